This design comes from an exercise in tuning for small area, a short achievable clock period and few clock cycles per item on the open sky130 flow, not from production work. At most, simulation tests tie the RTL to the original design; equivalence was not proved. Order is by start time. A run may have started before the one above it ended, and the first run may already hold edits. Some runs may be left out. An edit can pass the tests and still lose a function that they never use. No functional check of the RTL was part of runs 4 to 6, 9 to 11, 15 to 17 and 19. Power is estimated from default activity; no workload was simulated.

**flow/run.sh**
```bash
#!/bin/bash
# synth_recipe.tcl (not shown) runs the flow's synth.tcl, then flattens the netlist and writes it again
# the make line also repeats each setting of config.mk as NAME=value (left out here)
make -C /OpenROAD-flow-scripts/flow DESIGN_CONFIG=/design/flow/config.mk WORK_HOME=/design/flow/orfs CLKGATE_MAP_FILE= SYNTH_SCRIPT=/design/flow/synth_recipe.tcl finish
```
**flow/config.mk**
```make
export PLATFORM = sky130hd
export DESIGN_NAME = start_byte_frame_reassembler
export DESIGN_NICKNAME = start_byte_frame_reassembler
export VERILOG_FILES = /design/flow/design.v
export SDC_FILE = /design/flow/constraint.sdc
export NUM_CORES = 4
export LEC_CHECK = 0
export CAP_MARGIN = 20
export CORE_MARGIN = 2
export CORE_UTILIZATION = 40
export SLEW_MARGIN = 20
```
**flow/constraint.sdc**
```tcl
create_clock -name core_clock -period 6.0 [get_ports {clk}]
set_input_delay 1.2000 -clock core_clock [delete_from_list [all_inputs] [get_ports {clk}]]
set_output_delay 1.2000 -clock core_clock [all_outputs]
set_load 0.01 [all_outputs]
```
**flow/design.v**
```verilog
package sbfr_pkg;
  localparam int FRAME_BYTES_DEF = 121;
  localparam int SLOTS_DEF       = 3;
  localparam logic [7:0] MARKER_RESET = 8'hB0;
  localparam int SLOT_W      = 2;
  localparam int IN_TDATA_W  = 16;
  localparam int OUT_TDATA_W = 40;
  localparam logic [2:0] CHARS_ONE_BYTE = 3'd2;
  localparam logic [2:0] CHARS_TWO_BYTE = 3'd4;
  typedef enum logic [2:0] {
    RD_IDLE,
    RD_FETCH,
    RD_HI,
    RD_LO,
    RD_PUSH
  } sbfr_rd_state_t;
  typedef struct packed {
    logic              valid;
    logic [SLOT_W-1:0] slot;
  } sbfr_start_t;
  function automatic logic [7:0] hex_char(input logic [3:0] nib);
    if (nib < 4'd10) begin
      hex_char = 8'h30 + {4'd0, nib};
    end else begin
      hex_char = 8'h37 + {4'd0, nib};
    end
  endfunction
  function automatic logic [15:0] hex_pair(input logic [7:0] b);
    hex_pair = {hex_char(b[7:4]), hex_char(b[3:0])};
  endfunction
endpackage
module sbfr_frame_mem #(
  parameter int DEPTH = 363,
  parameter int AW    = 9
) (
  input  logic          clk,
  input  logic          we,
  input  logic [AW-1:0] waddr,
  input  logic [7:0]    wdata,
  input  logic [AW-1:0] raddr,
  output logic [7:0]    rdata
);
  logic [7:0] mem [DEPTH];
  logic [7:0] rdata_r;
  always_ff @(posedge clk) begin
    if (we) begin
      mem[waddr] <= wdata;
    end
  end
  always_ff @(posedge clk) begin
    rdata_r <= mem[raddr];
  end
  assign rdata = rdata_r;
endmodule
module sbfr_intake #(
  parameter int FRAME_BYTES = sbfr_pkg::FRAME_BYTES_DEF,
  parameter int SLOTS       = sbfr_pkg::SLOTS_DEF,
  parameter int AW          = 9
) (
  input  logic              clk,
  input  logic              rst_n,
  input  logic              cfg_wr_en,
  input  logic [7:0]        cfg_wr_data,
  input  logic              accept,
  input  logic              func,
  input  logic [sbfr_pkg::SLOT_W-1:0] slot,
  input  logic [7:0]        data_byte,
  input  logic              chunk_first,
  input  logic              chunk_last,
  output logic              mem_we,
  output logic [AW-1:0]     mem_waddr,
  output logic [7:0]        mem_wdata,
  output sbfr_pkg::sbfr_start_t       start
);
  localparam int SIW = (SLOTS > 1) ? $clog2(SLOTS) : 1;
  localparam int FW  = $clog2(FRAME_BYTES);
  logic [7:0]    marker_r;
  logic [FW-1:0] fill_r [SLOTS];
  logic          hunt_r [SLOTS];
  logic [31:0]    slot_ext;
  logic [SIW-1:0] si;
  logic           slot_ok;
  logic [FW-1:0]  fill_base;
  logic           hunt_base;
  logic [FW:0]    fill_inc;
  logic           drop;
  logic           done;
  logic [FW-1:0]  fill_nxt;
  logic           hunt_nxt;
  assign slot_ext = 32'(slot);
  assign si       = slot_ext[SIW-1:0];
  assign slot_ok  = slot_ext < 32'(SLOTS);
  always_comb begin
    fill_base = (chunk_first && data_byte == marker_r) ? '0 : fill_r[si];
    hunt_base = chunk_first ? 1'b0 : hunt_r[si];
    drop      = hunt_base && (data_byte != marker_r);
    fill_inc  = {1'b0, fill_base} + (FW+1)'(1);
    done      = !drop && (fill_inc == (FW+1)'(FRAME_BYTES));
    fill_nxt  = fill_base;
    hunt_nxt  = 1'b0;
    if (func) begin
      fill_nxt = '0;
      hunt_nxt = 1'b0;
    end else if (drop) begin
      hunt_nxt = !chunk_last;
    end else if (done) begin
      fill_nxt = '0;
      hunt_nxt = !chunk_last;
    end else begin
      fill_nxt = fill_inc[FW-1:0];
    end
  end
  always_ff @(posedge clk) begin
    if (!rst_n) begin
      marker_r <= sbfr_pkg::MARKER_RESET;
    end else if (cfg_wr_en) begin
      marker_r <= cfg_wr_data;
    end
  end
  always_ff @(posedge clk) begin
    if (!rst_n) begin
      for (int i = 0; i < SLOTS; i++) begin
        fill_r[i] <= '0;
        hunt_r[i] <= 1'b0;
      end
    end else if (accept && slot_ok) begin
      fill_r[si] <= fill_nxt;
      hunt_r[si] <= hunt_nxt;
    end
  end
  assign mem_we      = accept && slot_ok && !func && !drop;
  assign mem_waddr   = AW'(AW'(si) * AW'(FRAME_BYTES)) + AW'(fill_base);
  assign mem_wdata   = data_byte;
  assign start.valid = mem_we && done;
  assign start.slot  = slot;
endmodule
module sbfr_readout #(
  parameter int FRAME_BYTES = sbfr_pkg::FRAME_BYTES_DEF,
  parameter int SLOTS       = sbfr_pkg::SLOTS_DEF,
  parameter int AW          = 9
) (
  input  logic                   clk,
  input  logic                   rst_n,
  input  sbfr_pkg::sbfr_start_t            start,
  output logic                   busy,
  output logic [AW-1:0]          mem_raddr,
  input  logic [7:0]             mem_rdata,
  output logic                   out_tvalid,
  input  logic                   out_tready,
  output logic [sbfr_pkg::OUT_TDATA_W-1:0] out_tdata,
  output logic                   out_tlast
);
  localparam int SIW = (SLOTS > 1) ? $clog2(SLOTS) : 1;
  localparam int FW  = $clog2(FRAME_BYTES);
  sbfr_pkg::sbfr_rd_state_t state_r, state_nxt;
  logic [FW-1:0]     idx_r, idx_nxt;
  logic [sbfr_pkg::SLOT_W-1:0] slot_r, slot_nxt;
  logic [7:0]        hi_r, hi_nxt;
  logic [7:0]        lo_r, lo_nxt;
  logic              pair_r, pair_nxt;
  logic              end_r, end_nxt;
  logic                   ovalid_r, ovalid_nxt;
  logic [sbfr_pkg::OUT_TDATA_W-1:0] odata_r, odata_nxt;
  logic                   olast_r, olast_nxt;
  logic [31:0]    slot_ext;
  logic [SIW-1:0] si;
  logic [FW+1:0]  idx_ext;
  logic           load;
  logic [31:0]    text;
  logic [2:0]     count;
  assign slot_ext  = 32'(slot_r);
  assign si        = slot_ext[SIW-1:0];
  assign idx_ext   = (FW+2)'(idx_r);
  assign mem_raddr = AW'(AW'(si) * AW'(FRAME_BYTES)) + AW'(idx_r)
                   + ((state_r == sbfr_pkg::RD_HI) ? AW'(1) : AW'(0));
  assign text  = {sbfr_pkg::hex_pair(hi_r), pair_r ? sbfr_pkg::hex_pair(lo_r) : 16'h0000};
  assign count = pair_r ? sbfr_pkg::CHARS_TWO_BYTE : sbfr_pkg::CHARS_ONE_BYTE;
  assign load  = (state_r == sbfr_pkg::RD_PUSH) && (!ovalid_r || out_tready);
  always_comb begin
    state_nxt = state_r;
    idx_nxt   = idx_r;
    slot_nxt  = slot_r;
    hi_nxt    = hi_r;
    lo_nxt    = lo_r;
    pair_nxt  = pair_r;
    end_nxt   = end_r;
    unique case (state_r)
      sbfr_pkg::RD_IDLE: begin
        if (start.valid) begin
          slot_nxt  = start.slot;
          idx_nxt   = '0;
          state_nxt = sbfr_pkg::RD_FETCH;
        end
      end
      sbfr_pkg::RD_FETCH: begin
        state_nxt = sbfr_pkg::RD_HI;
      end
      sbfr_pkg::RD_HI: begin
        hi_nxt = mem_rdata;
        if (idx_ext + (FW+2)'(1) < (FW+2)'(FRAME_BYTES)) begin
          state_nxt = sbfr_pkg::RD_LO;
        end else begin
          pair_nxt  = 1'b0;
          lo_nxt    = '0;
          end_nxt   = 1'b1;
          state_nxt = sbfr_pkg::RD_PUSH;
        end
      end
      sbfr_pkg::RD_LO: begin
        lo_nxt    = mem_rdata;
        pair_nxt  = 1'b1;
        end_nxt   = idx_ext + (FW+2)'(2) >= (FW+2)'(FRAME_BYTES);
        state_nxt = sbfr_pkg::RD_PUSH;
      end
      sbfr_pkg::RD_PUSH: begin
        if (load) begin
          if (end_r) begin
            state_nxt = sbfr_pkg::RD_IDLE;
          end else begin
            idx_nxt   = FW'(idx_ext + (FW+2)'(2));
            state_nxt = sbfr_pkg::RD_FETCH;
          end
        end
      end
      default: begin
        state_nxt = sbfr_pkg::RD_IDLE;
      end
    endcase
  end
  always_comb begin
    ovalid_nxt = ovalid_r;
    odata_nxt  = odata_r;
    olast_nxt  = olast_r;
    if (load) begin
      ovalid_nxt = 1'b1;
      odata_nxt  = {3'b000, count, text, slot_r};
      olast_nxt  = end_r;
    end else if (out_tready) begin
      ovalid_nxt = 1'b0;
    end
  end
  always_ff @(posedge clk) begin
    if (!rst_n) begin
      state_r  <= sbfr_pkg::RD_IDLE;
      ovalid_r <= 1'b0;
    end else begin
      state_r  <= state_nxt;
      ovalid_r <= ovalid_nxt;
    end
  end
  always_ff @(posedge clk) begin
    idx_r   <= idx_nxt;
    slot_r  <= slot_nxt;
    hi_r    <= hi_nxt;
    lo_r    <= lo_nxt;
    pair_r  <= pair_nxt;
    end_r   <= end_nxt;
    odata_r <= odata_nxt;
    olast_r <= olast_nxt;
  end
  assign busy       = (state_r != sbfr_pkg::RD_IDLE);
  assign out_tvalid = ovalid_r;
  assign out_tdata  = odata_r;
  assign out_tlast  = olast_r;
endmodule
module start_byte_frame_reassembler #(
  parameter int FRAME_BYTES = sbfr_pkg::FRAME_BYTES_DEF,
  parameter int SLOTS       = sbfr_pkg::SLOTS_DEF
) (
  input  logic                   clk,
  input  logic                   rst_n,
  input  logic                   cfg_wr_en,
  input  logic [7:0]             cfg_wr_data,
  input  logic                   in_tvalid,
  output logic                   in_tready,
  input  logic [sbfr_pkg::IN_TDATA_W-1:0]  in_tdata,
  input  logic                   in_tuser,
  input  logic                   in_tlast,
  output logic                   out_tvalid,
  input  logic                   out_tready,
  output logic [sbfr_pkg::OUT_TDATA_W-1:0] out_tdata,
  output logic                   out_tlast
);
  localparam int DEPTH = SLOTS * FRAME_BYTES;
  localparam int AW    = (DEPTH > 1) ? $clog2(DEPTH) : 1;
  logic          accept;
  logic          mem_we;
  logic [AW-1:0] mem_waddr;
  logic [7:0]    mem_wdata;
  logic [AW-1:0] mem_raddr;
  logic [7:0]    mem_rdata;
  sbfr_pkg::sbfr_start_t   start;
  logic          busy;
  assign in_tready = !busy;
  assign accept    = in_tvalid && in_tready;
  sbfr_intake #(
    .FRAME_BYTES(FRAME_BYTES),
    .SLOTS      (SLOTS),
    .AW         (AW)
  ) u_intake (
    .clk        (clk),
    .rst_n      (rst_n),
    .cfg_wr_en  (cfg_wr_en),
    .cfg_wr_data(cfg_wr_data),
    .accept     (accept),
    .func       (in_tuser),
    .slot       (in_tdata[1:0]),
    .data_byte  (in_tdata[9:2]),
    .chunk_first(in_tdata[10]),
    .chunk_last (in_tlast),
    .mem_we     (mem_we),
    .mem_waddr  (mem_waddr),
    .mem_wdata  (mem_wdata),
    .start      (start)
  );
  sbfr_frame_mem #(
    .DEPTH(DEPTH),
    .AW   (AW)
  ) u_mem (
    .clk  (clk),
    .we   (mem_we),
    .waddr(mem_waddr),
    .wdata(mem_wdata),
    .raddr(mem_raddr),
    .rdata(mem_rdata)
  );
  sbfr_readout #(
    .FRAME_BYTES(FRAME_BYTES),
    .SLOTS      (SLOTS),
    .AW         (AW)
  ) u_readout (
    .clk       (clk),
    .rst_n     (rst_n),
    .start     (start),
    .busy      (busy),
    .mem_raddr (mem_raddr),
    .mem_rdata (mem_rdata),
    .out_tvalid(out_tvalid),
    .out_tready(out_tready),
    .out_tdata (out_tdata),
    .out_tlast (out_tlast)
  );
endmodule
```
==> results of run 1 <==
[synth_stat cells (12+ instances only)]
master    instances
nor2_1          450
mux2i_1          51
o211ai_1         14
buf_2           105
buf_6            33
dfxtp_1          23
a21oi_1          52
and2_1           20
mux4_2          840
ha_1             31
inv_1            40
xnor2_1          13
nand4_1          20
edfxtp_1       2992
and3_1           25
a31oi_1          21
o21ai_0          26
buf_4            72
nand2_1         350
a311oi_1         17
xor2_1           12
nand3_1          90
nor3_1           25
clkbuf_1         95
a22oi_1          26
buf_1            15
[power by group through the flow]
stage	clock network, W	registers, W	logic, W
after detailed placement	0	0.0237	0.00184
after floorplan	0	0.0237	0.000813
after CTS	0.0189	0.0232	0.00184
after global routing	0.0197	0.0232	0.00193
final	0.0186	0.0232	0.00182
after global placement	0	0.0237	0.00181
[routing by layer]
metal	global-route usage (%)	part of all wire (%)
met4	6.00	3.1
met2	33.7	49
met1	28.4	41
met3	3.71	7.4
met5	0	0.015
[how the worst max path moves through the flow]
stage                   startpoint                 to  cells past startpoint
2_1_floorplan          in_tdata[5]  u_mem.mem[225][0]                     17
3_3_place_gp           in_tdata[0]  u_mem.mem[302][6]                     17
3_5_place_dp           in_tdata[0]  u_mem.mem[299][0]                     17
4_1_cts        u_readout.slot_r[1]   u_mem.rdata_r[6]                     11
5_1_grt        u_readout.slot_r[1]   u_mem.rdata_r[6]                     11
6_report       u_readout.slot_r[1]   u_mem.rdata_r[6]                     11
[registers in the layout, indices dropped and copies added, names as in the netlist, 2 cells and up]
signal,count
u_intake.fill_r,28
u_intake.hunt_r,4
u_intake.marker_r,8
u_mem.mem,2904
u_mem.rdata_r,8
u_readout.hi_r,8
u_readout.idx_r,6
u_readout.lo_r,8
u_readout.odata_r,32
u_readout.slot_r,2
u_readout.state_r,3
[layout make-up]
type / instances / area, um^2 / share of cell area [%]
flip-flops and latches: 3015 / 90300 / 65.3
multi-input cells: 2229 / 26400 / 19.1
clock buffers: 378 / 8150 / 5.89
repair buffers: 781 / 6810 / 4.92
well taps: 3919 / 4900 / 3.55
clock inverters: 162 / 1510 / 1.09
inverters: 42 / 158 / 0.114
diodes: 6 / 15.0 / 0.0109
[kinds of logic (layout without fill, tap and decap cells)]
kind of cell / count (synthesis) / in the layout
flops: 3015 / 3015
simple gates: 1017 / 1017
mux: 898 / 898
buf+inv: 364 / 1363
compound gates: 231 / 231
fa+ha+maj: 38 / 38
xor+xnor: 29 / 29
other cells: 1 / 22
[through the flow]
step | setup slack [ns] | util [%] | std cells | setup TNS (ns) | hold slack, ns
3_3_place_gp | -0.0330 | 43.7 | 9986 | -0.886 | 0.414
4_1_cts | 0.847 | 47.0 | 10500 | 0 | 0.445
3_5_place_dp | -0.0117 | 43.7 | 9986 | -0.0876 | 0.428
5_1_grt | 0.630 | 47.0 | 10500 | 0 | 0.456
2_1_floorplan | 0.853 | - | 5608 | 0 | 0.400
6_report | 0.741 | 47.0 | 10500 | 0 | 0.438
==> results.tsv, run 1 <==
metric	value	unit
xor/xnor share of the synthesized area	0.249	%
library cells used by synthesis	76	
number of remaining DRC errors	0	
CP Capture Type	flip-flop	
adder-cell share of the synthesized area	0.445	%
row cnt	199	
Main synth FF type	edfxtp_1	
yosys warns	3	
Reg power frac	53.2	%
die area	301000	um^2
family with the most delay on the worst path	simple AND/OR/NAND/NOR gates	
critical path data required time	6.66	ns
worst-path maximum fanout	9	
R2R setup slack	0.74	ns
io pins	74	
GRT overflow	0	
vias	59300	
Final Power	0.0436	W
Nets	6447	
synthesized area per cell	21.2	um^2
worst r2r src	u_readout.slot_r[1]	
vias in the first global route	60200	
Critical Path AT	5.92	ns
CTS tree	built	
post-synthesis compound-gate area fraction	1.36	%
Mapped Cells	5593	
Final Hold Viols	0	
DRT Wirelength	312000	um
Hold Crit Start	u_mem.rdata_r[4]	
RSZ-0062 raised after global routing	false	
Critical Path Source Type	flip-flop	
#FFs+latches synth	3015	
Tot GR Track Use	20.6	%
maximum VDD drop	0.000233	V
number of post-CTS setup repair buffers	0	
Psw	0.00915	W
Slowest-stage cell, CP	nor4_1	
simple-gate share of the synthesized area	3.59	%
max-slew violations	0	
Pre-antenna DRT Iters	5	
hold crit path type	flip-flop to flip-flop	
Logic pwr share	4.2	%
top cell type's share of synthesized area	75.8	%
first-pass GRT wire length	446000	um
leading area contributor after synthesis	edfxtp_1	
placed cell area	129000	um^2
FF-to-FF path depth	11	
multiplexer share of the synthesized area	16.5	%
wire per inst	29.6	um
Hold Path Depth	0	
CTS Root Cell	clkbuf_16	
Reg clk slew, reported paths	0.06	ns
CP most frequent cell	ha_1	
chip height	548	um
worst slew pin tran	1.18	ns
clock power share	42.6	%
pwr/cell area	316	nW/um^2
endpoints failing setup	0	
core region area	294000	um^2
Synth area leaders	edfxtp_1, mux4_2, nor2_1	
Max Buffers Root-to-Sink	4	
sw frac	21.0	%
Clock Sinks	3015	
pin count of the biggest net entering global routing	176	
fillers	24300	
initial DRC count	6958	
Via density	5.63	
WP buf/inv	1	
Placer Congestion	0.829	
Post-CTS Hold Fix Bufs	0	
later-pin clock latency in the skew report	0.87	ns
most common cell after layout, fill and taps aside	edfxtp_1	
antenna viol nets, final	0	
Hold Path End	u_readout.hi_r[4]	
Relative slew margins	21.4	%
period utilization	87.6	%
async set-reset flop share out of synthesis	0	%
register area share after synthesis	76.2	%
H-tree levels	5	
Area Overhead vs Synth	16.6	%
internal power	0.0345	W
status	finished clean	
synthesized area	119000	um^2
FF-to-FF End	u_mem.rdata_r[6]	
worst-case clock skew	0.0451	ns
Die X	548	um
commonest cells after routing, fill and taps aside	edfxtp_1, mux4_2, buf_4	
maxcap violations	0	
Final min period	5.26	ns
Starting Density	40.3	%
share of cells above drive strength 1	31.0	%
antenna violations before repair	11	
critical-path cell list	ha_1 -> ha_1 -> a31o_4 -> xnor2_4 -> buf_4 -> mux4_2 -> or2_2 -> o211ai_1 -> o21ai_0 -> nor4_1 -> nor3_1	
Crit Path Class	flip-flop to flip-flop	
Post-synth EDFFs	2992	
largest family of logic cells by synthesized area	multiplexers	
PostCTS Resize Cnt	0	
post-DP HPWL	193000	um
Leak	44.4	nW
final instance area	138000	um^2
worst stage delay on the critical path	0.69	ns
TritonCTS buffer count	309	
max frequency	190	MHz
PortBufs	60	
Testbench counts, summed over its fixed seeds: cycles 67,203, items 30,995.
==> run 2, diff against run 1 <==
==> flow/design.v (replaced) <==
package sbfr_pkg;
  localparam int FRAME_BYTES_DEF = 121;
  localparam int SLOTS_DEF       = 3;
  localparam logic [7:0] MARKER_RESET = 8'hB0;
  localparam int SLOT_W      = 2;
  localparam int IN_TDATA_W  = 16;
  localparam int OUT_TDATA_W = 40;
  localparam int PAIRS = (FRAME_BYTES_DEF + 1) / 2;
endpackage
module sbfr_frame_mem #(
  parameter int PAIRS = 61
) (
  input  logic             clk,
  input  logic [PAIRS-1:0] tsel,
  input  logic             step_a,    
  input  logic             step_b,    
  input  logic             wr_odd,
  input  logic [7:0]       wdata,
  output logic [15:0]      tail
);
  logic [15:0] pos [PAIRS];
  always_ff @(posedge clk) begin
    if (tsel[0] ? step_a : step_b) pos[0][7:0] <= wdata;
    if (wr_odd) pos[0][15:8] <= wdata;
    for (int p = 1; p < PAIRS; p++) begin
      if (tsel[p] ? step_a : step_b) pos[p] <= pos[p-1];
    end
  end
  assign tail = pos[PAIRS-1];
endmodule
module sbfr_intake (
  input  logic       clk,
  input  logic       rst_n,
  input  logic       go,           
  input  logic [1:0] slot,
  input  logic       func,
  input  logic       eq,           
  input  logic       chunk_first,
  input  logic       chunk_last,
  output logic       wr,           
  output logic       even,         
  output logic       complete      
);
  logic [6:0] fill_r [3];
  logic       hunt_r [3];
  logic       sv;
  logic [6:0] f;
  logic       h;
  logic       restart;
  logic       drop;
  logic [6:0] fill_nxt;
  logic       hunt_nxt;
  always_comb begin
    sv       = (slot != 2'd3);
    f        = fill_r[0];
    h        = hunt_r[0];
    if (slot == 2'd1) begin
      f = fill_r[1];
      h = hunt_r[1];
    end else if (slot == 2'd2) begin
      f = fill_r[2];
      h = hunt_r[2];
    end
    restart  = chunk_first && eq;
    drop     = !chunk_first && h && !eq;
    wr       = sv && !func && !drop;
    even     = restart || !f[0];
    complete = wr && !restart && (f == 7'd120);
    fill_nxt = f;
    hunt_nxt = 1'b0;
    if (func) begin
      fill_nxt = '0;
    end else if (drop) begin
      hunt_nxt = !chunk_last;
    end else if (complete) begin
      fill_nxt = '0;
      hunt_nxt = !chunk_last;
    end else begin
      fill_nxt = (restart ? 7'd0 : f) + 7'd1;
    end
  end
  always_ff @(posedge clk) begin
    if (!rst_n) begin
      for (int i = 0; i < 3; i++) begin
        fill_r[i] <= '0;
        hunt_r[i] <= 1'b0;
      end
    end else if (go && sv) begin
      fill_r[slot] <= fill_nxt;
      hunt_r[slot] <= hunt_nxt;
    end
  end
endmodule
module sbfr_readout (
  input  logic        clk,
  input  logic        rst_n,
  input  logic        push,
  input  logic [1:0]  push_slot,
  input  logic        push_last,
  input  logic [15:0] push_pair,    
  output logic        full,         
  output logic        out_tvalid,
  input  logic        out_tready,
  output logic [39:0] out_tdata,
  output logic        out_tlast
);
  localparam int EW = 4 * 6 + 2 + 2;
  function automatic logic [5:0] hex6(input logic [3:0] n, input logic zero);
    logic ge;
    logic [3:0] lo;
    ge = n[3] && (n[2] || n[1]);
    lo = ge ? (n + 4'd7) : n;
    if (zero) hex6 = 6'b0;
    else      hex6 = {ge, !ge, lo};
  endfunction
  logic [EW-1:0] new_e;
  assign new_e = {!push_last, push_last, push_slot,
                  hex6(push_pair[7:4], 1'b0), hex6(push_pair[3:0], 1'b0),
                  hex6(push_pair[15:12], push_last), hex6(push_pair[11:8], push_last)};
  logic          o_v, s_v;
  logic [EW-1:0] o_e, s_e;
  logic          pop;
  assign pop  = o_v && out_tready;
  assign full = s_v;
  always_ff @(posedge clk) begin
    if (!rst_n) begin
      o_v <= 1'b0;
      s_v <= 1'b0;
    end else begin
      o_v <= (o_v && !pop) || s_v || push;
      s_v <= s_v ? !pop : (push && o_v && !pop);
    end
  end
  always_ff @(posedge clk) begin
    if ((!o_v || pop) && (s_v || push)) o_e <= s_v ? s_e : new_e;
    if (!s_v) s_e <= new_e;
  end
  function automatic logic [7:0] chr(input logic [5:0] c);
    chr = {1'b0, c[5], c[4], c[4], c[3:0]};
  endfunction
  assign out_tvalid = o_v;
  assign out_tlast  = o_e[EW-2];
  assign out_tdata  = {3'b000, o_e[EW-1], o_e[EW-2], 1'b0,
                       chr(o_e[23:18]), chr(o_e[17:12]), chr(o_e[11:6]), chr(o_e[5:0]),
                       o_e[25:24]};
endmodule
module start_byte_frame_reassembler #(
  parameter int FRAME_BYTES = sbfr_pkg::FRAME_BYTES_DEF,
  parameter int SLOTS       = sbfr_pkg::SLOTS_DEF
) (
  input  logic                   clk,
  input  logic                   rst_n,
  input  logic                   cfg_wr_en,
  input  logic [7:0]             cfg_wr_data,
  input  logic                   in_tvalid,
  output logic                   in_tready,
  input  logic [sbfr_pkg::IN_TDATA_W-1:0]  in_tdata,
  input  logic                   in_tuser,
  input  logic                   in_tlast,
  output logic                   out_tvalid,
  input  logic                   out_tready,
  output logic [sbfr_pkg::OUT_TDATA_W-1:0] out_tdata,
  output logic                   out_tlast
);
  localparam int NP = sbfr_pkg::PAIRS;
  logic [7:0] marker_r;
  always_ff @(posedge clk) begin
    if (!rst_n)         marker_r <= sbfr_pkg::MARKER_RESET;
    else if (cfg_wr_en) marker_r <= cfg_wr_data;
  end
  typedef struct packed {
    logic       func;
    logic [1:0] slot;
    logic [7:0] data;
    logic       cf;
    logic       cl;
    logic       eq;
  } item_t;
  item_t pin_item, ir, sk;
  logic  ir_v, sk_v;
  logic  go, take, accept;
  assign pin_item = {in_tuser, in_tdata[1:0], in_tdata[9:2], in_tdata[10], in_tlast,
                     in_tdata[9:2] == marker_r};
  assign in_tready = !sk_v;
  assign accept    = in_tvalid && !sk_v;
  assign take      = !ir_v || go;
  always_ff @(posedge clk) begin
    if (!rst_n) begin
      ir_v <= 1'b0;
      sk_v <= 1'b0;
    end else if (take) begin
      ir_v <= sk_v || accept;
      sk_v <= 1'b0;
    end else begin
      sk_v <= sk_v || accept;
    end
  end
  always_ff @(posedge clk) begin
    if (take)  ir <= sk_v ? sk : pin_item;
    if (!sk_v) sk <= pin_item;
  end
  logic wr, even, complete;
  sbfr_intake u_intake (
    .clk        (clk),
    .rst_n      (rst_n),
    .go         (go),
    .slot       (ir.slot),
    .func       (ir.func),
    .eq         (ir.eq),
    .chunk_first(ir.cf),
    .chunk_last (ir.cl),
    .wr         (wr),
    .even       (even),
    .complete   (complete)
  );
  logic [1:0] q_s [3];
  logic [1:0] qn;
  logic [2:0] inq;
  logic [5:0] k_eng;      
  logic [5:0] dmar;       
  logic       rd_step, last_rd;
  logic [2:0] act;
  logic [2:0] w_we, w_wo;
  logic [7:0] w_d;
  logic       w_cmp;
  logic [1:0] w_cslot;
  logic       full;
  logic       blocked;
  logic       wdec;
  always_comb begin
    for (int s = 0; s < 3; s++) act[s] = (qn != 2'd0) && (q_s[0] == 2'(s));
  end
  always_comb begin
    blocked = 1'b0;
    for (int s = 0; s < 3; s++) begin
      if (ir.slot == 2'(s)) begin
        blocked = (w_cmp && w_cslot == 2'(s)) || (inq[s] && !(act[s] && dmar != 6'd0));
      end
    end
  end
  assign go      = ir_v && !(wr && even && blocked);
  assign wdec    = go && wr && even && (qn != 2'd0) && (ir.slot == q_s[0]);
  assign rd_step = (qn != 2'd0) && !full;
  assign last_rd = rd_step && (k_eng == 6'(NP - 1));
  always_ff @(posedge clk) begin
    if (!rst_n) begin
      w_we  <= '0;
      w_wo  <= '0;
      w_cmp <= 1'b0;
    end else begin
      for (int s = 0; s < 3; s++) begin
        w_we[s] <= go && wr && even && (ir.slot == 2'(s));
        w_wo[s] <= go && wr && !even && (ir.slot == 2'(s));
      end
      w_cmp <= go && complete;
    end
  end
  always_ff @(posedge clk) begin
    w_d     <= ir.data;
    w_cslot <= ir.slot;
  end
  logic [1:0] qn_pop;
  assign qn_pop = qn - (last_rd ? 2'd1 : 2'd0);
  always_ff @(posedge clk) begin
    if (!rst_n) begin
      qn    <= '0;
      inq   <= '0;
      k_eng <= '0;
      dmar  <= '0;
    end else begin
      if (last_rd) begin
        q_s[0] <= q_s[1];
        q_s[1] <= q_s[2];
      end
      if (w_cmp) q_s[qn_pop] <= w_cslot;
      qn <= qn_pop + (w_cmp ? 2'd1 : 2'd0);
      for (int s = 0; s < 3; s++) begin
        if (w_cmp && w_cslot == 2'(s))   inq[s] <= 1'b1;
        else if (last_rd && act[s])      inq[s] <= 1'b0;
      end
      if (last_rd) begin
        k_eng <= '0;
        dmar  <= '0;
      end else begin
        if (rd_step) k_eng <= k_eng + 6'd1;
        dmar <= dmar + (rd_step ? 6'd1 : 6'd0) - (wdec ? 6'd1 : 6'd0);
      end
    end
  end
  logic [NP-1:0] teng;
  logic [15:0]   tail [3];
  always_comb begin
    for (int p = 0; p < NP; p++) teng[p] = (6'(p) < k_eng);
  end
  for (genvar s = 0; s < 3; s++) begin : g_lane
    sbfr_frame_mem #(.PAIRS(NP)) u_lane (
      .clk   (clk),
      .tsel  (teng),
      .step_a(w_we[s]),
      .step_b((rd_step && act[s]) || (w_we[s] && !inq[s])),
      .wr_odd(w_wo[s]),
      .wdata (w_d),
      .tail  (tail[s])
    );
  end
  logic [15:0] rd_pair;
  always_comb begin
    rd_pair = tail[0];
    if (q_s[0] == 2'd1) rd_pair = tail[1];
    if (q_s[0] == 2'd2) rd_pair = tail[2];
  end
  sbfr_readout u_readout (
    .clk       (clk),
    .rst_n     (rst_n),
    .push      (rd_step),
    .push_slot (q_s[0]),
    .push_last (k_eng == 6'(NP - 1)),
    .push_pair (rd_pair),
    .full      (full),
    .out_tvalid(out_tvalid),
    .out_tready(out_tready),
    .out_tdata (out_tdata),
    .out_tlast (out_tlast)
  );
endmodule
==> run 2 against run 1 <==
- power decreased by 5.1%
- die area decreased by 18%
- clock skew increased by 0.0070 ns
- still clean
- sequential cell count increased by 73
- first-iteration DRC count decreased by 64%
==> results.tsv, run 2 <==
metric	value	unit
placed cell area	103000	um^2
Tot GR Track Use	9.95	%
Final Hold Viols	0	
library cells used by synthesis	58	
number of flip-flops under the largest register name	2928	
Crit Path Class	flip-flop to flip-flop	
async set-reset flop share out of synthesis	0	%
worst hold slack	0.340	ns
maximum VDD drop	0.000319	V
vias in the first global route	36100	
endpoints failing setup	0	
yosys warns	6	
worst-case clock skew	0.0521	ns
row cnt	181	
antenna violations before repair	2	
synthesized area	97300	um^2
worst slew pin tran	1.08	ns
Main synth FF type	edfxtp_1	
top cell type's share of synthesized area	92.5	%
leading area contributor after synthesis	edfxtp_1	
fillers	19600	
commonest cells after routing, fill and taps aside	edfxtp_1, clkbuf_16, nor2_1	
CP Capture Type	flip-flop	
Max Buffers Root-to-Sink	4	
Leak	33.6	nW
pwr/cell area	368	nW/um^2
TritonCTS buffer count	300	
Nets	4548	
CTS Root Cell	clkbuf_16	
number of remaining DRC errors	0	
later-pin clock latency in the skew report	0.91	ns
H-tree levels	5	
Critical Path AT	5.42	ns
die area	247000	um^2
Die X	497	um
#FFs+latches synth	3088	
max frequency	214	MHz
period utilization	77.8	%
max-slew violations	0	
GRT overflow	0	
Post-CTS Hold Fix Bufs	0	
first-pass GRT wire length	194000	um
critical path data required time	6.75	ns
initial DRC count	2479	
synthesized area per cell	24.0	um^2
PostCTS Resize Cnt	0	
Relative slew margins	27.3	%
DRT Wirelength	126000	um
number of post-CTS setup repair buffers	0	
Starting Density	40.1	%
most frequent cell after synthesis	edfxtp_1	
RSZ-0062 raised after global routing	false	
post-DP HPWL	83600	um
maxcap violations	0	
Via density	4.49	
share of cells above drive strength 1	14.8	%
Mapped Cells	4050	
Final min period	4.67	ns
core region area	243000	um^2
vias	35600	
PortBufs	60	
synth cell count leaders	edfxtp_1, nor2_1, a21oi_1, nand2_1, o21ai_0	
hold crit path type	flip-flop to flip-flop	
Area Overhead vs Synth	15.5	%
pin count of the biggest net entering global routing	55	
Placer Congestion	0.882	
CTS tree	built	
io pins	74	
most common cell after layout, fill and taps aside	edfxtp_1	
Synth area leaders	edfxtp_1, dfxtp_1, nor2_1	
Critical Path Source Type	flip-flop	
final instance area	112000	um^2
status	finished clean	
Post-Route Setup TNS	0	ns
Pre-antenna DRT Iters	5	
chip height	497	um
Reg clk slew, reported paths	0.06	ns
Post-synth EDFFs	2997	
wire per inst	15.9	um
antenna viol nets, final	0	
Clock Sinks	3088	
biggest regs	g_lane.u_lane.pos (2928), u_readout.o_e (28), u_readout.s_e (28)	
register area share after synthesis	94.4	%
worst-path maximum fanout	26	
largest register by flop count	g_lane.u_lane.pos	
run 2: cell count changes after synthesis, sizes merged, moves of 82 or more:
cell / previous run / this run
nand2: 350 / 123
nor2: 450 / 194
buf: 227 / 21
mux4: 840 / 0
a21oi: 52 / 144
nand3: 90 / 8
run 2: worst paths after layout:
path         depth (start not counted)  startpoint      end  slack, ns
max                                 16   q_s[0][1]  dmar[5]       1.33
min                                  0       ir[7]   w_d[4]       0.34
max reg2reg                         16   q_s[0][1]  dmar[5]       1.33
min reg2reg                          0       ir[7]   w_d[4]       0.34
run 2: area by class of cell:
type / count / area [um^2] / area share (%)
Clock buffer: 365 / 7980 / 7.10
Inverter: 28 / 105 / 0.0935
Tap cell: 3202 / 4010 / 3.56
Clock inverter: 156 / 1390 / 1.24
Sequential cell: 3088 / 91800 / 81.7
Multi-Input combinational cell: 851 / 5200 / 4.62
Timing Repair Buffer: 230 / 1870 / 1.67
Antenna cell: 3 / 7.51 / 0.00668
run 2: cells by family after synthesis:
family	synth area share (%)
AOI/OAI and AO/OA	1.74
xor gates and xnor gates	0.270
adders and majority gates	0.239
buffers and inverters	0.534
DFF	94.4
muxes	1.03
other	0.00386
and+or+nand+nor	1.77
run 2: report_power, final:
part,internal (W),switching (W)
clock,0.0105,0.00727
combinational,0.0000614,0.000122
sequential,0.0234,0.0000363
run 2: routing by layer:
metal	routed length, um	global-route usage [%]
met4	3660	3.79
met2	66800	18.3
met3	8200	2.92
met1	47400	10.7
met5	0	0
run 2: through the flow:
| stage | total power (W) | worst slack, ns | instances | utilization, % |
|---|---|---|---|---|
| global placement | 0.0241 | 1.39 | 7399 | 42.5 |
| floorplan | 0.0240 | 2.62 | 4057 | - |
| detailed placement | 0.0241 | 1.41 | 7399 | 42.5 |
| finish | 0.0414 | 1.33 | 7923 | 46.3 |
| global route | 0.0428 | 1.11 | 7921 | 46.3 |
| CTS | 0.0420 | 1.36 | 7920 | 46.3 |
run 2: critical path, stage by stage, from the launching register on:
cell	delay [ns]
edfxtp_1	0.36
buf_4	0.24
nand2b_1	0.47
o31ai_1	0.39
a21oi_1	0.13
o211ai_1	0.62
nand3_1	0.31
nor4_1	0.44
ha_1	0.23
inv_1	0.07
ha_1	0.29
a21o_1	0.18
a21oi_1	0.27
o21bai_1	0.10
a21oi_1	0.19
xnor2_1	0.17
nor2_1	0.07
Testbench counts for the RTL of run 2, summed over its fixed seeds: cycles 32,036, items 30,995.
==> run 3, diff against run 2 <==
--- a/flow/config.mk
+++ b/flow/config.mk
@@ -10,2 +10,3 @@
 export CORE_UTILIZATION = 40
+export SETUP_SLACK_MARGIN = 3.0
 export SLEW_MARGIN = 20
==> run 3 against run 2 <==
- utilization is 0.32 points higher
- area after synthesis is the same
- cell count is 0.37% higher
- clock skew decreased by 0.0077 ns
- hold slack better by 0.0025 ns
- still clean on timing, DRC and antenna
- critical path type unchanged
- wire length grew 2.3%
- critical path depth unchanged
- fmax grew 40%
- die area is the same
- worst setup slack gained 1.3 ns
- non-clock buffer count is 37 higher
==> results.tsv, run 3 <==
metric	value	unit
pwr/cell area	361	nW/um^2
Multi-input gate area	5890	um^2
CP most frequent cell	nor2_1	
Area Overhead vs Synth	16.4	%
fillers	19600	
xor/xnor share of the synthesized area	0.270	%
Mapped Cells	4050	
worst-path maximum fanout	3	
Critical Path Source Type	flip-flop	
Cells after DPL	7393	
worst stage delay on the critical path	0.48	ns
number of remaining DRC errors	0	
worst-case clock skew	0.0445	ns
Leak	33.9	nW
critical path data required time	6.74	ns
Post-Route Setup TNS	0	ns
largest family of logic cells by synthesized area	simple AND/OR/NAND/NOR gates	
Max Buffers Root-to-Sink	4	
multiplexer share of the synthesized area	1.03	%
post-DP HPWL	83600	um
period utilization	55.4	%
CP Capture Type	flip-flop	
Critical Path AT	4.06	ns
pin count of the biggest net entering global routing	55	
chip height	497	um
top cell type's share of synthesized area	92.5	%
Clock Sinks	3088	
max frequency	301	MHz
row cnt	181	
post-synthesis compound-gate area fraction	1.74	%
share of cells above drive strength 1	16.6	%
Main synth FF type	edfxtp_1	
Finished Layout Cells	7952	
most common cell after layout, fill and taps aside	edfxtp_1	
later-pin clock latency in the skew report	0.87	ns
Placer Congestion	0.875	
initial DRC count	2465	
Pre-antenna DRT Iters	6	
synthesized area per cell	24.0	um^2
CTS Root Cell	clkbuf_16	
TritonCTS buffer count	297	
max-slew violations	0	
first-pass GRT wire length	197000	um
biggest regs	g_lane.u_lane.pos (2928), u_readout.o_e (28), u_readout.s_e (28)	
family with the most delay on the worst path	adder cells	
Post-synth EDFFs	2997	
simple-gate share of the synthesized area	1.77	%
number of flip-flops under the largest register name	2928	
vias in the first global route	36600	
endpoints failing setup	0	
synth cell count leaders	edfxtp_1, nor2_1, a21oi_1, nand2_1, o21ai_0	
Reg clk slew, reported paths	0.06	ns
vias	36000	
register area share after synthesis	94.4	%
Tot GR Track Use	10.2	%
Synth area leaders	edfxtp_1, dfxtp_1, nor2_1	
core region area	243000	um^2
Nets	4583	
leading area contributor after synthesis	edfxtp_1	
DRT Wirelength	129000	um
RSZ-0062 raised after global routing	true	
GRT overflow	0	
hold crit path type	flip-flop to flip-flop	
Via density	4.52	
antenna viol nets, final	0	
die area	247000	um^2
CTS tree	built	
commonest cells after routing, fill and taps aside	edfxtp_1, clkbuf_16, buf_4	
largest register by flop count	g_lane.u_lane.pos	
PortBufs	60	
yosys warns	6	
WP buf/inv	3	
io pins	74	
Relative slew margins	25.9	%
antenna violations before repair	2	
Final Hold Viols	0	
#FFs+latches synth	3088	
maxcap violations	0	
async set-reset flop share out of synthesis	0	%
Starting Density	40.1	%
library cells used by synthesis	58	
Seq. cell area	91800	um^2
most frequent cell after synthesis	edfxtp_1	
maximum VDD drop	0.000314	V
Slowest-stage cell, CP	edfxtp_1	
Crit Path Class	flip-flop to flip-flop	
adder-cell share of the synthesized area	0.239	%
worst slew pin tran	1.11	ns
synthesized area	97300	um^2
H-tree levels	5	
Die X	497	um
critical-path cell list	buf_6 -> or3_4 -> o211ai_1 -> buf_4 -> nor2_1 -> nand3_2 -> nor4_4 -> ha_2 -> inv_1 -> ha_2 -> fa_2 -> a21oi_2 -> nor2_1 -> nor2_1 -> xor2_1 -> nor2_1	
wire per inst	16.2	um
Final min period	3.32	ns
status	finished clean	
run 3: what timing repair did:
item,4_1_cts,5_1_grt
pin swaps,12,4
resized for setup,128,42
setup endpoints to repair,1817,1638
setup buffers,29,12
gates cloned,1,2
hold buffers,0,0
run 3: worst register-to-register path, stage by stage, from the launching register on:
cell and delay (ns):
edfxtp_1 0.48, buf_6 0.18, or3_4 0.39, o211ai_1 0.21, buf_4 0.18, nor2_1 0.07
nand3_2 0.13, nor4_4 0.05, ha_2 0.35, inv_1 0.04, ha_2 0.18, fa_2 0.37
a21oi_2 0.14, nor2_1 0.05, nor2_1 0.11, xor2_1 0.18, nor2_1 0.06
run 3: area by class of cell:
| cell class | instances | area share [%] |
|---|---|---|
| inverter | 28 | 0.0984 |
| clock inverter | 121 | 0.822 |
| clock buffer | 390 | 7.13 |
| tap | 3202 | 3.54 |
| multi-input combinational | 852 | 5.21 |
| sequential | 3088 | 81.2 |
| antenna | 4 | 0.00885 |
| timing repair buffer | 267 | 2.04 |
run 3: report_power, final:
part	total (W)	leakage, nW	internal [W]	switching (W)
logic	0.000207	3.76	0.0000757	0.000132
clock network	0.0172	4.44	0.0100	0.00716
registers	0.0235	25.6	0.0234	0.0000364
total	0.0409	33.9	0.0335	0.00732
run 3: path summary, 6_finish.rpt:
kind              slack, ns  startpoint  endpoint  cells after the start
setup / recovery       2.68      ir[11]   dmar[4]                     16
hold / removal         0.34       ir[9]    w_d[6]                      0
setup reg to reg       2.68      ir[11]   dmar[4]                     16
hold reg to reg        0.34       ir[9]    w_d[6]                      0
run 3: routing by layer:
layer	GRT usage, %	routed length, um	vias up
li1	-	-	16900
met1	10.9	48500	17900
met2	18.3	67200	832
met3	3.18	8640	296
met4	4.49	4450	2
met5	0	146	-
run 3: metrics by stage:
step	instance area, um^2	setup slack, ns	hold slack [ns]	util (%)	power (W)
final	113000	2.68	0.343	46.7	0.0409
after global routing	113000	2.50	0.327	46.7	0.0423
after CTS	113000	2.70	0.328	46.5	0.0414
after detailed placement	103000	1.46	0.334	42.4	0.0241
after global placement	103000	1.30	0.323	42.4	0.0241
after floorplan	97300	2.76	0.323	-	0.0240
run 3: logic make-up after synthesis:
kind of cell | count (synthesis)
flip-flops | 3088
AND/OR/NAND/NOR | 395
AO/OA/AOI/OAI | 305
buffers and inverters | 118
multiplexers | 95
XOR/XNOR | 30
adder cells (fa/ha/maj) | 18
other | 1
==> run 4, diff against run 3 <==
==> flow/design.v (replaced) <==
package sbfr_pkg;
  localparam int FRAME_BYTES_DEF = 121;
  localparam int SLOTS_DEF       = 3;
  localparam logic [7:0] MARKER_RESET = 8'hB0;
  localparam int SLOT_W      = 2;
  localparam int IN_TDATA_W  = 16;
  localparam int OUT_TDATA_W = 40;
  localparam int PAIRS = FRAME_BYTES_DEF / 2;
endpackage
module sbfr_frame_mem #(
  parameter int PAIRS = 60
) (
  input  logic             clk,
  input  logic [PAIRS-1:0] tsel,
  input  logic             step_a,    
  input  logic             step_b,    
  input  logic             wr_odd,
  input  logic             wr_last,
  input  logic [7:0]       wdata,
  output logic [15:0]      tail,
  output logic [7:0]       last
);
  logic [15:0] pos [PAIRS];
  logic [7:0]  last_r;
  always_ff @(posedge clk) begin
    if (tsel[0] ? step_a : step_b) pos[0][7:0] <= wdata;
    if (wr_odd) pos[0][15:8] <= wdata;
    for (int p = 1; p < PAIRS; p++) begin
      if (tsel[p] ? step_a : step_b) pos[p] <= pos[p-1];
    end
    if (wr_last) last_r <= wdata;
  end
  assign tail = pos[PAIRS-1];
  assign last = last_r;
endmodule
module sbfr_readout (
  input  logic        clk,
  input  logic        rst_n,
  input  logic        load,         
  input  logic [1:0]  slot,
  input  logic        last,
  input  logic [15:0] pair,         
  output logic        out_tvalid,
  input  logic        out_tready,
  output logic [39:0] out_tdata,
  output logic        out_tlast
);
  localparam int EW = 4 * 6 + 2 + 2;
  function automatic logic [5:0] hex6(input logic [3:0] n, input logic zero);
    logic ge;
    logic [3:0] lo;
    ge = n[3] && (n[2] || n[1]);
    lo = ge ? (n + 4'd7) : n;
    if (zero) hex6 = 6'b0;
    else      hex6 = {ge, !ge, lo};
  endfunction
  function automatic logic [7:0] chr(input logic [5:0] c);
    chr = {1'b0, c[5], c[4], c[4], c[3:0]};
  endfunction
  logic          o_v;
  logic [EW-1:0] o_e;
  always_ff @(posedge clk) begin
    if (!rst_n) o_v <= 1'b0;
    else        o_v <= load || (o_v && !out_tready);
  end
  always_ff @(posedge clk) begin
    if (load) o_e <= {!last, last, slot,
                      hex6(pair[7:4], 1'b0), hex6(pair[3:0], 1'b0),
                      hex6(pair[15:12], last), hex6(pair[11:8], last)};
  end
  assign out_tvalid = o_v;
  assign out_tlast  = o_e[EW-2];
  assign out_tdata  = {3'b000, o_e[EW-1], o_e[EW-2], 1'b0,
                       chr(o_e[23:18]), chr(o_e[17:12]), chr(o_e[11:6]), chr(o_e[5:0]),
                       o_e[25:24]};
endmodule
module start_byte_frame_reassembler #(
  parameter int FRAME_BYTES = sbfr_pkg::FRAME_BYTES_DEF,
  parameter int SLOTS       = sbfr_pkg::SLOTS_DEF
) (
  input  logic                   clk,
  input  logic                   rst_n,
  input  logic                   cfg_wr_en,
  input  logic [7:0]             cfg_wr_data,
  input  logic                   in_tvalid,
  output logic                   in_tready,
  input  logic [sbfr_pkg::IN_TDATA_W-1:0]  in_tdata,
  input  logic                   in_tuser,
  input  logic                   in_tlast,
  output logic                   out_tvalid,
  input  logic                   out_tready,
  output logic [sbfr_pkg::OUT_TDATA_W-1:0] out_tdata,
  output logic                   out_tlast
);
  localparam int NP = sbfr_pkg::PAIRS;    
  logic [7:0] marker_r;
  always_ff @(posedge clk) begin
    if (!rst_n)         marker_r <= sbfr_pkg::MARKER_RESET;
    else if (cfg_wr_en) marker_r <= cfg_wr_data;
  end
  typedef struct packed {
    logic       func;
    logic [2:0] oh;
    logic [7:0] data;
    logic       cf;
    logic       cl;
    logic       eq;
  } item_t;
  item_t pin_item, ir, sk;
  logic  ir_v, sk_v, rdy_r;
  logic  go, take, accept;
  assign pin_item = {in_tuser,
                     in_tdata[1:0] == 2'd2, in_tdata[1:0] == 2'd1, in_tdata[1:0] == 2'd0,
                     in_tdata[9:2], in_tdata[10], in_tlast,
                     in_tdata[9:2] == marker_r};
  assign in_tready = rdy_r;
  assign accept    = in_tvalid && rdy_r;
  assign take      = !ir_v || go;
  always_ff @(posedge clk) begin
    if (!rst_n) begin
      ir_v  <= 1'b0;
      sk_v  <= 1'b0;
      rdy_r <= 1'b1;
    end else if (take) begin
      ir_v  <= !rdy_r || accept;
      sk_v  <= 1'b0;
      rdy_r <= 1'b1;
    end else begin
      sk_v  <= !rdy_r || accept;
      rdy_r <= rdy_r && !accept;
    end
  end
  always_ff @(posedge clk) begin
    if (take)  ir <= rdy_r ? pin_item : sk;
    if (rdy_r) sk <= pin_item;
  end
  logic [6:0] fill_r [3];
  logic [2:0] hunt_r, full_r, allow_r;
  logic h, par, fl, al;
  logic restart, drop, wr, even, complete, wevn;
  always_comb begin
    h   = |(ir.oh & hunt_r);
    fl  = |(ir.oh & full_r);
    al  = |(ir.oh & allow_r);
    par = (ir.oh[0] && fill_r[0][0]) || (ir.oh[1] && fill_r[1][0]) || (ir.oh[2] && fill_r[2][0]);
    restart  = ir.cf && ir.eq;
    drop     = !ir.cf && h && !ir.eq;
    wr       = (|ir.oh) && !ir.func && !drop;
    even     = restart || !par;
    complete = wr && !restart && fl;
    wevn     = wr && even && !complete;
  end
  assign go = ir_v && !(wr && even && !al);
  always_ff @(posedge clk) begin
    if (!rst_n) begin
      for (int s = 0; s < 3; s++) fill_r[s] <= '0;
      hunt_r <= '0;
      full_r <= '0;
    end else begin
      for (int s = 0; s < 3; s++) begin
        if (go && ir.oh[s]) begin
          if (ir.func) begin
            fill_r[s] <= '0;
            hunt_r[s] <= 1'b0;
            full_r[s] <= 1'b0;
          end else if (drop) begin
            hunt_r[s] <= !ir.cl;
          end else if (complete) begin
            fill_r[s] <= '0;
            hunt_r[s] <= !ir.cl;
            full_r[s] <= 1'b0;
          end else if (restart) begin
            fill_r[s] <= 7'd1;
            hunt_r[s] <= 1'b0;
            full_r[s] <= 1'b0;
          end else begin
            fill_r[s] <= fill_r[s] + 7'd1;
            hunt_r[s] <= 1'b0;
            full_r[s] <= (fill_r[s] == 7'd119);
          end
        end
      end
    end
  end
  logic [2:0] w_we, w_wo, w_cmp;
  logic [7:0] w_d;
  always_ff @(posedge clk) begin
    if (!rst_n) begin
      w_we  <= '0;
      w_wo  <= '0;
      w_cmp <= '0;
    end else begin
      w_we  <= (go && wevn) ? ir.oh : 3'b000;
      w_wo  <= (go && wr && !even) ? ir.oh : 3'b000;
      w_cmp <= (go && complete) ? ir.oh : 3'b000;
    end
  end
  always_ff @(posedge clk) w_d <= ir.data;
  logic [2:0] q0, q1, q2;
  logic [2:0] inq;
  logic [5:0] k_eng;      
  logic [5:0] dmar;       
  logic       dnz, dis1;
  logic       head_v, rd_step, klast, last_rd, wdec;
  assign head_v  = |q0;
  assign rd_step = head_v && (!out_tvalid || out_tready);
  assign klast   = (k_eng == 6'(NP));
  assign last_rd = rd_step && klast;
  assign wdec    = go && wevn && (|(ir.oh & q0));
  logic [2:0] q0_n, q1_n, q2_n, inq_n;
  logic       dnz_n;
  always_comb begin
    q0_n = q0;
    q1_n = q1;
    q2_n = q2;
    if (last_rd) begin
      q0_n = q1;
      q1_n = q2;
      q2_n = 3'b000;
    end
    if (w_cmp != 3'b000) begin
      if (q0_n == 3'b000)      q0_n = w_cmp;
      else if (q1_n == 3'b000) q1_n = w_cmp;
      else                     q2_n = w_cmp;
    end
    inq_n = w_cmp | (inq & ~(last_rd ? q0 : 3'b000));
    if (last_rd)              dnz_n = 1'b0;
    else if (rd_step && !wdec) dnz_n = 1'b1;
    else if (!rd_step && wdec) dnz_n = !dis1;
    else                       dnz_n = dnz;
  end
  always_ff @(posedge clk) begin
    if (!rst_n) begin
      q0      <= '0;
      q1      <= '0;
      q2      <= '0;
      inq     <= '0;
      k_eng   <= '0;
      dmar    <= '0;
      dnz     <= 1'b0;
      dis1    <= 1'b0;
      allow_r <= 3'b111;
    end else begin
      q0  <= q0_n;
      q1  <= q1_n;
      q2  <= q2_n;
      inq <= inq_n;
      dnz <= dnz_n;
      if (last_rd) begin
        k_eng <= '0;
        dmar  <= '0;
        dis1  <= 1'b0;
      end else begin
        if (rd_step) k_eng <= k_eng + 6'd1;
        if (rd_step && !wdec) begin
          dmar <= dmar + 6'd1;
          dis1 <= !dnz;
        end else if (!rd_step && wdec) begin
          dmar <= dmar - 6'd1;
          dis1 <= (dmar == 6'd2);
        end
      end
      for (int s = 0; s < 3; s++) begin
        allow_r[s] <= !(go && complete && ir.oh[s]) && (!inq_n[s] || (q0_n[s] && dnz_n));
      end
    end
  end
  logic [NP-1:0] teng;
  logic [15:0]   tail [3];
  logic [7:0]    lastb [3];
  always_comb begin
    for (int p = 0; p < NP; p++) teng[p] = (6'(p) < k_eng);
  end
  for (genvar s = 0; s < 3; s++) begin : g_lane
    sbfr_frame_mem #(.PAIRS(NP)) u_lane (
      .clk    (clk),
      .tsel   (teng),
      .step_a (w_we[s]),
      .step_b ((rd_step && q0[s]) || (w_we[s] && !inq[s])),
      .wr_odd (w_wo[s]),
      .wr_last(w_cmp[s]),
      .wdata  (w_d),
      .tail   (tail[s]),
      .last   (lastb[s])
    );
  end
  logic [15:0] rd_pair;
  logic [1:0]  rd_slot;
  always_comb begin
    rd_pair = '0;
    for (int s = 0; s < 3; s++) begin
      if (q0[s]) rd_pair = rd_pair | (klast ? {8'h00, lastb[s]} : tail[s]);
    end
    rd_slot = {q0[2], q0[1]};
  end
  sbfr_readout u_readout (
    .clk       (clk),
    .rst_n     (rst_n),
    .load      (rd_step),
    .slot      (rd_slot),
    .last      (klast),
    .pair      (rd_pair),
    .out_tvalid(out_tvalid),
    .out_tready(out_tready),
    .out_tdata (out_tdata),
    .out_tlast (out_tlast)
  );
endmodule
--- a/flow/config.mk
+++ b/flow/config.mk
@@ -9,4 +9,7 @@
 export CORE_MARGIN = 2
-export CORE_UTILIZATION = 40
-export SETUP_SLACK_MARGIN = 3.0
+export CORE_UTILIZATION = 60
+export CTS_BUF_LIST = sky130_fd_sc_hd__clkbuf_8
+export CTS_CLUSTER_DIAMETER = 50
+export CTS_CLUSTER_SIZE = 16
+export SETUP_SLACK_MARGIN = 3.6
 export SLEW_MARGIN = 20
==> run 4 against run 3 <==
- count of clock-buffer cells in the layout decreased by 160
- area after synthesis decreased by 1.3%
- via count increased by 2.9%
- power decreased by 18%
- sequential share of layout area increased by 1.0 points
- still clean
- cell area decreased by 2.7%
- sequential power about the same
- critical endpoint is now dmar[5]
- wire length increased by 19%
==> results.tsv, run 4 <==
metric	value	unit
xor/xnor share of the synthesized area	0.182	%
post-DP HPWL	96200	um
synthesized area per cell	23.7	um^2
Critical Path Source Type	flip-flop	
post-synthesis compound-gate area fraction	2.14	%
Final min period	3.34	ns
worst slew pin tran	1.15	ns
PortBufs	60	
simple-gate share of the synthesized area	2.10	%
Final Hold Viols	0	
antenna viol nets, final	0	
CTS Root Cell	clkbuf_8	
TritonCTS buffer count	223	
Post-synth EDFFs	2947	
antenna violations before repair	9	
#FFs+latches synth	3046	
yosys warns	8	
most frequent cell after synthesis	edfxtp_1	
Placer Congestion	0.802	
core region area	159000	um^2
later-pin clock latency in the skew report	0.93	ns
row cnt	146	
die area	163000	um^2
CTS tree	built	
Pre-antenna DRT Iters	5	
RSZ-0062 raised after global routing	true	
Psw	0.00629	W
Nets	4645	
max frequency	300	MHz
adder-cell share of the synthesized area	0.216	%
Final Power	0.0336	W
largest family of logic cells by synthesized area	compound AO/OA/AOI/OAI gates	
Clock Sinks	3046	
Seq. cell area	90500	um^2
Critical Path AT	4.13	ns
Logic pwr share	0.8	%
CP Capture Type	flip-flop	
pwr/cell area	305	nW/um^2
first-pass GRT wire length	223000	um
Area Overhead vs Synth	14.7	%
worst-path maximum fanout	5	
wire per inst	22.6	um
placed cell area	101000	um^2
Reg power frac	69.0	%
WP buf/inv	3	
Synth area leaders	edfxtp_1, dfxtp_1, a21oi_1	
Multi-input gate area	7660	um^2
biggest regs	g_lane.u_lane.pos (2880), u_readout.o_e (28), g_lane.u_lane.last_r (24)	
largest register by flop count	g_lane.u_lane.pos	
leading area contributor after synthesis	edfxtp_1	
Main synth FF type	edfxtp_1	
post-place setup slack	1.82	ns
family with the most delay on the worst path	compound AO/OA/AOI/OAI gates	
critical-path cell list	a222oi_1 -> buf_4 -> nand2_1 -> nor2_2 -> o211ai_1 -> nor4_2 -> inv_1 -> ha_4 -> inv_6 -> ha_4 -> a21o_1 -> a21oi_2 -> nand4b_1 -> nand4_1 -> xnor2_1 -> nor2_1	
maxcap violations	0	
GRT overflow	0	
synthesized area	96000	um^2
period utilization	55.6	%
number of flip-flops under the largest register name	2880	
final instance area	110000	um^2
Leak	34.8	nW
Via density	5.46	
Slowest-stage cell, CP	edfxtp_1	
Crit Path Class	flip-flop to flip-flop	
vias in the first global route	37200	
Starting Density	60.5	%
commonest cells after routing, fill and taps aside	edfxtp_1, clkbuf_8, nor2_1	
Cells after DPL	6160	
multiplexer share of the synthesized area	0.526	%
Post-CTS Hold Fix Bufs	0	
io pins	74	
pin count of the biggest net entering global routing	56	
Max Buffers Root-to-Sink	3	
synth cell count leaders	edfxtp_1, nor2_1, a21oi_1, dfxtp_1, nand2_1	
Worst Setup Slack, final	2.66	ns
library cells used by synthesis	62	
async set-reset flop share out of synthesis	0	%
top cell type's share of synthesized area	92.2	%
share of cells above drive strength 1	21.3	%
DRT Wirelength	153000	um
clock power share	30.2	%
Finished Layout Cells	6780	
number of remaining DRC errors	0	
worst-case clock skew	0.0310	ns
max-slew violations	0	
fillers	9624	
Tot GR Track Use	18.8	%
H-tree levels	4	
chip height	404	um
maximum VDD drop	0.000234	V
hold crit path type	flip-flop to flip-flop	
sw frac	18.7	%
worst stage delay on the critical path	0.51	ns
Reg clk slew, reported paths	0.10	ns
critical path data required time	6.79	ns
Mapped Cells	4055	
Die X	404	um
Relative slew margins	23.5	%
register area share after synthesis	94.2	%
initial DRC count	3283	
vias	37000	
internal power	0.0273	W
endpoints failing setup	0	
Post-Route Setup TNS	0	ns
status	finished clean	
CP most frequent cell	ha_4	
most common cell after layout, fill and taps aside	edfxtp_1	
run 4: layout make-up:
type,count,area share [%]
diodes,2,0.00455
clock buffers,230,2.87
clock inverters,103,0.780
inverters,31,0.135
multi-input cells,885,6.95
flip-flops and latches,3046,82.2
well taps,2072,2.35
repair buffers,410,4.69
repair inverters,1,0.00682
run 4: final timing paths:
| path | startpoint | end | slack [ns] | depth (start not counted) |
|---|---|---|---|---|
| max reg2reg | ir[13] | dmar[5] | 2.66 | 16 |
| min | ir[9] | w_d[6] | 0.33 | 0 |
| max | ir[13] | dmar[5] | 2.66 | 16 |
| min reg2reg | ir[9] | w_d[6] | 0.33 | 0 |
run 4: timing repair:
item,CTS,global route
cloned,5,1
setup buffers,246,33
endpoints found under the setup margin,2980,1485
pin swaps,139,28
hold endpoints to repair,0,0
resized for setup,287,75
run 4: routing by layer:
| metal | GRT usage, % | routed length, um | vias to the layer above |
|---|---|---|---|
| met4 | 6.18 | 3840 | 0 |
| met1 | 23.6 | 60500 | 19000 |
| met5 | 0 | 0 | - |
| li1 | - | - | 16900 |
| met3 | 3.99 | 8690 | 256 |
| met2 | 32.8 | 80000 | 834 |
run 4: stage by stage:
| stage | utilization, % | hold slack [ns] |
|---|---|---|
| 2_1_floorplan | - | 0.323 |
| 3_3_place_gp | 63.8 | 0.324 |
| 3_5_place_dp | 63.8 | 0.330 |
| 4_1_cts | 69.0 | 0.321 |
| 5_1_grt | 69.4 | 0.329 |
| 6_report | 69.4 | 0.335 |
run 4: kinds of logic (layout without fill, tap and decap cells):
| group | count (synthesis) | in the layout |
|---|---|---|
| muxes | 48 | 48 |
| adders and majority gates | 16 | 16 |
| DFF | 3046 | 3046 |
| buffers and inverters | 134 | 775 |
| and+or+nand+nor | 440 | 440 |
| AOI/OAI and AO/OA | 350 | 353 |
| other | 1 | 10 |
| xor gates and xnor gates | 20 | 20 |
run 4: power by group through the flow:
| stage | clock network [W] | registers, W | logic [W] |
|---|---|---|---|
| 2_1_floorplan | 0 | 0.0236 | 0.000130 |
| 3_3_place_gp | 0 | 0.0237 | 0.000181 |
| 3_5_place_dp | 0 | 0.0237 | 0.000185 |
| 4_1_cts | 0.0106 | 0.0232 | 0.000252 |
| 5_1_grt | 0.0113 | 0.0232 | 0.000280 |
| 6_report | 0.0102 | 0.0232 | 0.000262 |
==> run 5, diff against run 4 <==
--- a/flow/config.mk
+++ b/flow/config.mk
@@ -9,7 +9,7 @@
 export CORE_MARGIN = 2
-export CORE_UTILIZATION = 60
+export CORE_UTILIZATION = 40
 export CTS_BUF_LIST = sky130_fd_sc_hd__clkbuf_8
 export CTS_CLUSTER_DIAMETER = 50
-export CTS_CLUSTER_SIZE = 16
-export SETUP_SLACK_MARGIN = 3.6
+export CTS_CLUSTER_SIZE = 20
+export SETUP_SLACK_MARGIN = 3.3
 export SLEW_MARGIN = 20
==> run 5 against run 4 <==
- still clean on timing, DRC and antenna
- non-clock buffer count shrank 121
- cell count grew 14%
- count of clock-buffer cells in the layout shrank 26
- largest cell class unchanged
- largest power group unchanged
==> results.tsv, run 5 <==
metric	value	unit
met3 Resource Use GR	2.75	%
Nets	4497	
synth cell count leaders	edfxtp_1, nor2_1, a21oi_1, dfxtp_1, nand2_1	
commonest cells after routing, fill and taps aside	edfxtp_1, nor2_1, clkbuf_8	
TritonCTS buffer count	196	
met1 GRT Util	13.7	%
Post-Route Setup TNS	0	ns
R2R setup slack	2.66	ns
RSZ-0062 raised after global routing	true	
CP Capture Type	flip-flop	
Synth area leaders	edfxtp_1, dfxtp_1, a21oi_1	
most common cell after layout, fill and taps aside	edfxtp_1	
die area	244000	um^2
wire per inst	18.4	um
Placer Congestion	0.780	
synthesized area per cell	23.7	um^2
top cell type's share of synthesized area	92.2	%
global-route met2 utilization	20.7	%
Crit Path Class	flip-flop to flip-flop	
antenna violations before repair	9	
antenna viol nets, final	0	
Tot GR Track Use	11.5	%
largest register by flop count	g_lane.u_lane.pos	
worst-path maximum fanout	5	
pin count of the biggest net entering global routing	61	
Critical Path Source Type	flip-flop	
Relative slew margins	39.3	%
maxcap violations	0	
leading area contributor after synthesis	edfxtp_1	
CTS Root Cell	clkbuf_8	
worst hold slack	0.333	ns
chip height	494	um
placed cell area	102000	um^2
Seq. cell area	90500	um^2
async set-reset flop share out of synthesis	0	%
Mapped Cells	4055	
endpoints failing setup	0	
Die X	494	um
Final Hold Viols	0	
Area Overhead vs Synth	13.5	%
FF-to-FF path depth	16	
Critical Path AT	4.17	ns
H-tree levels	4	
first-pass GRT wire length	212000	um
Cells after DPL	7262	
biggest regs	g_lane.u_lane.pos (2880), u_readout.o_e (28), g_lane.u_lane.last_r (24)	
number of flip-flops under the largest register name	2880	
maximum VDD drop	0.000264	V
number of remaining DRC errors	0	
initial DRC count	2733	
Multi-input gate area	7320	um^2
GRT overflow	0	
#FFs+latches synth	3046	
status	finished clean	
Post-CTS Hold Fix Bufs	0	
yosys warns	8	
later-pin clock latency in the skew report	0.97	ns
Max Buffers Root-to-Sink	3	
pwr/cell area	307	nW/um^2
core region area	238000	um^2
fillers	19500	
Clock Sinks	3046	
synthesized area	96000	um^2
period utilization	55.7	%
Final min period	3.34	ns
hold crit path type	flip-flop to flip-flop	
worst-case clock skew	0.0839	ns
worst slew pin tran	0.909	ns
max-slew violations	0	
max frequency	299	MHz
most frequent cell after synthesis	edfxtp_1	
critical path data required time	6.83	ns
Leak	33.6	nW
library cells used by synthesis	62	
Finished Layout Cells	7738	
most used routing layer	met2	
Hold Path Depth	0	
Main synth FF type	edfxtp_1	
post-DP HPWL	90400	um
vias in the first global route	36100	
PortBufs	60	
io pins	74	
share of cells above drive strength 1	18.5	%
Starting Density	40.3	%
vias	35900	
final instance area	109000	um^2
row cnt	179	
CTS tree	built	
register area share after synthesis	94.2	%
Post-synth EDFFs	2947	
Reg clk slew, reported paths	0.10	ns
Via density	4.64	
DRT Wirelength	142000	um
Pre-antenna DRT Iters	6	
==> run 5: cell families (layout without fill, tap and decap cells) <==
| kind of cell | count (synthesis) | in the layout | share of synthesized area, % |
|---|---|---|---|
| AND/OR/NAND/NOR | 440 | 440 | 2.10 |
| AO/OA/AOI/OAI | 350 | 352 | 2.14 |
| XOR/XNOR | 20 | 20 | 0.182 |
| adder cells (fa/ha/maj) | 16 | 16 | 0.216 |
| other | 1 | 15 | 0.00391 |
| buffers and inverters | 134 | 634 | 0.598 |
| multiplexers | 48 | 48 | 0.526 |
| flip-flops | 3046 | 3046 | 94.2 |
==> run 5: worst max-delay path: stages (launching register included) <==
cell and delay [ns]:
edfxtp_1 0.48, buf_6 0.16, a222oi_1 0.43, nand2_1 0.13
nor2_1 0.13, o211ai_1 0.14, nor4_2 0.23, inv_1 0.12
ha_4 0.19, inv_6 0.07, ha_4 0.19, a21o_1 0.16
a21oi_2 0.18, nand4b_1 0.16, nand4_1 0.14, xnor2_1 0.23
nor2_1 0.06
==> run 5: path summary, 6_finish.rpt <==
check                           startpoint       to
worst max-delay path                ir[13]  dmar[5]
worst min-delay path                 ir[9]   w_d[6]
worst max register to register      ir[13]  dmar[5]
worst min register to register       ir[9]   w_d[6]
==> run 5: repair_timing <==
| action | in CTS | in global routing |
|---|---|---|
| gates resized for setup | 283 | 41 |
| endpoints found under the setup margin | 2708 | 1239 |
| pin swaps | 32 | 34 |
| setup buffers | 115 | 38 |
| gates cloned | 4 | 0 |
==> run 5: layout make-up <==
type	count	area share [%]
clock buffer	204	2.58
timing repair inverter	2	0.0115
tap	3167	3.64
timing repair buffer	289	2.84
sequential	3046	83.0
multi-input combinational	884	6.72
inverter	31	0.131
clock inverter	108	1.04
antenna	7	0.0161
==> run 5: through the flow <==
stage                     power (W)  setup WS, ns  utilization, %
after CTS                    0.0340          2.65            45.4
after detailed placement     0.0239          1.78            42.9
final                        0.0335          2.66            45.7
after global routing         0.0347          2.42            45.7
after global placement       0.0239          1.81            42.9
after floorplan              0.0238          3.01               -
==> run 5: routing by layer <==
layer / wire (um) / vias up
met5: 0 / -
met4: 3430 / 0
met3: 7970 / 226
met2: 74000 / 728
met1: 57000 / 18300
li1: - / 16600
==> run 5: power by group <==
part	internal [W]	switching, W
Clock	0.00387	0.00622
Combinational	0.0000813	0.000161
Sequential	0.0231	0.0000563
Total	0.0271	0.00643
==> run 6, diff against run 5 <==
--- a/flow/design.v
+++ b/flow/design.v
@@ -201,4 +201,5 @@
   logic [5:0] k_eng;      
-  logic [5:0] dmar;       
-  logic       dnz, dis1;
+  logic [5:0] j_eng;      
+  logic       dnz;        
+  logic       e1;         
   logic       head_v, rd_step, klast, last_rd, wdec;
@@ -226,5 +227,5 @@
     inq_n = w_cmp | (inq & ~(last_rd ? q0 : 3'b000));
-    if (last_rd)              dnz_n = 1'b0;
+    if (last_rd)               dnz_n = 1'b0;
     else if (rd_step && !wdec) dnz_n = 1'b1;
-    else if (!rd_step && wdec) dnz_n = !dis1;
+    else if (!rd_step && wdec) dnz_n = !e1;
     else                       dnz_n = dnz;
@@ -238,5 +239,5 @@
       k_eng   <= '0;
-      dmar    <= '0;
+      j_eng   <= '0;
       dnz     <= 1'b0;
-      dis1    <= 1'b0;
+      e1      <= 1'b0;
       allow_r <= 3'b111;
@@ -250,13 +251,12 @@
         k_eng <= '0;
-        dmar  <= '0;
-        dis1  <= 1'b0;
+        j_eng <= '0;
+        e1    <= 1'b0;
       end else begin
         if (rd_step) k_eng <= k_eng + 6'd1;
-        if (rd_step && !wdec) begin
-          dmar <= dmar + 6'd1;
-          dis1 <= !dnz;
-        end else if (!rd_step && wdec) begin
-          dmar <= dmar - 6'd1;
-          dis1 <= (dmar == 6'd2);
-        end
+        if (wdec)    j_eng <= j_eng + 6'd1;
+        case ({rd_step, wdec})
+          2'b10:   e1 <= !dnz;
+          2'b01:   e1 <= (k_eng == j_eng + 6'd2);
+          default: e1 <= e1;
+        endcase
       end
--- a/flow/config.mk
+++ b/flow/config.mk
@@ -12,3 +12,3 @@
 export CTS_CLUSTER_DIAMETER = 50
-export CTS_CLUSTER_SIZE = 20
+export CTS_CLUSTER_SIZE = 16
 export SETUP_SLACK_MARGIN = 3.3
==> run 6 against run 5 <==
- wire length shrank 7.7%
- power fell by 1.0%
- clock skew shrank 0.031 ns
- critical path depth did not move
- area after synthesis barely moved
- sequential share of layout area decreased by 0.46 points
- global-route usage decreased by 1.1 points
- synthesized cell count fell by 0.17%
- via count is 0.67% lower
- utilization rose by 0.25 points
- critical endpoint is now allow_r[1]
- largest power group unchanged
- highest routed layer is now met5
==> results.tsv, run 6 <==
metric	value	unit
critical path data required time	6.88	ns
Pre-antenna DRT Iters	8	
Final Power	0.0332	W
yosys warns	8	
Nets	4520	
commonest cells after routing, fill and taps aside	edfxtp_1, clkbuf_8, nor2_1	
TritonCTS buffer count	217	
die area	244000	um^2
Max Buffers Root-to-Sink	3	
H-tree levels	4	
period utilization	50.2	%
Post-Route Setup TNS	0	ns
register area share after synthesis	94.2	%
status	finished clean	
pwr/cell area	303	nW/um^2
Reg clk slew, reported paths	0.09	ns
GRT overflow	0	
row cnt	179	
wire per inst	17.0	um
initial DRC count	2510	
library cells used by synthesis	69	
synthesized area per cell	23.7	um^2
pin count of the biggest net entering global routing	56	
Worst Setup Slack, final	2.99	ns
Clock Sinks	3046	
most common cell after layout, fill and taps aside	edfxtp_1	
Crit Path Class	flip-flop to flip-flop	
io pins	74	
post-place setup slack	1.84	ns
worst slew pin tran	0.887	ns
largest register by flop count	g_lane.u_lane.pos	
Layout Utilization	46.0	%
vias	35600	
post-DP HPWL	85100	um
Critical Path Source Type	flip-flop	
later-pin clock latency in the skew report	0.97	ns
RSZ-0062 raised after global routing	true	
Area Overhead vs Synth	14.1	%
leading area contributor after synthesis	edfxtp_1	
top cell type's share of synthesized area	92.1	%
worst-path maximum fanout	5	
hold crit path type	flip-flop to flip-flop	
placed cell area	103000	um^2
Tot GR Track Use	10.4	%
Leak	33.9	nW
async set-reset flop share out of synthesis	0	%
CTS Root Cell	clkbuf_8	
biggest regs	g_lane.u_lane.pos (2880), u_readout.o_e (28), g_lane.u_lane.last_r (24)	
synthesized area	96100	um^2
maxcap violations	0	
first-pass GRT wire length	195000	um
DRT Wirelength	131000	um
Final Hold Viols	0	
CTS tree	built	
worst-case clock skew	0.0525	ns
Placer Congestion	0.874	
maximum VDD drop	0.000230	V
Mapped Cells	4048	
PortBufs	60	
most frequent cell after synthesis	edfxtp_1	
number of flip-flops under the largest register name	2880	
share of cells above drive strength 1	18.9	%
#FFs+latches synth	3046	
Post-synth EDFFs	2947	
Critical Path AT	3.89	ns
chip height	494	um
Main synth FF type	edfxtp_1	
Via density	4.61	
final instance area	110000	um^2
vias in the first global route	35800	
synth cell count leaders	edfxtp_1, nor2_1, a21oi_1, nand2_1, dfxtp_1	
endpoints failing setup	0	
Starting Density	40.3	%
Final min period	3.01	ns
core region area	238000	um^2
Relative slew margins	40.8	%
antenna viol nets, final	0	
Synth area leaders	edfxtp_1, dfxtp_1, a21oi_1	
max frequency	332	MHz
CP Capture Type	flip-flop	
Die X	494	um
max-slew violations	0	
antenna violations before repair	11	
number of remaining DRC errors	0	
fillers	19500	
## run 6: repair_timing
action / CTS / global route
pin swaps: 46 / 85
hold buffers: 0 / 0
resized for setup: 271 / 64
setup buffers: 93 / 88
endpoints found under the setup margin: 2816 / 1897
cloned: 1 / 1
## run 6: per-stage QoR
step           instances  hold WS (ns)
3_3_place_gp        7239         0.324
3_5_place_dp        7240         0.328
2_1_floorplan       4055         0.323
5_1_grt             7734         0.356
4_1_cts             7637         0.351
6_report            7736         0.348
## run 6: where the power goes
group          internal [W]  switching, W
clock               0.00365       0.00594
sequential           0.0232     0.0000609
combinational      0.000116      0.000217
## run 6: final cells by class
cell class	instances	area, um^2	share of cell area (%)
diodes	9	22.5	0.0205
clock buffers	226	3110	2.84
clock inverters	77	557	0.508
inverters	28	138	0.126
multi-input cells	881	7710	7.03
flip-flops and latches	3046	90500	82.6
well taps	3167	3960	3.62
repair buffers	302	3610	3.29
## run 6: worst max-delay path, cell delays in order, from the launching register on
cell	delay [ns]
edfxtp_1	0.39
buf_6	0.14
buf_6	0.11
buf_6	0.12
a222oi_1	0.35
buf_4	0.20
o211a_1	0.16
o21ai_2	0.07
buf_6	0.15
nor3_4	0.30
ha_4	0.22
nor2_4	0.05
a21oi_4	0.13
nor2_4	0.07
nor2_4	0.14
nand3_2	0.10
a31oi_1	0.22
## run 6: path summary, 6_finish.rpt
path	end	cells after the start	from	slack [ns]
max	allow_r[1]	16	ir[11]	2.99
min	w_d[4]	0	ir[7]	0.35
max reg2reg	allow_r[1]	16	ir[11]	2.99
min reg2reg	w_d[4]	0	ir[7]	0.35
## run 6: metal layers
layer,global-route usage (%),part of all wire [%],vias up
met5,0,0.14,-
met4,3.60,2.7,12
met3,3.76,8.3,258
met2,18.5,51,820
met1,11.6,38,17900
li1,-,-,16700
## run 6: cell families after synthesis
| group | Yosys count | synth area share [%] |
|---|---|---|
| buffers and inverters | 129 | 0.603 |
| other | 1 | 0.00390 |
| AO/OA/AOI/OAI | 345 | 2.17 |
| multiplexers | 51 | 0.557 |
| adder cells (fa/ha/maj) | 13 | 0.169 |
| flip-flops | 3046 | 94.2 |
| XOR/XNOR | 25 | 0.228 |
| AND/OR/NAND/NOR | 438 | 2.12 |
==> run 7, diff against run 6 <==
--- a/flow/design.v
+++ b/flow/design.v
@@ -8,2 +8,10 @@
   localparam int PAIRS = FRAME_BYTES_DEF / 2;
+  function automatic logic [6:0] inc7(input logic [6:0] x);
+    logic c;
+    c = 1'b1;
+    for (int i = 0; i < 7; i++) begin
+      inc7[i] = x[i] ^ c;
+      c       = c & x[i];
+    end
+  endfunction
 endpackage
@@ -136,2 +144,4 @@
   end
+  logic [2:0] q0, q1, q2;
+  logic       head_v, rd_step, klast, last_rd, wdec;
   logic [6:0] fill_r [3];
@@ -143,3 +153,3 @@
     fl  = |(ir.oh & full_r);
-    al  = |(ir.oh & allow_r);
+    al  = |(ir.oh & (allow_r | (q0 & {3{rd_step}})));
     par = (ir.oh[0] && fill_r[0][0]) || (ir.oh[1] && fill_r[1][0]) || (ir.oh[2] && fill_r[2][0]);
@@ -176,3 +186,3 @@
           end else begin
-            fill_r[s] <= fill_r[s] + 7'd1;
+            fill_r[s] <= sbfr_pkg::inc7(fill_r[s]);
             hunt_r[s] <= 1'b0;
@@ -198,3 +208,2 @@
   always_ff @(posedge clk) w_d <= ir.data;
-  logic [2:0] q0, q1, q2;
   logic [2:0] inq;
@@ -204,3 +213,2 @@
   logic       e1;         
-  logic       head_v, rd_step, klast, last_rd, wdec;
   assign head_v  = |q0;
@@ -254,4 +262,4 @@
       end else begin
-        if (rd_step) k_eng <= k_eng + 6'd1;
-        if (wdec)    j_eng <= j_eng + 6'd1;
+        if (rd_step) k_eng <= 6'(sbfr_pkg::inc7({1'b0, k_eng}));
+        if (wdec)    j_eng <= 6'(sbfr_pkg::inc7({1'b0, j_eng}));
         case ({rd_step, wdec})
--- a/flow/config.mk
+++ b/flow/config.mk
@@ -13,3 +13,3 @@
 export CTS_CLUSTER_SIZE = 16
-export SETUP_SLACK_MARGIN = 3.3
+export SETUP_SLACK_MARGIN = 2.5
 export SLEW_MARGIN = 20
==> run 7 against run 6 <==
- sequential cell count unchanged
- critical path type unchanged
- cell area decreased by 3.6%
- clock power about the same
- synthesized cell count decreased by 0.52%
- power decreased by 1.1%
- worst setup slack got worse by 0.48 ns
- largest cell class unchanged
==> results.tsv, run 7 <==
metric	value	unit
global-route met2 utilization	19.6	%
R2R setup slack	2.50	ns
max frequency	286	MHz
Finished Layout Cells	7666	
library cells used by synthesis	70	
async set-reset flop share out of synthesis	0	%
worst-path maximum fanout	16	
core region area	238000	um^2
Critical Path Source Type	flip-flop	
met3 Resource Use GR	3.10	%
Relative slew margins	22.2	%
Pre-antenna DRT Iters	5	
later-pin clock latency in the skew report	1.03	ns
status	finished clean	
Leak	31.3	nW
Max Buffers Root-to-Sink	3	
Area Overhead vs Synth	10.0	%
antenna violations before repair	12	
Synth area leaders	edfxtp_1, dfxtp_1, a21oi_1	
vias in the first global route	35400	
Tot GR Track Use	11.4	%
FF-to-FF End	g_lane[1].u_lane.pos[19][14]	
#FFs+latches synth	3046	
pwr/cell area	310	nW/um^2
biggest regs	g_lane.u_lane.pos (2880), u_readout.o_e (28), g_lane.u_lane.last_r (24)	
row cnt	179	
CTS Root Cell	clkbuf_8	
H-tree levels	4	
Reg clk slew, reported paths	0.10	ns
CP most frequent cell	a21oi_1	
largest register by flop count	g_lane.u_lane.pos	
Worst Setup Slack, final	2.50	ns
pin count of the biggest net entering global routing	56	
CTS tree	built	
DRT Wirelength	141000	um
endpoints failing setup	0	
met1 GRT Util	14.0	%
Final min period	3.50	ns
first-pass GRT wire length	208000	um
antenna viol nets, final	0	
Final Power	0.0328	W
max-slew violations	0	
Post-Route Setup TNS	0	ns
register area share after synthesis	94.2	%
most frequent cell after synthesis	edfxtp_1	
io pins	74	
Post-synth EDFFs	2947	
post-place setup slack	1.53	ns
number of flip-flops under the largest register name	2880	
Starting Density	40.3	%
fillers	19800	
critical path data required time	6.63	ns
synth cell count leaders	edfxtp_1, nor2_1, a21oi_1, nand2_1, dfxtp_1	
PortBufs	60	
share of cells above drive strength 1	12.4	%
top cell type's share of synthesized area	92.1	%
Cells after DPL	7358	
Slowest-stage cell, CP	a21oi_1	
vias	35300	
Hold Path End	w_d[7]	
Placer Congestion	0.767	
initial DRC count	3054	
worst-case clock skew	0.0927	ns
wire per inst	18.4	um
die area	244000	um^2
critical-path cell list	inv_1 -> nand2_1 -> a21oi_1 -> nor2_1 -> a21oi_1 -> buf_4	
TritonCTS buffer count	218	
Hold Crit Start	ir[10]	
Main synth FF type	edfxtp_1	
synthesized area per cell	23.9	um^2
most used routing layer	met2	
Crit Path Class	flip-flop to flip-flop	
maximum VDD drop	0.000194	V
Nets	4475	
period utilization	58.3	%
Mapped Cells	4027	
worst r2r src	k_eng[2]	
worst stage delay on the critical path	1.03	ns
CP Capture Type	flip-flop	
hold crit path type	flip-flop to flip-flop	
yosys warns	8	
Layout Utilization	44.4	%
synthesized area	96100	um^2
post-DP HPWL	94400	um
Final Hold Viols	0	
most common cell after layout, fill and taps aside	edfxtp_1	
GRT overflow	0	
Critical Path AT	4.13	ns
Die X	494	um
chip height	494	um
commonest cells after routing, fill and taps aside	edfxtp_1, clkbuf_8, buf_4	
number of remaining DRC errors	0	
Hold Path Depth	0	
worst slew pin tran	1.17	ns
FF-to-FF path depth	6	
Post-CTS Hold Fix Bufs	0	
Via density	4.60	
leading area contributor after synthesis	edfxtp_1	
RSZ-0062 raised after global routing	true	
Clock Sinks	3046	
maxcap violations	0	
==> run 7: cell families after synthesis <==
kind of cell    Yosys count  share of synthesized area (%)
mux                      65                          0.698
buf+inv                 125                          0.587
xor+xnor                 20                          0.182
simple gates            412                           1.93
flops                  3046                           94.2
other cells               1                        0.00390
fa+ha+maj                31                          0.404
compound gates          327                           2.03
==> run 7: worst max-delay path, delay by kind of cell (launching register included) <==
kind | cells | cell delay [ns]
compound gates | 2 | 1.19
flops | 1 | 0.47
buf+inv | 2 | 0.85
simple gates | 2 | 0.57
==> run 7: metrics by stage <==
| stage | area, um^2 | hold WS [ns] |
|---|---|---|
| after CTS | 106000 | 0.305 |
| after detailed placement | 102000 | 0.328 |
| after global routing | 106000 | 0.315 |
| final | 106000 | 0.300 |
| after floorplan | 96100 | 0.323 |
| after global placement | 102000 | 0.329 |
==> run 7: how the worst max path moves through the flow <==
stage | from | end | slack [ns] | cells after the start
2_1_floorplan | out_tready | g_lane[1].u_lane.pos[12][0] | 2.39 | 7
3_3_place_gp | out_tready | g_lane[0].u_lane.pos[0][3] | 1.45 | 4
3_5_place_dp | k_eng[1] | u_readout.o_e[20] | 1.53 | 11
4_1_cts | k_eng[1] | u_readout.o_e[20] | 2.42 | 11
5_1_grt | k_eng[1] | g_lane[2].u_lane.pos[54][8] | 2.44 | 6
6_report | k_eng[2] | g_lane[1].u_lane.pos[19][14] | 2.50 | 6
==> run 7: what timing repair did <==
| item | in CTS | in global routing |
|---|---|---|
| gates resized for setup | 23 | 10 |
| pin swaps | 0 | 2 |
| setup endpoints to repair | 304 | 123 |
| setup buffers | 0 | 2 |
==> run 7: layer usage <==
layer,vias up,share of wire (%)
met5,-,0.0092
met4,2,2.6
met3,242,6.8
met2,807,50
met1,17700,41
li1,16500,-
==> run 7: layout make-up <==
type                            count  area (um^2)  share of cell area, %
Clock buffer                      221         3040                   2.88
Multi-Input combinational cell    863         5420                   5.13
Antenna cell                        8         20.0                 0.0189
Timing Repair Buffer              260         2110                   1.99
Inverter                           24         95.1                 0.0900
Tap cell                         3167         3960                   3.75
Sequential cell                  3046        90500                   85.6
Clock inverter                     77          572                  0.541
==> run 7: power by group <==
part	internal, W	switching [W]
combinational	0.0000469	0.0000958
sequential	0.0231	0.0000621
clock	0.00354	0.00602
Testbench counts for the RTL of run 7, summed over its fixed seeds: cycles 31,989, items 30,995.
==> run 8, diff against run 7 <==
--- a/flow/config.mk
+++ b/flow/config.mk
@@ -13,3 +13,3 @@
 export CTS_CLUSTER_SIZE = 16
-export SETUP_SLACK_MARGIN = 2.5
+export SETUP_SLACK_MARGIN = 3.3
 export SLEW_MARGIN = 20
==> run 8 against run 7 <==
- cell area grew 4.5%
- sequential share of layout area shrank 3.7 points
- register-to-register slack gained 0.77 ns
- highest routed layer is now met4
- area after synthesis is the same
- die area is the same
- utilization grew 2.0 points
- first-iteration DRC count shrank 7.0%
- largest power group unchanged
- hold slack gained 0.046 ns
- critical endpoint is now in_tready
- sequential cell count is the same
- cell count grew 1.4%
- worst setup slack gained 0.72 ns
- count of clock-buffer cells in the layout grew 6
==> results.tsv, run 8 <==
metric	value	unit
Placer Congestion	0.763	
GRT overflow	0	
post-place setup slack	2.02	ns
fillers	19300	
Starting Density	40.3	%
async set-reset flop share out of synthesis	0	%
Synth area leaders	edfxtp_1, dfxtp_1, a21oi_1	
Psw	0.00630	W
most common cell after layout, fill and taps aside	edfxtp_1	
Tot GR Track Use	11.9	%
chip height	494	um
H-tree levels	4	
hold crit path type	flip-flop to flip-flop	
leading area contributor after synthesis	edfxtp_1	
R2R setup slack	3.27	ns
Pre-antenna DRT Iters	6	
synth cell count leaders	edfxtp_1, nor2_1, a21oi_1, nand2_1, dfxtp_1	
FF-to-FF path depth	11	
#FFs+latches synth	3046	
Via density	4.66	
Crit Path Class	flip-flop to primary output	
Post-Route Setup TNS	0	ns
antenna viol nets, final	0	
Final min period	2.78	ns
clock power share	29.6	%
pin count of the biggest net entering global routing	55	
library cells used by synthesis	70	
final instance area	110000	um^2
maximum VDD drop	0.000198	V
Relative slew margins	28.3	%
Post-CTS Hold Fix Bufs	0	
biggest regs	g_lane.u_lane.pos (2880), u_readout.o_e (28), g_lane.u_lane.last_r (24)	
critical path data required time	4.80	ns
row cnt	179	
worst r2r src	ir[13]	
Max Buffers Root-to-Sink	3	
Die X	494	um
worst slew pin tran	1.07	ns
wire per inst	19.0	um
Layout Utilization	46.4	%
share of cells above drive strength 1	19.0	%
Clock Sinks	3046	
PortBufs	60	
CTS tree	built	
Critical Path Source Type	flip-flop	
commonest cells after routing, fill and taps aside	edfxtp_1, clkbuf_8, nor2_1	
FF-to-FF End	e1	
Critical Path End	in_tready	
Logic pwr share	0.6	%
Nets	4553	
Post-synth EDFFs	2947	
RSZ-0062 raised after global routing	true	
Main synth FF type	edfxtp_1	
core region area	238000	um^2
CP Capture Type	primary output	
number of remaining DRC errors	0	
later-pin clock latency in the skew report	1.01	ns
largest register by flop count	g_lane.u_lane.pos	
vias	36200	
endpoints failing setup	0	
first-pass GRT wire length	216000	um
CTS Root Cell	clkbuf_8	
Final Hold Viols	0	
io pins	74	
internal power	0.0268	W
placed cell area	102000	um^2
max-slew violations	0	
post-DP HPWL	96600	um
Area Overhead vs Synth	15.0	%
worst-path maximum fanout	2	
worst hold slack	0.346	ns
die area	244000	um^2
Reg clk slew, reported paths	0.09	ns
DRT Wirelength	148000	um
Leak	32.5	nW
Critical Path AT	1.58	ns
yosys warns	8	
Critical Path Source	rdy_r	
most frequent cell after synthesis	edfxtp_1	
register area share after synthesis	94.2	%
Worst Setup Slack, final	3.22	ns
maxcap violations	0	
worst-case clock skew	0.102	ns
number of flip-flops under the largest register name	2880	
synthesized area per cell	23.9	um^2
TritonCTS buffer count	222	
period utilization	46.3	%
initial DRC count	2841	
Reg power frac	69.7	%
antenna violations before repair	12	
vias in the first global route	36000	
Mapped Cells	4027	
sw frac	19.0	%
pwr/cell area	300	nW/um^2
status	finished clean	
Hold Crit Start	ir[10]	
max frequency	360	MHz
top cell type's share of synthesized area	92.1	%
synthesized area	96100	um^2
run 8: cell counts after synthesis:
Identical to the previous run, type by type.
run 8: metal layers:
layer | track usage [%] | part of all wire [%] | vias to the layer above
li1 | - | - | 16700
met1 | 13.8 | 39 | 18500
met2 | 20.9 | 51 | 757
met3 | 3.33 | 6.6 | 254
met4 | 4.31 | 3.1 | 0
met5 | 0 | 0 | -
run 8: worst min-delay path by stage:
stage | end | cells past startpoint
global placement | w_d[7] | 0
finish | w_d[7] | 0
floorplan | w_d[0] | 0
detailed placement | w_d[7] | 0
CTS | w_d[7] | 0
global route | w_d[2] | 0
run 8: through the flow:
step | cells | power [W]
floorplan | 4034 | 0.0237
global placement | 7222 | 0.0238
detailed placement | 7222 | 0.0238
CTS | 7657 | 0.0336
global route | 7770 | 0.0344
finish | 7772 | 0.0331
run 8: repair_timing:
item	CTS	global route
cloned	2	0
pin swaps	58	94
setup buffers	101	109
hold endpoints to repair	0	0
gates resized for setup	259	31
setup endpoints to repair	2833	1668
run 8: final cells by class:
class,instances,area [um^2],share of cell area (%)
clock inverter,105,711,0.643
clock buffer,227,3120,2.83
tap,3167,3960,3.59
sequential,3046,90500,81.9
inverter,24,108,0.0974
timing repair buffer,333,4500,4.08
multi-input combinational,864,7530,6.82
antenna,6,15.0,0.0136
run 8: worst max-delay path, cell delays in order, from the launching register on:
cell,delay (ns)
dfxtp_4,0.36
buf_12,0.13
buf_6,0.11
run 8: kinds of logic (layout without fill, tap and decap cells):
kind of cell | Yosys count | in the layout | synth area share, %
AND/OR/NAND/NOR | 412 | 412 | 1.93
flip-flops | 3046 | 3046 | 94.2
multiplexers | 65 | 65 | 0.698
XOR/XNOR | 20 | 20 | 0.182
buffers and inverters | 125 | 689 | 0.587
adder cells (fa/ha/maj) | 31 | 31 | 0.404
AO/OA/AOI/OAI | 327 | 328 | 2.03
other | 1 | 14 | 0.00390
run 8: power by group through the flow:
stage	Sequential, W	Clock, W	Combinational [W]
after floorplan	0.0236	0	0.000106
after global placement	0.0236	0	0.000156
after detailed placement	0.0236	0	0.000160
after CTS	0.0231	0.0103	0.000188
after global routing	0.0231	0.0111	0.000223
final	0.0231	0.00983	0.000207
==> run 9, diff against run 8 <==
--- a/flow/design.v
+++ b/flow/design.v
@@ -46,3 +46,3 @@
   input  logic        rst_n,
-  input  logic        load,         
+  input  logic        push,
   input  logic [1:0]  slot,
@@ -50,2 +50,4 @@
   input  logic [15:0] pair,         
+  output logic        room,         
+  output logic        room_nxt,     
   output logic        out_tvalid,
@@ -67,12 +69,31 @@
   endfunction
-  logic          o_v;
-  logic [EW-1:0] o_e;
+  logic [EW-1:0] new_e;
+  assign new_e = {!last, last, slot,
+                  hex6(pair[7:4], 1'b0), hex6(pair[3:0], 1'b0),
+                  hex6(pair[15:12], last), hex6(pair[11:8], last)};
+  logic          o_v, o_e_n, s_v;
+  logic [EW-1:0] o_e, s_e;
+  logic          pop, o_v_nxt, s_v_nxt;
+  assign pop      = !o_e_n && out_tready;
+  assign o_v_nxt  = (!o_e_n && !pop) || s_v || push;
+  assign s_v_nxt  = s_v ? !pop : (push && !o_e_n && !pop);
+  assign room     = !s_v;
+  assign room_nxt = !s_v_nxt;
   always_ff @(posedge clk) begin
-    if (!rst_n) o_v <= 1'b0;
-    else        o_v <= load || (o_v && !out_tready);
+    if (!rst_n) begin
+      o_v   <= 1'b0;
+      o_e_n <= 1'b1;
+      s_v   <= 1'b0;
+    end else begin
+      o_v   <= o_v_nxt;
+      o_e_n <= !o_v_nxt;
+      s_v   <= s_v_nxt;
+    end
   end
   always_ff @(posedge clk) begin
-    if (load) o_e <= {!last, last, slot,
-                      hex6(pair[7:4], 1'b0), hex6(pair[3:0], 1'b0),
-                      hex6(pair[15:12], last), hex6(pair[11:8], last)};
+    if (!rst_n)                               o_e <= '0;
+    else if ((o_e_n || pop) && (s_v || push)) o_e <= s_v ? s_e : new_e;
+  end
+  always_ff @(posedge clk) begin
+    if (!s_v) s_e <= new_e;
   end
@@ -124,3 +145,3 @@
   assign in_tready = rdy_r;
-  assign accept    = in_tvalid && rdy_r;
+  assign accept    = in_tvalid && !sk_v;
   assign take      = !ir_v || go;
@@ -132,3 +153,3 @@
     end else if (take) begin
-      ir_v  <= !rdy_r || accept;
+      ir_v  <= sk_v || accept;
       sk_v  <= 1'b0;
@@ -136,4 +157,4 @@
     end else begin
-      sk_v  <= !rdy_r || accept;
-      rdy_r <= rdy_r && !accept;
+      sk_v  <= sk_v || accept;
+      rdy_r <= !sk_v && !accept;
     end
@@ -141,4 +162,4 @@
   always_ff @(posedge clk) begin
-    if (take)  ir <= rdy_r ? pin_item : sk;
-    if (rdy_r) sk <= pin_item;
+    if (take)  ir <= sk_v ? sk : pin_item;
+    if (!sk_v) sk <= pin_item;
   end
@@ -146,2 +167,3 @@
   logic       head_v, rd_step, klast, last_rd, wdec;
+  logic       rd_go, room, room_nxt;
   logic [6:0] fill_r [3];
@@ -210,7 +232,5 @@
   logic [5:0] k_eng;      
-  logic [5:0] j_eng;      
-  logic       dnz;        
-  logic       e1;         
+  logic [2:0] room_t;
   assign head_v  = |q0;
-  assign rd_step = head_v && (!out_tvalid || out_tready);
+  assign rd_step = rd_go;
   assign klast   = (k_eng == 6'(NP));
@@ -220,2 +240,3 @@
   logic       dnz_n;
+  logic [2:0] room_n;
   always_comb begin
@@ -235,6 +256,7 @@
     inq_n = w_cmp | (inq & ~(last_rd ? q0 : 3'b000));
-    if (last_rd)               dnz_n = 1'b0;
-    else if (rd_step && !wdec) dnz_n = 1'b1;
-    else if (!rd_step && wdec) dnz_n = !e1;
-    else                       dnz_n = dnz;
+    if (last_rd)               room_n = 3'b000;
+    else if (rd_step && !wdec) room_n = {room_t[1:0], 1'b1};
+    else if (!rd_step && wdec) room_n = {1'b0, room_t[2:1]};
+    else                       room_n = room_t;
+    dnz_n = room_n[0];
   end
@@ -247,25 +269,14 @@
       k_eng   <= '0;
-      j_eng   <= '0;
-      dnz     <= 1'b0;
-      e1      <= 1'b0;
+      room_t  <= '0;
       allow_r <= 3'b111;
+      rd_go   <= 1'b0;
     end else begin
-      q0  <= q0_n;
-      q1  <= q1_n;
-      q2  <= q2_n;
-      inq <= inq_n;
-      dnz <= dnz_n;
-      if (last_rd) begin
-        k_eng <= '0;
-        j_eng <= '0;
-        e1    <= 1'b0;
-      end else begin
-        if (rd_step) k_eng <= 6'(sbfr_pkg::inc7({1'b0, k_eng}));
-        if (wdec)    j_eng <= 6'(sbfr_pkg::inc7({1'b0, j_eng}));
-        case ({rd_step, wdec})
-          2'b10:   e1 <= !dnz;
-          2'b01:   e1 <= (k_eng == j_eng + 6'd2);
-          default: e1 <= e1;
-        endcase
-      end
+      rd_go  <= (q0_n != 3'b000) && room_nxt;
+      q0     <= q0_n;
+      q1     <= q1_n;
+      q2     <= q2_n;
+      inq    <= inq_n;
+      room_t <= room_n;
+      if (last_rd)      k_eng <= '0;
+      else if (rd_step) k_eng <= 6'(sbfr_pkg::inc7({1'b0, k_eng}));
       for (int s = 0; s < 3; s++) begin
@@ -306,3 +317,3 @@
     .rst_n     (rst_n),
-    .load      (rd_step),
+    .push      (rd_step),
     .slot      (rd_slot),
@@ -310,2 +321,4 @@
     .pair      (rd_pair),
+    .room      (room),
+    .room_nxt  (room_nxt),
     .out_tvalid(out_tvalid),
--- a/flow/config.mk
+++ b/flow/config.mk
@@ -13,3 +13,3 @@
 export CTS_CLUSTER_SIZE = 16
-export SETUP_SLACK_MARGIN = 3.3
+export SETUP_SLACK_MARGIN = 3.35
 export SLEW_MARGIN = 20
==> run 9 against run 8 <==
- still clean on timing, DRC and antenna
- critical path depth increased by 11
- non-clock buffer count decreased by 98
- worst setup slack lost 0.0057 ns
- utilization is 1.5 points lower
- critical endpoint is now allow_r[0]
- largest cell class unchanged
==> results.tsv, run 9 <==
metric	value	unit
Layout Utilization	44.9	%
Tot GR Track Use	11.2	%
Slowest-stage cell, CP	a222oi_1	
share of cells above drive strength 1	16.0	%
library cells used by synthesis	74	
GRT overflow	0	
async set-reset flop share out of synthesis	0	%
worst hold slack	0.349	ns
max frequency	359	MHz
PortBufs	60	
Synth area leaders	edfxtp_1, dfxtp_1, a21oi_1	
io pins	74	
vias in the first global route	36500	
endpoints failing setup	0	
critical-path cell list	a222oi_1 -> o21a_1 -> nor2_1 -> or3_4 -> nor2_4 -> nand2_2 -> inv_2 -> ha_4 -> nor2b_4 -> a211oi_4 -> nor2_2 -> nand2_1 -> a21oi_2	
status	finished clean	
Placer Congestion	0.787	
most common cell after layout, fill and taps aside	edfxtp_1	
wire per inst	17.9	um
pwr/cell area	308	nW/um^2
H-tree levels	4	
Relative slew margins	33.3	%
Clock Sinks	3073	
top cell type's share of synthesized area	90.6	%
chip height	496	um
hold crit path type	flip-flop to flip-flop	
Reg clk slew, reported paths	0.10	ns
RSZ-0062 raised after global routing	true	
Pre-antenna DRT Iters	8	
largest register by flop count	g_lane.u_lane.pos	
initial DRC count	2884	
worst stage delay on the critical path	0.53	ns
Via density	4.63	
fillers	19800	
Nets	4578	
Die X	496	um
worst-path maximum fanout	5	
post-DP HPWL	89200	um
CTS Root Cell	clkbuf_8	
period utilization	46.4	%
later-pin clock latency in the skew report	0.97	ns
Max Buffers Root-to-Sink	3	
TritonCTS buffer count	220	
Post-Route Setup TNS	0	ns
Final min period	2.78	ns
vias	36100	
max-slew violations	0	
synthesized area per cell	23.2	um^2
Mapped Cells	4170	
core region area	241000	um^2
maximum VDD drop	0.000232	V
number of flip-flops under the largest register name	2880	
CTS tree	built	
register area share after synthesis	93.7	%
row cnt	180	
worst-case clock skew	0.0744	ns
Critical Path Source Type	flip-flop	
critical path data required time	6.82	ns
Cells after DPL	7416	
antenna violations before repair	19	
die area	246000	um^2
Area Overhead vs Synth	11.5	%
leading area contributor after synthesis	edfxtp_1	
DRT Wirelength	139000	um
CP Capture Type	flip-flop	
Starting Density	40.2	%
antenna viol nets, final	0	
number of remaining DRC errors	0	
Main synth FF type	edfxtp_1	
Post-CTS Hold Fix Bufs	0	
pin count of the biggest net entering global routing	61	
Final Hold Viols	0	
Critical Path AT	3.60	ns
synth cell count leaders	edfxtp_1, nor2_1, a21oi_1, dfxtp_1, nand2_1	
first-pass GRT wire length	209000	um
synthesized area	96800	um^2
maxcap violations	0	
worst slew pin tran	1.00	ns
Post-synth EDFFs	2919	
Finished Layout Cells	7796	
most frequent cell after synthesis	edfxtp_1	
Final Power	0.0332	W
commonest cells after routing, fill and taps aside	edfxtp_1, clkbuf_8, nor2_1	
biggest regs	g_lane.u_lane.pos (2880), u_readout.o_e (28), u_readout.s_e (28)	
#FFs+latches synth	3073	
Leak	31.7	nW
Crit Path Class	flip-flop to flip-flop	
yosys warns	8	
## run 9: cell types whose count changed in the layout (fill, tap and decap cells not counted), moves of 28 or more
cell and delta:
nor2_1 +41, buf_6 +33, edfxtp_1 -28, nand2_1 +39, a21oi_1 +95, buf_12 -125, buf_2 -32, a21oi_4 -81
## run 9: final timing paths
kind	start	to	slack, ns	cells after the start
setup / recovery	ir[13]	allow_r[0]	3.22	13
hold / removal	ir[8]	w_d[5]	0.35	0
hold reg to reg	ir[8]	w_d[5]	0.35	0
setup reg to reg	ir[13]	allow_r[0]	3.22	13
## run 9: final cells by class
class / instances / area [um^2] / area share [%]
Inverter: 28 / 111 / 0.103
Tap cell: 3185 / 3990 / 3.69
Sequential cell: 3073 / 90800 / 84.1
Clock inverter: 84 / 641 / 0.594
Timing Repair Buffer: 235 / 2390 / 2.21
Antenna cell: 4 / 10.0 / 0.00927
Multi-Input combinational cell: 963 / 6890 / 6.39
Clock buffer: 224 / 3080 / 2.86
## run 9: timing repair
| item | CTS | global route |
|---|---|---|
| hold endpoints to repair | 0 | 0 |
| cloned | 2 | 0 |
| pin swaps | 12 | 23 |
| resized for setup | 341 | 49 |
| endpoints found under the setup margin | 2828 | 947 |
| setup buffers | 46 | 20 |
## run 9: cells by family after synthesis
kind of cell	Yosys count	share of synthesized area, %
muxes	56	0.606
AOI/OAI and AO/OA	372	2.34
xor gates and xnor gates	14	0.127
adders and majority gates	26	0.336
DFF	3073	93.7
and+or+nand+nor	485	2.19
other	1	0.00387
buffers and inverters	143	0.645
## run 9: power by group
part	switching, W	internal, W	total (W)
registers	0.0000641	0.0232	0.0233
logic	0.000113	0.0000566	0.000170
clock network	0.00614	0.00366	0.00980
## run 9: stage by stage
step	setup WS, ns	cell area [um^2]
after floorplan	3.07	97100
after global placement	2.19	102000
after detailed placement	2.18	102000
after CTS	3.23	107000
after global routing	3.07	108000
final	3.22	108000
## run 9: per-layer routing
metal / part of all wire, % / up-vias / track usage [%]
li1: - / 16800 / -
met1: 40 / 18200 / 13.6
met3: 6.5 / 271 / 2.80
met5: 0.075 / - / 0
met4: 2.8 / 6 / 3.86
met2: 50 / 774 / 19.5
## run 9: worst max-delay path: cells and delay by family (launching register included)
family	cells	cell delay, ns
AOI/OAI and AO/OA	4	1.05
DFF	1	0.51
adders and majority gates	1	0.16
and+or+nand+nor	7	0.85
buffers and inverters	1	0.08
==> run 10, diff against run 9 <==
--- a/flow/config.mk
+++ b/flow/config.mk
@@ -9,3 +9,3 @@
 export CORE_MARGIN = 2
-export CORE_UTILIZATION = 40
+export CORE_UTILIZATION = 60
 export CTS_BUF_LIST = sky130_fd_sc_hd__clkbuf_8
==> run 10 against run 9 <==
- area after synthesis stayed put
- hold slack worse by 0.00060 ns
- clock power is 0.5% higher
- critical path type unchanged
- cell count is 13% lower
- non-clock buffer count is 20 higher
- critical endpoint is now g_lane[0].u_lane.pos[39][4]
- die area is 33% lower
- fmax is 1.2% higher
==> results.tsv, run 10 <==
metric	value	unit
worst-case clock skew	0.0414	ns
Main synth FF type	edfxtp_1	
leading area contributor after synthesis	edfxtp_1	
PortBufs	60	
commonest cells after routing, fill and taps aside	edfxtp_1, clkbuf_8, nor2_1	
Nets	4599	
simple-gate share of the synthesized area	2.19	%
die area	165000	um^2
first-pass GRT wire length	209000	um
largest family of logic cells by synthesized area	compound AO/OA/AOI/OAI gates	
number of flip-flops under the largest register name	2880	
Post-CTS Hold Fix Bufs	0	
worst-path maximum fanout	60	
FF-to-FF path depth	4	
Mapped Cells	4170	
register area share after synthesis	93.7	%
hold crit path type	flip-flop to flip-flop	
worst r2r src	q0[0]	
synthesized area per cell	23.2	um^2
Reg clk slew, reported paths	0.10	ns
CTS Root Cell	clkbuf_8	
FF-to-FF End	g_lane[0].u_lane.pos[39][4]	
Tot GR Track Use	17.4	%
max-slew violations	0	
io pins	74	
Starting Density	60.4	%
Clock Sinks	3073	
worst slew pin tran	1.27	ns
Critical Path Source	q0[0]	
antenna violations before repair	8	
post-DP HPWL	93500	um
post-synthesis compound-gate area fraction	2.34	%
status	finished clean	
CTS tree	built	
async set-reset flop share out of synthesis	0	%
Final Hold Viols	0	
chip height	406	um
GRT overflow	0	
Placer Congestion	0.773	
Layout Utilization	66.6	%
Critical Path AT	3.29	ns
later-pin clock latency in the skew report	0.95	ns
Critical Path End	g_lane[0].u_lane.pos[39][4]	
DRT Wirelength	144000	um
endpoints failing setup	0	
antenna viol nets, final	0	
core region area	160000	um^2
Pre-antenna DRT Iters	5	
vias	36400	
Area Overhead vs Synth	10.4	%
maxcap violations	0	
maximum VDD drop	0.000229	V
TritonCTS buffer count	223	
top cell type's share of synthesized area	90.6	%
number of remaining DRC errors	0	
Leak	31.8	nW
yosys warns	8	
synthesized area	96800	um^2
RSZ-0062 raised after global routing	true	
synth cell count leaders	edfxtp_1, nor2_1, a21oi_1, dfxtp_1, nand2_1	
Max Buffers Root-to-Sink	3	
Critical Path Source Type	flip-flop	
initial DRC count	3064	
xor/xnor share of the synthesized area	0.127	%
max frequency	364	MHz
row cnt	147	
multiplexer share of the synthesized area	0.606	%
Via density	5.35	
Relative slew margins	15.4	%
library cells used by synthesis	74	
Post-synth EDFFs	2919	
wire per inst	21.2	um
share of cells above drive strength 1	16.8	%
#FFs+latches synth	3073	
Crit Path Class	flip-flop to flip-flop	
most frequent cell after synthesis	edfxtp_1	
Post-Route Setup TNS	0	ns
critical path data required time	6.54	ns
Final Power	0.0333	W
period utilization	45.8	%
Synth area leaders	edfxtp_1, dfxtp_1, a21oi_1	
largest register by flop count	g_lane.u_lane.pos	
Final min period	2.75	ns
pin count of the biggest net entering global routing	61	
most common cell after layout, fill and taps aside	edfxtp_1	
biggest regs	g_lane.u_lane.pos (2880), u_readout.o_e (28), u_readout.s_e (28)	
fillers	10300	
CP Capture Type	flip-flop	
H-tree levels	4	
vias in the first global route	35800	
Die X	406	um
adder-cell share of the synthesized area	0.336	%
R2R setup slack	3.25	ns
pwr/cell area	311	nW/um^2
## run 10: cell count changes in the layout (fill, tap and decap cells not counted), moves of 8 or more
cell | before | now
buf_4 | 135 | 160
a21oi_4 | 64 | 72
inv_1 | 70 | 60
clkinv_1 | 3 | 13
## run 10: cell families (layout without fill, tap and decap cells)
| group | count (synthesis) | after routing |
|---|---|---|
| buffers and inverters | 143 | 608 |
| other | 1 | 11 |
| AND/OR/NAND/NOR | 485 | 485 |
| adder cells (fa/ha/maj) | 26 | 26 |
| flip-flops | 3073 | 3073 |
| multiplexers | 56 | 56 |
| AO/OA/AOI/OAI | 372 | 372 |
| XOR/XNOR | 14 | 14 |
## run 10: timing repair
action,4_1_cts,5_1_grt
endpoints found under the setup margin,2746,902
cloned,0,2
resized for setup,341,72
setup buffers,37,36
pin swaps,7,13
## run 10: worst min-delay path by stage
| stage | startpoint | endpoint | slack, ns | cells past startpoint |
|---|---|---|---|---|
| final | ir[5] | w_d[2] | 0.35 | 0 |
| after global routing | ir[5] | w_d[2] | 0.36 | 0 |
| after CTS | ir[4] | w_d[1] | 0.35 | 0 |
| after detailed placement | ir[4] | w_d[1] | 0.33 | 0 |
| after global placement | ir[10] | w_d[7] | 0.32 | 0 |
| after floorplan | ir[3] | w_d[0] | 0.32 | 0 |
## run 10: area by class of cell
class | instances | area (um^2) | share of cell area (%)
antenna | 3 | 7.51 | 0.00702
sequential | 3073 | 90800 | 85.0
clock inverter | 94 | 648 | 0.606
tap | 2160 | 2700 | 2.53
timing repair buffer | 255 | 2490 | 2.33
inverter | 28 | 108 | 0.101
multi-input combinational | 961 | 6920 | 6.48
clock buffer | 231 | 3180 | 2.97
## run 10: power by group
part	internal, W	switching [W]
Clock	0.00378	0.00606
Combinational	0.0000555	0.000116
Sequential	0.0232	0.0000617
Total	0.0270	0.00624
## run 10: critical path, cell delays in order, from the launching register on
cell     delay (ns)
dfxtp_1        0.37
buf_4          0.26
a22oi_2        0.23
buf_6          0.85
a21oi_2        0.49
## run 10: stage by stage
step / cells / area (um^2) / worst slack (ns) / hold slack, ns
after floorplan: 4177 / 97100 / 3.07 / 0.323
after global placement: 6400 / 101000 / 1.99 / 0.324
after detailed placement: 6402 / 101000 / 1.97 / 0.327
after CTS: 6764 / 106000 / 3.14 / 0.350
after global routing: 6805 / 107000 / 3.12 / 0.358
final: 6805 / 107000 / 3.25 / 0.349
## run 10: routing by layer
metal	wire length [um]	vias to the layer above	global-route usage, %
li1	-	16900	-
met1	56900	18500	21.2
met2	73900	755	30.2
met3	8280	249	4.02
met4	4950	0	6.78
met5	0	-	0
==> run 11, diff against run 10 <==
--- a/flow/design.v
+++ b/flow/design.v
@@ -240,3 +240,3 @@
   logic       dnz_n;
-  logic [2:0] room_n;
+  logic [2:0] room_n, room_rd, room_wr;
   always_comb begin
@@ -256,6 +256,7 @@
     inq_n = w_cmp | (inq & ~(last_rd ? q0 : 3'b000));
-    if (last_rd)               room_n = 3'b000;
-    else if (rd_step && !wdec) room_n = {room_t[1:0], 1'b1};
-    else if (!rd_step && wdec) room_n = {1'b0, room_t[2:1]};
-    else                       room_n = room_t;
+    room_rd = rd_step ? {room_t[1:0], 1'b1} : room_t;
+    room_wr = rd_step ? room_t : {1'b0, room_t[2:1]};
+    if (last_rd)   room_n = 3'b000;
+    else if (wdec) room_n = room_wr;
+    else           room_n = room_rd;
     dnz_n = room_n[0];
--- a/flow/config.mk
+++ b/flow/config.mk
@@ -9,3 +9,3 @@
 export CORE_MARGIN = 2
-export CORE_UTILIZATION = 60
+export CORE_UTILIZATION = 40
 export CTS_BUF_LIST = sky130_fd_sc_hd__clkbuf_8
==> run 11 against run 10 <==
- clock skew rose by 0.015 ns
- count of clock-buffer cells in the layout stayed put
- power rose by 0.56%
- synthesized cell count down 0.17%
- worst setup slack improved by 0.017 ns
- critical path depth down 2
- die area is 49% higher
- utilization decreased by 21 points
- sequential share of layout area is 1.4 points lower
- critical endpoint is now out_tdata[14]
==> results.tsv, run 11 <==
metric	value	unit
vias	36500	
Logic pwr share	0.7	%
internal power	0.0270	W
Pre-antenna DRT Iters	6	
worst-path maximum fanout	3	
TritonCTS buffer count	226	
met3 Resource Use GR	2.56	%
PortBufs	60	
Multi-input gate area	6850	um^2
commonest cells after routing, fill and taps aside	edfxtp_1, clkbuf_8, nor2_1	
Post-synth EDFFs	2919	
Reg clk slew, reported paths	0.09	ns
worst slew pin tran	0.932	ns
wire per inst	17.6	um
io pins	74	
worst-case clock skew	0.0569	ns
CP Capture Type	primary output	
antenna viol nets, final	0	
FF-to-FF path depth	10	
initial DRC count	2828	
Crit. path cell count	2	
top cell type's share of synthesized area	90.6	%
row cnt	180	
worst stage delay on the critical path	0.35	ns
H-tree levels	4	
sw frac	19.2	%
Critical Path Source	u_readout.o_e[10]	
Starting Density	40.2	%
max-slew violations	0	
number of remaining DRC errors	0	
Leak	32.3	nW
Hold Crit Start	ir[10]	
yosys warns	8	
Final Hold Viols	0	
Placer Congestion	0.796	
synthesized area	96700	um^2
pin count of the biggest net entering global routing	56	
antenna violations before repair	8	
fillers	19800	
share of cells above drive strength 1	16.9	%
maxcap violations	0	
maximum VDD drop	0.000215	V
Area Overhead vs Synth	12.4	%
status	finished clean	
Die X	496	um
most common cell after layout, fill and taps aside	edfxtp_1	
CP most frequent cell	buf_6	
Main synth FF type	edfxtp_1	
Critical Path Source Type	flip-flop	
CTS Root Cell	clkbuf_8	
Hold Path Depth	0	
period utilization	45.6	%
Final min period	2.73	ns
most used routing layer	met2	
Slowest-stage cell, CP	dfxtp_2	
WP buf/inv	2	
Clock Sinks	3073	
Max Buffers Root-to-Sink	3	
synthesized area per cell	23.2	um^2
worst r2r src	k_eng[1]	
family with the most delay on the worst path	flip-flops	
hold crit path type	flip-flop to flip-flop	
RSZ-0062 raised after global routing	true	
CTS tree	built	
core region area	241000	um^2
#FFs+latches synth	3073	
vias in the first global route	36900	
Critical Path AT	1.53	ns
synth cell count leaders	edfxtp_1, nor2_1, a21oi_1, dfxtp_1, nand2_1	
first-pass GRT wire length	209000	um
library cells used by synthesis	64	
global-route met2 utilization	20.2	%
clock power share	29.9	%
leading area contributor after synthesis	edfxtp_1	
Mapped Cells	4163	
die area	246000	um^2
later-pin clock latency in the skew report	0.99	ns
Psw	0.00644	W
critical-path cell list	buf_6 -> buf_6	
met1 GRT Util	12.9	%
Synth area leaders	edfxtp_1, dfxtp_1, a21oi_1	
GRT overflow	0	
Nets	4637	
register area share after synthesis	93.8	%
max frequency	366	MHz
async set-reset flop share out of synthesis	0	%
DRT Wirelength	139000	um
chip height	496	um
largest register by flop count	g_lane.u_lane.pos	
Crit Path Class	flip-flop to primary output	
Reg power frac	69.4	%
post-DP HPWL	90600	um
Post-Route Setup TNS	0	ns
biggest regs	g_lane.u_lane.pos (2880), u_readout.o_e (28), u_readout.s_e (28)	
Via density	4.62	
Relative slew margins	37.9	%
pwr/cell area	308	nW/um^2
endpoints failing setup	0	
Layout Utilization	45.2	%
number of flip-flops under the largest register name	2880	
critical path data required time	4.80	ns
Tot GR Track Use	11.1	%
most frequent cell after synthesis	edfxtp_1	
Seq. cell area	90800	um^2
run 11: cell count changes after synthesis, moves of 4 or more:
cell / before / now
clkbuf_1: 86 / 91
and2_1: 14 / 22
nor4_1: 1 / 6
nor2_1: 224 / 228
nor3_1: 20 / 13
nand2_1: 136 / 124
a21oi_1: 211 / 216
mux2i_1: 35 / 43
o21ai_0: 60 / 53
nand3_1: 31 / 25
and3_1: 7 / 11
run 11: layout make-up:
class | count | area share (%)
Clock buffer | 231 | 2.92
Tap cell | 3185 | 3.67
Antenna cell | 8 | 0.0184
Inverter | 29 | 0.100
Timing Repair Buffer | 297 | 2.71
Multi-Input combinational cell | 955 | 6.30
Clock inverter | 119 | 0.751
Sequential cell | 3073 | 83.5
run 11: cells by family (layout without fill, tap and decap cells):
kind of cell    count (synthesis)  in the layout  synth area share (%)
flops                        3073           3073                  93.8
buf+inv                       142            676                 0.618
other cells                     1             16               0.00388
compound gates                378            378                  2.36
simple gates                  466            466                  2.08
fa+ha+maj                      24             24                 0.310
xor+xnor                       15             15                 0.136
mux                            64             64                 0.697
run 11: path summary, 6_finish.rpt:
kind	end	slack, ns
max	out_tdata[14]	3.27
min	w_d[7]	0.35
max reg2reg	u_readout.o_e[23]	3.37
min reg2reg	w_d[7]	0.35
run 11: stage by stage:
step,cell area [um^2],total power [W],hold WS (ns),setup slack (ns),std cells
2_1_floorplan,97000,0.0238,0.323,2.96,4170
3_3_place_gp,102000,0.0239,0.331,2.24,7438
3_5_place_dp,102000,0.0239,0.327,2.20,7439
4_1_cts,108000,0.0340,0.349,3.13,7852
5_1_grt,109000,0.0347,0.356,3.14,7895
6_report,109000,0.0335,0.348,3.27,7897
run 11: power by group through the flow:
stage | clock network (W) | logic (W) | registers (W)
6_report | 0.0100 | 0.000223 | 0.0232
5_1_grt | 0.0113 | 0.000241 | 0.0232
4_1_cts | 0.0105 | 0.000229 | 0.0232
3_5_place_dp | 0 | 0.000202 | 0.0237
3_3_place_gp | 0 | 0.000198 | 0.0237
2_1_floorplan | 0 | 0.0000969 | 0.0237
run 11: repair_timing:
item,in CTS,in global routing
endpoints found under the hold margin,0,0
cloned,3,2
setup buffers,60,35
pin swaps,12,24
endpoints found under the setup margin,2341,1099
hold buffers,0,0
resized for setup,365,43
run 11: metal layers:
layer  up-vias  part of all wire (%)
met5         -                     0
met4         0                   2.9
met3       265                   5.6
met2       777                    53
met1     18400                    39
li1      17000                     -
==> run 12, diff against run 11 <==
--- a/flow/design.v
+++ b/flow/design.v
@@ -66,4 +66,4 @@
   endfunction
-  function automatic logic [7:0] chr(input logic [5:0] c);
-    chr = {1'b0, c[5], c[4], c[4], c[3:0]};
+  function automatic logic [7:0] chr(input logic [5:0] c, input logic c4);
+    chr = {1'b0, c[5], c[4], c4, c[3:0]};
   endfunction
@@ -92,5 +92,14 @@
   end
+  logic          o_ld;
+  logic [EW-1:0] o_d;
+  assign o_ld = (o_e_n || pop) && (s_v || push);
+  assign o_d  = s_v ? s_e : new_e;
   always_ff @(posedge clk) begin
-    if (!rst_n)                               o_e <= '0;
-    else if ((o_e_n || pop) && (s_v || push)) o_e <= s_v ? s_e : new_e;
+    if (!rst_n)    o_e <= '0;
+    else if (o_ld) o_e <= o_d;
+  end
+  logic [4:0] o_dup;
+  always_ff @(posedge clk) begin
+    if (!rst_n)    o_dup <= '1;
+    else if (o_ld) o_dup <= {o_d[EW-2], o_d[22], o_d[16], o_d[10], o_d[4]};
   end
@@ -100,5 +109,6 @@
   assign out_tvalid = o_v;
-  assign out_tlast  = o_e[EW-2];
+  assign out_tlast  = o_dup[4];
   assign out_tdata  = {3'b000, o_e[EW-1], o_e[EW-2], 1'b0,
-                       chr(o_e[23:18]), chr(o_e[17:12]), chr(o_e[11:6]), chr(o_e[5:0]),
+                       chr(o_e[23:18], o_dup[3]), chr(o_e[17:12], o_dup[2]),
+                       chr(o_e[11:6], o_dup[1]), chr(o_e[5:0], o_dup[0]),
                        o_e[25:24]};
==> run 12 against run 11 <==
- non-clock buffer count rose by 11
- fmax rose by 0.92%
- area after synthesis rose by 0.16%
- register-to-register slack got worse by 0.06 ns
- clock skew rose by 0.0083 ns
- largest cell class unchanged
- cell count rose by 0.11%
- die area rose by 0.16%
- critical path depth fell by 1
- critical path type unchanged
- worst setup slack improved by 0.025 ns
==> results.tsv, run 12 <==
metric	value	unit
Cells after DPL	7512	
PortBufs	60	
library cells used by synthesis	72	
Reg clk slew, reported paths	0.10	ns
WP buf/inv	1	
top cell type's share of synthesized area	90.5	%
adder-cell share of the synthesized area	0.310	%
GRT overflow	0	
largest family of logic cells by synthesized area	compound AO/OA/AOI/OAI gates	
worst-path maximum fanout	1	
antenna viol nets, final	0	
biggest regs	g_lane.u_lane.pos (2880), u_readout.o_e (28), u_readout.s_e (28)	
#FFs+latches synth	3078	
wire length on met2	71800	um
Nets	4676	
antenna violations before repair	11	
max-slew violations	0	
vias in the first global route	36800	
Finished Layout Cells	7906	
Critical Path AT	1.51	ns
TritonCTS buffer count	224	
fillers	19700	
Leak	32.3	nW
Mapped Cells	4192	
chip height	496	um
Synth area leaders	edfxtp_1, dfxtp_1, a21oi_1	
pwr/cell area	310	nW/um^2
share of cells above drive strength 1	16.1	%
core region area	241000	um^2
synthesized area	96900	um^2
post-synthesis compound-gate area fraction	2.40	%
Hold Path Depth	0	
leading area contributor after synthesis	edfxtp_1	
maxcap violations	0	
most common cell after layout, fill and taps aside	edfxtp_1	
register area share after synthesis	93.7	%
Relative slew margins	30.4	%
Post-Route Setup TNS	0	ns
endpoints failing setup	0	
die area	246000	um^2
Pre-antenna DRT Iters	7	
Slowest-stage cell, CP	dfxtp_4	
Crit Path Class	flip-flop to primary output	
RSZ-0062 raised after global routing	true	
Final min period	2.71	ns
Starting Density	40.2	%
initial DRC count	3492	
async set-reset flop share out of synthesis	0	%
DRT Wirelength	150000	um
worst stage delay on the critical path	0.40	ns
multiplexer share of the synthesized area	0.609	%
xor/xnor share of the synthesized area	0.127	%
simple-gate share of the synthesized area	2.16	%
hold crit path type	flip-flop to flip-flop	
synthesized area per cell	23.1	um^2
Multi-input gate area	6410	um^2
number of remaining DRC errors	0	
wl on met1	64400	um
Tot GR Track Use	12.0	%
period utilization	45.1	%
Max Buffers Root-to-Sink	3	
vias	37200	
FF-to-FF path depth	14	
routed wire length on met3	9830	um
CP Capture Type	primary output	
Main synth FF type	edfxtp_1	
worst slew pin tran	1.04	ns
largest register by flop count	g_lane.u_lane.pos	
CTS tree	built	
family with the most delay on the worst path	flip-flops	
pin count of the biggest net entering global routing	61	
R2R setup slack	3.31	ns
CTS Root Cell	clkbuf_8	
Via density	4.71	
Hold Path End	w_d[5]	
Seq. cell area	90900	um^2
Post-synth EDFFs	2919	
max frequency	369	MHz
wire per inst	19.0	um
H-tree levels	4	
Max Used Layer	met4	
Placer Congestion	0.793	
Hold Crit Start	ir[8]	
Clock Sinks	3078	
maximum VDD drop	0.000212	V
io pins	74	
later-pin clock latency in the skew report	1.02	ns
critical path data required time	4.80	ns
Area Overhead vs Synth	11.6	%
post-DP HPWL	95600	um
most frequent cell after synthesis	edfxtp_1	
worst-case clock skew	0.0653	ns
first-pass GRT wire length	221000	um
worst r2r src	k_eng[1]	
number of flip-flops under the largest register name	2880	
status	finished clean	
Die X	496	um
commonest cells after routing, fill and taps aside	edfxtp_1, clkbuf_8, buf_4	
Critical Path Source Type	flip-flop	
Final Hold Viols	0	
yosys warns	8	
row cnt	180	
critical-path cell list	buf_6	
FF-to-FF End	u_readout.o_e[20]	
synth cell count leaders	edfxtp_1, nor2_1, a21oi_1, dfxtp_1, nand2_1	
[run 12: cell types whose count changed after synthesis, moves of 5 or more]
cell	delta
o21ai_0	+32
nand2_1	+12
a21oi_1	-11
and2_1	-11
mux2i_1	-8
nand3_1	+8
o211ai_1	+7
and3_1	-6
a21o_1	-5
buf_4	-5
dfxtp_1	+5
nand4b_1	-5
nor4_1	-5
[run 12: logic make-up after synthesis]
kind of cell | after synthesis
DFF | 3078
and+or+nand+nor | 481
AOI/OAI and AO/OA | 394
buffers and inverters | 144
muxes | 56
adders and majority gates | 24
xor gates and xnor gates | 14
other | 1
[run 12: how the worst max path moves through the flow]
stage / start / end / slack, ns / cells past startpoint
after detailed placement: k_eng[3] / u_readout.o_e[20] / 2.10 / 8
after global placement: k_eng[3] / u_readout.o_e[14] / 2.16 / 8
after floorplan: k_eng[3] / g_lane[1].u_lane.pos[32][0] / 2.96 / 5
after global routing: rdy_r / in_tready / 3.19 / 1
after CTS: rdy_r / in_tready / 3.17 / 1
final: rdy_r / in_tready / 3.29 / 1
[run 12: what timing repair did]
| action | CTS | global route |
|---|---|---|
| resized for setup | 317 | 51 |
| pin swaps | 13 | 18 |
| cloned | 1 | 2 |
| setup buffers | 48 | 17 |
| hold buffers | 0 | 0 |
| endpoints found under the setup margin | 1627 | 484 |
[run 12: metal layers]
| layer | GRT usage, % | vias to the layer above |
|---|---|---|
| met2 | 19.6 | 987 |
| met5 | 0 | - |
| li1 | - | 17100 |
| met1 | 15.9 | 18800 |
| met4 | 3.86 | 0 |
| met3 | 2.85 | 282 |
[run 12: metrics by stage]
| step | hold slack, ns | cell area [um^2] | utilization (%) | total power (W) | worst slack [ns] |
|---|---|---|---|---|---|
| floorplan | 0.323 | 97000 | - | 0.0239 | 2.96 |
| global placement | 0.327 | 103000 | 42.6 | 0.0239 | 2.16 |
| detailed placement | 0.327 | 103000 | 42.6 | 0.0240 | 2.10 |
| CTS | 0.343 | 108000 | 44.7 | 0.0340 | 3.17 |
| global route | 0.359 | 108000 | 44.9 | 0.0348 | 3.19 |
| finish | 0.345 | 108000 | 44.9 | 0.0335 | 3.29 |
[run 12: area by class of cell]
| type | count | share of cell area [%] |
|---|---|---|
| diodes | 8 | 0.0185 |
| clock buffers | 226 | 2.88 |
| clock inverters | 92 | 0.749 |
| inverters | 31 | 0.115 |
| multi-input cells | 978 | 5.92 |
| flip-flops and latches | 3078 | 84.1 |
| well taps | 3185 | 3.69 |
| repair buffers | 308 | 2.56 |
[run 12: power breakdown]
group          switching (W)  internal [W]
sequential         0.0000595        0.0232
clock                0.00624       0.00382
combinational       0.000118     0.0000620
Testbench counts for the RTL of run 12, summed over its fixed seeds: cycles 31,989, items 30,995.
==> run 13, diff against run 12 <==
--- a/flow/config.mk
+++ b/flow/config.mk
@@ -13,3 +13,3 @@
 export CTS_CLUSTER_SIZE = 16
-export SETUP_SLACK_MARGIN = 3.35
+export SETUP_SLACK_MARGIN = 3.45
 export SLEW_MARGIN = 20
==> run 13 against run 12 <==
- still clean
- first-iteration DRC count decreased by 11%
- die area unchanged
- clock power about the same
- register-to-register slack improved by 0.05 ns
- hold slack got worse by 0.011 ns
- highest routed layer is now met5
==> results.tsv, run 13 <==
metric	value	unit
chip height	496	um
Finished Layout Cells	7907	
initial DRC count	3121	
number of remaining DRC errors	0	
most frequent cell after synthesis	edfxtp_1	
commonest cells after routing, fill and taps aside	edfxtp_1, clkbuf_8, nor2_1	
Leak	32.4	nW
Final Hold Viols	0	
Via density	4.72	
top cell type's share of synthesized area	90.5	%
yosys warns	8	
register area share after synthesis	93.7	%
critical path data required time	4.80	ns
leading area contributor after synthesis	edfxtp_1	
Clock Sinks	3078	
WP buf/inv	1	
Final min period	2.65	ns
period utilization	44.1	%
CTS Root Cell	clkbuf_8	
R2R setup slack	3.36	ns
Main synth FF type	edfxtp_1	
H-tree levels	4	
TritonCTS buffer count	222	
Reg clk slew, reported paths	0.09	ns
max-slew violations	0	
Nets	4679	
antenna viol nets, final	0	
status	finished clean	
post-place setup slack	1.80	ns
FF-to-FF path depth	9	
Hold Path Depth	0	
synthesized area	96900	um^2
Starting Density	40.2	%
synthesized area per cell	23.1	um^2
hold crit path type	flip-flop to flip-flop	
worst-path maximum fanout	2	
#FFs+latches synth	3078	
family with the most delay on the worst path	flip-flops	
Crit Path Class	flip-flop to primary output	
synth cell count leaders	edfxtp_1, nor2_1, a21oi_1, dfxtp_1, nand2_1	
Pre-antenna DRT Iters	6	
Post-synth EDFFs	2919	
antenna violations before repair	15	
Critical Path AT	1.45	ns
endpoints failing setup	0	
number of flip-flops under the largest register name	2880	
max frequency	378	MHz
pwr/cell area	305	nW/um^2
DRT Wirelength	149000	um
async set-reset flop share out of synthesis	0	%
maximum VDD drop	0.000244	V
die area	246000	um^2
Mapped Cells	4192	
biggest regs	g_lane.u_lane.pos (2880), u_readout.o_e (28), u_readout.s_e (28)	
CTS tree	built	
core region area	241000	um^2
Post-CTS Hold Fix Bufs	0	
later-pin clock latency in the skew report	0.96	ns
critical-path cell list	buf_6	
first-pass GRT wire length	219000	um
RSZ-0062 raised after global routing	true	
Worst Setup Slack, final	3.35	ns
worst slew pin tran	1.13	ns
worst stage delay on the critical path	0.40	ns
Post-Route Setup TNS	0	ns
Layout Utilization	45.4	%
worst hold slack	0.334	ns
vias in the first global route	37400	
Cells after DPL	7461	
CP Capture Type	primary output	
Tot GR Track Use	11.9	%
io pins	74	
Max Buffers Root-to-Sink	3	
Synth area leaders	edfxtp_1, dfxtp_1, a21oi_1	
share of cells above drive strength 1	17.4	%
largest register by flop count	g_lane.u_lane.pos	
GRT overflow	0	
Die X	496	um
worst-case clock skew	0.0810	ns
Placer Congestion	0.791	
Area Overhead vs Synth	12.7	%
Critical Path Source Type	flip-flop	
row cnt	180	
Relative slew margins	24.7	%
post-DP HPWL	96800	um
most common cell after layout, fill and taps aside	edfxtp_1	
vias	37300	
maxcap violations	0	
Crit. path cell count	1	
library cells used by synthesis	72	
pin count of the biggest net entering global routing	61	
Slowest-stage cell, CP	dfxtp_4	
PortBufs	60	
wire per inst	18.8	um
==> run 13: cell counts after synthesis <==
No cell type changed its count.
==> run 13: cell families after synthesis <==
family / count (synthesis) / synth area share [%]
DFF: 3078 / 93.7
adders and majority gates: 24 / 0.310
AOI/OAI and AO/OA: 394 / 2.40
other: 1 / 0.00387
and+or+nand+nor: 481 / 2.16
buffers and inverters: 144 / 0.640
muxes: 56 / 0.609
xor gates and xnor gates: 14 / 0.127
==> run 13: layout make-up <==
type                            instances  area [um^2]
Multi-Input combinational cell        978         7090
Antenna cell                            6         15.0
Tap cell                             3185         3990
Inverter                               31          131
Clock inverter                         92          673
Timing Repair Buffer                  313         3290
Fill cell                           19700       132000
Clock buffer                          224         3080
Sequential cell                      3078        90900
==> run 13: final timing paths <==
check,to,startpoint
worst max-delay path,out_tdata[27],u_readout.o_e[19]
worst min-delay path,w_d[2],ir[5]
worst max register to register,room_t[1],ir[13]
worst min register to register,w_d[2],ir[5]
==> run 13: layer usage <==
| metal | track usage, % | wire, um | vias up |
|---|---|---|---|
| li1 | - | - | 17100 |
| met1 | 14.7 | 60600 | 19100 |
| met2 | 20.4 | 75500 | 856 |
| met3 | 2.61 | 8270 | 262 |
| met4 | 4.38 | 4500 | 2 |
| met5 | 0 | 13 | - |
==> run 13: power by group <==
group          total (W)  internal, W  switching [W]
Clock            0.00982      0.00367        0.00615
Combinational   0.000188    0.0000681       0.000120
Sequential        0.0233       0.0232      0.0000626
==> run 13: stage by stage <==
stage | area (um^2) | total power (W)
global route | 109000 | 0.0345
global placement | 102000 | 0.0239
CTS | 108000 | 0.0338
detailed placement | 102000 | 0.0240
finish | 109000 | 0.0333
floorplan | 97200 | 0.0239
==> run 13: timing repair <==
item / 4_1_cts / 5_1_grt
setup buffers: 75 / 47
setup endpoints to repair: 2565 / 1016
cloned: 1 / 1
gates resized for setup: 397 / 59
pin swaps: 27 / 29
==> run 14, diff against run 13 <==
--- a/flow/config.mk
+++ b/flow/config.mk
@@ -10,5 +10,5 @@
 export CORE_UTILIZATION = 40
-export CTS_BUF_LIST = sky130_fd_sc_hd__clkbuf_8
-export CTS_CLUSTER_DIAMETER = 50
-export CTS_CLUSTER_SIZE = 16
+export CTS_BUF_LIST = sky130_fd_sc_hd__clkbuf_16
+export CTS_CLUSTER_DIAMETER = 60
+export CTS_CLUSTER_SIZE = 30
 export SETUP_SLACK_MARGIN = 3.45
==> run 14 against run 13 <==
- still clean
- global-route usage fell by 0.11 points
- count of clock-buffer cells in the layout fell by 75
- sequential power barely moved
- via count fell by 0.61%
- hold slack improved by 0.014 ns
- sequential share of layout area fell by 1.0 points
- die area did not move
- area after synthesis did not move
- wire length fell by 0.61%
- power rose by 6.6%
==> results.tsv, run 14 <==
metric	value	unit
vias in the first global route	36700	
clock power share	33.9	%
number of remaining DRC errors	0	
critical path data required time	6.69	ns
period utilization	43.6	%
FF-to-FF End	room_t[1]	
DRT Wirelength	148000	um
Post-CTS Hold Fix Bufs	0	
core region area	241000	um^2
fillers	19500	
max frequency	382	MHz
internal power	0.0284	W
post-DP HPWL	96800	um
Starting Density	40.2	%
Final Hold Viols	0	
TritonCTS buffer count	149	
die area	246000	um^2
Mapped Cells	4192	
Nets	4594	
RSZ-0062 raised after global routing	true	
worst slew pin tran	1.04	ns
Critical Path Source Type	flip-flop	
Clock Sinks	3078	
synthesized area per cell	23.1	um^2
hold crit path type	flip-flop to flip-flop	
wire per inst	18.9	um
CP Capture Type	flip-flop	
antenna violations before repair	13	
register area share after synthesis	93.7	%
Critical Path AT	3.30	ns
initial DRC count	3358	
antenna viol nets, final	0	
synthesized area	96900	um^2
Crit Path Class	flip-flop to flip-flop	
endpoints failing setup	0	
Area Overhead vs Synth	14.1	%
yosys warns	8	
Hold Path Depth	0	
Psw	0.00706	W
top cell type's share of synthesized area	90.5	%
R2R setup slack	3.38	ns
#FFs+latches synth	3078	
vias	37100	
pwr/cell area	321	nW/um^2
largest register by flop count	g_lane.u_lane.pos	
library cells used by synthesis	72	
max-slew violations	0	
Hold Path End	w_d[4]	
Tot GR Track Use	11.8	%
status	finished clean	
Reg power frac	65.6	%
Placer Congestion	0.791	
commonest cells after routing, fill and taps aside	edfxtp_1, nor2_1, buf_4	
worst r2r src	ir[13]	
Logic pwr share	0.5	%
Max Buffers Root-to-Sink	3	
H-tree levels	4	
share of cells above drive strength 1	17.2	%
Relative slew margins	30.4	%
Post-Route Setup TNS	0	ns
Die X	496	um
maximum VDD drop	0.000285	V
GRT overflow	0	
biggest regs	g_lane.u_lane.pos (2880), u_readout.o_e (28), u_readout.s_e (28)	
CTS Root Cell	clkbuf_16	
Leak	32.7	nW
leading area contributor after synthesis	edfxtp_1	
first-pass GRT wire length	217000	um
Reg clk slew, reported paths	0.09	ns
PortBufs	60	
Hold Crit Start	ir[7]	
synth cell count leaders	edfxtp_1, nor2_1, a21oi_1, dfxtp_1, nand2_1	
worst-path maximum fanout	5	
Pre-antenna DRT Iters	7	
Layout Utilization	45.9	%
chip height	496	um
Main synth FF type	edfxtp_1	
number of flip-flops under the largest register name	2880	
worst-case clock skew	0.0648	ns
CTS tree	built	
most frequent cell after synthesis	edfxtp_1	
Via density	4.74	
most common cell after layout, fill and taps aside	edfxtp_1	
async set-reset flop share out of synthesis	0	%
Synth area leaders	edfxtp_1, dfxtp_1, a21oi_1	
row cnt	180	
io pins	74	
Final min period	2.62	ns
later-pin clock latency in the skew report	0.83	ns
pin count of the biggest net entering global routing	61	
maxcap violations	0	
sw frac	19.9	%
FF-to-FF path depth	9	
Post-synth EDFFs	2919	
[run 14: metal layers]
layer / wire length (um) / GRT usage (%)
met2: 74800 / 20.3
met1: 60200 / 14.7
met5: 13 / 0
met4: 4710 / 4.13
met3: 8240 / 2.35
[run 14: worst max-delay path, cell delays in order, from the launching register on]
cell and delay, ns:
edfxtp_1 0.48, buf_6 0.17, a222oi_1 0.35, buf_4 0.19
o21ai_1 0.07, or4_4 0.49, or2_4 0.28, mux2_4 0.32
nor2_4 0.08, a211oi_2 0.05
[run 14: worst max path at each step]
stage / from / end / slack [ns] / cells past startpoint
floorplan: q0[2] / g_lane[2].u_lane.pos[11][0] / 3.04 / 5
global placement: k_eng[3] / g_lane[2].u_lane.pos[0][6] / 2.07 / 5
detailed placement: k_eng[3] / g_lane[2].u_lane.pos[0][3] / 1.80 / 5
CTS: k_eng[1] / g_lane[2].u_lane.pos[38][9] / 3.26 / 5
global route: k_eng[1] / u_readout.o_e[20] / 3.29 / 12
finish: ir[13] / room_t[1] / 3.38 / 9
[run 14: logic make-up (layout without fill, tap and decap cells)]
logic type	count (synthesis)	count (layout)	share of synthesized area (%)
AOI/OAI and AO/OA	394	394	2.40
xor gates and xnor gates	14	14	0.127
adders and majority gates	24	24	0.310
buffers and inverters	144	590	0.640
DFF	3078	3078	93.7
muxes	56	56	0.609
other	1	10	0.00387
and+or+nand+nor	481	482	2.16
[run 14: per-stage QoR]
stage | hold slack, ns | total power [W] | cell area [um^2] | instances | setup WS [ns]
floorplan | 0.323 | 0.0239 | 97200 | 4199 | 3.04
global placement | 0.325 | 0.0239 | 102000 | 7456 | 2.07
detailed placement | 0.327 | 0.0240 | 102000 | 7461 | 1.80
CTS | 0.349 | 0.0360 | 110000 | 7783 | 3.26
global route | 0.357 | 0.0367 | 111000 | 7832 | 3.29
finish | 0.348 | 0.0355 | 111000 | 7833 | 3.38
[run 14: cell type report]
class                           count  area (um^2)  share of cell area, %
Inverter                           31          131                  0.119
Antenna cell                        2         5.00                0.00453
Tap cell                         3185         3990                   3.61
Clock inverter                    109         1500                   1.36
Multi-Input combinational cell    978         7140                   6.46
Clock buffer                      149         3730                   3.37
Timing Repair Buffer              301         3110                   2.82
Sequential cell                  3078        90900                   82.3
[run 14: power groups by stage]
stage          logic (W)  registers (W)  clock network, W
4_1_cts         0.000174         0.0233            0.0125
5_1_grt         0.000197         0.0233            0.0132
3_5_place_dp    0.000154         0.0238                 0
2_1_floorplan   0.000102         0.0238                 0
6_report        0.000181         0.0233            0.0120
3_3_place_gp    0.000149         0.0238                 0
[run 14: repair_timing]
action                                   CTS  global route
pin swaps                                 29            30
endpoints found under the setup margin  2551          1255
cloned                                     1             1
setup buffers                             63            47
gates resized for setup                  390            78
==> run 15, diff against run 14 <==
--- a/flow/design.v
+++ b/flow/design.v
@@ -69,8 +69,17 @@
   endfunction
-  logic [EW-1:0] new_e;
-  assign new_e = {!last, last, slot,
-                  hex6(pair[7:4], 1'b0), hex6(pair[3:0], 1'b0),
-                  hex6(pair[15:12], last), hex6(pair[11:8], last)};
+  localparam int RW = 1 + 2 + 16;
+  function automatic logic [EW-1:0] enc(input logic [RW-1:0] r);
+    logic       l;
+    logic [15:0] p;
+    l = r[18];
+    p = r[15:0];
+    enc = {!l, l, r[17:16],
+           hex6(p[7:4], 1'b0), hex6(p[3:0], 1'b0),
+           hex6(p[15:12], l), hex6(p[11:8], l)};
+  endfunction
+  logic [RW-1:0] new_r;
+  assign new_r = {last, slot, pair};
   logic          o_v, o_e_n, s_v;
-  logic [EW-1:0] o_e, s_e;
+  logic [EW-1:0] o_e;
+  logic [RW-1:0] s_e;
   logic          pop, o_v_nxt, s_v_nxt;
@@ -95,3 +104,3 @@
   assign o_ld = (o_e_n || pop) && (s_v || push);
-  assign o_d  = s_v ? s_e : new_e;
+  assign o_d  = enc(s_v ? s_e : new_r);
   always_ff @(posedge clk) begin
@@ -106,3 +115,3 @@
   always_ff @(posedge clk) begin
-    if (!s_v) s_e <= new_e;
+    if (!s_v) s_e <= new_r;
   end
--- a/flow/config.mk
+++ b/flow/config.mk
@@ -10,5 +10,5 @@
 export CORE_UTILIZATION = 40
-export CTS_BUF_LIST = sky130_fd_sc_hd__clkbuf_16
-export CTS_CLUSTER_DIAMETER = 60
-export CTS_CLUSTER_SIZE = 30
+export CTS_BUF_LIST = sky130_fd_sc_hd__clkbuf_8
+export CTS_CLUSTER_DIAMETER = 50
+export CTS_CLUSTER_SIZE = 16
 export SETUP_SLACK_MARGIN = 3.45
==> run 15 against run 14 <==
- still clean on timing, DRC and antenna
- die area shrank 0.29%
- hold slack gained 0.00091 ns
- power fell by 6.6%
- sequential share of layout area grew 1.4 points
- non-clock buffer count down 30
- cell count increased by 0.66%
- cell area down 1.9%
- clock skew is essentially flat
- first-iteration DRC count is 17% lower
- worst setup slack worse by 0.028 ns
- count of clock-buffer cells in the layout grew 74
- via count shrank 1.6%
- largest cell class unchanged
- highest routed layer unchanged
==> results.tsv, run 15 <==
metric	value	unit
status	finished clean	
Critical Path AT	1.44	ns
Die X	495	um
Main synth FF type	edfxtp_1	
die area	245000	um^2
async set-reset flop share out of synthesis	0	%
Relative slew margins	21.2	%
max-slew violations	0	
Area Overhead vs Synth	12.2	%
synth cell count leaders	edfxtp_1, nor2_1, a21oi_1, nand2_1, dfxtp_1	
Final Hold Viols	0	
maximum VDD drop	0.000248	V
most frequent cell after synthesis	edfxtp_1	
first-pass GRT wire length	204000	um
library cells used by synthesis	59	
post-place setup slack	2.17	ns
chip height	495	um
Starting Density	40.2	%
post-DP HPWL	90700	um
CTS Root Cell	clkbuf_8	
Leak	31.7	nW
#FFs+latches synth	3069	
TritonCTS buffer count	219	
leading area contributor after synthesis	edfxtp_1	
period utilization	44.1	%
Pre-antenna DRT Iters	8	
Reg clk slew, reported paths	0.11	ns
PortBufs	60	
register area share after synthesis	93.8	%
pwr/cell area	306	nW/um^2
Placer Congestion	0.823	
critical path data required time	4.80	ns
Post-Route Setup TNS	0	ns
CP Capture Type	primary output	
Via density	4.63	
Critical Path Source Type	flip-flop	
Synth area leaders	edfxtp_1, dfxtp_1, a21oi_1	
top cell type's share of synthesized area	90.7	%
pin count of the biggest net entering global routing	46	
family with the most delay on the worst path	flip-flops	
endpoints failing setup	0	
max frequency	378	MHz
initial DRC count	2797	
io pins	74	
Worst Setup Slack, final	3.36	ns
core region area	240000	um^2
wire per inst	17.4	um
antenna viol nets, final	0	
Max Buffers Root-to-Sink	3	
hold crit path type	flip-flop to flip-flop	
largest register by flop count	g_lane.u_lane.pos	
Nets	4632	
most common cell after layout, fill and taps aside	edfxtp_1	
RSZ-0062 raised after global routing	true	
critical-path cell list	buf_6	
later-pin clock latency in the skew report	0.97	ns
biggest regs	g_lane.u_lane.pos (2880), u_readout.o_e (28), g_lane.u_lane.last_r (24)	
Crit Path Class	flip-flop to primary output	
share of cells above drive strength 1	16.5	%
worst stage delay on the critical path	0.37	ns
Final min period	2.64	ns
Clock Sinks	3069	
DRT Wirelength	137000	um
Finished Layout Cells	7885	
synthesized area per cell	23.1	um^2
yosys warns	8	
number of remaining DRC errors	0	
Cells after DPL	7440	
worst-case clock skew	0.0645	ns
vias in the first global route	36600	
CTS tree	built	
Tot GR Track Use	10.8	%
commonest cells after routing, fill and taps aside	edfxtp_1, clkbuf_8, nor2_1	
antenna violations before repair	13	
Post-synth EDFFs	2919	
vias	36500	
synthesized area	96600	um^2
maxcap violations	0	
worst-path maximum fanout	2	
number of flip-flops under the largest register name	2880	
Mapped Cells	4190	
worst slew pin tran	1.17	ns
GRT overflow	0	
WP buf/inv	1	
row cnt	180	
Slowest-stage cell, CP	dfxtp_2	
Post-CTS Hold Fix Bufs	0	
H-tree levels	4	
-- run 15: routing by layer --
layer  track usage [%]  up-vias  share of wire, %
met5                 0        -             0.054
met4              3.41        2               2.4
met3              2.86      248               6.7
met2              19.9      872                52
met1              12.2    18300                38
li1                  -    17100                 -
-- run 15: path summary, 6_finish.rpt --
kind | from | end | slack [ns] | cells after the start
setup / recovery | u_readout.o_e[21] | out_tdata[29] | 3.36 | 1
hold / removal | ir[8] | w_d[5] | 0.35 | 0
setup reg to reg | w_we[1] | g_lane[1].u_lane.pos[9][9] | 3.46 | 4
hold reg to reg | ir[8] | w_d[5] | 0.35 | 0
-- run 15: cell type report --
| class | count | area, um^2 |
|---|---|---|
| Multi-Input combinational cell | 988 | 6910 |
| Inverter | 30 | 113 |
| Timing Repair Buffer | 271 | 2880 |
| Antenna cell | 7 | 17.5 |
| Clock buffer | 223 | 3070 |
| Sequential cell | 3069 | 90700 |
| Clock inverter | 112 | 734 |
| Tap cell | 3185 | 3990 |
| Fill cell | 19800 | 132000 |
-- run 15: kinds of logic (layout without fill, tap and decap cells) --
kind of cell	Yosys count	after routing	share of synthesized area, %
flip-flops	3069	3069	93.8
AND/OR/NAND/NOR	503	505	2.30
AO/OA/AOI/OAI	404	407	2.49
buffers and inverters	145	636	0.614
multiplexers	35	35	0.382
adder cells (fa/ha/maj)	22	22	0.285
XOR/XNOR	11	11	0.0997
other	1	15	0.00388
-- run 15: power breakdown --
| part | internal [W] | switching (W) |
|---|---|---|
| Sequential | 0.0232 | 0.0000623 |
| Clock | 0.00363 | 0.00609 |
| Combinational | 0.0000682 | 0.000136 |
-- run 15: per-stage QoR --
stage          util, %  instance area, um^2  power, W  hold WS, ns
4_1_cts           44.7               107000    0.0337        0.349
2_1_floorplan        -                97000    0.0238        0.323
3_3_place_gp      42.5               102000    0.0239        0.324
5_1_grt           45.1               108000    0.0344        0.357
6_report          45.1               108000    0.0332        0.349
3_5_place_dp      42.5               102000    0.0239        0.327
-- run 15: repair_timing --
item | CTS | global route
resized for setup | 327 | 64
gates cloned | 2 | 3
pin swaps | 19 | 33
endpoints found under the setup margin | 2617 | 1642
setup buffers | 49 | 49
==> run 16, diff against run 15 <==
--- a/flow/config.mk
+++ b/flow/config.mk
@@ -13,2 +13,3 @@
 export CTS_CLUSTER_SIZE = 16
+export PLACE_DENSITY = 0.75
 export SETUP_SLACK_MARGIN = 3.45
==> run 16 against run 15 <==
- still clean on timing, DRC and antenna
- synthesized cell count unchanged
- count of clock-buffer cells in the layout down 4
- area after synthesis unchanged
- cell area down 0.50%
- non-clock buffer count down 32
- largest cell class unchanged
==> results.tsv, run 16 <==
metric	value	unit
critical-path cell list	inv_1 -> nand2_1 -> nor2_2 -> nand2_1 -> a21oi_4	
number of remaining DRC errors	0	
leading area contributor after synthesis	edfxtp_1	
GRT overflow	0	
sw frac	18.8	%
Placer Congestion	0.899	
Hold Path Depth	0	
Multi-input gate area	6860	um^2
most common cell after layout, fill and taps aside	edfxtp_1	
antenna violations before repair	10	
endpoints failing setup	0	
Reg clk slew, reported paths	0.09	ns
chip height	495	um
async set-reset flop share out of synthesis	0	%
Max Buffers Root-to-Sink	3	
CP Capture Type	flip-flop	
io pins	74	
later-pin clock latency in the skew report	0.95	ns
Final Hold Viols	0	
FF-to-FF path depth	5	
Mapped Cells	4190	
initial DRC count	3396	
library cells used by synthesis	59	
worst slew pin tran	1.16	ns
Synth area leaders	edfxtp_1, dfxtp_1, a21oi_1	
CTS Root Cell	clkbuf_8	
fillers	19000	
Hold Crit Start	ir[7]	
yosys warns	8	
R2R setup slack	3.27	ns
Crit Path Class	flip-flop to flip-flop	
Main synth FF type	edfxtp_1	
Cells after DPL	7434	
worst-path maximum fanout	27	
synthesized area	96600	um^2
top cell type's share of synthesized area	90.7	%
Via density	4.70	
Relative slew margins	22.4	%
Hold Path End	w_d[4]	
largest register by flop count	g_lane.u_lane.pos	
share of cells above drive strength 1	15.8	%
Post-synth EDFFs	2919	
Nets	4594	
RSZ-0062 raised after global routing	true	
commonest cells after routing, fill and taps aside	edfxtp_1, clkbuf_8, nor2_1	
FF-to-FF End	g_lane[0].u_lane.pos[0][4]	
synth cell count leaders	edfxtp_1, nor2_1, a21oi_1, nand2_1, dfxtp_1	
period utilization	45.5	%
Critical Path Source Type	flip-flop	
Tot GR Track Use	10.9	%
family with the most delay on the worst path	simple AND/OR/NAND/NOR gates	
wire per inst	18.2	um
internal power	0.0268	W
pin count of the biggest net entering global routing	59	
maxcap violations	0	
H-tree levels	4	
Die X	495	um
antenna viol nets, final	0	
Layout Utilization	44.9	%
Critical Path Source	k_eng[3]	
Leak	31.5	nW
clock power share	28.8	%
post-DP HPWL	91500	um
critical path data required time	6.62	ns
biggest regs	g_lane.u_lane.pos (2880), u_readout.o_e (28), g_lane.u_lane.last_r (24)	
pwr/cell area	305	nW/um^2
max frequency	366	MHz
Slowest-stage cell, CP	nor2_2	
PortBufs	60	
TritonCTS buffer count	216	
Reg power frac	70.5	%
#FFs+latches synth	3069	
synthesized area per cell	23.1	um^2
vias in the first global route	37100	
hold crit path type	flip-flop to flip-flop	
DRT Wirelength	142000	um
die area	245000	um^2
CTS tree	built	
register area share after synthesis	93.8	%
vias	36900	
Psw	0.00619	W
Starting Density	40.2	%
worst stage delay on the critical path	0.50	ns
WP buf/inv	1	
most frequent cell after synthesis	edfxtp_1	
first-pass GRT wire length	206000	um
core region area	240000	um^2
status	finished clean	
Clock Sinks	3069	
Pre-antenna DRT Iters	9	
Post-Route Setup TNS	0	ns
max-slew violations	0	
Logic pwr share	0.7	%
Seq. cell area	90700	um^2
worst r2r src	k_eng[3]	
Final min period	2.73	ns
worst-case clock skew	0.0727	ns
Finished Layout Cells	7841	
Critical Path AT	3.36	ns
maximum VDD drop	0.000235	V
Area Overhead vs Synth	11.7	%
CP most frequent cell	nand2_1	
number of flip-flops under the largest register name	2880	
row cnt	180	
run 16: cell counts after synthesis:
No cell type changed its count.
run 16: per-stage QoR:
step                worst slack [ns]  total power [W]  hold WS (ns)  area, um^2
floorplan                       3.09           0.0238         0.323       97000
global placement                2.06           0.0239         0.323      102000
detailed placement              2.13           0.0239         0.327      102000
CTS                             3.24           0.0333         0.345      107000
global route                    3.22           0.0341         0.350      108000
finish                          3.27           0.0329         0.347      108000
run 16: worst register-to-register path, stage by stage (launching register included):
cell	delay, ns
dfxtp_4	0.48
inv_1	0.27
nand2_1	0.23
nor2_2	0.50
nand2_1	0.49
a21oi_4	0.44
run 16: how the worst max path moves through the flow:
stage	end	cells after the start
after floorplan	g_lane[0].u_lane.pos[16][0]	7
after global placement	fill_r[0][6]	7
after detailed placement	q2[1]	6
after CTS	out_tdata[27]	1
after global routing	g_lane[0].u_lane.pos[0][3]	5
final	g_lane[0].u_lane.pos[0][4]	5
run 16: layer usage:
layer | wire length, um | global-route usage, % | vias up
met5 | 0 | 0 | -
met4 | 3500 | 3.51 | 0
met3 | 11600 | 2.87 | 225
met2 | 74200 | 20.0 | 1038
met1 | 53100 | 12.3 | 18600
li1 | - | - | 17000
run 16: cell families after synthesis:
kind of cell | Yosys count | share of synthesized area (%)
other | 1 | 0.00388
AOI/OAI and AO/OA | 404 | 2.49
muxes | 35 | 0.382
buffers and inverters | 145 | 0.614
xor gates and xnor gates | 11 | 0.0997
DFF | 3069 | 93.8
adders and majority gates | 22 | 0.285
and+or+nand+nor | 503 | 2.30
run 16: cell type report:
class	count	share of cell area, %
repair buffers	239	2.35
diodes	5	0.0116
clock buffers	219	2.79
clock inverters	109	0.602
inverters	30	0.104
multi-input cells	985	6.36
flip-flops and latches	3069	84.1
well taps	3185	3.69
run 16: what timing repair did:
item	CTS	global route
gates cloned	2	3
setup buffers	37	32
setup endpoints to repair	2572	1734
hold buffers	0	0
pin swaps	13	17
gates resized for setup	317	72
run 16: power groups by stage:
stage | logic, W | registers (W) | clock network (W)
global route | 0.000245 | 0.0232 | 0.0106
CTS | 0.000220 | 0.0232 | 0.00983
floorplan | 0.000103 | 0.0237 | 0
finish | 0.000229 | 0.0232 | 0.00950
detailed placement | 0.000197 | 0.0237 | 0
global placement | 0.000187 | 0.0237 | 0
==> run 17, diff against run 16 <==
--- a/flow/config.mk
+++ b/flow/config.mk
@@ -13,4 +13,3 @@
 export CTS_CLUSTER_SIZE = 16
-export PLACE_DENSITY = 0.75
-export SETUP_SLACK_MARGIN = 3.45
+export SETUP_SLACK_MARGIN = 3.55
 export SLEW_MARGIN = 20
==> run 17 against run 16 <==
- still clean
- fmax rose by 3.2%
- critical path depth is 4 lower
- synthesized cell count is the same
- utilization grew 0.93 points
- hold slack better by 0.0020 ns
- sequential share of layout area decreased by 1.7 points
- power up 1.2%
- cell count increased by 0.73%
- first-iteration DRC count decreased by 14%
==> results.tsv, run 17 <==
metric	value	unit
status	finished clean	
pin count of the biggest net entering global routing	46	
first-pass GRT wire length	205000	um
largest register by flop count	g_lane.u_lane.pos	
Hold Crit Start	ir[5]	
Nets	4663	
commonest cells after routing, fill and taps aside	edfxtp_1, clkbuf_8, nor2_1	
number of flip-flops under the largest register name	2880	
endpoints failing setup	0	
Hold Path Depth	0	
CTS Root Cell	clkbuf_8	
most common cell after layout, fill and taps aside	edfxtp_1	
Area Overhead vs Synth	14.0	%
RSZ-0062 raised after global routing	true	
antenna viol nets, final	0	
GRT overflow	0	
Clock Sinks	3069	
maxcap violations	0	
Final min period	2.65	ns
Slowest-stage cell, CP	dfxtp_4	
critical-path cell list	buf_6	
post-DP HPWL	89600	um
pwr/cell area	303	nW/um^2
share of cells above drive strength 1	18.6	%
number of remaining DRC errors	0	
synthesized area per cell	23.1	um^2
Synth area leaders	edfxtp_1, dfxtp_1, a21oi_1	
biggest regs	g_lane.u_lane.pos (2880), u_readout.o_e (28), g_lane.u_lane.last_r (24)	
wire per inst	17.7	um
Hold Path End	w_d[2]	
fillers	19600	
period utilization	44.1	%
synthesized area	96600	um^2
worst hold slack	0.349	ns
Via density	4.68	
vias	36900	
library cells used by synthesis	59	
Die X	495	um
io pins	74	
maximum VDD drop	0.000301	V
register area share after synthesis	93.8	%
chip height	495	um
Leak	32.1	nW
Pre-antenna DRT Iters	5	
max frequency	378	MHz
worst slew pin tran	1.20	ns
most frequent cell after synthesis	edfxtp_1	
antenna violations before repair	13	
H-tree levels	4	
Critical Path Source Type	flip-flop	
CTS tree	built	
yosys warns	8	
worst r2r src	k_eng[1]	
Placer Congestion	0.834	
CP Capture Type	primary output	
initial DRC count	2933	
hold crit path type	flip-flop to flip-flop	
Post-Route Setup TNS	0	ns
vias in the first global route	36800	
worst-case clock skew	0.0549	ns
WP buf/inv	1	
critical path data required time	4.80	ns
#FFs+latches synth	3069	
FF-to-FF path depth	7	
worst-path maximum fanout	2	
Post-CTS Hold Fix Bufs	0	
R2R setup slack	3.55	ns
Final Power	0.0334	W
async set-reset flop share out of synthesis	0	%
synth cell count leaders	edfxtp_1, nor2_1, a21oi_1, nand2_1, dfxtp_1	
Starting Density	40.2	%
Max Buffers Root-to-Sink	3	
die area	245000	um^2
later-pin clock latency in the skew report	0.95	ns
Mapped Cells	4190	
top cell type's share of synthesized area	90.7	%
Post-synth EDFFs	2919	
Critical Path AT	1.45	ns
PortBufs	60	
Relative slew margins	20.2	%
leading area contributor after synthesis	edfxtp_1	
max-slew violations	0	
Tot GR Track Use	11.0	%
TritonCTS buffer count	223	
Main synth FF type	edfxtp_1	
DRT Wirelength	140000	um
FF-to-FF End	g_lane[2].u_lane.pos[22][3]	
Final Hold Viols	0	
row cnt	180	
worst stage delay on the critical path	0.39	ns
Reg clk slew, reported paths	0.10	ns
family with the most delay on the worst path	flip-flops	
Crit Path Class	flip-flop to primary output	
core region area	240000	um^2
## run 17: cell type report
cell class              instances  area, um^2  share of cell area (%)
flip-flops and latches       3069       90700                    82.4
multi-input cells             989        7770                    7.06
diodes                          5        12.5                  0.0114
repair buffers                297        3650                    3.31
clock inverters                97         749                   0.681
inverters                      30         113                   0.102
clock buffers                 226        3110                    2.82
well taps                    3185        3990                    3.62
## run 17: stage by stage
step                      cell area, um^2  worst slack [ns]  utilization [%]  instances
after floorplan                     97400              3.22                -       4197
after global placement             102000              2.03             42.5       7400
after CTS                          109000              3.23             45.2       7815
final                              110000              3.35             45.8       7898
after detailed placement           102000              1.94             42.5       7401
after global routing               110000              3.22             45.8       7896
## run 17: how the worst max path moves through the flow
stage | from | to | cells after the start
6_report | u_readout.o_e[12] | out_tdata[18] | 1
5_1_grt | u_readout.o_e[6] | out_tdata[10] | 1
4_1_cts | u_readout.o_e[14] | out_tdata[20] | 1
3_5_place_dp | k_eng[3] | rd_go | 5
3_3_place_gp | k_eng[3] | rd_go | 5
2_1_floorplan | k_eng[1] | g_lane[2].u_lane.pos[28][0] | 7
## run 17: repair_timing
action | 4_1_cts | 5_1_grt
gates resized for setup | 420 | 86
cloned | 4 | 7
pin swaps | 36 | 40
endpoints found under the setup margin | 2787 | 1636
setup buffers | 87 | 70
## run 17: routing by layer
metal | share of wire, % | vias up | global-route usage, %
li1 | - | 17100 | -
met1 | 38 | 18700 | 12.3
met2 | 53 | 849 | 20.1
met3 | 5.9 | 293 | 2.58
met4 | 3.4 | 0 | 4.18
met5 | 0 | - | 0
## run 17: cells by family after synthesis
kind of cell | synth area share [%]
other cells | 0.00388
compound gates | 2.49
flops | 93.8
mux | 0.382
xor+xnor | 0.0997
buf+inv | 0.614
fa+ha+maj | 0.285
simple gates | 2.30
## run 17: power by group
group          internal (W)  total, W  switching [W]
logic             0.0000850  0.000262       0.000177
registers            0.0232    0.0232      0.0000248
clock network       0.00373   0.00989        0.00615
==> run 18, diff against run 17 <==
--- a/flow/design.v
+++ b/flow/design.v
@@ -181,3 +181,6 @@
   always_ff @(posedge clk) begin
-    if (take)  ir <= sk_v ? sk : pin_item;
+    if (!rst_n)    ir <= '0;
+    else if (take) ir <= sk_v ? sk : pin_item;
+  end
+  always_ff @(posedge clk) begin
     if (!sk_v) sk <= pin_item;
@@ -186,3 +189,4 @@
   logic       head_v, rd_step, klast, last_rd, wdec;
-  logic       rd_go, room, room_nxt;
+  logic       rd_go, room, room_nxt, klast_r;
+  logic [2:0] rdsel_r;
   logic [6:0] fill_r [3];
@@ -254,3 +258,3 @@
   assign rd_step = rd_go;
-  assign klast   = (k_eng == 6'(NP));
+  assign klast   = klast_r;
   assign last_rd = rd_step && klast;
@@ -292,4 +296,8 @@
       rd_go   <= 1'b0;
+      rdsel_r <= '0;
+      klast_r <= 1'b0;
     end else begin
-      rd_go  <= (q0_n != 3'b000) && room_nxt;
+      rd_go   <= (q0_n != 3'b000) && room_nxt;
+      rdsel_r <= room_nxt ? q0_n : 3'b000;
+      klast_r <= !last_rd && (rd_step ? (k_eng == 6'(NP - 1)) : klast_r);
       q0     <= q0_n;
@@ -317,3 +325,3 @@
       .step_a (w_we[s]),
-      .step_b ((rd_step && q0[s]) || (w_we[s] && !inq[s])),
+      .step_b (rdsel_r[s] || (w_we[s] && !inq[s])),
       .wr_odd (w_wo[s]),
--- a/flow/config.mk
+++ b/flow/config.mk
@@ -10,5 +10,5 @@
 export CORE_UTILIZATION = 40
-export CTS_BUF_LIST = sky130_fd_sc_hd__clkbuf_8
-export CTS_CLUSTER_DIAMETER = 50
-export CTS_CLUSTER_SIZE = 16
+export CTS_BUF_LIST = sky130_fd_sc_hd__clkbuf_16
+export CTS_CLUSTER_DIAMETER = 60
+export CTS_CLUSTER_SIZE = 30
 export SETUP_SLACK_MARGIN = 3.55
==> run 18 against run 17 <==
- synthesized cell count shrank 0.60%
- utilization shrank 0.20 points
- worst setup slack gained 0.17 ns
- global-route usage grew 0.64 points
- die area is essentially flat
- clock skew shrank 0.0052 ns
- highest routed layer unchanged
- critical path depth is the same
==> results.tsv, run 18 <==
metric	value	unit
Reg clk slew, reported paths	0.10	ns
die area	246000	um^2
antenna viol nets, final	0	
worst-path maximum fanout	2	
first-pass GRT wire length	216000	um
Final min period	2.48	ns
FF-to-FF path depth	5	
TritonCTS buffer count	143	
share of cells above drive strength 1	16.2	%
global-route met2 utilization	19.9	%
FF-to-FF End	g_lane[1].u_lane.pos[28][6]	
Mapped Cells	4165	
antenna violations before repair	8	
worst r2r src	k_eng[3]	
WP buf/inv	1	
Clock Sinks	3073	
largest family of logic cells by synthesized area	compound AO/OA/AOI/OAI gates	
post-place setup slack	2.39	ns
Max Buffers Root-to-Sink	3	
GRT overflow	0	
later-pin clock latency in the skew report	0.82	ns
max-slew violations	0	
simple-gate share of the synthesized area	2.07	%
Synth area leaders	edfxtp_1, dfxtp_1, a21oi_1	
RSZ-0062 raised after global routing	true	
Hold Path End	w_d[3]	
hold crit path type	flip-flop to flip-flop	
number of flip-flops under the largest register name	2880	
PortBufs	60	
synthesized area	96600	um^2
Post-synth EDFFs	2904	
CTS Root Cell	clkbuf_16	
async set-reset flop share out of synthesis	0	%
xor/xnor share of the synthesized area	0.127	%
Post-CTS Hold Fix Bufs	0	
worst-case clock skew	0.0496	ns
register area share after synthesis	93.7	%
met1 GRT Util	14.9	%
number of remaining DRC errors	0	
vias in the first global route	36500	
critical-path cell list	buf_6	
most frequent cell after synthesis	edfxtp_1	
commonest cells after routing, fill and taps aside	edfxtp_1, nor2_1, clkbuf_16	
critical path data required time	4.80	ns
post-synthesis compound-gate area fraction	2.39	%
pin count of the biggest net entering global routing	64	
met3 Resource Use GR	2.50	%
CTS tree	built	
vias	36700	
adder-cell share of the synthesized area	0.311	%
Starting Density	40.2	%
yosys warns	8	
Final Hold Viols	0	
core region area	240000	um^2
worst slew pin tran	1.14	ns
most common cell after layout, fill and taps aside	edfxtp_1	
leading area contributor after synthesis	edfxtp_1	
max frequency	404	MHz
Hold Crit Start	ir[6]	
initial DRC count	3263	
wire per inst	18.6	um
worst hold slack	0.342	ns
DRT Wirelength	145000	um
chip height	496	um
Relative slew margins	24.1	%
CP Capture Type	primary output	
Pre-antenna DRT Iters	7	
multiplexer share of the synthesized area	0.795	%
row cnt	180	
post-DP HPWL	92500	um
status	finished clean	
Worst Setup Slack, final	3.52	ns
largest register by flop count	g_lane.u_lane.pos	
#FFs+latches synth	3073	
Nets	4534	
io pins	74	
most used routing layer	met2	
family with the most delay on the worst path	flip-flops	
library cells used by synthesis	62	
Critical Path AT	1.28	ns
Critical Path Source Type	flip-flop	
Tot GR Track Use	11.6	%
Hold Path Depth	0	
endpoints failing setup	0	
Post-Route Setup TNS	0	ns
Crit Path Class	flip-flop to primary output	
worst stage delay on the critical path	0.37	ns
Area Overhead vs Synth	13.5	%
R2R setup slack	3.55	ns
Main synth FF type	edfxtp_1	
Slowest-stage cell, CP	dfxtp_4	
synthesized area per cell	23.2	um^2
Die X	496	um
Via density	4.72	
synth cell count leaders	edfxtp_1, nor2_1, a21oi_1, dfxtp_1, nand2_1	
period utilization	41.3	%
maxcap violations	0	
H-tree levels	4	
top cell type's share of synthesized area	90.2	%
biggest regs	g_lane.u_lane.pos (2880), u_readout.o_e (28), g_lane.u_lane.last_r (24)	
Placer Congestion	0.805	
[run 18: changes by cell type after synthesis, sizes merged, moves of 11 or more]
cell / previous run / this run
o21ai: 113 / 92
clkbuf: 93 / 81
dfxtp: 150 / 169
edfxtp: 2919 / 2904
a21oi: 183 / 194
nand3: 46 / 26
mux2: 15 / 38
mux2i: 20 / 34
nor2: 187 / 218
nand2: 175 / 124
[run 18: through the flow]
stage,std cells,area (um^2),utilization [%]
after floorplan,4172,96900,-
after global placement,7417,102000,42.4
after detailed placement,7417,102000,42.4
after CTS,7727,109000,45.3
after global routing,7765,110000,45.6
final,7767,110000,45.6
[run 18: layer usage]
metal / routed length (um) / part of all wire, %
met4: 3610 / 2.5
met3: 8780 / 6.1
met5: 0 / 0
met1: 59900 / 41
met2: 72500 / 50
[run 18: area by class of cell]
cell class | instances | area, um^2
multi-input cells | 969 | 7020
diodes | 3 | 7.51
fillers | 19600 | 131000
clock inverters | 99 | 1170
repair buffers | 266 | 3030
clock buffers | 146 | 3650
well taps | 3185 | 3990
flip-flops and latches | 3073 | 90700
inverters | 26 | 103
[run 18: worst max path at each step]
| stage | endpoint | from | slack, ns | cells after the start |
|---|---|---|---|---|
| global route | out_tdata[26] | u_readout.o_e[18] | 3.45 | 1 |
| global placement | g_lane[1].u_lane.pos[22][11] | k_eng[1] | 2.09 | 6 |
| finish | out_tdata[26] | u_readout.o_e[18] | 3.52 | 1 |
| floorplan | g_lane[1].u_lane.pos[4][0] | k_eng[1] | 3.19 | 6 |
| CTS | out_tdata[19] | u_readout.o_e[13] | 3.45 | 1 |
| detailed placement | g_lane[0].u_lane.pos[58][7] | k_eng[5] | 2.39 | 4 |
[run 18: cells by family after synthesis]
logic type,Yosys count
buffers and inverters,131
AOI/OAI and AO/OA,391
muxes,72
xor gates and xnor gates,14
and+or+nand+nor,459
adders and majority gates,24
DFF,3073
other,1
[run 18: repair_timing]
action | 4_1_cts | 5_1_grt
setup endpoints to repair | 2885 | 1225
setup buffers | 64 | 37
pin swaps | 16 | 11
cloned | 1 | 0
gates resized for setup | 383 | 52
Testbench counts for the RTL of run 18, summed over its fixed seeds: cycles 31,989, items 30,995.
Power of run 18 is not shown: the default activity estimate is doubtful for this run.
==> run 19, diff against run 18 <==
--- a/flow/design.v
+++ b/flow/design.v
@@ -317,4 +317,19 @@
   logic [7:0]    lastb [3];
+  logic [7:0] k_hi_eq, k_lo_eq, k_hi_gt, k_lo_gt;
   always_comb begin
-    for (int p = 0; p < NP; p++) teng[p] = (6'(p) < k_eng);
+    for (int j = 0; j < 8; j++) begin
+      k_hi_eq[j] = (k_eng[5:3] == 3'(j));
+      k_lo_eq[j] = (k_eng[2:0] == 3'(j));
+    end
+    for (int j = 0; j < 8; j++) begin
+      k_hi_gt[j] = 1'b0;
+      k_lo_gt[j] = 1'b0;
+      for (int i = j + 1; i < 8; i++) begin
+        k_hi_gt[j] = k_hi_gt[j] | k_hi_eq[i];
+        k_lo_gt[j] = k_lo_gt[j] | k_lo_eq[i];
+      end
+    end
+    for (int p = 0; p < NP; p++) begin
+      teng[p] = k_hi_gt[p / 8] | (k_hi_eq[p / 8] & k_lo_gt[p % 8]);
+    end
   end
==> run 19 against run 18 <==
- largest cell class unchanged
- synthesized cell count is 0.36% higher
- critical path type is now flip-flop to flip-flop
- critical path depth is 11 higher
- first-iteration DRC count is 1.3% lower
- die area is 0.15% higher
- cell count is 3.6% higher
- count of clock-buffer cells in the layout is 2 higher
- worst setup slack worse by 0.35 ns
- area after synthesis is 0.15% higher
- sequential share of layout area is 4.2 points lower
- hold slack better by 0.0078 ns
==> results.tsv, run 19 <==
metric	value	unit
Pre-antenna DRT Iters	6	
pin count of the biggest net entering global routing	53	
CTS tree	built	
Final min period	2.83	ns
Post-synth EDFFs	2904	
post-DP HPWL	91300	um
Multi-input gate area	8610	um^2
first-pass GRT wire length	215000	um
Tot GR Track Use	11.6	%
max frequency	353	MHz
Critical Path Source	k_eng[0]	
antenna violations before repair	11	
synthesized area per cell	23.2	um^2
Main synth FF type	edfxtp_1	
CP most frequent cell	buf_12	
biggest regs	g_lane.u_lane.pos (2880), u_readout.o_e (28), g_lane.u_lane.last_r (24)	
Nets	4816	
Final Hold Viols	0	
async set-reset flop share out of synthesis	0	%
GRT overflow	0	
PortBufs	60	
later-pin clock latency in the skew report	0.82	ns
number of remaining DRC errors	0	
core region area	241000	um^2
antenna viol nets, final	0	
leading area contributor after synthesis	edfxtp_1	
Critical Path Source Type	flip-flop	
maximum VDD drop	0.000241	V
Via density	4.69	
worst stage delay on the critical path	0.55	ns
hold crit path type	flip-flop to flip-flop	
number of flip-flops under the largest register name	2880	
Critical Path AT	3.34	ns
commonest cells after routing, fill and taps aside	edfxtp_1, clkbuf_16, buf_4	
Relative slew margins	22.9	%
critical-path cell list	ha_4 -> ha_4 -> a21o_4 -> or4_4 -> buf_12 -> nand2_8 -> a21bo_4 -> buf_12 -> buf_12 -> nor2_1 -> a21oi_4 -> buf_12	
most common cell after layout, fill and taps aside	edfxtp_1	
Clock Sinks	3073	
Leak	34.6	nW
RSZ-0062 raised after global routing	true	
row cnt	180	
period utilization	47.2	%
CP Capture Type	flip-flop	
endpoints failing setup	0	
Placer Congestion	0.804	
#FFs+latches synth	3073	
worst-path maximum fanout	16	
share of cells above drive strength 1	23.6	%
critical path data required time	6.51	ns
maxcap violations	0	
max-slew violations	0	
Seq. cell area	90700	um^2
worst-case clock skew	0.0606	ns
TritonCTS buffer count	145	
FF-to-FF End	g_lane[2].u_lane.pos[40][9]	
Worst Setup Slack, final	3.17	ns
initial DRC count	3219	
Mapped Cells	4180	
Crit Path Class	flip-flop to flip-flop	
top cell type's share of synthesized area	90.1	%
Post-Route Setup TNS	0	ns
status	finished clean	
wire per inst	18.9	um
library cells used by synthesis	68	
die area	246000	um^2
Max Buffers Root-to-Sink	3	
synth cell count leaders	edfxtp_1, nor2_1, a21oi_1, dfxtp_1, nand2_1	
Starting Density	40.2	%
CTS Root Cell	clkbuf_16	
io pins	74	
fillers	19000	
H-tree levels	4	
worst slew pin tran	1.16	ns
vias in the first global route	37000	
Synth area leaders	edfxtp_1, dfxtp_1, a21oi_1	
R2R setup slack	3.17	ns
Slowest-stage cell, CP	or4_4	
yosys warns	8	
worst r2r src	k_eng[0]	
chip height	496	um
Reg clk slew, reported paths	0.10	ns
Hold Path Depth	0	
register area share after synthesis	93.6	%
synthesized area	96800	um^2
Final Power	0.0351	W
largest register by flop count	g_lane.u_lane.pos	
vias	37700	
Critical Path End	g_lane[2].u_lane.pos[40][9]	
FF-to-FF path depth	12	
post-place setup slack	2.29	ns
most frequent cell after synthesis	edfxtp_1	
Die X	496	um
DRT Wirelength	152000	um
pwr/cell area	304	nW/um^2
Area Overhead vs Synth	19.3	%
[run 19: per-stage QoR]
stage | area [um^2] | instances | util [%] | hold WS [ns]
3_5_place_dp | 102000 | 7382 | 42.6 | 0.335
3_3_place_gp | 102000 | 7382 | 42.6 | 0.338
5_1_grt | 115000 | 8047 | 48.0 | 0.359
4_1_cts | 113000 | 7914 | 46.9 | 0.351
2_1_floorplan | 97800 | 4187 | - | 0.330
6_report | 115000 | 8048 | 48.0 | 0.349
[run 19: logic make-up (layout without fill, tap and decap cells)]
group | Yosys count | after routing | share of synthesized area, %
AO/OA/AOI/OAI | 396 | 399 | 2.43
XOR/XNOR | 16 | 16 | 0.145
adder cells (fa/ha/maj) | 27 | 27 | 0.349
buffers and inverters | 140 | 802 | 0.602
flip-flops | 3073 | 3073 | 93.6
multiplexers | 75 | 83 | 0.825
other | 1 | 10 | 0.00387
AND/OR/NAND/NOR | 452 | 453 | 2.05
[run 19: critical path: cells and delay by family (launching register included)]
family	cells	cell delay, ns
and+or+nand+nor	3	0.69
adders and majority gates	2	0.35
DFF	1	0.38
AOI/OAI and AO/OA	3	0.53
buffers and inverters	4	0.57
[run 19: cell type report]
class | instances | area share [%]
repair buffers | 519 | 6.13
multi-input cells | 986 | 7.45
flip-flops and latches | 3073 | 78.5
clock inverters | 102 | 1.10
inverters | 33 | 0.122
well taps | 3185 | 3.45
diodes | 2 | 0.00433
clock buffers | 148 | 3.21
[run 19: worst min path at each step]
stage	startpoint	end	slack, ns
5_1_grt	ir[4]	w_d[1]	0.36
3_3_place_gp	ir[9]	w_d[6]	0.34
3_5_place_dp	ir[3]	w_d[0]	0.34
6_report	ir[4]	w_d[1]	0.35
4_1_cts	ir[4]	w_d[1]	0.35
2_1_floorplan	ir[3]	w_d[0]	0.33
[run 19: report_power, final]
group / internal, W / switching [W] / leakage [nW]
Clock: 0.00511 / 0.00667 / 2.43
Combinational: 0.0000694 / 0.000104 / 6.43
Sequential: 0.0231 / 0.0000513 / 25.7
[run 19: repair_timing]
| action | in CTS | in global routing |
|---|---|---|
| hold buffers | 0 | 0 |
| endpoints found under the hold margin | 0 | 0 |
| pin swaps | 48 | 44 |
| resized for setup | 505 | 235 |
| cloned | 21 | 32 |
| endpoints found under the setup margin | 2785 | 2498 |
| setup buffers | 261 | 100 |
[run 19: routing by layer]
| metal | global-route usage (%) | share of wire [%] |
|---|---|---|
| met5 | 0 | 0 |
| met4 | 3.06 | 2.1 |
| met3 | 2.53 | 5.8 |
| met2 | 21.3 | 54 |
| met1 | 13.6 | 38 |
==> run 20, diff against run 19 <==
--- a/flow/design.v
+++ b/flow/design.v
@@ -254,3 +254,3 @@
   logic [2:0] inq;
-  logic [5:0] k_eng;      
+  logic [6:0] k_lo_t, k_hi_t;
   logic [2:0] room_t;
@@ -292,3 +292,4 @@
       inq     <= '0;
-      k_eng   <= '0;
+      k_lo_t  <= '0;
+      k_hi_t  <= '0;
       room_t  <= '0;
@@ -301,3 +302,3 @@
       rdsel_r <= room_nxt ? q0_n : 3'b000;
-      klast_r <= !last_rd && (rd_step ? (k_eng == 6'(NP - 1)) : klast_r);
+      klast_r <= !last_rd && (rd_step ? (k_hi_t[6] && k_lo_t[2] && !k_lo_t[3]) : klast_r);
       q0     <= q0_n;
@@ -307,4 +308,13 @@
       room_t <= room_n;
-      if (last_rd)      k_eng <= '0;
-      else if (rd_step) k_eng <= 6'(sbfr_pkg::inc7({1'b0, k_eng}));
+      if (last_rd) begin
+        k_lo_t <= '0;
+        k_hi_t <= '0;
+      end else if (rd_step) begin
+        if (k_lo_t[6]) begin
+          k_lo_t <= '0;
+          k_hi_t <= {k_hi_t[5:0], 1'b1};
+        end else begin
+          k_lo_t <= {k_lo_t[5:0], 1'b1};
+        end
+      end
       for (int s = 0; s < 3; s++) begin
@@ -317,18 +327,9 @@
   logic [7:0]    lastb [3];
-  logic [7:0] k_hi_eq, k_lo_eq, k_hi_gt, k_lo_gt;
+  logic [7:0] hi_gt, hi_ge, lo_gt;
+  assign hi_gt = {1'b0, k_hi_t};
+  assign hi_ge = {k_hi_t, 1'b1};
+  assign lo_gt = {1'b0, k_lo_t};
   always_comb begin
-    for (int j = 0; j < 8; j++) begin
-      k_hi_eq[j] = (k_eng[5:3] == 3'(j));
-      k_lo_eq[j] = (k_eng[2:0] == 3'(j));
-    end
-    for (int j = 0; j < 8; j++) begin
-      k_hi_gt[j] = 1'b0;
-      k_lo_gt[j] = 1'b0;
-      for (int i = j + 1; i < 8; i++) begin
-        k_hi_gt[j] = k_hi_gt[j] | k_hi_eq[i];
-        k_lo_gt[j] = k_lo_gt[j] | k_lo_eq[i];
-      end
-    end
     for (int p = 0; p < NP; p++) begin
-      teng[p] = k_hi_gt[p / 8] | (k_hi_eq[p / 8] & k_lo_gt[p % 8]);
+      teng[p] = hi_gt[p / 8] | (hi_ge[p / 8] & lo_gt[p % 8]);
     end
==> run 20 against run 19 <==
- still clean
- sequential cell count is 8 higher
- sequential share of layout area is 5.2 points higher
- hold slack better by 0.00069 ns
- count of clock-buffer cells in the layout is 6 higher
- die area hardly changed
- first-iteration DRC count is 2.6% lower
- power is 1.4% higher
- worst setup slack better by 0.34 ns
- non-clock buffer count is 269 lower
- clock skew is 0.026 ns lower
- utilization is 2.9 points lower
- critical endpoint is now out_tdata[21]
==> results.tsv, run 20 <==
metric	value	unit
register area share after synthesis	93.8	%
Leak	32.3	nW
number of flip-flops under the largest register name	2880	
pwr/cell area	328	nW/um^2
worst-path maximum fanout	2	
Post-Route Setup TNS	0	ns
first-pass GRT wire length	211000	um
library cells used by synthesis	63	
leading area contributor after synthesis	edfxtp_1	
Relative slew margins	25.4	%
#FFs+latches synth	3081	
row cnt	180	
CTS tree	built	
worst stage delay on the critical path	0.37	ns
worst-case clock skew	0.0342	ns
max frequency	402	MHz
commonest cells after routing, fill and taps aside	edfxtp_1, nor2_1, a21oi_1	
Area Overhead vs Synth	12.1	%
Max Buffers Root-to-Sink	3	
yosys warns	8	
initial DRC count	3135	
antenna violations before repair	7	
CTS Root Cell	clkbuf_16	
Layout Utilization	45.1	%
Tot GR Track Use	11.5	%
chip height	496	um
max-slew violations	0	
Post-synth EDFFs	2904	
critical path data required time	4.80	ns
Slowest-stage cell, CP	dfxtp_2	
Nets	4527	
most common cell after layout, fill and taps aside	edfxtp_1	
vias in the first global route	35700	
status	finished clean	
TritonCTS buffer count	150	
share of cells above drive strength 1	14.0	%
maximum VDD drop	0.000281	V
Critical Path Source Type	flip-flop	
period utilization	41.4	%
biggest regs	g_lane.u_lane.pos (2880), u_readout.o_e (28), g_lane.u_lane.last_r (24)	
synthesized area	96800	um^2
largest register by flop count	g_lane.u_lane.pos	
maxcap violations	0	
die area	246000	um^2
endpoints failing setup	0	
Mapped Cells	4185	
GRT overflow	0	
DRT Wirelength	143000	um
Synth area leaders	edfxtp_1, dfxtp_1, a21oi_1	
post-DP HPWL	92900	um
critical-path cell list	buf_6	
io pins	74	
hold crit path type	flip-flop to flip-flop	
WP buf/inv	1	
core region area	241000	um^2
later-pin clock latency in the skew report	0.81	ns
Pre-antenna DRT Iters	5	
synthesized area per cell	23.1	um^2
async set-reset flop share out of synthesis	0	%
number of remaining DRC errors	0	
CP Capture Type	primary output	
Finished Layout Cells	7791	
Critical Path AT	1.29	ns
Post-CTS Hold Fix Bufs	0	
Final Power	0.0356	W
Final min period	2.49	ns
Main synth FF type	edfxtp_1	
H-tree levels	4	
pin count of the biggest net entering global routing	63	
Starting Density	40.2	%
Final Hold Viols	0	
wire per inst	18.4	um
worst slew pin tran	1.12	ns
synth cell count leaders	edfxtp_1, a21oi_1, nor2_1, dfxtp_1, nand2_1	
Via density	4.65	
top cell type's share of synthesized area	90.1	%
PortBufs	60	
Crit Path Class	flip-flop to primary output	
antenna viol nets, final	0	
Reg clk slew, reported paths	0.11	ns
Die X	496	um
family with the most delay on the worst path	flip-flops	
Clock Sinks	3081	
most frequent cell after synthesis	edfxtp_1	
vias	36200	
Cells after DPL	7474	
RSZ-0062 raised after global routing	true	
Placer Congestion	0.772	
==> run 20: cell types whose count changed after synthesis, sizes merged, moves of 8 or more <==
cell,delta
a21oi,+62
dfxtp,+8
ha,-8
nand2,-13
nor2,+15
o21ai,-35
==> run 20: timing repair <==
item | CTS | global route
gates resized for setup | 279 | 29
cloned | 1 | 1
pin swaps | 8 | 8
setup endpoints to repair | 2275 | 835
setup buffers | 19 | 14
==> run 20: metrics by stage <==
step | area (um^2) | hold WS [ns] | worst slack (ns)
6_report | 108000 | 0.350 | 3.51
3_3_place_gp | 102000 | 0.340 | 2.45
3_5_place_dp | 102000 | 0.334 | 2.42
2_1_floorplan | 96800 | 0.330 | 3.50
4_1_cts | 108000 | 0.352 | 3.43
5_1_grt | 108000 | 0.361 | 3.42
==> run 20: routing by layer <==
metal  wire (um)  global-route usage, %
met1       58500                   14.2
met2       73700                   20.4
met3        7670                   2.38
met4        3270                   3.28
met5           0                      0
==> run 20: worst paths after layout <==
path	to	slack, ns	cells after the start	from
worst min-delay path	w_d[6]	0.35	0	ir[9]
worst min register to register	w_d[6]	0.35	0	ir[9]
worst max register to register	u_readout.o_e[19]	3.57	8	q0[2]
worst max-delay path	out_tdata[21]	3.51	1	u_readout.o_e[15]
==> run 20: where the power goes <==
group	internal, W	switching [W]
clock	0.00537	0.00685
sequential	0.0232	0.0000547
combinational	0.0000591	0.0000936
total	0.0286	0.00700
==> run 20: layout make-up <==
| type | count | area [um^2] |
|---|---|---|
| clock inverters | 112 | 1500 |
| repair buffers | 250 | 2240 |
| inverters | 25 | 93.8 |
| flip-flops and latches | 3081 | 90800 |
| well taps | 3185 | 3990 |
| fillers | 19700 | 132000 |
| diodes | 15 | 37.5 |
| multi-input cells | 969 | 5910 |
| clock buffers | 154 | 3850 |
==> run 20: kinds of logic after synthesis <==
logic type	count (synthesis)	share of synthesized area, %
muxes	67	0.740
adders and majority gates	19	0.246
DFF	3081	93.8
xor gates and xnor gates	13	0.118
and+or+nand+nor	449	2.00
buffers and inverters	144	0.643
AOI/OAI and AO/OA	411	2.48
other	1	0.00388
Testbench counts for the RTL of run 20, summed over its fixed seeds: cycles 31,989, items 30,995.
==> run 21, diff against run 20 <==
--- a/flow/config.mk
+++ b/flow/config.mk
@@ -13,3 +13,3 @@
 export CTS_CLUSTER_SIZE = 30
-export SETUP_SLACK_MARGIN = 3.55
+export SETUP_SLACK_MARGIN = 3.65
 export SLEW_MARGIN = 20
==> run 21 against run 20 <==
- synthesized cell count is the same
- critical path depth is the same
- critical endpoint is now out_tdata[26]
- non-clock buffer count grew 11
- via count is essentially flat
- still clean
==> results.tsv, run 21 <==
metric	value	unit
largest register by flop count	g_lane.u_lane.pos	
commonest cells after routing, fill and taps aside	edfxtp_1, nor2_1, a21oi_1	
antenna viol nets, final	0	
CP Capture Type	primary output	
endpoints failing setup	0	
critical-path cell list	buf_6	
Max Buffers Root-to-Sink	3	
Post-CTS Hold Fix Bufs	0	
top cell type's share of synthesized area	90.1	%
pwr/cell area	329	nW/um^2
antenna violations before repair	8	
family with the most delay on the worst path	flip-flops	
period utilization	41.2	%
status	finished clean	
register area share after synthesis	93.8	%
max-slew violations	0	
Post-synth EDFFs	2904	
#FFs+latches synth	3081	
worst stage delay on the critical path	0.37	ns
synthesized area per cell	23.1	um^2
Final min period	2.47	ns
later-pin clock latency in the skew report	0.81	ns
worst hold slack	0.333	ns
Die X	496	um
TritonCTS buffer count	152	
worst r2r src	q0[2]	
GRT overflow	0	
Post-Route Setup TNS	0	ns
Synth area leaders	edfxtp_1, dfxtp_1, a21oi_1	
core region area	241000	um^2
max frequency	404	MHz
die area	246000	um^2
worst-path maximum fanout	2	
Starting Density	40.2	%
RSZ-0062 raised after global routing	true	
Critical Path Source Type	flip-flop	
Critical Path Source	u_readout.o_e[18]	
row cnt	180	
biggest regs	g_lane.u_lane.pos (2880), u_readout.o_e (28), g_lane.u_lane.last_r (24)	
Crit Path Class	flip-flop to primary output	
WP buf/inv	1	
Tot GR Track Use	11.6	%
DRT Wirelength	145000	um
Critical Path AT	1.27	ns
CTS Root Cell	clkbuf_16	
wire per inst	18.6	um
maximum VDD drop	0.000304	V
vias in the first global route	35900	
critical path data required time	4.80	ns
number of flip-flops under the largest register name	2880	
Main synth FF type	edfxtp_1	
Leak	32.4	nW
Hold Crit Start	ir[6]	
Clock Sinks	3081	
Via density	4.64	
leading area contributor after synthesis	edfxtp_1	
library cells used by synthesis	63	
pin count of the biggest net entering global routing	64	
Pre-antenna DRT Iters	8	
number of remaining DRC errors	0	
worst slew pin tran	1.11	ns
chip height	496	um
fillers	19800	
worst-case clock skew	0.0451	ns
H-tree levels	4	
initial DRC count	3261	
PortBufs	60	
share of cells above drive strength 1	14.6	%
async set-reset flop share out of synthesis	0	%
Final Hold Viols	0	
hold crit path type	flip-flop to flip-flop	
Area Overhead vs Synth	12.2	%
most common cell after layout, fill and taps aside	edfxtp_1	
Relative slew margins	26.2	%
Slowest-stage cell, CP	dfxtp_4	
CTS tree	built	
maxcap violations	0	
synth cell count leaders	edfxtp_1, a21oi_1, nor2_1, dfxtp_1, nand2_1	
synthesized area	96800	um^2
post-DP HPWL	92900	um
most frequent cell after synthesis	edfxtp_1	
vias	36200	
Placer Congestion	0.753	
Nets	4540	
io pins	74	
Reg clk slew, reported paths	0.09	ns
Mapped Cells	4185	
yosys warns	8	
first-pass GRT wire length	214000	um
run 21: cell count changes in the layout (fill, tap and decap cells not counted), moves of 4 or more:
cell and delta:
clkinv_8 +4, a21oi_2 +4, clkinv_1 -4, buf_4 +7, diode_2 -9, mux2_4 -4
mux2_2 +4
run 21: per-layer routing:
layer	global-route usage (%)	share of wire [%]	up-vias
met3	2.42	5.6	197
met4	3.44	2.7	0
met2	20.5	51	746
met1	14.4	41	18300
met5	0	0	-
li1	-	-	17000
run 21: path summary, 6_finish.rpt:
path	cells after the start	to	slack [ns]
worst max-delay path	1	out_tdata[26]	3.53
worst min-delay path	0	w_d[3]	0.33
worst max register to register	8	u_readout.o_e[19]	3.63
worst min register to register	0	w_d[3]	0.33
run 21: logic make-up after synthesis:
logic type | share of synthesized area [%]
DFF | 93.8
and+or+nand+nor | 2.00
AOI/OAI and AO/OA | 2.48
buffers and inverters | 0.643
muxes | 0.740
adders and majority gates | 0.246
xor gates and xnor gates | 0.118
other | 0.00388
run 21: metrics by stage:
| stage | setup slack, ns | utilization (%) | std cells | area [um^2] | power (W) |
|---|---|---|---|---|---|
| floorplan | 3.50 | - | 4192 | 96800 | 0.0238 |
| global placement | 2.61 | 42.5 | 7478 | 102000 | 0.0239 |
| detailed placement | 2.59 | 42.5 | 7478 | 102000 | 0.0239 |
| CTS | 3.44 | 45.0 | 7771 | 108000 | 0.0362 |
| global route | 3.44 | 45.1 | 7792 | 109000 | 0.0369 |
| finish | 3.53 | 45.1 | 7797 | 109000 | 0.0357 |
run 21: power by group:
part | total, W | internal, W | switching [W]
Combinational | 0.000147 | 0.0000569 | 0.0000903
Clock | 0.0123 | 0.00540 | 0.00690
Sequential | 0.0232 | 0.0232 | 0.0000573
Total | 0.0357 | 0.0286 | 0.00705
run 21: timing repair:
action	CTS	global route
resized for setup	290	38
gates cloned	2	2
endpoints found under the setup margin	1806	230
setup buffers	21	18
pin swaps	17	13
run 21: area by class of cell:
class / count / area, um^2 / share of cell area, %
multi-input cells: 969 / 5950 / 5.48
well taps: 3185 / 3990 / 3.67
flip-flops and latches: 3081 / 90800 / 83.6
inverters: 25 / 100 / 0.0922
clock inverters: 117 / 1570 / 1.44
repair buffers: 261 / 2310 / 2.13
clock buffers: 153 / 3830 / 3.53
diodes: 6 / 15.0 / 0.0138
==> run 22, diff against run 21 <==
--- a/flow/config.mk
+++ b/flow/config.mk
@@ -10,5 +10,5 @@
 export CORE_UTILIZATION = 40
-export CTS_BUF_LIST = sky130_fd_sc_hd__clkbuf_16
+export CTS_BUF_LIST = sky130_fd_sc_hd__clkbuf_16 sky130_fd_sc_hd__clkbuf_8
 export CTS_CLUSTER_DIAMETER = 60
-export CTS_CLUSTER_SIZE = 30
+export CTS_CLUSTER_SIZE = 20
 export SETUP_SLACK_MARGIN = 3.65
==> run 22 against run 21 <==
- still clean on timing, DRC and antenna
- worst setup slack worse by 0.031 ns
- area after synthesis stayed put
- die area unchanged
- non-clock buffer count fell by 3
- clock skew fell by 0.0096 ns
- critical path type unchanged
- largest power group unchanged
==> results.tsv, run 22 <==
metric	value	unit
Die X	496	um
Main synth FF type	edfxtp_1	
Seq. cell area	90800	um^2
Crit Path Class	flip-flop to primary output	
WP buf/inv	1	
post-DP HPWL	92900	um
Critical Path Source Type	flip-flop	
Starting Density	40.2	%
Final Hold Viols	0	
Pre-antenna DRT Iters	7	
worst hold slack	0.338	ns
yosys warns	8	
status	finished clean	
wire per inst	18.6	um
antenna violations before repair	9	
number of remaining DRC errors	0	
async set-reset flop share out of synthesis	0	%
worst-case clock skew	0.0355	ns
core region area	241000	um^2
maxcap violations	0	
number of flip-flops under the largest register name	2880	
Area Overhead vs Synth	12.1	%
Critical Path Source	u_readout.o_e[18]	
GRT overflow	0	
synthesized area per cell	23.1	um^2
maximum VDD drop	0.000265	V
most common cell after layout, fill and taps aside	edfxtp_1	
worst stage delay on the critical path	0.36	ns
Slowest-stage cell, CP	dfxtp_4	
Final Power	0.0356	W
commonest cells after routing, fill and taps aside	edfxtp_1, nor2_1, a21oi_1	
fillers	19800	
largest register by flop count	g_lane.u_lane.pos	
PortBufs	60	
io pins	74	
DRT Wirelength	145000	um
max-slew violations	0	
TritonCTS buffer count	180	
later-pin clock latency in the skew report	0.84	ns
leading area contributor after synthesis	edfxtp_1	
synthesized area	96800	um^2
family with the most delay on the worst path	flip-flops	
Post-synth EDFFs	2904	
pin count of the biggest net entering global routing	64	
Synth area leaders	edfxtp_1, dfxtp_1, a21oi_1	
Post-CTS Hold Fix Bufs	0	
synth cell count leaders	edfxtp_1, a21oi_1, nor2_1, dfxtp_1, nand2_1	
endpoints failing setup	0	
most frequent cell after synthesis	edfxtp_1	
RSZ-0062 raised after global routing	true	
Max Buffers Root-to-Sink	3	
critical path data required time	4.80	ns
Multi-input gate area	5940	um^2
first-pass GRT wire length	215000	um
library cells used by synthesis	63	
Cells after DPL	7478	
Via density	4.66	
top cell type's share of synthesized area	90.1	%
Finished Layout Cells	7783	
Tot GR Track Use	11.7	%
vias in the first global route	36200	
Reg clk slew, reported paths	0.08	ns
Critical Path End	out_tdata[26]	
Leak	32.4	nW
die area	246000	um^2
CP Capture Type	primary output	
Mapped Cells	4185	
vias	36300	
worst-path maximum fanout	2	
FF-to-FF path depth	8	
FF-to-FF End	u_readout.o_e[19]	
worst slew pin tran	1.12	ns
Clock Sinks	3081	
pwr/cell area	328	nW/um^2
Crit. path cell count	1	
row cnt	180	
Final min period	2.50	ns
CTS Root Cell	clkbuf_16	
period utilization	41.7	%
register area share after synthesis	93.8	%
H-tree levels	4	
hold crit path type	flip-flop to flip-flop	
worst r2r src	q0[2]	
#FFs+latches synth	3081	
R2R setup slack	3.64	ns
Critical Path AT	1.30	ns
critical-path cell list	buf_6	
share of cells above drive strength 1	13.8	%
initial DRC count	3101	
antenna viol nets, final	0	
Placer Congestion	0.753	
chip height	496	um
Nets	4565	
max frequency	399	MHz
CTS tree	built	
biggest regs	g_lane.u_lane.pos (2880), u_readout.o_e (28), g_lane.u_lane.last_r (24)	
Relative slew margins	25.1	%
Post-Route Setup TNS	0	ns
==> run 22: area by class of cell <==
cell class	count	share of cell area, %
flip-flops and latches	3081	83.8
multi-input cells	969	5.48
clock buffers	186	4.25
well taps	3185	3.67
repair buffers	258	2.11
clock inverters	69	0.613
inverters	25	0.0865
diodes	10	0.0231
==> run 22: cells by family (layout without fill, tap and decap cells) <==
kind of cell	after synthesis	in the layout	synth area share (%)
AOI/OAI and AO/OA	411	413	2.48
xor gates and xnor gates	13	13	0.118
adders and majority gates	19	19	0.246
buffers and inverters	144	538	0.643
DFF	3081	3081	93.8
muxes	67	67	0.740
other	1	18	0.00388
and+or+nand+nor	449	449	2.00
==> run 22: report_power, final <==
group,switching [W],leakage (nW),total [W],internal (W)
clock network,0.00640,2.70,0.0122,0.00577
registers,0.0000580,25.8,0.0232,0.0232
logic,0.0000902,3.96,0.000149,0.0000585
total,0.00655,32.4,0.0356,0.0290
==> run 22: what timing repair did <==
item                                     CTS  global route
setup buffers                             23            14
pin swaps                                 16             7
gates resized for setup                  293            35
cloned                                     2             1
endpoints found under the setup margin  1854           241
==> run 22: worst min path at each step <==
stage / startpoint / end / slack (ns) / cells past startpoint
5_1_grt: ir[6] / w_d[3] / 0.35 / 0
2_1_floorplan: ir[3] / w_d[0] / 0.33 / 0
4_1_cts: ir[6] / w_d[3] / 0.34 / 0
3_5_place_dp: ir[8] / w_d[5] / 0.33 / 0
3_3_place_gp: ir[6] / w_d[3] / 0.34 / 0
6_report: ir[6] / w_d[3] / 0.34 / 0
==> run 22: through the flow <==
stage | utilization [%] | cell area [um^2] | setup slack, ns
after floorplan | - | 96800 | 3.50
after detailed placement | 42.5 | 102000 | 2.59
final | 45.1 | 108000 | 3.50
after global placement | 42.5 | 102000 | 2.61
after CTS | 45.0 | 108000 | 3.41
after global routing | 45.1 | 108000 | 3.42
==> run 22: per-layer routing <==
layer | share of wire [%] | global-route usage [%] | vias up
met3 | 5.7 | 2.45 | 228
met1 | 40 | 14.5 | 18400
met2 | 51 | 20.5 | 745
li1 | - | - | 16900
met5 | 0 | 0 | -
met4 | 2.7 | 3.71 | 0
==> run 23, diff against run 22 <==
--- a/flow/config.mk
+++ b/flow/config.mk
@@ -10,5 +10,5 @@
 export CORE_UTILIZATION = 40
-export CTS_BUF_LIST = sky130_fd_sc_hd__clkbuf_16 sky130_fd_sc_hd__clkbuf_8
-export CTS_CLUSTER_DIAMETER = 60
-export CTS_CLUSTER_SIZE = 20
+export CTS_BUF_LIST = sky130_fd_sc_hd__clkbuf_16
+export CTS_CLUSTER_DIAMETER = 100
+export CTS_CLUSTER_SIZE = 30
 export SETUP_SLACK_MARGIN = 3.65
==> run 23 against run 22 <==
- still clean on timing, DRC and antenna
- count of clock-buffer cells in the layout is 73 lower
- register-to-register slack improved by 0.05 ns
- clock power is 24% lower
- critical path depth unchanged
- die area is the same
- wire length shrank 1.3%
- clock skew up 0.022 ns
- sequential power hardly changed
- global-route usage fell by 0.25 points
- sequential share of layout area is 1.8 points higher
- utilization is 0.95 points lower
- critical path type unchanged
- critical endpoint unchanged
==> results.tsv, run 23 <==
metric	value	unit
Mapped Cells	4185	
Starting Density	40.2	%
worst-path maximum fanout	2	
Critical Path AT	1.29	ns
Hold Crit Start	ir[6]	
Multi-input gate area	5940	um^2
first-pass GRT wire length	211000	um
R2R setup slack	3.69	ns
most frequent cell after synthesis	edfxtp_1	
critical path data required time	4.80	ns
WP buf/inv	1	
Pre-antenna DRT Iters	6	
Finished Layout Cells	7663	
Layout Utilization	44.1	%
number of remaining DRC errors	0	
synth cell count leaders	edfxtp_1, a21oi_1, nor2_1, dfxtp_1, nand2_1	
synthesized area per cell	23.1	um^2
Nets	4492	
initial DRC count	3335	
H-tree levels	3	
async set-reset flop share out of synthesis	0	%
Area Overhead vs Synth	9.70	%
worst hold slack	0.351	ns
library cells used by synthesis	63	
PortBufs	60	
Synth area leaders	edfxtp_1, dfxtp_1, a21oi_1	
register area share after synthesis	93.8	%
number of flip-flops under the largest register name	2880	
core region area	241000	um^2
DRT Wirelength	143000	um
critical-path cell list	buf_6	
chip height	496	um
CTS Root Cell	clkbuf_16	
commonest cells after routing, fill and taps aside	edfxtp_1, nor2_1, a21oi_1	
Post-synth EDFFs	2904	
#FFs+latches synth	3081	
Placer Congestion	0.753	
antenna violations before repair	9	
antenna viol nets, final	0	
Final min period	2.49	ns
post-DP HPWL	92900	um
period utilization	41.6	%
pwr/cell area	307	nW/um^2
TritonCTS buffer count	113	
RSZ-0062 raised after global routing	true	
worst stage delay on the critical path	0.38	ns
row cnt	180	
status	finished clean	
Seq. cell area	90800	um^2
Hold Path Depth	0	
hold crit path type	flip-flop to flip-flop	
Reg clk slew, reported paths	0.12	ns
fillers	20000	
leading area contributor after synthesis	edfxtp_1	
family with the most delay on the worst path	flip-flops	
Cells after DPL	7478	
maximum VDD drop	0.000302	V
Slowest-stage cell, CP	dfxtp_4	
worst slew pin tran	1.12	ns
Final Hold Viols	0	
CTS tree	built	
Relative slew margins	25.3	%
Tot GR Track Use	11.4	%
Critical Path Source Type	flip-flop	
vias in the first global route	35500	
max frequency	401	MHz
CP Capture Type	primary output	
Critical Path Source	u_readout.o_e[18]	
Die X	496	um
Hold Path End	w_d[3]	
io pins	74	
FF-to-FF End	g_lane[0].u_lane.pos[9][12]	
later-pin clock latency in the skew report	0.81	ns
biggest regs	g_lane.u_lane.pos (2880), u_readout.o_e (28), g_lane.u_lane.last_r (24)	
largest register by flop count	g_lane.u_lane.pos	
worst r2r src	w_we[0]	
post-place setup slack	2.59	ns
Post-Route Setup TNS	0	ns
yosys warns	8	
worst-case clock skew	0.0572	ns
pin count of the biggest net entering global routing	64	
FF-to-FF path depth	4	
Worst Setup Slack, final	3.51	ns
Via density	4.67	
Clock Sinks	3081	
Main synth FF type	edfxtp_1	
Crit Path Class	flip-flop to primary output	
Max Buffers Root-to-Sink	3	
synthesized area	96800	um^2
die area	246000	um^2
Leak	31.3	nW
wire per inst	18.7	um
top cell type's share of synthesized area	90.1	%
maxcap violations	0	
GRT overflow	0	
vias	35800	
max-slew violations	0	
most common cell after layout, fill and taps aside	edfxtp_1	
share of cells above drive strength 1	11.7	%
endpoints failing setup	0	
## run 23: cell counts after synthesis
No cell type changed its count.
## run 23: repair_timing
item,CTS,global route
endpoints found under the setup margin,1843,328
gates cloned,2,1
hold buffers,0,0
pin swaps,11,7
gates resized for setup,287,36
endpoints found under the hold margin,0,0
setup buffers,18,13
## run 23: report_power, final
group	total, W	switching [W]	internal, W
Sequential	0.0232	0.0000575	0.0232
Clock	0.00925	0.00574	0.00351
Combinational	0.000145	0.0000895	0.0000554
## run 23: routing by layer
layer	up-vias	global-route usage, %	wire (um)
met2	701	20.4	73600
met3	173	2.05	7160
met4	0	3.20	3770
met1	18200	14.3	58400
met5	-	0	0
li1	16700	-	-
## run 23: layout make-up
cell class	count	area share, %
repair buffers	252	2.04
multi-input cells	969	5.60
diodes	7	0.0165
well taps	3185	3.75
flip-flops and latches	3081	85.6
clock inverters	31	0.280
inverters	25	0.0884
clock buffers	113	2.66
## run 23: how the worst max path moves through the flow
stage                            endpoint  slack, ns  cells past startpoint
2_1_floorplan  g_lane[0].u_lane.pos[1][0]       3.50                      4
3_3_place_gp                    full_r[2]       2.61                      8
3_5_place_dp                    full_r[0]       2.59                      8
4_1_cts                     out_tdata[26]       3.41                      1
5_1_grt                     out_tdata[26]       3.41                      1
6_report                    out_tdata[26]       3.51                      1
## run 23: per-stage QoR
| step | instance area, um^2 | power [W] |
|---|---|---|
| finish | 106000 | 0.0326 |
| global route | 106000 | 0.0338 |
| detailed placement | 102000 | 0.0239 |
| CTS | 106000 | 0.0331 |
| floorplan | 96800 | 0.0238 |
| global placement | 102000 | 0.0239 |
## run 23: cells by family after synthesis
logic type / share of synthesized area, %
AOI/OAI and AO/OA: 2.48
xor gates and xnor gates: 0.118
adders and majority gates: 0.246
buffers and inverters: 0.643
DFF: 93.8
muxes: 0.740
other: 0.00388
and+or+nand+nor: 2.00
==> run 24, diff against run 23 <==
--- a/flow/config.mk
+++ b/flow/config.mk
@@ -9,3 +9,3 @@
 export CORE_MARGIN = 2
-export CORE_UTILIZATION = 40
+export CORE_UTILIZATION = 55
 export CTS_BUF_LIST = sky130_fd_sc_hd__clkbuf_16
==> run 24 against run 23 <==
- still clean
- first-iteration DRC count fell by 2.4%
- clock skew fell by 0.020 ns
- cell count fell by 11%
- cell area fell by 0.62%
- sequential cell count did not move
- count of clock-buffer cells in the layout rose by 1
- clock power fell by 0.4%
- area after synthesis did not move
==> results.tsv, run 24 <==
metric	value	unit
critical-path cell list	buf_6	
worst hold slack	0.355	ns
Post-Route Setup TNS	0	ns
register area share after synthesis	93.8	%
internal power	0.0267	W
worst r2r src	ir[12]	
Critical Path Source Type	flip-flop	
later-pin clock latency in the skew report	0.79	ns
TritonCTS buffer count	113	
leading area contributor after synthesis	edfxtp_1	
H-tree levels	3	
Final min period	2.47	ns
commonest cells after routing, fill and taps aside	edfxtp_1, nor2_1, a21oi_1	
Cells after DPL	6622	
DRT Wirelength	146000	um
Post-CTS Hold Fix Bufs	0	
Leak	31.5	nW
hold crit path type	flip-flop to flip-flop	
wire per inst	21.3	um
global-route met2 utilization	28.0	%
pwr/cell area	309	nW/um^2
vias in the first global route	34800	
die area	179000	um^2
core region area	174000	um^2
post-DP HPWL	94700	um
most used routing layer	met2	
first-pass GRT wire length	213000	um
row cnt	153	
pin count of the biggest net entering global routing	59	
most frequent cell after synthesis	edfxtp_1	
maximum VDD drop	0.000295	V
max frequency	406	MHz
Critical Path Source	u_readout.o_e[12]	
worst-case clock skew	0.0370	ns
critical path data required time	4.80	ns
Main synth FF type	edfxtp_1	
family with the most delay on the worst path	flip-flops	
met3 Resource Use GR	2.53	%
vias	36200	
synthesized area	96800	um^2
status	finished clean	
Logic pwr share	0.5	%
max-slew violations	0	
Area Overhead vs Synth	9.02	%
worst slew pin tran	1.09	ns
Hold Crit Start	ir[5]	
PortBufs	60	
share of cells above drive strength 1	12.4	%
Finished Layout Cells	6841	
Slowest-stage cell, CP	dfxtp_4	
Placer Congestion	0.768	
period utilization	41.1	%
Reg power frac	71.3	%
Final Hold Viols	0	
most common cell after layout, fill and taps aside	edfxtp_1	
Crit Path Class	flip-flop to primary output	
antenna violations before repair	5	
antenna viol nets, final	0	
met1 GRT Util	20.9	%
number of flip-flops under the largest register name	2880	
Psw	0.00587	W
CP Capture Type	primary output	
CTS tree	built	
#FFs+latches synth	3081	
Nets	4517	
chip height	423	um
worst-path maximum fanout	2	
RSZ-0062 raised after global routing	true	
GRT overflow	0	
maxcap violations	0	
largest register by flop count	g_lane.u_lane.pos	
Synth area leaders	edfxtp_1, dfxtp_1, a21oi_1	
clock power share	28.3	%
async set-reset flop share out of synthesis	0	%
Starting Density	55.5	%
synth cell count leaders	edfxtp_1, a21oi_1, nor2_1, dfxtp_1, nand2_1	
Via density	5.29	
sw frac	18.0	%
Tot GR Track Use	16.0	%
worst stage delay on the critical path	0.38	ns
synthesized area per cell	23.1	um^2
initial DRC count	3256	
endpoints failing setup	0	
WP buf/inv	1	
Mapped Cells	4185	
Reg clk slew, reported paths	0.11	ns
Final Power	0.0326	W
Pre-antenna DRT Iters	6	
biggest regs	g_lane.u_lane.pos (2880), u_readout.o_e (28), g_lane.u_lane.last_r (24)	
yosys warns	8	
Die X	423	um
Critical Path AT	1.27	ns
CTS Root Cell	clkbuf_16	
io pins	74	
Clock Sinks	3081	
Max Buffers Root-to-Sink	3	
Post-synth EDFFs	2904	
library cells used by synthesis	63	
top cell type's share of synthesized area	90.1	%
number of remaining DRC errors	0	
Relative slew margins	27.4	%
run 24: worst paths after layout:
path	end	slack [ns]	depth (start not counted)
min	w_d[2]	0.36	0
max reg2reg	full_r[0]	3.66	7
min reg2reg	w_d[2]	0.36	0
max	out_tdata[18]	3.53	1
run 24: metrics by stage:
step	area, um^2	util, %	setup slack (ns)
2_1_floorplan	96800	-	3.50
3_3_place_gp	101000	58.0	2.78
3_5_place_dp	101000	58.0	2.78
4_1_cts	105000	60.0	3.42
5_1_grt	105000	60.5	3.46
6_report	106000	60.5	3.53
run 24: layout make-up:
cell class | instances | area [um^2]
repair buffers | 278 | 2540
fillers | 12000 | 68900
multi-input cells | 968 | 6010
flip-flops and latches | 3081 | 90800
well taps | 2325 | 2910
clock inverters | 46 | 260
diodes | 4 | 10.0
inverters | 25 | 97.6
clock buffers | 114 | 2850
run 24: layer usage:
layer | vias up | share of wire [%]
li1 | 16800 | -
met1 | 18600 | 41
met2 | 625 | 52
met3 | 173 | 4.5
met4 | 2 | 2.7
met5 | - | 0.0089
run 24: cells by family after synthesis:
logic type	count (synthesis)	share of synthesized area, %
compound gates	411	2.48
xor+xnor	13	0.118
fa+ha+maj	19	0.246
buf+inv	144	0.643
flops	3081	93.8
mux	67	0.740
other cells	1	0.00388
simple gates	449	2.00
run 24: power groups by stage:
stage | logic, W | clock network, W | registers (W)
global route | 0.000167 | 0.0103 | 0.0232
finish | 0.000154 | 0.00921 | 0.0232
global placement | 0.000128 | 0 | 0.0237
detailed placement | 0.000131 | 0 | 0.0237
floorplan | 0.0000954 | 0 | 0.0237
CTS | 0.000138 | 0.00960 | 0.0232
run 24: timing repair:
item | 4_1_cts | 5_1_grt
gates cloned | 0 | 3
endpoints found under the setup margin | 1506 | 618
resized for setup | 272 | 66
pin swaps | 7 | 29
endpoints found under the hold margin | 0 | 0
setup buffers | 18 | 34

==> what the ideal ports hide <==
Ports are ideal in the flow. The routed layouts listed here were re-timed in OpenROAD. Step 1, drivers: a clkbuf_16 drives clk and a buf_2 each remaining input, both assumed. Step 2 adds t to the input delays and takes it off the output delays; t is the mean of the earliest and latest rising clock arrival at the registers after step 1. Input paths then give back, and output paths get back, about the clock's delay inside the block. Slacks: ideal / step 1 / step 2; pairs: ideal / step 1.
run	t, ns	setup slack, ns	slew at the worst register clock pin (ns)
run 1	0.954	0.741 / 0.741 / -0.025	0.07 / 0.07
run 2	0.960	1.330 / 1.330 / 1.330	0.06 / 0.06
run 3	0.957	2.675 / 2.675 / 2.588	0.07 / 0.07
run 4	1.000	2.662 / 2.662 / 2.022	0.10 / 0.10
run 5	1.019	2.659 / 2.659 / 1.911	0.12 / 0.12
run 6	1.024	2.985 / 2.985 / 2.305	0.10 / 0.10
run 7	1.058	2.504 / 2.504 / 1.745	0.10 / 0.10
run 8	1.044	3.221 / 3.144 / 2.511	0.10 / 0.10
run 9	1.018	3.216 / 3.216 / 2.591	0.10 / 0.10
run 10	0.992	3.249 / 3.239 / 2.572	0.11 / 0.11
run 11	1.040	3.267 / 3.185 / 2.786	0.11 / 0.11
run 12	1.061	3.291 / 3.217 / 2.834	0.11 / 0.11
run 13	1.008	3.352 / 3.273 / 2.718	0.10 / 0.10
run 14	0.883	3.384 / 3.384 / 2.740	0.11 / 0.11
run 15	1.028	3.356 / 3.268 / 2.901	0.11 / 0.11
run 16	1.018	3.269 / 3.269 / 2.562	0.11 / 0.11
run 17	1.022	3.352 / 3.261 / 2.822	0.10 / 0.10
run 18	0.871	3.523 / 3.440 / 2.913	0.11 / 0.11
run 19	0.877	3.170 / 3.170 / 2.959	0.11 / 0.11
run 20	0.871	3.513 / 3.436 / 2.908	0.11 / 0.11
run 21	0.869	3.527 / 3.448 / 2.945	0.11 / 0.11
run 22	0.902	3.496 / 3.416 / 2.883	0.09 / 0.09
run 23	0.858	3.505 / 3.424 / 2.908	0.12 / 0.12
run 24	0.843	3.535 / 3.458 / 3.027	0.11 / 0.11
Met with ideal ports but missed after step 2: setup timing in run 1. For run 1, which loses most, drivers alone change the setup slack by 0.000 ns; drivers and shift together by -0.766 ns.
